Background: an optimization exercise with open tools, aiming at small area. Do not read the settings as production practice.
Where RTL was checked, it was by simulation tests only, not by an equivalence proof against the original.
Runs are listed by start time; runs that overlapped did not see each other's results, and the first one shown may already differ from the original design.
Some runs may be left out. An edit can pass the tests and still lose a function that they never use.
Function not checked in runs 1, 2, 8 and 11: the RTL went through the layout flow alone.
Power figures rest on the tool's default switching activity, not on a simulated workload. The flow treats the clock pin as an ideal source, which a real chip does not have.

<file path="design/flow/config.mk">
export PLATFORM = sky130hd
export DESIGN_NAME = decode_regfile
export DESIGN_NICKNAME = decode_regfile
export VERILOG_FILES = /design/flow/design.v
export SDC_FILE = /design/flow/constraint.sdc
export NUM_CORES = 4
export LEC_CHECK = 0
export CAP_MARGIN = 20
export CORE_MARGIN = 2
export CORE_UTILIZATION = 40
export SLEW_MARGIN = 20
</file>
<file path="design/flow/constraint.sdc">
create_clock -name core_clock -period 8.0 [get_ports {clock}]
set_input_delay 1.6000 -clock core_clock [delete_from_list [all_inputs] [get_ports {clock}]]
set_output_delay 1.6000 -clock core_clock [all_outputs]
set_load 0.01 [all_outputs]
</file>
<file path="design/flow/design.v">
package decode_regfile_pkg;
    localparam int ADDR_W = 5;
    localparam logic [ADDR_W-1:0] REG_ZERO = 5'd0;
    localparam int DEF_DATA_W = 32;
    localparam int DEF_NREGS  = 32;
    localparam int DEF_CNT_W  = 2;
endpackage
import decode_regfile_pkg::*;
module reg_scoreboard
#(
    parameter int NREGS = DEF_NREGS
) (
    input  logic             clk_i,
    input  logic             rst_n_i,
    input  logic [NREGS-1:0] inc_oh_i,    
    input  logic [NREGS-1:0] dec_oh_i,    
    input  logic             err_set_i,   
    output logic [NREGS-1:0] busy_o,      
    output logic [NREGS-1:0] zero_o,      
    output logic [NREGS-1:0] full_o,      
    output logic             sb_err_o
);
    logic [1:0] cnt_q [NREGS];
    logic       sb_err_q;
    always_comb begin
        busy_o[0] = 1'b0;
        zero_o[0] = 1'b1;
        full_o[0] = 1'b0;
        for (int i = 1; i < NREGS; i++) begin
            zero_o[i] = (cnt_q[i] == 2'd0);
            full_o[i] = (cnt_q[i] == 2'd3);
            busy_o[i] = dec_oh_i[i] ? (cnt_q[i] != 2'd1) : !zero_o[i];
        end
    end
    always_ff @(posedge clk_i or negedge rst_n_i) begin
        if (!rst_n_i) begin
            for (int i = 1; i < NREGS; i++) begin
                cnt_q[i] <= 2'd0;
            end
            sb_err_q <= 1'b0;
        end else begin
            for (int i = 1; i < NREGS; i++) begin
                if (inc_oh_i[i] && !dec_oh_i[i]) begin
                    cnt_q[i] <= cnt_q[i] + 2'd1;
                end else if (dec_oh_i[i] && !inc_oh_i[i] && !zero_o[i]) begin
                    cnt_q[i] <= cnt_q[i] - 2'd1;
                end
            end
            if (err_set_i) begin
                sb_err_q <= 1'b1;
            end
        end
    end
    assign sb_err_o = sb_err_q;
endmodule
import decode_regfile_pkg::*;
module decode_regfile
#(
    parameter int DATA_W = DEF_DATA_W,
    parameter int NREGS  = DEF_NREGS
) (
    input  logic              clock,
    input  logic              reset_n,
    input  logic [ADDR_W-1:0] rs_addr,
    input  logic [ADDR_W-1:0] rt_addr,
    input  logic              rs_used,
    input  logic              rt_used,
    input  logic              issue_valid,
    input  logic              issue_rwe,
    input  logic [ADDR_W-1:0] issue_d,
    output logic [DATA_W-1:0] rsval,
    output logic [DATA_W-1:0] rtval,
    output logic              stall,
    input  logic              wb_rwe,
    input  logic [ADDR_W-1:0] wb_d,
    input  logic [DATA_W-1:0] wb_rdval,
    output logic              sb_err
);
    logic [DATA_W-1:0] regs_q [NREGS];
    logic [NREGS-1:0]  valid_q;
    logic [NREGS-1:0]  wb_oh;      
    logic [NREGS-1:0]  rs_oh;      
    logic [NREGS-1:0]  rt_oh;
    logic [NREGS-1:0]  is_oh;      
    logic [NREGS-1:0]  inc_oh;
    logic [NREGS-1:0]  rs_sel;     
    logic [NREGS-1:0]  rt_sel;
    logic [NREGS-1:0]  busy;
    logic [NREGS-1:0]  zero;
    logic [NREGS-1:0]  full;
    logic              rs_hit;
    logic              rt_hit;
    logic              rs_busy;
    logic              rt_busy;
    logic              dst_sat;
    logic              issue_fire;
    always_comb begin
        for (int i = 0; i < NREGS; i++) begin
            wb_oh[i] = (i != 0) && wb_rwe && (wb_d == ADDR_W'(i));
            rs_oh[i] = (i != 0) && (rs_addr == ADDR_W'(i));
            rt_oh[i] = (i != 0) && (rt_addr == ADDR_W'(i));
            is_oh[i] = (i != 0) && (issue_d == ADDR_W'(i));
        end
    end
    always_ff @(posedge clock) begin
        for (int i = 1; i < NREGS; i++) begin
            if (wb_oh[i]) begin
                regs_q[i] <= wb_rdval;
            end
        end
    end
    always_ff @(posedge clock or negedge reset_n) begin
        if (!reset_n) begin
            valid_q <= '0;
        end else begin
            valid_q <= valid_q | wb_oh;
        end
    end
    assign rs_hit = |(rs_oh & wb_oh);
    assign rt_hit = |(rt_oh & wb_oh);
    assign rs_sel = rs_oh & valid_q & {NREGS{!rs_hit}};
    assign rt_sel = rt_oh & valid_q & {NREGS{!rt_hit}};
    always_comb begin
        rsval = {DATA_W{rs_hit}} & wb_rdval;
        rtval = {DATA_W{rt_hit}} & wb_rdval;
        for (int i = 1; i < NREGS; i++) begin
            rsval = rsval | ({DATA_W{rs_sel[i]}} & regs_q[i]);
            rtval = rtval | ({DATA_W{rt_sel[i]}} & regs_q[i]);
        end
    end
    assign rs_busy = |(rs_oh & busy);
    assign rt_busy = |(rt_oh & busy);
    assign dst_sat = issue_rwe && |(is_oh & full);
    assign stall = issue_valid && ((rs_used && rs_busy) || (rt_used && rt_busy) || dst_sat);
    assign issue_fire = issue_valid && !stall && issue_rwe;
    assign inc_oh = is_oh & {NREGS{issue_fire}};
    reg_scoreboard #(
        .NREGS (NREGS)
    ) u_scoreboard (
        .clk_i     (clock),
        .rst_n_i   (reset_n),
        .inc_oh_i  (inc_oh),
        .dec_oh_i  (wb_oh),
        .err_set_i (|(wb_oh & zero)),
        .busy_o    (busy),
        .zero_o    (zero),
        .full_o    (full),
        .sb_err_o  (sb_err)
    );
endmodule
</file>
<file path="design/flow/run.sh">
#!/bin/bash
# synth_recipe.tcl (not shown) runs the flow's synth.tcl, then flattens the netlist and writes it again
# the make line also repeats each setting of config.mk as NAME=value (left out here)
make -C /OpenROAD-flow-scripts/flow DESIGN_CONFIG=/design/flow/config.mk WORK_HOME=/design/flow/orfs CLKGATE_MAP_FILE= SYNTH_SCRIPT=/design/flow/synth_recipe.tcl finish
</file>
==> results.cfg, run 1 <==
[status]
status = failed layout checks
so_faults = setup timing

[synthesis]
synth-xor-area-share = 0.00538
yosys_warnings = 4
synth_cells = 3805
syn_nets = 3957
synth_compound_area_frac = 0.211
synthSimpleGateAreaFrac = 0.0824
syn_avg_cell_area_um2 = 13.3
synthFlopType = edfxtp_1
yosysUniqueCellTypes = 85
yosysSeqAreaShare = 0.637
synth_edf_count = 992
synthAdderAreaFrac = 0.0231
synth_comb_area_leader = compound AO/OA/AOI/OAI gates
ys_ff_latch = 1086
synth.mux.area_fraction = 0.00737
synthArstFlopShare = 0.0866
syn-cell-area_um2 = 50400

[critical_path]
cp_num_buf_inv = 3
endpoint_kind = output port
critPathMostFrequentCell = clkdlybuf4s50_1
ff2ff_path_depth = 12
r2r_start = u_scoreboard.cnt_q[26][1]
cp_slowest_stage_delay_ns = 0.74
critPathMaxFanout = 16
rrSetupSlack_ns = 3.33
cp.arrival_ns = 6.42
critPathRequiredTime_ns = 6.40
cp_slowest_cell = clkdlybuf4s50_1
start_kind = input pin
critical_path.cell_chain = clkdlybuf4s50_1 > and4b_1 > and3_1 > o21ai_0 > o2111ai_1 > a311o_1 > or2_2 > nor2b_2 > buf_4 > a222oi_1 > nand2_1 > clkdlybuf4s50_1
crit_family = simple AND/OR/NAND/NOR gates
criticalPathCategory = in2out
timing.rr.end = u_scoreboard.cnt_q[31][1]

[timing]
setup_viol = 1
whs_ns = 0.478
period_needed_ns = 8.02
max_freq_mhz = 125
tightest_slew_ns = 1.34
final_max_slew_viol_count = 0
fin_skew_ns = 0.0346
max-slew-margin-rel = 0.0993
rsz0062_at_grt = no
hold_viol_final = 0
finalCritPeriodShare = 1.00
fin_ws_ns = -0.0205

[cells_and_area]
seq_area_um2 = 32100
final_cells = 5801
area_growth_pct = 17.8
fill_cells = 11000
drive_gt1_frac = 0.160
nets = 4191
multiInputGateArea_um2 = 16800
fin_util = 0.474

[clock_tree]
cts_root_buf = clkbuf_16
clk_pin_slew_ns = 0.06
cts_tree = built
htreeDepth = 3
post-cts-setup-buffer-count = 0
clk_path_buf_depth = 3
cts_sinks = 1086
numCtsBuffers = 115
insertion_delay_ns = 0.76

[pwr]
seqPwrFrac = 0.465
p_switching_w = 0.00379
power_frac_clock = 0.402
cellPowerDensity_nw_per_um2 = 237
ir_worst_vdd_uv = 194
p_int_w = 0.0103
power_frac_comb = 0.133
p_leak_nw = 19.9
swShare = 0.269

[floorplanning]
rows = 130
start_util = 0.402
die_height_um = 359
die_width_um = 359
die-area_um2 = 129000
coreArea_um2 = 125000
io_pins = 125

[place]
gp_congestion = 1.01
dp_hpwl_um = 158000
placedCellCount = 5571
io_buffers = 124

[drt]
drt_iter0_drc = 12000
routed_wl_um = 264000
ant_nets = 0
first_pass_iters = 13
wl_per_cell_um = 45.5
drc = 0
vias_per_cell = 7.83
vias = 45400

[hold_path]
hold_class = reg2reg
holdCritStartpoint = valid_q[7]
whs_path_depth = 1
hold_path_end = valid_q[7]

[global_routing]
grt_max_degree = 68
grt_usage = 0.393
grt_pass1_wl_um = 352000
first_global_vias = 42100
grt-ovfl-total = 0
antenna_found_initial = 12

[job]
maxCapViolations = 0
[how the worst max path moves through the flow]
stage	startpoint	end	slack, ns	depth (start not counted)
6_report	wb_d[0]	rtval[1]	-0.02	12
5_1_grt	wb_d[0]	rtval[1]	0.004	12
4_1_cts	wb_d[0]	rtval[6]	0.20	13
3_5_place_dp	wb_d[0]	rtval[6]	0.23	13
3_3_place_gp	wb_d[4]	rtval[11]	0.24	13
2_1_floorplan	wb_d[3]	rsval[10]	0.77	11
[synth_stat cells, types with 10 or more instances]
cell type    n  area, µm²
edfxtp_1   992      29800
a22oi_1    498       3740
clkbuf_1   293       1100
a221oi_1   153       1340
a22o_1     144       1260
nand2_1    144        541
a222oi_1   140       1400
nand3_1    123        616
nand4_1    113        707
inv_1       99        372
dfrtp_1     94       2350
ha_1        93       1160
o21ai_0     88        440
nor2_1      78        293
a21oi_1     69        345
and3_1      66        413
a31oi_1     46        288
nand2b_1    43        269
nor3_1      42        210
o2111ai_1   40        350
nor4_1      32        200
xnor2_1     31        272
buf_1       30        113
nor2b_1     29        181
and2_1      22        138
mux2i_1     18        180
or2_2       15       93.8
a221o_1     13        130
a2bb2oi_1   13        114
mux2_2      13        146
o22ai_1     13       81.3
o21bai_1    12       90.1
a311oi_1    11       96.3
buf_2       11       55.1
a31o_2      10       87.6
o221ai_1    10       87.6
o41ai_1     10       87.6
[registers in the layout (all words and copies together), names as in the netlist]
register and flops:
regs_q 992, u_scoreboard.sb_err_q 1, valid_q 31, u_scoreboard.cnt_q 62
[power groups by stage]
stage	logic, W	registers [W]	clock network (W)
6_report	0.00188	0.00656	0.00566
5_1_grt	0.00194	0.00657	0.00586
4_1_cts	0.00178	0.00655	0.00563
3_5_place_dp	0.00177	0.00667	0
3_3_place_gp	0.00177	0.00666	0
2_1_floorplan	0.000906	0.00661	0
[placed cells by master (no fill, tap or decap), types with 81 or more instances in the layout]
cell type	count
buf_4	301
a22o_1	144
nand4_1	113
a221oi_1	153
a22oi_1	498
ha_1	93
o21ai_0	88
clkdlybuf4s50_1	118
nand2_1	144
inv_1	81
a222oi_1	140
edfxtp_1	992
nand3_1	122
dfrtp_1	94
clkbuf_16	119
[layout make-up]
cell class / count / area share
well taps: 1650 / 0.0347
inverters: 104 / 0.00657
flip-flops and latches: 1086 / 0.541
clock inverters: 77 / 0.0146
repair buffers: 454 / 0.0682
multi-input cells: 2278 / 0.283
diodes: 14 / 0.000590
clock buffers: 138 / 0.0513
[layer usage]
layer,track usage,vias to the layer above,share of wire,routed length (µm)
li1,-,16400,-,-
met1,0.487,21900,0.33,87900
met2,0.547,5540,0.40,105000
met3,0.179,1551,0.18,48200
met4,0.265,12,0.088,23100
met5,0.00518,-,0.00033,88
[repair_timing]
item / in CTS / in global routing
hold buffers: 0 / 0
resized for setup: 0 / 2
setup endpoints to repair: 0 / 3
[logic make-up after synthesis]
kind of cell / after synthesis
compound gates: 1356
flops: 1086
simple gates: 765
buf+inv: 441
fa+ha+maj: 93
mux: 33
xor+xnor: 31
[stage by stage]
step,instance area [µm²],worst slack (ns),TNS (ns),power [W]
after floorplan,50400,0.767,0,0.00752
after global placement,55500,0.236,0,0.00843
after detailed placement,55500,0.234,0,0.00844
after CTS,59400,0.203,0,0.0140
final,59400,-0.0205,-0.0205,0.0141
after global routing,59400,0.00442,0,0.0144
==> run 2, diff against run 1 <==
--- a/design/flow/design.v
+++ b/design/flow/design.v
@@ -32,6 +32,13 @@
             busy_o[i] = dec_oh_i[i] ? (cnt_q[i] != 2'd1) : !zero_o[i];
         end
     end
+    logic [NREGS-1:0] en;
+    always_comb begin
+        en[0] = 1'b0;
+        for (int i = 1; i < NREGS; i++) begin
+            en[i] = dec_oh_i[i] ? (!inc_oh_i[i] && !zero_o[i]) : inc_oh_i[i];
+        end
+    end
     always_ff @(posedge clk_i or negedge rst_n_i) begin
         if (!rst_n_i) begin
             for (int i = 1; i < NREGS; i++) begin
@@ -40,11 +47,8 @@
             sb_err_q <= 1'b0;
         end else begin
             for (int i = 1; i < NREGS; i++) begin
-                if (inc_oh_i[i] && !dec_oh_i[i]) begin
-                    cnt_q[i] <= cnt_q[i] + 2'd1;
-                end else if (dec_oh_i[i] && !inc_oh_i[i] && !zero_o[i]) begin
-                    cnt_q[i] <= cnt_q[i] - 2'd1;
-                end
+                cnt_q[i][0] <= cnt_q[i][0] ^ en[i];
+                cnt_q[i][1] <= cnt_q[i][1] ^ (en[i] && (cnt_q[i][0] ^ dec_oh_i[i]));
             end
             if (err_set_i) begin
                 sb_err_q <= 1'b1;
@@ -116,8 +120,8 @@
             valid_q <= valid_q | wb_oh;
         end
     end
-    assign rs_hit = |(rs_oh & wb_oh);
-    assign rt_hit = |(rt_oh & wb_oh);
+    assign rs_hit = wb_rwe && (wb_d != REG_ZERO) && (wb_d == rs_addr);
+    assign rt_hit = wb_rwe && (wb_d != REG_ZERO) && (wb_d == rt_addr);
     assign rs_sel = rs_oh & valid_q & {NREGS{!rs_hit}};
     assign rt_sel = rt_oh & valid_q & {NREGS{!rt_hit}};
     always_comb begin
--- a/design/flow/config.mk
+++ b/design/flow/config.mk
@@ -5,7 +5,8 @@
 export SDC_FILE = /design/flow/constraint.sdc
 export NUM_CORES = 4
 export LEC_CHECK = 0
-export CAP_MARGIN = 20
+export CAP_MARGIN = 0
 export CORE_MARGIN = 2
 export CORE_UTILIZATION = 40
-export SLEW_MARGIN = 20
+export CTS_BUF_LIST = sky130_fd_sc_hd__clkbuf_4 sky130_fd_sc_hd__clkbuf_8
+export SLEW_MARGIN = 0
==> results.cfg, run 2 <==
[synthesis]
synthSimpleGateAreaFrac = 0.0991
yosysTopAreaCellShare = 0.612
synthArstFlopShare = 0.0866
yosysTopAreaCell = edfxtp_1
yosysUniqueCellTypes = 71
synthMostInstantiatedCell = edfxtp_1
synthFlopType = edfxtp_1
ys_top_cells_by_count = edfxtp_1 (992), a22oi_1 (567), clkbuf_1 (278)
synth_edf_count = 992
syn_nets = 3657
syn-cell-area_um2 = 48700
synthAdderAreaFrac = 0
synth_comb_area_leader = compound AO/OA/AOI/OAI gates
yosys_warnings = 4
synth-xor-area-share = 0.00252
synth_compound_area_frac = 0.208
syn_avg_cell_area_um2 = 13.5
ys_ff_latch = 1086
synthTopCellsByArea = edfxtp_1 (61%), a22oi_1 (8.7%), dfrtp_1 (4.8%)
synth_cells = 3598
synth.mux.area_fraction = 0.000437
yosysSeqAreaShare = 0.660

[cells_and_area]
final_common_cell = edfxtp_1
top_register = regs_q
reg.largest.list = regs_q: 992 flops, u_scoreboard.cnt_q: 62 flops, valid_q: 31 flops
final_cell_mix = edfxtp_1 (992), a22oi_1 (567), nand3_1 (261)
drive_gt1_frac = 0.179
nets = 3914
largest_register_ffs = 992
area_growth_pct = 17.5
fin_util = 0.475

[timing]
rsz0062_at_grt = no
tightest_slew_ns = 1.45
max-slew-margin-rel = 0.0321
hold_viol_final = 0
finalCritPeriodShare = 0.990
fin_skew_ns = 0.0525
final_max_slew_viol_count = 0
setup_viol = 0
fin_ws_ns = 0.0774
period_needed_ns = 7.92
final.setup.tns_ns = 0
max_freq_mhz = 126

[pwr]
p_leak_nw = 19.1
power_frac_clock = 0.405
p_switching_w = 0.00338
swShare = 0.261
ir_worst_vdd_uv = 150
power_frac_comb = 0.091
cellPowerDensity_nw_per_um2 = 227
seqPwrFrac = 0.504
p_int_w = 0.00958

[clock_tree]
cts_tree = built
cts_resized = 0
cts_sinks = 1086
clk_pin_slew_ns = 0.06
numCtsBuffers = 180
htreeDepth = 4
cts_root_buf = clkbuf_8
insertion_delay_ns = 0.92
clk_path_buf_depth = 3
post-cts-setup-buffer-count = 0
cts_hold_buf = 0

[place]
io_buffers = 124
gp_congestion = 0.992
place_ws_ns = 0.339
dp_hpwl_um = 143000

[critical_path]
cp_slowest_cell = nor4_2
critPathMaxFanout = 13
start_kind = input pin
cp_slowest_stage_delay_ns = 0.81
criticalPathCategory = in2out
critical_path.cell_chain = clkdlybuf4s50_1 > o41ai_1 > buf_4 > nor4_2 > nor2_1 > and3_2 > buf_4 > a221oi_1 > nand3_1 > or4_1 > clkdlybuf4s50_1
critPathRequiredTime_ns = 6.40
endpoint_kind = output port
crit_family = simple AND/OR/NAND/NOR gates
cp_num_buf_inv = 4
cp.arrival_ns = 6.32

[floorplanning]
rows = 127
coreArea_um2 = 120000
io_pins = 125
die-area_um2 = 124000
start_util = 0.405
die_height_um = 353
die_width_um = 353

[status]
status = finished clean

[global_routing]
grt_usage = 0.379
first_global_vias = 40700
antenna_found_initial = 15
grt_pass1_wl_um = 330000
grt-ovfl-total = 0
grt_max_degree = 62

[drt]
drt_iter0_drc = 10300
ant_nets = 0
routed_wl_um = 245000
wl_per_cell_um = 43.6
drc = 0
first_pass_iters = 9
vias = 43000
vias_per_cell = 7.66

[hold_path]
hold_class = reg2reg

[job]
maxCapViolations = 0
-- run 2: area by class of cell --
class | count | area, µm²
antenna | 6 | 15.0
sequential | 1086 | 32100
clock buffer | 227 | 2860
multi-input combinational | 2144 | 15500
fill | 10600 | 63100
tap | 1612 | 2020
timing repair buffer | 402 | 3640
inverter | 41 | 154
clock inverter | 99 | 880
-- run 2: worst paths after layout --
kind                                              to                      start  slack (ns)  cells after the start
max                                        rtval[10]                    wb_d[4]        0.08                     11
min                                      valid_q[10]                valid_q[10]        0.49                      1
max reg2reg                u_scoreboard.cnt_q[21][0]  u_scoreboard.cnt_q[27][0]        3.60                     11
min reg2reg                              valid_q[10]                valid_q[10]        0.49                      1
max in group asynchronous                 valid_q[4]                    reset_n        5.99                      2
min in group asynchronous   u_scoreboard.cnt_q[8][1]                    reset_n        0.68                      1
-- run 2: through the flow --
step                      area, µm²  power [W]  hold slack, ns  instances
after global placement        53400    0.00776           0.463       5285
after floorplan               48700    0.00710           0.446       3598
after CTS                     57200     0.0129           0.482       5611
after detailed placement      53400    0.00776           0.462       5285
after global routing          57200     0.0132           0.502       5612
final                         57200     0.0130           0.486       5617
-- run 2: kinds of logic (layout without fill, tap and decap cells) --
group	count (synthesis)	after routing
flops	1086	1086
buf+inv	368	769
mux	2	2
xor+xnor	14	14
other cells	0	6
simple gates	857	857
compound gates	1271	1271
-- run 2: worst register-to-register path: cells and delay by family, from the launching register on --
kind            cells  cell delay, ns
simple gates        6            2.40
compound gates      2            0.62
buf+inv             3            0.82
flops               1            0.44
-- run 2: power by group through the flow --
stage / registers (W) / logic (W) / clock network (W)
6_report: 0.00653 / 0.00118 / 0.00524
4_1_cts: 0.00651 / 0.00114 / 0.00525
3_5_place_dp: 0.00663 / 0.00114 / 0
3_3_place_gp: 0.00663 / 0.00113 / 0
2_1_floorplan: 0.00656 / 0.000536 / 0
5_1_grt: 0.00654 / 0.00122 / 0.00547
-- run 2: metal layers --
| layer | wire, µm | up-vias | GRT usage |
|---|---|---|---|
| li1 | - | 15800 | - |
| met1 | 84600 | 20800 | 0.482 |
| met2 | 101000 | 4975 | 0.545 |
| met3 | 39200 | 1426 | 0.138 |
| met4 | 20200 | 16 | 0.247 |
| met5 | 202 | - | 0.00792 |
==> run 3, diff against run 2 <==
--- a/design/flow/design.v
+++ b/design/flow/design.v
@@ -87,6 +87,7 @@
     logic [NREGS-1:0]  rt_oh;
     logic [NREGS-1:0]  is_oh;      
     logic [NREGS-1:0]  inc_oh;
+    logic [NREGS-1:0]  rd_ok;      
     logic [NREGS-1:0]  rs_sel;     
     logic [NREGS-1:0]  rt_sel;
     logic [NREGS-1:0]  busy;
@@ -122,15 +123,23 @@
     end
     assign rs_hit = wb_rwe && (wb_d != REG_ZERO) && (wb_d == rs_addr);
     assign rt_hit = wb_rwe && (wb_d != REG_ZERO) && (wb_d == rt_addr);
-    assign rs_sel = rs_oh & valid_q & {NREGS{!rs_hit}};
-    assign rt_sel = rt_oh & valid_q & {NREGS{!rt_hit}};
+    assign rd_ok  = valid_q & ~wb_oh;
+    assign rs_sel = rs_oh & rd_ok;
+    assign rt_sel = rt_oh & rd_ok;
+    logic [DATA_W-1:0] rd_data [NREGS];
     always_comb begin
-        rsval = {DATA_W{rs_hit}} & wb_rdval;
-        rtval = {DATA_W{rt_hit}} & wb_rdval;
+        rd_data[0] = wb_rdval;
         for (int i = 1; i < NREGS; i++) begin
-            rsval = rsval | ({DATA_W{rs_sel[i]}} & regs_q[i]);
-            rtval = rtval | ({DATA_W{rt_sel[i]}} & regs_q[i]);
+            rd_data[i] = regs_q[i];
         end
+    end
+    for (genvar b = 0; b < DATA_W; b++) begin : g_bit
+        logic [NREGS-1:0] col;
+        for (genvar i = 0; i < NREGS; i++) begin : g_col
+            assign col[i] = rd_data[i][b];
+        end
+        rf_read_bit #(.NREGS(NREGS)) u_rs (.sel_i({rs_sel[NREGS-1:1], rs_hit}), .data_i(col), .data_o(rsval[b]));
+        rf_read_bit #(.NREGS(NREGS)) u_rt (.sel_i({rt_sel[NREGS-1:1], rt_hit}), .data_i(col), .data_o(rtval[b]));
     end
     assign rs_busy = |(rs_oh & busy);
     assign rt_busy = |(rt_oh & busy);
@@ -152,3 +161,39 @@
         .sb_err_o  (sb_err)
     );
 endmodule
+module rf_read_bit
+#(
+    parameter int NREGS = DEF_NREGS
+) (
+    input  logic [NREGS-1:0] sel_i,
+    input  logic [NREGS-1:0] data_i,
+    output logic             data_o
+);
+    localparam int NG3 = NREGS / 3;
+    localparam int NG2 = (NREGS % 3) / 2;
+    localparam int NG  = NG3 + NG2 + (NREGS % 3) % 2;
+    logic [NG-1:0] g_n;
+    for (genvar g = 0; g < NG3; g++) begin : g_grp3
+        rf_aoi222 u_aoi (.a1(sel_i[3*g]), .a2(data_i[3*g]), .b1(sel_i[3*g+1]), .b2(data_i[3*g+1]),
+                         .c1(sel_i[3*g+2]), .c2(data_i[3*g+2]), .y(g_n[g]));
+    end
+    if (NG2 == 1) begin : g_grp2
+        rf_aoi22 u_aoi (.a1(sel_i[3*NG3]), .a2(data_i[3*NG3]), .b1(sel_i[3*NG3+1]),
+                        .b2(data_i[3*NG3+1]), .y(g_n[NG3]));
+    end else if (NREGS % 3 == 1) begin : g_grp1
+        assign g_n[NG3] = !(sel_i[NREGS-1] && data_i[NREGS-1]);
+    end
+    assign data_o = !(&g_n);
+endmodule
+module rf_aoi222 (
+    input  logic a1, a2, b1, b2, c1, c2,
+    output logic y
+);
+    assign y = !((a1 && a2) || (b1 && b2) || (c1 && c2));
+endmodule
+module rf_aoi22 (
+    input  logic a1, a2, b1, b2,
+    output logic y
+);
+    assign y = !((a1 && a2) || (b1 && b2));
+endmodule
--- a/design/flow/config.mk
+++ b/design/flow/config.mk
@@ -5,8 +5,10 @@
 export SDC_FILE = /design/flow/constraint.sdc
 export NUM_CORES = 4
 export LEC_CHECK = 0
-export CAP_MARGIN = 0
+export CAP_MARGIN = 10
 export CORE_MARGIN = 2
 export CORE_UTILIZATION = 40
 export CTS_BUF_LIST = sky130_fd_sc_hd__clkbuf_4 sky130_fd_sc_hd__clkbuf_8
-export SLEW_MARGIN = 0
+export SLEW_MARGIN = 10
+export SYNTH_HIERARCHICAL = 1
+export SYNTH_MINIMUM_KEEP_SIZE = 0
==> results.cfg, run 3 <==
[global_routing]
grt_util_met2 = 0.453
grt_use_met3 = 0.101
top_usage_layer = met2
grt-ovfl-total = 0
first_global_vias = 35900
grt_usage = 0.312
antenna_found_initial = 15
grt_util_met1 = 0.403
grt_pass1_wl_um = 264000
grt_max_degree = 75

[floorplanning]
start_util = 0.402
die_width_um = 345
rows = 125
io_pins = 125
die-area_um2 = 119000
coreArea_um2 = 116000
die_height_um = 345

[cells_and_area]
final_common_cell = edfxtp_1
fill_cells = 10100
largest_register_ffs = 992
drive_gt1_frac = 0.185
reg.largest.list = regs_q: 992 flops, u_scoreboard.cnt_q: 62 flops, valid_q: 31 flops
top_register = regs_q
final_cell_mix = edfxtp_1 (992), a222oi_1 (640), clkbuf_8 (177)
area_growth_pct = 17.1
fin_util = 0.471
nets = 3451

[critical_path]
rrSetupSlack_ns = 3.93
cp_slowest_stage_delay_ns = 1.06
cp_num_buf_inv = 4
cp_slowest_cell = nor3_4
crit_family = simple AND/OR/NAND/NOR gates
critPathRequiredTime_ns = 6.40
start_kind = input pin
cp.arrival_ns = 5.91
criticalPathCategory = in2out
critPathMaxFanout = 18
critical_path.cell_chain = clkdlybuf4s50_1 > buf_4 > nand2b_1 > o21ai_0 > nor3_4 > buf_12 > a222oi_1 > nand4_1 > or3_1 > clkdlybuf4s50_1
critPathMostFrequentCell = clkdlybuf4s50_1
endpoint_kind = output port

[drt]
wl_per_cell_um = 38.1
drc = 0
vias_per_cell = 7.32
first_pass_iters = 11
routed_wl_um = 192000
drt_iter0_drc = 9115
vias = 37000
ant_nets = 0

[timing]
max-slew-margin-rel = 0.166
fin_skew_ns = 0.0285
period_needed_ns = 7.51
setup_viol = 0
max_freq_mhz = 133
finalCritPeriodShare = 0.938
tightest_slew_ns = 1.25
rsz0062_at_grt = no
final_max_slew_viol_count = 0
hold_viol_final = 0
final.setup.tns_ns = 0

[clock_tree]
htreeDepth = 4
cts_tree = built
numCtsBuffers = 172
post-cts-setup-buffer-count = 0
insertion_delay_ns = 0.86
clk_path_buf_depth = 3
cts_root_buf = clkbuf_8
cts_resized = 0
clk_pin_slew_ns = 0.06
cts_hold_buf = 0
cts_sinks = 1086

[synthesis]
synth_cells = 2979
syn-cell-area_um2 = 46600
yosys_warnings = 11
syn_nets = 3038
syn_avg_cell_area_um2 = 15.7

[pwr]
cellPowerDensity_nw_per_um2 = 223
ir_worst_vdd_uv = 160
p_leak_nw = 17.4

[place]
dp_hpwl_um = 104000
io_buffers = 124
gp_congestion = 0.934

[status]
status = finished clean

[hold_path]
hold_class = reg2reg

[job]
maxCapViolations = 0
==> run 3: worst paths after layout <==
kind                                           startpoint                   endpoint  cells after the start
min in group asynchronous                         reset_n  u_scoreboard.cnt_q[19][0]                      1
worst min register to register                valid_q[25]                valid_q[25]                      1
worst max register to register  u_scoreboard.cnt_q[25][0]  u_scoreboard.cnt_q[15][1]                     11
worst min-delay path                          valid_q[25]                valid_q[25]                      1
max in group asynchronous                         reset_n  u_scoreboard.cnt_q[24][0]                      2
worst max-delay path                              wb_d[3]                   rtval[8]                     10
==> run 3: cell type report <==
class | count | area (µm²) | area share
antenna | 6 | 15.0 | 0.000275
inverter | 17 | 63.8 | 0.00117
multi-input combinational | 1831 | 14700 | 0.269
clock inverter | 76 | 442 | 0.00809
tap | 1524 | 1910 | 0.0349
timing repair buffer | 284 | 2530 | 0.0463
clock buffer | 232 | 2850 | 0.0522
sequential | 1086 | 32100 | 0.588
==> run 3: metal layers <==
layer / part of all wire / wire [µm] / vias up
li1: - / - / 14600
met1: 0.35 / 67700 / 18300
met2: 0.42 / 81800 / 3429
met3: 0.16 / 30400 / 691
met4: 0.066 / 12700 / 6
met5: 0.00035 / 67 / -
==> run 3: where the power goes <==
group	internal [W]	leakage, nW	switching, W	total, W
logic	0.000406	5.49	0.000732	0.00114
registers	0.00633	10.1	0.000115	0.00645
clock network	0.00236	1.73	0.00226	0.00462
==> run 3: metrics by stage <==
step | total power [W] | cells | setup slack [ns] | hold slack (ns) | instance area (µm²)
after floorplan | 0.00703 | 2979 | 0.0299 | 0.432 | 46600
after global placement | 0.00765 | 4741 | 0.693 | 0.445 | 51300
after detailed placement | 0.00767 | 4742 | 0.692 | 0.447 | 51300
after CTS | 0.0122 | 5050 | 0.660 | 0.464 | 54600
after global routing | 0.0125 | 5054 | 0.400 | 0.473 | 54600
final | 0.0122 | 5056 | 0.494 | 0.462 | 54600
==> run 4, diff against run 3 <==
==> design/flow/flow/run.sh (new file) <==
#!/bin/bash
# The standard layout (standard.sh: the ORFS flow, standard synthesis) with two
# arguments of ORFS's own steps changed:
#  - the port buffers that buffer_ports inserts are sky130_fd_sc_hd__buf_1 cells
#    (every input and output port still gets its own buffer);
#  - clock tree synthesis builds the tree from clkbuf_16 cells in sinks clusters of
#    up to 30 flip-flops, and adds no dummy load cells.
# ORFS writes each step's full log under orfs/logs/; the make output goes to
# run.log in the folder this script runs in.
set -euo pipefail
export BUFFER_PORTS_ARGS="-buffer_cell sky130_fd_sc_hd__buf_1"
export CTS_ARGS="-sink_clustering_enable -repair_clock_nets -dont_use_dummy_load -buf_list sky130_fd_sc_hd__clkbuf_16 -sink_clustering_size 30 -sink_clustering_max_diameter 120"
bash standard.sh > run.log 2>&1
==> design/flow/standard.sh (new file) <==
#!/bin/bash
# synth_recipe.tcl (not shown) runs the flow's synth.tcl, then flattens the netlist and writes it again
# the make line also repeats each setting of config.mk as NAME=value (left out here)
make -C /OpenROAD-flow-scripts/flow DESIGN_CONFIG=/design/flow/config.mk WORK_HOME=/design/flow/orfs CLKGATE_MAP_FILE= SYNTH_SCRIPT=/design/flow/synth_recipe.tcl "${@:-finish}"
--- a/design/flow/config.mk
+++ b/design/flow/config.mk
@@ -8,7 +8,6 @@
 export CAP_MARGIN = 10
 export CORE_MARGIN = 2
 export CORE_UTILIZATION = 40
-export CTS_BUF_LIST = sky130_fd_sc_hd__clkbuf_4 sky130_fd_sc_hd__clkbuf_8
 export SLEW_MARGIN = 10
 export SYNTH_HIERARCHICAL = 1
 export SYNTH_MINIMUM_KEEP_SIZE = 0
removed: design/flow/run.sh
==> results.cfg, run 4 <==
[drt]
routed_wl_um = 191000
drt_iter0_drc = 9250
vias_per_cell = 7.59
first_pass_iters = 11
vias = 36400
wl_per_cell_um = 39.9
drc = 0
ant_nets = 0

[cells_and_area]
final_cell_mix = edfxtp_1 (992), a222oi_1 (640), buf_4 (162)
multiInputGateArea_um2 = 14700
seq_area_um2 = 32100
area_growth_pct = 10.5
fin_util = 0.445
drive_gt1_frac = 0.132
top_register = regs_q
final_cells = 4794
reg.largest.list = regs_q: 992 flops, u_scoreboard.cnt_q: 62 flops, valid_q: 31 flops
fill_cells = 10300
nets = 3324
largest_register_ffs = 992
final_common_cell = edfxtp_1

[global_routing]
first_global_vias = 35000
grt_max_degree = 55
grt_usage = 0.310
grt_pass1_wl_um = 263000
antenna_found_initial = 16
grt-ovfl-total = 0

[critical_path]
cp.arrival_ns = 5.50
endpoint_kind = output port
timing.critical_path.to = stall
criticalPathCategory = in2out
critPathLaunch = wb_d[0]
critPathMaxFanout = 32
start_kind = input pin
r2r_start = u_scoreboard.cnt_q[24][0]
critPathRequiredTime_ns = 6.40
timing.rr.end = u_scoreboard.cnt_q[24][1]
ff2ff_path_depth = 11
rrSetupSlack_ns = 4.21

[timing]
setup_viol = 0
max_freq_mhz = 141
fin_skew_ns = 0.0607
tightest_slew_ns = 1.14
max-slew-margin-rel = 0.237
finalCritPeriodShare = 0.888
final.setup.tns_ns = 0
final_max_slew_viol_count = 0
hold_viol_final = 0
whs_ns = 0.467
period_needed_ns = 7.10
rsz0062_at_grt = no

[place]
dp_hpwl_um = 105000
io_buffers = 124
placedCellCount = 4744
gp_congestion = 0.978

[synthesis]
syn_nets = 3038
syn_avg_cell_area_um2 = 15.7
yosys_warnings = 11
syn-cell-area_um2 = 46600
synth_cells = 2979

[clock_tree]
insertion_delay_ns = 0.64
htreeDepth = 2
clk_pin_slew_ns = 0.08
cts_sinks = 1086
cts_hold_buf = 0
numCtsBuffers = 43
cts_root_buf = clkbuf_16
post-cts-setup-buffer-count = 0
clk_path_buf_depth = 3
cts_resized = 0
cts_tree = built

[floorplanning]
start_util = 0.402
die-area_um2 = 119000
io_pins = 125
rows = 125
die_height_um = 345
coreArea_um2 = 116000
die_width_um = 345

[pwr]
cellPowerDensity_nw_per_um2 = 197
ir_worst_vdd_uv = 217
p_leak_nw = 15.8
power_w = 0.0102

[hold_path]
hold_class = reg2reg

[job]
maxCapViolations = 0

[status]
status = finished clean
-- run 4: routing by layer --
| metal | part of all wire | track usage | up-vias | routed length (µm) |
|---|---|---|---|---|
| li1 | - | - | 14200 | - |
| met1 | 0.35 | 0.411 | 18000 | 67900 |
| met2 | 0.42 | 0.454 | 3475 | 80600 |
| met3 | 0.16 | 0.0967 | 662 | 30800 |
| met4 | 0.064 | 0.166 | 8 | 12200 |
| met5 | 0.00027 | 0 | - | 51 |
-- run 4: through the flow --
step,worst slack [ns],area (µm²)
2_1_floorplan,0.0299,46600
3_3_place_gp,1.08,50400
3_5_place_dp,0.966,50400
4_1_cts,0.958,51500
5_1_grt,0.662,51500
6_report,0.898,51500
-- run 4: worst max-delay path, cell delays in order --
cell      delay, ns
buf_1          0.31
nand4b_1       0.67
nor3_2         0.67
xnor2_1        0.13
nand2b_1       0.11
nand2b_1       0.06
a311o_1        0.34
a311o_1        0.26
o21ai_0        0.09
o31a_2         0.84
o31a_1         0.24
buf_1          0.16
-- run 4: final cells by class --
class                           instances  share of cell area
Tap cell                             1524              0.0370
Antenna cell                            7            0.000340
Timing Repair Buffer                  286              0.0327
Sequential cell                      1086               0.624
Clock buffer                           43              0.0209
Inverter                               17             0.00124
Multi-Input combinational cell       1831               0.284
-- run 4: worst min path at each step --
stage | slack (ns) | endpoint | cells past startpoint | startpoint
after detailed placement | 0.45 | valid_q[13] | 1 | valid_q[13]
after CTS | 0.47 | valid_q[13] | 1 | valid_q[13]
after global placement | 0.44 | valid_q[9] | 1 | valid_q[9]
final | 0.47 | valid_q[13] | 1 | valid_q[13]
after global routing | 0.49 | valid_q[24] | 1 | valid_q[24]
after floorplan | 0.43 | valid_q[10] | 1 | valid_q[10]
-- run 4: where the power goes --
| group | internal, W | switching [W] |
|---|---|---|
| logic | 0.000307 | 0.000729 |
| clock network | 0.000974 | 0.00170 |
| registers | 0.00632 | 0.000125 |
| total | 0.00760 | 0.00256 |
==> run 5, diff against run 4 <==
--- a/design/flow/design.v
+++ b/design/flow/design.v
@@ -169,21 +169,33 @@
     input  logic [NREGS-1:0] data_i,
     output logic             data_o
 );
-    localparam int NG3 = NREGS / 3;
-    localparam int NG2 = (NREGS % 3) / 2;
-    localparam int NG  = NG3 + NG2 + (NREGS % 3) % 2;
-    logic [NG-1:0] g_n;
+    localparam int NG3 = (NREGS - 2) / 3;
+    localparam int NN  = (NG3 + 1 + 3) / 4;
+    logic [NG3-1:0] g_n;
+    logic [NN-1:0]  part;
     for (genvar g = 0; g < NG3; g++) begin : g_grp3
         rf_aoi222 u_aoi (.a1(sel_i[3*g]), .a2(data_i[3*g]), .b1(sel_i[3*g+1]), .b2(data_i[3*g+1]),
                          .c1(sel_i[3*g+2]), .c2(data_i[3*g+2]), .y(g_n[g]));
     end
-    if (NG2 == 1) begin : g_grp2
-        rf_aoi22 u_aoi (.a1(sel_i[3*NG3]), .a2(data_i[3*NG3]), .b1(sel_i[3*NG3+1]),
-                        .b2(data_i[3*NG3+1]), .y(g_n[NG3]));
-    end else if (NREGS % 3 == 1) begin : g_grp1
-        assign g_n[NG3] = !(sel_i[NREGS-1] && data_i[NREGS-1]);
-    end
-    assign data_o = !(&g_n);
+    for (genvar n = 0; n < NN - 1; n++) begin : g_nand
+        rf_nand #(.W(4)) u_nand (.a(g_n[4*n +: 4]), .y(part[n]));
+    end
+    rf_nand_aoi #(.W(NG3 - 4*(NN-1))) u_tail (
+        .a  (g_n[NG3-1:4*(NN-1)]),
+        .b1 (sel_i[NREGS-2]), .b2 (data_i[NREGS-2]),
+        .c1 (sel_i[NREGS-1]), .c2 (data_i[NREGS-1]),
+        .y  (part[NN-1])
+    );
+    rf_or #(.W(NN)) u_or (.a(part), .y(data_o));
+endmodule
+module rf_nand_aoi #(
+    parameter int W = 2
+) (
+    input  logic [W-1:0] a,
+    input  logic         b1, b2, c1, c2,
+    output logic         y
+);
+    assign y = !(&a) || (b1 && b2) || (c1 && c2);
 endmodule
 module rf_aoi222 (
     input  logic a1, a2, b1, b2, c1, c2,
@@ -191,9 +203,19 @@
 );
     assign y = !((a1 && a2) || (b1 && b2) || (c1 && c2));
 endmodule
-module rf_aoi22 (
-    input  logic a1, a2, b1, b2,
-    output logic y
-);
-    assign y = !((a1 && a2) || (b1 && b2));
-endmodule
+module rf_nand #(
+    parameter int W = 4
+) (
+    input  logic [W-1:0] a,
+    output logic         y
+);
+    assign y = !(&a);
+endmodule
+module rf_or #(
+    parameter int W = 3
+) (
+    input  logic [W-1:0] a,
+    output logic         y
+);
+    assign y = |a;
+endmodule
==> design/flow/run.sh (new file) <==
#!/bin/bash
# synth_recipe.tcl (not shown) runs the flow's synth.tcl, then flattens the netlist and writes it again
# the make line also repeats each setting of config.mk as NAME=value (left out here)
make -C /OpenROAD-flow-scripts/flow DESIGN_CONFIG=/design/flow/config.mk WORK_HOME=/design/flow/orfs CLKGATE_MAP_FILE= SYNTH_SCRIPT=/design/flow/synth_recipe.tcl finish
--- a/design/flow/config.mk
+++ b/design/flow/config.mk
@@ -8,6 +8,7 @@
 export CAP_MARGIN = 10
 export CORE_MARGIN = 2
 export CORE_UTILIZATION = 40
+export CTS_BUF_LIST = sky130_fd_sc_hd__clkbuf_4 sky130_fd_sc_hd__clkbuf_8
 export SLEW_MARGIN = 10
 export SYNTH_HIERARCHICAL = 1
 export SYNTH_MINIMUM_KEEP_SIZE = 0
removed: design/flow/flow/run.sh
removed: design/flow/standard.sh
==> results.cfg, run 5 <==
[synthesis]
yosys_warnings = 11
syn-cell-area_um2 = 46300
synth_cells = 2979
syn_avg_cell_area_um2 = 15.5
syn_nets = 3038

[cells_and_area]
final_cell_mix = edfxtp_1 (992), a222oi_1 (640), clkbuf_8 (181)
reg.largest.list = regs_q: 992 flops, u_scoreboard.cnt_q: 62 flops, valid_q: 31 flops
top_register = regs_q
final_cells = 5076
drive_gt1_frac = 0.174
fill_cells = 9904
seq_area_um2 = 32100
area_growth_pct = 17.9
multiInputGateArea_um2 = 14400
largest_register_ffs = 992
stdcell_area_um2 = 54600
nets = 3476
final_common_cell = edfxtp_1

[timing]
rsz0062_at_grt = no
max_freq_mhz = 132
finalCritPeriodShare = 0.945
period_needed_ns = 7.56
tightest_slew_ns = 1.22
fin_skew_ns = 0.0183
setup_viol = 0
final_max_slew_viol_count = 0
max-slew-margin-rel = 0.184
final.setup.tns_ns = 0
hold_viol_final = 0

[global_routing]
grt-ovfl-total = 0
first_global_vias = 35400
grt_use_met3 = 0.134
grt_util_met2 = 0.434
grt_usage = 0.304
grt_pass1_wl_um = 255000
grt_max_degree = 70
grt_util_met1 = 0.395
top_usage_layer = met2
antenna_found_initial = 12

[floorplanning]
rows = 124
die-area_um2 = 119000
start_util = 0.404
die_height_um = 344
coreArea_um2 = 115000
io_pins = 125
die_width_um = 344

[critical_path]
cp.arrival_ns = 5.96
endpoint_kind = output port
criticalPathCategory = in2out
cp_slowest_stage_delay_ns = 0.98
timing.critical_path.to = rtval[31]
rrSetupSlack_ns = 4.05
ff2ff_path_depth = 11
critical_path.cell_chain = clkdlybuf4s50_1 > nand2b_1 > nor2_1 > nand2_1 > nand2_1 > nor3_2 > buf_4 > a222oi_1 > nand4_1 > or3_1 > clkdlybuf4s50_1
r2r_start = u_scoreboard.cnt_q[30][0]
timing.rr.end = u_scoreboard.cnt_q[8][1]
start_kind = input pin
critPathMaxFanout = 24
cp_slowest_cell = nor3_2
critPathRequiredTime_ns = 6.40
critPathLaunch = wb_d[3]

[pwr]
power_w = 0.0123
cellPowerDensity_nw_per_um2 = 225
ir_worst_vdd_uv = 166
p_leak_nw = 17.5

[drt]
drt_iter0_drc = 9069
vias = 37000
routed_wl_um = 185000
drc = 0
wl_per_cell_um = 36.4
first_pass_iters = 15
ant_nets = 0
vias_per_cell = 7.29

[clock_tree]
post-cts-setup-buffer-count = 0
cts_root_buf = clkbuf_8
cts_tree = built
cts_resized = 0
numCtsBuffers = 171
cts_hold_buf = 0
clk_path_buf_depth = 3
cts_sinks = 1086
clk_pin_slew_ns = 0.05
insertion_delay_ns = 0.87
htreeDepth = 4

[place]
dp_hpwl_um = 106000
placedCellCount = 4755
placed_cell_area_um2 = 51200
io_buffers = 124
gp_congestion = 0.962

[status]
status = finished clean

[job]
maxCapViolations = 0

[hold_path]
hold_class = reg2reg
==> run 5: critical path, delay by kind of cell <==
kind,cells,cell delay [ns]
buffers and inverters,3,2.11
AND/OR/NAND/NOR,7,2.07
AO/OA/AOI/OAI,1,0.14
==> run 5: report_power, final <==
part           internal (W)  switching (W)
clock               0.00241        0.00231
sequential          0.00633       0.000114
combinational      0.000407       0.000696
total               0.00915        0.00312
==> run 5: worst min path at each step <==
| stage | slack [ns] | cells after the start | from | to |
|---|---|---|---|---|
| after floorplan | 0.43 | 1 | valid_q[10] | valid_q[10] |
| after detailed placement | 0.45 | 1 | valid_q[21] | valid_q[21] |
| after global routing | 0.48 | 1 | valid_q[30] | valid_q[30] |
| final | 0.46 | 1 | valid_q[28] | valid_q[28] |
| after global placement | 0.45 | 1 | valid_q[25] | valid_q[25] |
| after CTS | 0.46 | 1 | valid_q[31] | valid_q[31] |
==> run 5: cell type report <==
class                      instances  area share
antenna                            7    0.000321
clock buffer                     228      0.0520
clock inverter                    85     0.00986
inverter                          17     0.00117
multi-input combinational       1831       0.263
sequential                      1086       0.589
tap                             1512      0.0347
timing repair buffer             310      0.0500
==> run 5: layer usage <==
metal / wire length, µm / part of all wire / vias up
li1: - / - / 14600
met1: 65400 / 0.35 / 18200
met2: 77800 / 0.42 / 3549
met3: 32600 / 0.18 / 595
met4: 9020 / 0.049 / 6
met5: 149 / 0.00081 / -
==> run 5: stage by stage <==
| stage | util | worst slack [ns] | hold slack (ns) |
|---|---|---|---|
| finish | 0.476 | 0.439 | 0.464 |
| global route | 0.476 | 0.482 | 0.479 |
| CTS | 0.476 | 0.713 | 0.463 |
| detailed placement | 0.446 | 0.720 | 0.447 |
| global placement | 0.446 | 0.741 | 0.445 |
| floorplan | - | 0.0299 | 0.432 |
==> run 6, diff against run 5 <==
==> design/flow/design.v (replaced) <==
package decode_regfile_pkg;
    localparam int ADDR_W = 5;
    localparam logic [ADDR_W-1:0] REG_ZERO = 5'd0;
    localparam int DEF_DATA_W = 32;
    localparam int DEF_NREGS  = 32;
    localparam int DEF_CNT_W  = 2;
endpackage
import decode_regfile_pkg::*;
module reg_scoreboard
#(
    parameter int NREGS = DEF_NREGS
) (
    input  logic             clk_i,
    input  logic             rst_n_i,
    input  logic [NREGS-1:0] inc_oh_i,    
    input  logic [NREGS-1:0] dec_oh_i,    
    input  logic             err_set_i,   
    output logic [NREGS-1:0] busy_o,      
    output logic [NREGS-1:0] zero_o,      
    output logic [NREGS-1:0] full_o,      
    output logic             sb_err_o
);
    logic [1:0]       cnt_q [NREGS];
    logic [NREGS-1:0] l_d, h_d;
    logic             sb_err_q;
    assign busy_o[0] = 1'b0;
    assign zero_o[0] = 1'b1;
    assign full_o[0] = 1'b0;
    assign l_d[0]    = 1'b0;
    assign h_d[0]    = 1'b0;
    for (genvar i = 1; i < NREGS; i++) begin : g_cnt
        sb_counter_next u_next (
            .h_i    (cnt_q[i][1]),
            .l_i    (cnt_q[i][0]),
            .inc_i  (inc_oh_i[i]),
            .dec_i  (dec_oh_i[i]),
            .h_o    (h_d[i]),
            .l_o    (l_d[i]),
            .busy_o (busy_o[i]),
            .zero_o (zero_o[i]),
            .full_o (full_o[i])
        );
    end
    always_ff @(posedge clk_i or negedge rst_n_i) begin
        if (!rst_n_i) begin
            for (int i = 1; i < NREGS; i++) begin
                cnt_q[i] <= 2'd0;
            end
            sb_err_q <= 1'b0;
        end else begin
            for (int i = 1; i < NREGS; i++) begin
                cnt_q[i] <= {h_d[i], l_d[i]};
            end
            if (err_set_i) begin
                sb_err_q <= 1'b1;
            end
        end
    end
    assign sb_err_o = sb_err_q;
endmodule
module sb_counter_next (
    input  logic h_i,
    input  logic l_i,
    input  logic inc_i,
    input  logic dec_i,
    output logic h_o,
    output logic l_o,
    output logic busy_o,    
    output logic zero_o,    
    output logic full_o     
);
    logic t_n, nz_not_inc, en_n, ht;
    sb_xnor2  u_t    (.a(l_i), .b(dec_i), .y(t_n));
    sb_or2n   u_busy (.a(h_i), .b_n(t_n), .y(busy_o));
    sb_nor2   u_zero (.a(h_i), .b(l_i), .y(zero_o));
    sb_and2   u_full (.a(h_i), .b(l_i), .y(full_o));
    sb_nor2   u_nzi  (.a(inc_i), .b(zero_o), .y(nz_not_inc));
    sb_mux2i  u_en   (.a0(inc_i), .a1(nz_not_inc), .s(dec_i), .y(en_n));
    sb_xnor2  u_l    (.a(l_i), .b(en_n), .y(l_o));
    sb_nor2   u_ht   (.a(en_n), .b(t_n), .y(ht));
    sb_xor2   u_h    (.a(h_i), .b(ht), .y(h_o));
endmodule
module sb_xor2 (input logic a, b, output logic y);
    assign y = a ^ b;
endmodule
module sb_xnor2 (input logic a, b, output logic y);
    assign y = !(a ^ b);
endmodule
module sb_or2n (input logic a, b_n, output logic y);
    assign y = a || !b_n;
endmodule
module sb_nor2 (input logic a, b, output logic y);
    assign y = !(a || b);
endmodule
module sb_and2 (input logic a, b, output logic y);
    assign y = a && b;
endmodule
module sb_mux2i (input logic a0, a1, s, output logic y);
    assign y = !(s ? a1 : a0);
endmodule
import decode_regfile_pkg::*;
module decode_regfile
#(
    parameter int DATA_W = DEF_DATA_W,
    parameter int NREGS  = DEF_NREGS
) (
    input  logic              clock,
    input  logic              reset_n,
    input  logic [ADDR_W-1:0] rs_addr,
    input  logic [ADDR_W-1:0] rt_addr,
    input  logic              rs_used,
    input  logic              rt_used,
    input  logic              issue_valid,
    input  logic              issue_rwe,
    input  logic [ADDR_W-1:0] issue_d,
    output logic [DATA_W-1:0] rsval,
    output logic [DATA_W-1:0] rtval,
    output logic              stall,
    input  logic              wb_rwe,
    input  logic [ADDR_W-1:0] wb_d,
    input  logic [DATA_W-1:0] wb_rdval,
    output logic              sb_err
);
    logic [DATA_W-1:0] regs_q [NREGS];
    logic [NREGS-1:0]  valid_q;
    logic [NREGS-1:0]  valid_d;
    logic [3:0] wb_lo_n, rs_lo_n, rt_lo_n, is_lo_n, inc_lo_n;
    logic [7:0] wb_hi_n, rs_hi_n, rt_hi_n, is_hi_n;
    logic [NREGS-1:0] wb_oh;      
    logic [NREGS-1:0] rd_ok;      
    logic [NREGS-1:0] rs_oh;      
    logic [NREGS-1:0] rt_oh;
    logic [NREGS-1:0] rs_sel;     
    logic [NREGS-1:0] rt_sel;
    logic [NREGS-1:0] is_oh;      
    logic [NREGS-1:0] inc_oh;     
    logic [NREGS-1:0] busy;
    logic [NREGS-1:0] zero;
    logic [NREGS-1:0] full;
    logic rs_hit, rt_hit;
    logic rs_busy, rt_busy, any_full, err_set;
    logic issue_fire;
    rf_predec_lo u_wb_lo  (.en_i(wb_rwe),     .a_i(wb_d[1:0]),    .y_n_o(wb_lo_n));
    rf_predec_lo u_inc_lo (.en_i(issue_fire), .a_i(issue_d[1:0]), .y_n_o(inc_lo_n));
    rf_predec_lo u_is_lo  (.en_i(issue_rwe),  .a_i(issue_d[1:0]), .y_n_o(is_lo_n));
    rf_predec_lo2 u_rs_lo (.a_i(rs_addr[1:0]), .y_n_o(rs_lo_n));
    rf_predec_lo2 u_rt_lo (.a_i(rt_addr[1:0]), .y_n_o(rt_lo_n));
    rf_predec_hi u_wb_hi (.a_i(wb_d[4:2]),    .y_n_o(wb_hi_n));
    rf_predec_hi u_rs_hi (.a_i(rs_addr[4:2]), .y_n_o(rs_hi_n));
    rf_predec_hi u_rt_hi (.a_i(rt_addr[4:2]), .y_n_o(rt_hi_n));
    rf_predec_hi u_is_hi (.a_i(issue_d[4:2]), .y_n_o(is_hi_n));
    assign wb_oh[0]   = 1'b0;
    assign rd_ok[0]   = 1'b0;
    assign rs_oh[0]   = 1'b0;
    assign rt_oh[0]   = 1'b0;
    assign rs_sel[0]  = 1'b0;
    assign rt_sel[0]  = 1'b0;
    assign is_oh[0]   = 1'b0;
    assign inc_oh[0]  = 1'b0;
    assign valid_d[0] = 1'b0;
    for (genvar i = 1; i < NREGS; i++) begin : g_reg
        rf_nor2  u_wb   (.a(wb_lo_n[i%4]),  .b(wb_hi_n[i/4]),  .y(wb_oh[i]));
        rf_o21a  u_rdok (.a1(wb_lo_n[i%4]), .a2(wb_hi_n[i/4]), .b(valid_q[i]), .y(rd_ok[i]));
        rf_or2   u_vld  (.a(wb_oh[i]),      .b(valid_q[i]),    .y(valid_d[i]));
        rf_nor2  u_rs   (.a(rs_lo_n[i%4]),  .b(rs_hi_n[i/4]),  .y(rs_oh[i]));
        rf_nor2  u_rt   (.a(rt_lo_n[i%4]),  .b(rt_hi_n[i/4]),  .y(rt_oh[i]));
        rf_and2  u_rss  (.a(rs_oh[i]),      .b(rd_ok[i]),      .y(rs_sel[i]));
        rf_and2  u_rts  (.a(rt_oh[i]),      .b(rd_ok[i]),      .y(rt_sel[i]));
        rf_nor2  u_is   (.a(is_lo_n[i%4]),  .b(is_hi_n[i/4]),  .y(is_oh[i]));
        rf_nor2  u_inc  (.a(inc_lo_n[i%4]), .b(is_hi_n[i/4]),  .y(inc_oh[i]));
    end
    always_ff @(posedge clock) begin
        for (int i = 1; i < NREGS; i++) begin
            if (wb_oh[i]) begin
                regs_q[i] <= wb_rdval;
            end
        end
    end
    always_ff @(posedge clock or negedge reset_n) begin
        if (!reset_n) begin
            valid_q <= '0;
        end else begin
            valid_q <= valid_d;
        end
    end
    assign rs_hit = wb_rwe && (wb_d != REG_ZERO) && (wb_d == rs_addr);
    assign rt_hit = wb_rwe && (wb_d != REG_ZERO) && (wb_d == rt_addr);
    for (genvar b = 0; b < DATA_W; b++) begin : g_bit
        logic [NREGS-1:0] col;
        assign col[0] = wb_rdval[b];
        for (genvar i = 1; i < NREGS; i++) begin : g_col
            assign col[i] = regs_q[i][b];
        end
        rf_ao_reduce #(.N(NREGS)) u_rs (.sel_i({rs_sel[NREGS-1:1], rs_hit}), .data_i(col), .y_o(rsval[b]));
        rf_ao_reduce #(.N(NREGS)) u_rt (.sel_i({rt_sel[NREGS-1:1], rt_hit}), .data_i(col), .y_o(rtval[b]));
    end
    rf_ao_reduce #(.N(NREGS-1)) u_rs_busy (.sel_i(rs_oh[NREGS-1:1]), .data_i(busy[NREGS-1:1]), .y_o(rs_busy));
    rf_ao_reduce #(.N(NREGS-1)) u_rt_busy (.sel_i(rt_oh[NREGS-1:1]), .data_i(busy[NREGS-1:1]), .y_o(rt_busy));
    rf_ao_reduce #(.N(NREGS-1)) u_full    (.sel_i(is_oh[NREGS-1:1]), .data_i(full[NREGS-1:1]), .y_o(any_full));
    rf_ao_reduce #(.N(NREGS-1)) u_err     (.sel_i(wb_oh[NREGS-1:1]), .data_i(zero[NREGS-1:1]), .y_o(err_set));
    assign stall = issue_valid && ((rs_used && rs_busy) || (rt_used && rt_busy) || any_full);
    assign issue_fire = issue_valid && !stall && issue_rwe;
    reg_scoreboard #(
        .NREGS (NREGS)
    ) u_scoreboard (
        .clk_i     (clock),
        .rst_n_i   (reset_n),
        .inc_oh_i  (inc_oh),
        .dec_oh_i  (wb_oh),
        .err_set_i (err_set),
        .busy_o    (busy),
        .zero_o    (zero),
        .full_o    (full),
        .sb_err_o  (sb_err)
    );
endmodule
module rf_predec_lo (
    input  logic       en_i,
    input  logic [1:0] a_i,
    output logic [3:0] y_n_o
);
    always_comb begin
        for (int k = 0; k < 4; k++) begin
            y_n_o[k] = !(en_i && (a_i == 2'(k)));
        end
    end
endmodule
module rf_predec_lo2 (
    input  logic [1:0] a_i,
    output logic [3:0] y_n_o
);
    always_comb begin
        for (int k = 0; k < 4; k++) begin
            y_n_o[k] = (a_i != 2'(k));
        end
    end
endmodule
module rf_predec_hi (
    input  logic [2:0] a_i,
    output logic [7:0] y_n_o
);
    always_comb begin
        for (int j = 0; j < 8; j++) begin
            y_n_o[j] = (a_i != 3'(j));
        end
    end
endmodule
module rf_ao_reduce
#(
    parameter int N = 32
) (
    input  logic [N-1:0] sel_i,
    input  logic [N-1:0] data_i,
    output logic         y_o
);
    localparam int NG3 = N / 3;
    localparam int R   = N % 3;
    localparam int NN  = (NG3 + (R != 0) + 3) / 4;
    localparam int WT  = NG3 - 4*(NN-1);    
    logic [NG3-1:0] g_n;
    logic [NN-1:0]  part;
    for (genvar g = 0; g < NG3; g++) begin : g_grp3
        rf_aoi222 u_aoi (.a1(sel_i[3*g]), .a2(data_i[3*g]), .b1(sel_i[3*g+1]), .b2(data_i[3*g+1]),
                         .c1(sel_i[3*g+2]), .c2(data_i[3*g+2]), .y(g_n[g]));
    end
    for (genvar n = 0; n < NN - 1; n++) begin : g_nand
        rf_nand #(.W(4)) u_nand (.a(g_n[4*n +: 4]), .y(part[n]));
    end
    if (R == 2) begin : g_tail2
        rf_nand_ao2 #(.W(WT)) u_tail (
            .a  (g_n[NG3-1 -: WT]),
            .b1 (sel_i[N-2]), .b2 (data_i[N-2]),
            .c1 (sel_i[N-1]), .c2 (data_i[N-1]),
            .y  (part[NN-1])
        );
    end else if (R == 1) begin : g_tail1
        rf_nand_ao1 #(.W(WT)) u_tail (
            .a  (g_n[NG3-1 -: WT]),
            .b1 (sel_i[N-1]), .b2 (data_i[N-1]),
            .y  (part[NN-1])
        );
    end else begin : g_tail0
        rf_nand #(.W(WT)) u_tail (.a(g_n[NG3-1 -: WT]), .y(part[NN-1]));
    end
    rf_or #(.W(NN)) u_or (.a(part), .y(y_o));
endmodule
module rf_nand_ao2 #(
    parameter int W = 2
) (
    input  logic [W-1:0] a,
    input  logic         b1, b2, c1, c2,
    output logic         y
);
    assign y = !(&a) || (b1 && b2) || (c1 && c2);
endmodule
module rf_nand_ao1 #(
    parameter int W = 2
) (
    input  logic [W-1:0] a,
    input  logic         b1, b2,
    output logic         y
);
    assign y = !(&a) || (b1 && b2);
endmodule
module rf_aoi222 (
    input  logic a1, a2, b1, b2, c1, c2,
    output logic y
);
    assign y = !((a1 && a2) || (b1 && b2) || (c1 && c2));
endmodule
module rf_nand #(
    parameter int W = 4
) (
    input  logic [W-1:0] a,
    output logic         y
);
    assign y = !(&a);
endmodule
module rf_or #(
    parameter int W = 3
) (
    input  logic [W-1:0] a,
    output logic         y
);
    assign y = |a;
endmodule
module rf_nor2 (
    input  logic a, b,
    output logic y
);
    assign y = !(a || b);
endmodule
module rf_and2 (
    input  logic a, b,
    output logic y
);
    assign y = a && b;
endmodule
module rf_o21a (
    input  logic a1, a2, b,
    output logic y
);
    assign y = (a1 || a2) && b;
endmodule
module rf_or2 (
    input  logic a, b,
    output logic y
);
    assign y = a || b;
endmodule
==> design/flow/flow/run.sh (new file) <==
#!/bin/bash
# The standard layout (standard.sh: the ORFS flow, standard synthesis) with two
# arguments of ORFS's own steps changed:
#  - the port buffers that buffer_ports inserts are sky130_fd_sc_hd__buf_1 cells
#    (every input and output port still gets its own buffer);
#  - clock tree synthesis builds the tree from clkbuf_16 cells, in clusters of
#    up to 24 flip-flops, and adds no dummy load cells.
# ORFS writes each step's full log under orfs/logs/; the make output goes to
# run.log in the folder this script runs in.
set -euo pipefail
export BUFFER_PORTS_ARGS="-buffer_cell sky130_fd_sc_hd__buf_1"
export CTS_ARGS="-sink_clustering_enable -repair_clock_nets -dont_use_dummy_load -buf_list sky130_fd_sc_hd__clkbuf_16 -sink_clustering_size 24 -sink_clustering_max_diameter 100"
bash standard.sh > run.log 2>&1
==> design/flow/standard.sh (new file) <==
#!/bin/bash
# synth_recipe.tcl (not shown) runs the flow's synth.tcl, then flattens the netlist and writes it again
# the make line also repeats each setting of config.mk as NAME=value (left out here)
make -C /OpenROAD-flow-scripts/flow DESIGN_CONFIG=/design/flow/config.mk WORK_HOME=/design/flow/orfs CLKGATE_MAP_FILE= SYNTH_SCRIPT=/design/flow/synth_recipe.tcl "${@:-finish}"
--- a/design/flow/config.mk
+++ b/design/flow/config.mk
@@ -8,7 +8,6 @@
 export CAP_MARGIN = 10
 export CORE_MARGIN = 2
 export CORE_UTILIZATION = 40
-export CTS_BUF_LIST = sky130_fd_sc_hd__clkbuf_4 sky130_fd_sc_hd__clkbuf_8
 export SLEW_MARGIN = 10
 export SYNTH_HIERARCHICAL = 1
 export SYNTH_MINIMUM_KEEP_SIZE = 0
removed: design/flow/run.sh
==> results.cfg, run 6 <==
[pwr]
p_int_w = 0.00800
seqPwrFrac = 0.617
ir_worst_vdd_uv = 149
power_frac_clock = 0.268
p_switching_w = 0.00270
power_w = 0.0107
power_frac_comb = 0.115
cellPowerDensity_nw_per_um2 = 216
swShare = 0.253
p_leak_nw = 15.4

[timing]
rsz0062_at_grt = no
hold_viol_final = 0
final.setup.tns_ns = 0
max_freq_mhz = 147
final_max_slew_viol_count = 0
setup_viol = 0
max-slew-margin-rel = 0.0432
whs_ns = 0.482
fin_skew_ns = 0.0410
tightest_slew_ns = 1.44
period_needed_ns = 6.81
finalCritPeriodShare = 0.851

[drt]
vias_per_cell = 7.68
vias = 34600
ant_nets = 0
first_pass_iters = 13
routed_wl_um = 176000
wl_per_cell_um = 39.0
drt_iter0_drc = 8969
drc = 0

[cells_and_area]
fin_util = 0.447
nets = 3083
largest_register_ffs = 992
final_common_cell = edfxtp_1
top_register = regs_q
reg.largest.list = regs_q: 992 flops, u_scoreboard.cnt_q: 62 flops, valid_q: 31 flops
final_cell_mix = edfxtp_1 (992), a222oi_1 (680), nor2_1 (218)
fill_cells = 9673
drive_gt1_frac = 0.0850
stdcell_area_um2 = 49600
area_growth_pct = 10.7

[clock_tree]
cts_sinks = 1086
htreeDepth = 2
cts_hold_buf = 0
clk_pin_slew_ns = 0.10
cts_root_buf = clkbuf_16
clk_path_buf_depth = 3
post-cts-setup-buffer-count = 0
insertion_delay_ns = 0.66
cts_tree = built
cts_resized = 0
numCtsBuffers = 52

[global_routing]
first_global_vias = 33900
grt-ovfl-total = 0
antenna_found_initial = 4
grt_pass1_wl_um = 243000
grt_usage = 0.295
grt_max_degree = 69

[floorplanning]
die-area_um2 = 115000
die_height_um = 339
start_util = 0.404
rows = 122
die_width_um = 339
coreArea_um2 = 111000
io_pins = 125

[critical_path]
crit_family = simple AND/OR/NAND/NOR gates
critPathRequiredTime_ns = 6.40
ff2ff_path_depth = 13
critical_path_depth = 9
start_kind = input pin
cp_slowest_cell = or3b_1
cp.arrival_ns = 5.21
critPathMaxFanout = 19
critical_path.cell_chain = buf_1 > or3b_1 > o21a_1 > and2_1 > buf_4 > a222oi_1 > nand4_1 > or3_1 > buf_1
criticalPathCategory = in2out
cp_slowest_stage_delay_ns = 0.67
critPathMostFrequentCell = buf_1
rrSetupSlack_ns = 4.02
cp_num_buf_inv = 3
endpoint_kind = output port

[synthesis]
synth_cells = 2736
yosys_warnings = 14
syn_avg_cell_area_um2 = 16.4
syn_nets = 2795
syn-cell-area_um2 = 44800

[hold_path]
whs_path_depth = 1
hold_class = reg2reg

[status]
status = finished clean

[place]
io_buffers = 124
dp_hpwl_um = 92700
placed_cell_area_um2 = 48300
gp_congestion = 0.901

[job]
maxCapViolations = 0
==> run 6: cell type report <==
type,count,area [µm²],area share
well taps,1488,1860,0.0375
diodes,3,7.51,0.000151
flip-flops and latches,1086,32100,0.648
clock buffers,52,1300,0.0262
repair buffers,234,1300,0.0262
multi-input cells,1650,13000,0.262
==> run 6: path summary, 6_finish.rpt <==
path	endpoint	startpoint
worst max-delay path	rsval[15]	wb_d[2]
worst min-delay path	valid_q[12]	valid_q[12]
worst max register to register	u_scoreboard.cnt_q[3][1]	u_scoreboard.cnt_q[10][0]
worst min register to register	valid_q[12]	valid_q[12]
max in group asynchronous	u_scoreboard.cnt_q[25][1]	reset_n
min in group asynchronous	u_scoreboard.cnt_q[15][0]	reset_n
==> run 6: metal layers <==
metal | vias up | global-route usage | part of all wire
met1 | 17200 | 0.394 | 0.34
met2 | 3535 | 0.437 | 0.43
met3 | 686 | 0.0922 | 0.18
li1 | 13200 | - | -
met4 | 2 | 0.142 | 0.056
met5 | - | 0 | 0.000085
==> run 6: per-stage QoR <==
stage          cells  setup WS, ns
3_5_place_dp    4458          1.31
3_3_place_gp    4458          1.35
4_1_cts         4510          1.30
6_report        4513          1.19
5_1_grt         4511          1.09
2_1_floorplan   2736          1.19
==> run 6: power by group through the flow <==
| stage | sequential, W | clock [W] | combinational, W |
|---|---|---|---|
| final | 0.00660 | 0.00287 | 0.00123 |
| after global routing | 0.00663 | 0.00310 | 0.00130 |
| after CTS | 0.00660 | 0.00289 | 0.00120 |
| after detailed placement | 0.00672 | 0 | 0.00119 |
| after global placement | 0.00671 | 0 | 0.00117 |
| after floorplan | 0.00668 | 0 | 0.000689 |
==> run 7, diff against run 6 <==
--- a/design/flow/config.mk
+++ b/design/flow/config.mk
@@ -7,7 +7,8 @@
 export LEC_CHECK = 0
 export CAP_MARGIN = 10
 export CORE_MARGIN = 2
-export CORE_UTILIZATION = 40
+export CORE_UTILIZATION = 55
+export PLACE_DENSITY = 0.7
 export SLEW_MARGIN = 10
 export SYNTH_HIERARCHICAL = 1
 export SYNTH_MINIMUM_KEEP_SIZE = 0
==> results.cfg, run 7 <==
[clock_tree]
cts_resized = 0
cts_sinks = 1086
htreeDepth = 2
clk_pin_slew_ns = 0.07
cts_hold_buf = 0
clk_path_buf_depth = 3
numCtsBuffers = 51
insertion_delay_ns = 0.65
cts_root_buf = clkbuf_16
cts_tree = built
post-cts-setup-buffer-count = 0

[timing]
max_freq_mhz = 141
final_max_slew_viol_count = 0
fin_skew_ns = 0.0573
period_needed_ns = 7.08
max-slew-margin-rel = 0.0872
hold_viol_final = 0
final.setup.tns_ns = 0
tightest_slew_ns = 1.37
setup_viol = 0
finalCritPeriodShare = 0.885
rsz0062_at_grt = no
whs_ns = 0.467

[floorplanning]
rows = 104
die_height_um = 290
start_util = 0.556
die-area_um2 = 83800
die_width_um = 290
io_pins = 125
coreArea_um2 = 80700

[synthesis]
yosys_warnings = 14
synth_cells = 2736
syn-cell-area_um2 = 44800
syn_avg_cell_area_um2 = 16.4
syn_nets = 2795

[place]
dp_hpwl_um = 90700
placedCellCount = 4032
gp_congestion = 0.914
io_buffers = 124
placed_cell_area_um2 = 47800

[hold_path]
whs_path_depth = 1
hold_class = reg2reg
holdCritStartpoint = valid_q[31]
hold_path_end = valid_q[31]

[global_routing]
first_global_vias = 34200
grt_pass1_wl_um = 237000
grt-ovfl-total = 0
antenna_found_initial = 12
grt_usage = 0.401
grt_max_degree = 51

[pwr]
power_w = 0.0107
ir_worst_vdd_uv = 216
cellPowerDensity_nw_per_um2 = 217
p_leak_nw = 15.4

[drt]
drc = 0
vias_per_cell = 8.52
wl_per_cell_um = 41.8
first_pass_iters = 14
drt_iter0_drc = 10400
ant_nets = 0
vias = 34800
routed_wl_um = 171000

[critical_path]
r2r_start = u_scoreboard.cnt_q[7][0]
critPathMaxFanout = 18
cp.arrival_ns = 5.48
ff2ff_path_depth = 13
cp_slowest_stage_delay_ns = 0.59
criticalPathCategory = in2out
start_kind = input pin
critical_path.cell_chain = buf_1 > nand3b_1 > o21a_1 > and2_1 > buf_4 > a222oi_1 > nand4_1 > or3_1 > buf_1
critPathMostFrequentCell = buf_1
critPathRequiredTime_ns = 6.40
rrSetupSlack_ns = 3.90
cp_slowest_cell = and2_1
critPathLaunch = wb_d[3]
endpoint_kind = output port
timing.rr.end = u_scoreboard.cnt_q[7][1]

[status]
status = finished clean

[cells_and_area]
final_cells = 4089
final_common_cell = edfxtp_1
top_register = regs_q
largest_register_ffs = 992
area_growth_pct = 9.42
stdcell_area_um2 = 49100
final_cell_mix = edfxtp_1 (992), a222oi_1 (680), nor2_1 (218)
nets = 3084
reg.largest.list = regs_q: 992 flops, u_scoreboard.cnt_q: 62 flops, valid_q: 31 flops
drive_gt1_frac = 0.0781

[job]
maxCapViolations = 0
==> run 7: cell count changes in the layout (fill, tap and decap cells not counted) <==
cell / change
buf_1: +1
and2_2: -22
clkbuf_2: -1
buf_4: +2
and2_1: +21
clkbuf_16: -1
and2_4: +1
diode_2: +3
==> run 7: layer usage <==
layer / GRT usage / routed length, µm
met1: 0.510 / 53500
met3: 0.163 / 32800
met5: 0.00455 / 42
met4: 0.225 / 11000
met2: 0.586 / 73400
==> run 7: critical path, delay by kind of cell <==
| kind | cells | cell delay, ns |
|---|---|---|
| AND/OR/NAND/NOR | 4 | 1.90 |
| buffers and inverters | 3 | 1.07 |
| AO/OA/AOI/OAI | 2 | 0.90 |
==> run 7: final cells by class <==
cell class,count,area (µm²)
Clock buffer,51,1280
Multi-Input combinational cell,1650,13000
Timing Repair Buffer,236,1310
Fill cell,5993,31600
Antenna cell,6,15.0
Sequential cell,1086,32100
Tap cell,1060,1330
==> run 7: power breakdown <==
group	leakage, nW	internal, W	switching, W	total [W]
registers	10.1	0.00640	0.000196	0.00660
logic	4.62	0.000435	0.000794	0.00123
clock network	0.629	0.00114	0.00169	0.00283
total	15.4	0.00798	0.00268	0.0107
==> run 7: worst max path at each step <==
stage | to | depth (start not counted)
after floorplan | stall | 9
after global placement | rsval[15] | 9
after detailed placement | rsval[15] | 9
after CTS | rsval[15] | 9
after global routing | rsval[15] | 9
final | rsval[15] | 9
==> run 7: through the flow <==
stage / util / setup slack [ns]
after detailed placement: 0.592 / 1.16
after global routing: 0.608 / 0.877
after global placement: 0.592 / 1.31
after floorplan: - / 1.19
final: 0.608 / 0.917
after CTS: 0.608 / 1.15
==> run 8, diff against run 7 <==
--- a/design/flow/design.v
+++ b/design/flow/design.v
@@ -127,6 +127,7 @@
     logic [3:0] wb_lo_n, rs_lo_n, rt_lo_n, is_lo_n, inc_lo_n;
     logic [7:0] wb_hi_n, rs_hi_n, rt_hi_n, is_hi_n;
     logic [NREGS-1:0] wb_oh;      
+    logic [NREGS-1:0] wb_we_hi;   
     logic [NREGS-1:0] rd_ok;      
     logic [NREGS-1:0] rs_oh;      
     logic [NREGS-1:0] rt_oh;
@@ -150,6 +151,7 @@
     rf_predec_hi u_rt_hi (.a_i(rt_addr[4:2]), .y_n_o(rt_hi_n));
     rf_predec_hi u_is_hi (.a_i(issue_d[4:2]), .y_n_o(is_hi_n));
     assign wb_oh[0]   = 1'b0;
+    assign wb_we_hi[0] = 1'b0;
     assign rd_ok[0]   = 1'b0;
     assign rs_oh[0]   = 1'b0;
     assign rt_oh[0]   = 1'b0;
@@ -160,8 +162,9 @@
     assign valid_d[0] = 1'b0;
     for (genvar i = 1; i < NREGS; i++) begin : g_reg
         rf_nor2  u_wb   (.a(wb_lo_n[i%4]),  .b(wb_hi_n[i/4]),  .y(wb_oh[i]));
+        rf_nor2  u_wbh  (.a(wb_lo_n[i%4]),  .b(wb_hi_n[i/4]),  .y(wb_we_hi[i]));
         rf_o21a  u_rdok (.a1(wb_lo_n[i%4]), .a2(wb_hi_n[i/4]), .b(valid_q[i]), .y(rd_ok[i]));
-        rf_or2   u_vld  (.a(wb_oh[i]),      .b(valid_q[i]),    .y(valid_d[i]));
+        rf_or2   u_vld  (.a(wb_we_hi[i]),   .b(valid_q[i]),    .y(valid_d[i]));
         rf_nor2  u_rs   (.a(rs_lo_n[i%4]),  .b(rs_hi_n[i/4]),  .y(rs_oh[i]));
         rf_nor2  u_rt   (.a(rt_lo_n[i%4]),  .b(rt_hi_n[i/4]),  .y(rt_oh[i]));
         rf_and2  u_rss  (.a(rs_oh[i]),      .b(rd_ok[i]),      .y(rs_sel[i]));
@@ -172,7 +175,10 @@
     always_ff @(posedge clock) begin
         for (int i = 1; i < NREGS; i++) begin
             if (wb_oh[i]) begin
-                regs_q[i] <= wb_rdval;
+                regs_q[i][DATA_W/2-1:0] <= wb_rdval[DATA_W/2-1:0];
+            end
+            if (wb_we_hi[i]) begin
+                regs_q[i][DATA_W-1:DATA_W/2] <= wb_rdval[DATA_W-1:DATA_W/2];
             end
         end
     end
==> design/flow/flow/run.sh (replaced) <==
#!/bin/bash
# The standard layout (standard.sh: the ORFS flow, standard synthesis) with two
# arguments of ORFS's own steps changed:
#  - the port buffers that buffer_ports inserts are sky130_fd_sc_hd__buf_1 cells
#    (every input and output port still gets its own buffer);
#  - clock tree synthesis builds the tree from clkbuf_16 cells, in clusters of
#    up to 27 flip-flops, and adds no dummy load cells.
# ORFS writes each step's full log under orfs/logs/; the make output goes to
# run.log in the folder this script runs in.
set -euo pipefail
export BUFFER_PORTS_ARGS="-buffer_cell sky130_fd_sc_hd__buf_1"
export CTS_ARGS="-sink_clustering_enable -repair_clock_nets -dont_use_dummy_load -buf_list sky130_fd_sc_hd__clkbuf_16 -sink_clustering_size 27 -sink_clustering_max_diameter 100"
bash standard.sh > run.log 2>&1
--- a/design/flow/config.mk
+++ b/design/flow/config.mk
@@ -7,8 +7,7 @@
 export LEC_CHECK = 0
 export CAP_MARGIN = 10
 export CORE_MARGIN = 2
-export CORE_UTILIZATION = 55
-export PLACE_DENSITY = 0.7
+export CORE_UTILIZATION = 40
 export SLEW_MARGIN = 10
 export SYNTH_HIERARCHICAL = 1
 export SYNTH_MINIMUM_KEEP_SIZE = 0
==> results.cfg, run 8 <==
[timing]
hold_viol_final = 0
max_freq_mhz = 141
finalCritPeriodShare = 0.889
setup_viol = 0
rsz0062_at_grt = no
tightest_slew_ns = 1.22
fin_skew_ns = 0.0392
final_max_slew_viol_count = 0
max-slew-margin-rel = 0.187
whs_ns = 0.471
final.setup.tns_ns = 0
period_needed_ns = 7.11

[drt]
ant_nets = 0
drc = 0
first_pass_iters = 12
vias = 33700
vias_per_cell = 7.34
drt_iter0_drc = 8640
wl_per_cell_um = 36.7
routed_wl_um = 169000

[cells_and_area]
drive_gt1_frac = 0.0904
stdcell_area_um2 = 49900
reg.largest.list = regs_q: 992 flops, u_scoreboard.cnt_q: 62 flops, valid_q: 31 flops
area_growth_pct = 11.0
final_cell_mix = edfxtp_1 (992), a222oi_1 (680), nor2_1 (218)
fill_cells = 9763
fin_util = 0.449
top_register = regs_q
nets = 3168
largest_register_ffs = 992
final_common_cell = edfxtp_1
final_cells = 4597

[place]
dp_hpwl_um = 103000
io_buffers = 124
placed_cell_area_um2 = 48700
placedCellCount = 4548
gp_congestion = 0.939

[global_routing]
antenna_found_initial = 1
grt-ovfl-total = 0
grt_max_degree = 74
first_global_vias = 32700
grt_pass1_wl_um = 234000
grt_usage = 0.280

[hold_path]
hold_class = reg2reg
holdCritStartpoint = u_scoreboard.sb_err_q
whs_path_depth = 1
hold_path_end = u_scoreboard.sb_err_q

[pwr]
p_int_w = 0.00790
seqPwrFrac = 0.621
p_switching_w = 0.00273
cellPowerDensity_nw_per_um2 = 213
power_frac_comb = 0.122
p_leak_nw = 15.6
swShare = 0.257
power_frac_clock = 0.258
ir_worst_vdd_uv = 169

[critical_path]
timing.rr.end = u_scoreboard.cnt_q[4][1]
critPathRequiredTime_ns = 6.40
cp_num_buf_inv = 4
criticalPathCategory = in2out
r2r_start = u_scoreboard.cnt_q[13][0]
cp.arrival_ns = 5.51
crit_family = simple AND/OR/NAND/NOR gates
ff2ff_path_depth = 13
cp_slowest_stage_delay_ns = 0.79
endpoint_kind = output port
rrSetupSlack_ns = 3.75
cp_slowest_cell = or3b_1
critical_path.cell_chain = buf_1 > or3b_1 > buf_4 > o21a_1 > and2_1 > buf_4 > a222oi_1 > nand4_1 > or3_1 > buf_1
critPathMaxFanout = 21
start_kind = input pin

[clock_tree]
cts_hold_buf = 0
cts_sinks = 1086
clk_path_buf_depth = 3
insertion_delay_ns = 0.63
numCtsBuffers = 47
cts_root_buf = clkbuf_16
post-cts-setup-buffer-count = 0
clk_pin_slew_ns = 0.08
cts_tree = built
cts_resized = 0
htreeDepth = 2

[synthesis]
syn-cell-area_um2 = 45000
yosys_warnings = 14
syn_nets = 2826
syn_avg_cell_area_um2 = 16.2
synth_cells = 2767

[floorplanning]
coreArea_um2 = 111000
die_height_um = 339
die_width_um = 339
die-area_um2 = 115000
io_pins = 125
rows = 122
start_util = 0.405

[status]
status = finished clean

[job]
maxCapViolations = 0
## run 8: worst max-delay path by stage
| stage | startpoint | to | depth (start not counted) |
|---|---|---|---|
| 2_1_floorplan | rs_addr[3] | rsval[0] | 6 |
| 3_3_place_gp | wb_d[0] | stall | 13 |
| 3_5_place_dp | wb_d[0] | stall | 13 |
| 4_1_cts | wb_d[0] | stall | 13 |
| 5_1_grt | wb_rwe | stall | 14 |
| 6_report | wb_rwe | rsval[10] | 10 |
## run 8: power groups by stage
stage / sequential (W) / combinational [W] / clock (W)
6_report: 0.00660 / 0.00129 / 0.00274
5_1_grt: 0.00663 / 0.00136 / 0.00295
4_1_cts: 0.00659 / 0.00126 / 0.00277
3_5_place_dp: 0.00672 / 0.00126 / 0
3_3_place_gp: 0.00670 / 0.00123 / 0
2_1_floorplan: 0.00668 / 0.000691 / 0
## run 8: metrics by stage
stage               power, W  setup WS, ns
finish                0.0106         0.885
global route          0.0109         0.793
CTS                   0.0106          1.03
detailed placement   0.00798          1.03
global placement     0.00793          1.04
floorplan            0.00737          1.64
## run 8: per-layer routing
metal  track usage  vias to the layer above  part of all wire
met5             0                        -                 0
met2         0.416                     3015              0.43
li1              -                    13400                 -
met1         0.385                    16800              0.36
met4         0.149                        0             0.062
met3        0.0603                      494              0.14
## run 8: final cells by class
class,count,area [µm²],share of cell area
Tap cell,1488,1860,0.0373
Timing Repair Buffer,293,1740,0.0348
Antenna cell,2,5.00,0.000100
Multi-Input combinational cell,1681,13000,0.260
Sequential cell,1086,32100,0.644
Clock buffer,47,1180,0.0236
## run 8: worst reg2reg max path, delay by kind of cell (launching register included)
kind,cells,cell delay (ns)
and+or+nand+nor,8,2.17
AOI/OAI and AO/OA,2,0.89
DFF,1,0.43
xor gates and xnor gates,2,0.36
muxes,1,0.23
==> run 9, diff against run 8 <==
--- a/design/flow/design.v
+++ b/design/flow/design.v
@@ -127,7 +127,6 @@
     logic [3:0] wb_lo_n, rs_lo_n, rt_lo_n, is_lo_n, inc_lo_n;
     logic [7:0] wb_hi_n, rs_hi_n, rt_hi_n, is_hi_n;
     logic [NREGS-1:0] wb_oh;      
-    logic [NREGS-1:0] wb_we_hi;   
     logic [NREGS-1:0] rd_ok;      
     logic [NREGS-1:0] rs_oh;      
     logic [NREGS-1:0] rt_oh;
@@ -151,7 +150,6 @@
     rf_predec_hi u_rt_hi (.a_i(rt_addr[4:2]), .y_n_o(rt_hi_n));
     rf_predec_hi u_is_hi (.a_i(issue_d[4:2]), .y_n_o(is_hi_n));
     assign wb_oh[0]   = 1'b0;
-    assign wb_we_hi[0] = 1'b0;
     assign rd_ok[0]   = 1'b0;
     assign rs_oh[0]   = 1'b0;
     assign rt_oh[0]   = 1'b0;
@@ -162,9 +160,8 @@
     assign valid_d[0] = 1'b0;
     for (genvar i = 1; i < NREGS; i++) begin : g_reg
         rf_nor2  u_wb   (.a(wb_lo_n[i%4]),  .b(wb_hi_n[i/4]),  .y(wb_oh[i]));
-        rf_nor2  u_wbh  (.a(wb_lo_n[i%4]),  .b(wb_hi_n[i/4]),  .y(wb_we_hi[i]));
         rf_o21a  u_rdok (.a1(wb_lo_n[i%4]), .a2(wb_hi_n[i/4]), .b(valid_q[i]), .y(rd_ok[i]));
-        rf_or2   u_vld  (.a(wb_we_hi[i]),   .b(valid_q[i]),    .y(valid_d[i]));
+        rf_or2   u_vld  (.a(wb_oh[i]),      .b(valid_q[i]),    .y(valid_d[i]));
         rf_nor2  u_rs   (.a(rs_lo_n[i%4]),  .b(rs_hi_n[i/4]),  .y(rs_oh[i]));
         rf_nor2  u_rt   (.a(rt_lo_n[i%4]),  .b(rt_hi_n[i/4]),  .y(rt_oh[i]));
         rf_and2  u_rss  (.a(rs_oh[i]),      .b(rd_ok[i]),      .y(rs_sel[i]));
@@ -175,10 +172,7 @@
     always_ff @(posedge clock) begin
         for (int i = 1; i < NREGS; i++) begin
             if (wb_oh[i]) begin
-                regs_q[i][DATA_W/2-1:0] <= wb_rdval[DATA_W/2-1:0];
-            end
-            if (wb_we_hi[i]) begin
-                regs_q[i][DATA_W-1:DATA_W/2] <= wb_rdval[DATA_W-1:DATA_W/2];
+                regs_q[i] <= wb_rdval;
             end
         end
     end
==> results.cfg, run 9 <==
[place]
dp_hpwl_um = 92700
io_buffers = 124
place_ws_ns = 1.31
gp_congestion = 0.901

[pwr]
ir_worst_vdd_uv = 173
p_int_w = 0.00792
seqPwrFrac = 0.623
p_leak_nw = 15.3
p_switching_w = 0.00268
power_frac_clock = 0.261
cellPowerDensity_nw_per_um2 = 214
swShare = 0.253
power_frac_comb = 0.116

[timing]
max_freq_mhz = 147
rsz0062_at_grt = no
fin_ws_ns = 1.21
finalCritPeriodShare = 0.848
period_needed_ns = 6.79
max-slew-margin-rel = 0.0780
hold_viol_final = 0
final.setup.tns_ns = 0
whs_ns = 0.475
setup_viol = 0
fin_skew_ns = 0.0685
final_max_slew_viol_count = 0
tightest_slew_ns = 1.38

[floorplanning]
die-area_um2 = 115000
io_pins = 125
coreArea_um2 = 111000
die_width_um = 339
die_height_um = 339
start_util = 0.404
rows = 122

[critical_path]
critPathMostFrequentCell = buf_1
critical_path_depth = 9
cp.arrival_ns = 5.19
cp_slowest_stage_delay_ns = 0.68
cp_num_buf_inv = 3
ff2ff_path_depth = 13
crit_family = simple AND/OR/NAND/NOR gates
critical_path.cell_chain = buf_1 > or3b_1 > o21a_1 > and2_1 > buf_4 > a222oi_1 > nand4_1 > or3_1 > buf_1
cp_slowest_cell = or3b_1
start_kind = input pin
critPathMaxFanout = 19
critPathRequiredTime_ns = 6.40
endpoint_kind = output port
timing.rr.end = u_scoreboard.cnt_q[22][1]
r2r_start = u_scoreboard.cnt_q[10][0]
rrSetupSlack_ns = 4.00
criticalPathCategory = in2out

[hold_path]
whs_path_depth = 1
holdCritStartpoint = valid_q[25]
hold_class = reg2reg
hold_path_end = valid_q[25]

[clock_tree]
clk_path_buf_depth = 3
post-cts-setup-buffer-count = 0
cts_resized = 0
cts_hold_buf = 0
cts_tree = built
insertion_delay_ns = 0.67
htreeDepth = 2
clk_pin_slew_ns = 0.09
cts_root_buf = clkbuf_16
numCtsBuffers = 48
cts_sinks = 1086

[synthesis]
syn-cell-area_um2 = 44800
syn_nets = 2795
synth_cells = 2736
syn_avg_cell_area_um2 = 16.4
yosys_warnings = 14

[cells_and_area]
nets = 3079
area_growth_pct = 10.5
final_common_cell = edfxtp_1
drive_gt1_frac = 0.0838
final_cell_mix = edfxtp_1 (992), a222oi_1 (680), nor2_1 (218)
reg.largest.list = regs_q: 992 flops, u_scoreboard.cnt_q: 62 flops, valid_q: 31 flops
top_register = regs_q
largest_register_ffs = 992

[global_routing]
grt-ovfl-total = 0
grt_max_degree = 69
grt_pass1_wl_um = 243000
first_global_vias = 33800
antenna_found_initial = 6
grt_usage = 0.293

[drt]
ant_nets = 0
first_pass_iters = 15
drt_iter0_drc = 9050
vias_per_cell = 7.69
vias = 34700
wl_per_cell_um = 39.0
routed_wl_um = 176000
drc = 0

[status]
status = finished clean

[job]
maxCapViolations = 0
run 9: cell types whose count changed in the layout (fill, tap and decap cells not counted):
cell and delta:
buf_1 -4, buf_4 -59, diode_2 +4, and2_2 +57, nor2_2 -59, nor2_4 +28, and2_1 -57, clkbuf_16 +1
clkbuf_2 +4
run 9: layer usage:
| metal | part of all wire | track usage | vias to the layer above |
|---|---|---|---|
| li1 | - | - | 13200 |
| met1 | 0.35 | 0.394 | 17300 |
| met2 | 0.43 | 0.435 | 3527 |
| met3 | 0.17 | 0.0898 | 638 |
| met4 | 0.053 | 0.141 | 2 |
| met5 | 0.000074 | 0 | - |
run 9: stage by stage:
stage / cells / instance area [µm²] / total power (W) / util
after floorplan: 2736 / 44800 / 0.00737 / -
after global routing: 4507 / 49500 / 0.0109 / 0.446
after detailed placement: 4458 / 48300 / 0.00791 / 0.435
after CTS: 4506 / 49500 / 0.0106 / 0.446
final: 4512 / 49500 / 0.0106 / 0.446
after global placement: 4458 / 48300 / 0.00787 / 0.435
run 9: layout make-up:
class / instances / area, µm²
flip-flops and latches: 1086 / 32100
fillers: 9684 / 61400
well taps: 1488 / 1860
clock buffers: 48 / 1200
repair buffers: 234 / 1300
multi-input cells: 1650 / 13000
diodes: 6 / 15.0
run 9: power groups by stage:
stage	Clock [W]	Combinational (W)	Sequential (W)
after detailed placement	0	0.00119	0.00672
after global routing	0.00297	0.00130	0.00663
after CTS	0.00278	0.00120	0.00660
final	0.00277	0.00123	0.00660
after global placement	0	0.00117	0.00671
after floorplan	0	0.000689	0.00668
run 9: how the worst max path moves through the flow:
stage / start / endpoint / slack [ns]
final: wb_d[2] / rsval[22] / 1.21
after global routing: wb_d[2] / rsval[15] / 1.09
after CTS: wb_d[2] / rtval[7] / 1.30
after detailed placement: wb_d[2] / rtval[7] / 1.31
after global placement: wb_d[2] / rtval[15] / 1.35
after floorplan: wb_d[1] / stall / 1.19
==> run 10, diff against run 9 <==
--- a/design/flow/config.mk
+++ b/design/flow/config.mk
@@ -5,9 +5,9 @@
 export SDC_FILE = /design/flow/constraint.sdc
 export NUM_CORES = 4
 export LEC_CHECK = 0
-export CAP_MARGIN = 10
+export CAP_MARGIN = 5
 export CORE_MARGIN = 2
 export CORE_UTILIZATION = 40
-export SLEW_MARGIN = 10
+export SLEW_MARGIN = 5
 export SYNTH_HIERARCHICAL = 1
 export SYNTH_MINIMUM_KEEP_SIZE = 0
==> results.cfg, run 10 <==
[timing]
max-slew-margin-rel = 0.0759
final.setup.tns_ns = 0
setup_viol = 0
hold_viol_final = 0
fin_skew_ns = 0.0699
period_needed_ns = 6.79
max_freq_mhz = 147
tightest_slew_ns = 1.39
rsz0062_at_grt = no
finalCritPeriodShare = 0.849
final_max_slew_viol_count = 0

[clock_tree]
clk_path_buf_depth = 3
cts_hold_buf = 0
cts_resized = 0
htreeDepth = 2
numCtsBuffers = 48
cts_tree = built
clk_pin_slew_ns = 0.09
insertion_delay_ns = 0.67
cts_root_buf = clkbuf_16
cts_sinks = 1086
post-cts-setup-buffer-count = 0

[drt]
routed_wl_um = 175000
ant_nets = 0
drt_iter0_drc = 9032
vias_per_cell = 7.67
first_pass_iters = 13
vias = 34600
drc = 0
wl_per_cell_um = 38.9

[floorplanning]
io_pins = 125
start_util = 0.404
rows = 122
die_height_um = 339
coreArea_um2 = 111000
die-area_um2 = 115000
die_width_um = 339

[cells_and_area]
top_register = regs_q
largest_register_ffs = 992
drive_gt1_frac = 0.0832
nets = 3079
final_cell_mix = edfxtp_1 (992), a222oi_1 (680), nor2_1 (218)
reg.largest.list = regs_q: 992 flops, u_scoreboard.cnt_q: 62 flops, valid_q: 31 flops
seq_area_um2 = 32100
area_growth_pct = 10.5
multiInputGateArea_um2 = 13000
final_common_cell = edfxtp_1
stdcell_area_um2 = 49500
fill_cells = 9683

[hold_path]
hold_class = reg2reg
holdCritStartpoint = valid_q[25]
whs_path_depth = 1
hold_path_end = valid_q[25]

[critical_path]
critical_path.cell_chain = buf_1 > or3b_1 > o21a_1 > and2_1 > buf_4 > a222oi_1 > nand4_1 > or3_1 > buf_1
critPathLaunch = wb_d[2]
critPathMostFrequentCell = buf_1
ff2ff_path_depth = 13
cp_slowest_cell = or3b_1
cp.arrival_ns = 5.19
rrSetupSlack_ns = 4.03
criticalPathCategory = in2out
critPathRequiredTime_ns = 6.40
timing.rr.end = u_scoreboard.cnt_q[3][1]
r2r_start = u_scoreboard.cnt_q[10][0]
cp_slowest_stage_delay_ns = 0.67
start_kind = input pin
critPathMaxFanout = 19
endpoint_kind = output port

[place]
placed_cell_area_um2 = 48300
dp_hpwl_um = 92700
io_buffers = 124
gp_congestion = 0.901

[pwr]
ir_worst_vdd_uv = 174
cellPowerDensity_nw_per_um2 = 214
p_leak_nw = 15.3

[status]
status = finished clean

[global_routing]
grt-ovfl-total = 0
first_global_vias = 33800
grt_max_degree = 69
grt_pass1_wl_um = 243000
grt_usage = 0.293
antenna_found_initial = 6

[synthesis]
syn_nets = 2795
syn-cell-area_um2 = 44800
syn_avg_cell_area_um2 = 16.4
yosys_warnings = 14
synth_cells = 2736

[job]
maxCapViolations = 0
[run 10: changes by cell type in the layout (fill, tap and decap cells not counted), sizes merged]
| cell | change |
|---|---|
| buf | +2 |
| diode | +1 |
| clkbuf | -2 |
[run 10: power breakdown]
group	total, W	switching, W	internal (W)
Clock	0.00277	0.00169	0.00108
Combinational	0.00123	0.000792	0.000435
Sequential	0.00660	0.000196	0.00640
[run 10: cell type report]
cell class,count,area share
diodes,7,0.000354
clock buffers,48,0.0242
multi-input cells,1650,0.263
flip-flops and latches,1086,0.649
well taps,1488,0.0376
repair buffers,234,0.0262
[run 10: worst max-delay path by stage]
| stage | end | slack, ns | depth (start not counted) |
|---|---|---|---|
| 2_1_floorplan | stall | 1.19 | 9 |
| 3_3_place_gp | rtval[15] | 1.35 | 9 |
| 3_5_place_dp | rtval[7] | 1.31 | 9 |
| 4_1_cts | rtval[7] | 1.30 | 9 |
| 5_1_grt | rsval[15] | 1.09 | 9 |
| 6_report | rsval[22] | 1.21 | 9 |
[run 10: per-stage QoR]
stage / setup WS [ns] / hold WS [ns] / total power (W) / utilization / cells
after floorplan: 1.19 / 0.434 / 0.00737 / - / 2736
after global placement: 1.35 / 0.449 / 0.00787 / 0.435 / 4458
after detailed placement: 1.31 / 0.454 / 0.00791 / 0.435 / 4458
after CTS: 1.30 / 0.475 / 0.0106 / 0.446 / 4506
after global routing: 1.09 / 0.492 / 0.0109 / 0.446 / 4507
final: 1.21 / 0.473 / 0.0106 / 0.446 / 4513
[run 10: metal layers]
layer  GRT usage  wire [µm]  up-vias
met1       0.394      60600    17100
met3      0.0898      30700      659
met4       0.141       9330        2
li1            -          -    13200
met5           0         13        -
met2       0.435      74800     3584
[run 10: worst max-delay path: cells and delay by family]
kind / cells / cell delay (ns)
buffers and inverters: 3 / 0.98
AOI/OAI and AO/OA: 2 / 0.67
and+or+nand+nor: 4 / 1.90
==> run 11, diff against run 10 <==
--- a/design/flow/design.v
+++ b/design/flow/design.v
@@ -124,12 +124,12 @@
     logic [DATA_W-1:0] regs_q [NREGS];
     logic [NREGS-1:0]  valid_q;
     logic [NREGS-1:0]  valid_d;
-    logic [3:0] wb_lo_n, rs_lo_n, rt_lo_n, is_lo_n, inc_lo_n;
-    logic [7:0] wb_hi_n, rs_hi_n, rt_hi_n, is_hi_n;
+    logic [3:0] wb_lo_n, is_lo_n, inc_lo_n;
+    logic [7:0] wb_hi_n, is_hi_n;
+    logic [3:0] wb_lo, rs_lo, rt_lo;
+    logic [7:0] wb_hi, rs_hi, rt_hi;
     logic [NREGS-1:0] wb_oh;      
     logic [NREGS-1:0] rd_ok;      
-    logic [NREGS-1:0] rs_oh;      
-    logic [NREGS-1:0] rt_oh;
     logic [NREGS-1:0] rs_sel;     
     logic [NREGS-1:0] rt_sel;
     logic [NREGS-1:0] is_oh;      
@@ -143,29 +143,27 @@
     rf_predec_lo u_wb_lo  (.en_i(wb_rwe),     .a_i(wb_d[1:0]),    .y_n_o(wb_lo_n));
     rf_predec_lo u_inc_lo (.en_i(issue_fire), .a_i(issue_d[1:0]), .y_n_o(inc_lo_n));
     rf_predec_lo u_is_lo  (.en_i(issue_rwe),  .a_i(issue_d[1:0]), .y_n_o(is_lo_n));
-    rf_predec_lo2 u_rs_lo (.a_i(rs_addr[1:0]), .y_n_o(rs_lo_n));
-    rf_predec_lo2 u_rt_lo (.a_i(rt_addr[1:0]), .y_n_o(rt_lo_n));
     rf_predec_hi u_wb_hi (.a_i(wb_d[4:2]),    .y_n_o(wb_hi_n));
-    rf_predec_hi u_rs_hi (.a_i(rs_addr[4:2]), .y_n_o(rs_hi_n));
-    rf_predec_hi u_rt_hi (.a_i(rt_addr[4:2]), .y_n_o(rt_hi_n));
     rf_predec_hi u_is_hi (.a_i(issue_d[4:2]), .y_n_o(is_hi_n));
+    rf_predec_lo_p  u_wb_lo_p (.en_i(wb_rwe), .a_i(wb_d[1:0]),    .y_o(wb_lo));
+    rf_predec_lo2_p u_rs_lo_p (.a_i(rs_addr[1:0]), .y_o(rs_lo));
+    rf_predec_lo2_p u_rt_lo_p (.a_i(rt_addr[1:0]), .y_o(rt_lo));
+    rf_predec_hi_p  u_wb_hi_p (.a_i(wb_d[4:2]),    .y_o(wb_hi));
+    rf_predec_hi_p  u_rs_hi_p (.a_i(rs_addr[4:2]), .y_o(rs_hi));
+    rf_predec_hi_p  u_rt_hi_p (.a_i(rt_addr[4:2]), .y_o(rt_hi));
     assign wb_oh[0]   = 1'b0;
     assign rd_ok[0]   = 1'b0;
-    assign rs_oh[0]   = 1'b0;
-    assign rt_oh[0]   = 1'b0;
     assign rs_sel[0]  = 1'b0;
     assign rt_sel[0]  = 1'b0;
     assign is_oh[0]   = 1'b0;
     assign inc_oh[0]  = 1'b0;
     assign valid_d[0] = 1'b0;
     for (genvar i = 1; i < NREGS; i++) begin : g_reg
-        rf_nor2  u_wb   (.a(wb_lo_n[i%4]),  .b(wb_hi_n[i/4]),  .y(wb_oh[i]));
+        rf_and2  u_wb   (.a(wb_lo[i%4]),    .b(wb_hi[i/4]),    .y(wb_oh[i]));
         rf_o21a  u_rdok (.a1(wb_lo_n[i%4]), .a2(wb_hi_n[i/4]), .b(valid_q[i]), .y(rd_ok[i]));
         rf_or2   u_vld  (.a(wb_oh[i]),      .b(valid_q[i]),    .y(valid_d[i]));
-        rf_nor2  u_rs   (.a(rs_lo_n[i%4]),  .b(rs_hi_n[i/4]),  .y(rs_oh[i]));
-        rf_nor2  u_rt   (.a(rt_lo_n[i%4]),  .b(rt_hi_n[i/4]),  .y(rt_oh[i]));
-        rf_and2  u_rss  (.a(rs_oh[i]),      .b(rd_ok[i]),      .y(rs_sel[i]));
-        rf_and2  u_rts  (.a(rt_oh[i]),      .b(rd_ok[i]),      .y(rt_sel[i]));
+        rf_and3  u_rss  (.a(rs_lo[i%4]),    .b(rs_hi[i/4]),    .c(rd_ok[i]), .y(rs_sel[i]));
+        rf_and3  u_rts  (.a(rt_lo[i%4]),    .b(rt_hi[i/4]),    .c(rd_ok[i]), .y(rt_sel[i]));
         rf_nor2  u_is   (.a(is_lo_n[i%4]),  .b(is_hi_n[i/4]),  .y(is_oh[i]));
         rf_nor2  u_inc  (.a(inc_lo_n[i%4]), .b(is_hi_n[i/4]),  .y(inc_oh[i]));
     end
@@ -194,8 +192,8 @@
         rf_ao_reduce #(.N(NREGS)) u_rs (.sel_i({rs_sel[NREGS-1:1], rs_hit}), .data_i(col), .y_o(rsval[b]));
         rf_ao_reduce #(.N(NREGS)) u_rt (.sel_i({rt_sel[NREGS-1:1], rt_hit}), .data_i(col), .y_o(rtval[b]));
     end
-    rf_ao_reduce #(.N(NREGS-1)) u_rs_busy (.sel_i(rs_oh[NREGS-1:1]), .data_i(busy[NREGS-1:1]), .y_o(rs_busy));
-    rf_ao_reduce #(.N(NREGS-1)) u_rt_busy (.sel_i(rt_oh[NREGS-1:1]), .data_i(busy[NREGS-1:1]), .y_o(rt_busy));
+    rf_lookup u_rs_busy (.lo_i(rs_lo), .hi_i(rs_hi), .data_i(busy), .y_o(rs_busy));
+    rf_lookup u_rt_busy (.lo_i(rt_lo), .hi_i(rt_hi), .data_i(busy), .y_o(rt_busy));
     rf_ao_reduce #(.N(NREGS-1)) u_full    (.sel_i(is_oh[NREGS-1:1]), .data_i(full[NREGS-1:1]), .y_o(any_full));
     rf_ao_reduce #(.N(NREGS-1)) u_err     (.sel_i(wb_oh[NREGS-1:1]), .data_i(zero[NREGS-1:1]), .y_o(err_set));
     assign stall = issue_valid && ((rs_used && rs_busy) || (rt_used && rt_busy) || any_full);
@@ -225,16 +223,50 @@
         end
     end
 endmodule
-module rf_predec_lo2 (
+module rf_predec_lo_p (
+    input  logic       en_i,
     input  logic [1:0] a_i,
-    output logic [3:0] y_n_o
+    output logic [3:0] y_o
 );
     always_comb begin
         for (int k = 0; k < 4; k++) begin
-            y_n_o[k] = (a_i != 2'(k));
+            y_o[k] = en_i && (a_i == 2'(k));
         end
     end
 endmodule
+module rf_predec_lo2_p (
+    input  logic [1:0] a_i,
+    output logic [3:0] y_o
+);
+    always_comb begin
+        for (int k = 0; k < 4; k++) begin
+            y_o[k] = (a_i == 2'(k));
+        end
+    end
+endmodule
+module rf_predec_hi_p (
+    input  logic [2:0] a_i,
+    output logic [7:0] y_o
+);
+    always_comb begin
+        for (int j = 0; j < 8; j++) begin
+            y_o[j] = (a_i == 3'(j));
+        end
+    end
+endmodule
+module rf_lookup (
+    input  logic [3:0]  lo_i,
+    input  logic [7:0]  hi_i,
+    input  logic [31:0] data_i,
+    output logic        y_o
+);
+    logic [7:0] grp;
+    rf_ao_reduce #(.N(3)) u_g0 (.sel_i(lo_i[3:1]), .data_i(data_i[3:1]), .y_o(grp[0]));
+    for (genvar j = 1; j < 8; j++) begin : g_grp
+        rf_ao_reduce #(.N(4)) u_g (.sel_i(lo_i), .data_i(data_i[4*j +: 4]), .y_o(grp[j]));
+    end
+    rf_ao_reduce #(.N(8)) u_top (.sel_i(hi_i), .data_i(grp), .y_o(y_o));
+endmodule
 module rf_predec_hi (
     input  logic [2:0] a_i,
     output logic [7:0] y_n_o
@@ -257,32 +289,40 @@
     localparam int R   = N % 3;
     localparam int NN  = (NG3 + (R != 0) + 3) / 4;
     localparam int WT  = NG3 - 4*(NN-1);    
-    logic [NG3-1:0] g_n;
-    logic [NN-1:0]  part;
-    for (genvar g = 0; g < NG3; g++) begin : g_grp3
-        rf_aoi222 u_aoi (.a1(sel_i[3*g]), .a2(data_i[3*g]), .b1(sel_i[3*g+1]), .b2(data_i[3*g+1]),
-                         .c1(sel_i[3*g+2]), .c2(data_i[3*g+2]), .y(g_n[g]));
-    end
-    for (genvar n = 0; n < NN - 1; n++) begin : g_nand
-        rf_nand #(.W(4)) u_nand (.a(g_n[4*n +: 4]), .y(part[n]));
-    end
-    if (R == 2) begin : g_tail2
-        rf_nand_ao2 #(.W(WT)) u_tail (
-            .a  (g_n[NG3-1 -: WT]),
-            .b1 (sel_i[N-2]), .b2 (data_i[N-2]),
-            .c1 (sel_i[N-1]), .c2 (data_i[N-1]),
-            .y  (part[NN-1])
-        );
-    end else if (R == 1) begin : g_tail1
-        rf_nand_ao1 #(.W(WT)) u_tail (
-            .a  (g_n[NG3-1 -: WT]),
-            .b1 (sel_i[N-1]), .b2 (data_i[N-1]),
-            .y  (part[NN-1])
-        );
-    end else begin : g_tail0
-        rf_nand #(.W(WT)) u_tail (.a(g_n[NG3-1 -: WT]), .y(part[NN-1]));
+    if (N <= 4) begin : g_small
+        assign y_o = |(sel_i & data_i);
+    end else begin : g_wide
+        logic [NG3-1:0] g_n;
+        logic [NN-1:0]  part;
+        for (genvar g = 0; g < NG3; g++) begin : g_grp3
+            rf_aoi222 u_aoi (.a1(sel_i[3*g]), .a2(data_i[3*g]), .b1(sel_i[3*g+1]), .b2(data_i[3*g+1]),
+                             .c1(sel_i[3*g+2]), .c2(data_i[3*g+2]), .y(g_n[g]));
+        end
+        for (genvar n = 0; n < NN - 1; n++) begin : g_nand
+            rf_nand #(.W(4)) u_nand (.a(g_n[4*n +: 4]), .y(part[n]));
+        end
+        if (R == 2) begin : g_tail2
+            rf_nand_ao2 #(.W(WT)) u_tail (
+                .a  (g_n[NG3-1 -: WT]),
+                .b1 (sel_i[N-2]), .b2 (data_i[N-2]),
+                .c1 (sel_i[N-1]), .c2 (data_i[N-1]),
+                .y  (part[NN-1])
+            );
+        end else if (R == 1) begin : g_tail1
+            rf_nand_ao1 #(.W(WT)) u_tail (
+                .a  (g_n[NG3-1 -: WT]),
+                .b1 (sel_i[N-1]), .b2 (data_i[N-1]),
+                .y  (part[NN-1])
+            );
+        end else begin : g_tail0
+            rf_nand #(.W(WT)) u_tail (.a(g_n[NG3-1 -: WT]), .y(part[NN-1]));
+        end
+        if (NN == 1) begin : g_one
+            assign y_o = part[0];
+        end else begin : g_or
+            rf_or #(.W(NN)) u_or (.a(part), .y(y_o));
+        end
     end
-    rf_or #(.W(NN)) u_or (.a(part), .y(y_o));
 endmodule
 module rf_nand_ao2 #(
     parameter int W = 2
@@ -336,6 +376,12 @@
 );
     assign y = a && b;
 endmodule
+module rf_and3 (
+    input  logic a, b, c,
+    output logic y
+);
+    assign y = a && b && c;
+endmodule
 module rf_o21a (
     input  logic a1, a2, b,
     output logic y
==> results.cfg, run 11 <==
[timing]
final_max_slew_viol_count = 0
hold_viol_final = 0
tightest_slew_ns = 1.40
fin_ws_ns = 1.11
period_needed_ns = 6.89
fin_skew_ns = 0.0360
final.setup.tns_ns = 0
max-slew-margin-rel = 0.0671
setup_viol = 0
rsz0062_at_grt = no
max_freq_mhz = 145
finalCritPeriodShare = 0.861

[drt]
wl_per_cell_um = 39.5
first_pass_iters = 14
vias_per_cell = 7.71
drc = 0
routed_wl_um = 177000
vias = 34600
drt_iter0_drc = 8490
ant_nets = 0

[clock_tree]
cts_sinks = 1086
htreeDepth = 2
cts_tree = built
cts_resized = 0
numCtsBuffers = 47
cts_root_buf = clkbuf_16
clk_pin_slew_ns = 0.07
insertion_delay_ns = 0.65
clk_path_buf_depth = 3
post-cts-setup-buffer-count = 0
cts_hold_buf = 0

[place]
gp_congestion = 0.872
io_buffers = 124
dp_hpwl_um = 97500
placedCellCount = 4438
place_ws_ns = 1.29

[critical_path]
cp.arrival_ns = 5.29
cp_slowest_stage_delay_ns = 0.75
crit_family = simple AND/OR/NAND/NOR gates
endpoint_kind = output port
critical_path.cell_chain = buf_1 > or3b_1 > o21a_1 > and3_2 > a222oi_1 > nand4_1 > or3_1 > buf_1
cp_num_buf_inv = 2
criticalPathCategory = in2out
start_kind = input pin
critPathMaxFanout = 32
critPathRequiredTime_ns = 6.40
cp_slowest_cell = buf_1
rrSetupSlack_ns = 3.86
critPathMostFrequentCell = buf_1

[floorplanning]
coreArea_um2 = 111000
die_height_um = 339
io_pins = 125
die-area_um2 = 115000
start_util = 0.405
rows = 122
die_width_um = 339

[global_routing]
first_global_vias = 33900
grt_pass1_wl_um = 245000
grt_usage = 0.296
grt-ovfl-total = 0
grt_max_degree = 77
antenna_found_initial = 7

[job]
maxCapViolations = 0

[hold_path]
hold_class = reg2reg

[cells_and_area]
final_cells = 4488
final_common_cell = edfxtp_1
largest_register_ffs = 992
top_register = regs_q
drive_gt1_frac = 0.0924
area_growth_pct = 10.3
final_cell_mix = edfxtp_1 (992), a222oi_1 (666), nor2_1 (158)
reg.largest.list = regs_q: 992 flops, u_scoreboard.cnt_q: 62 flops, valid_q: 31 flops
fill_cells = 9692
fin_util = 0.446
nets = 3058

[synthesis]
syn_nets = 2769
syn-cell-area_um2 = 44900
syn_avg_cell_area_um2 = 16.6
synth_cells = 2710
yosys_warnings = 16

[status]
status = finished clean

[pwr]
cellPowerDensity_nw_per_um2 = 215
p_leak_nw = 15.6
ir_worst_vdd_uv = 140
## run 11: worst paths after layout
path / start / to / cells after the start
max reg2reg: u_scoreboard.cnt_q[1][0] / u_scoreboard.cnt_q[1][1] / 14
max: wb_d[3] / rsval[12] / 8
min reg2reg: valid_q[24] / valid_q[24] / 1
max in group asynchronous: reset_n / u_scoreboard.cnt_q[8][1] / 2
min in group asynchronous: reset_n / u_scoreboard.cnt_q[29][0] / 1
min: valid_q[24] / valid_q[24] / 1
## run 11: routing by layer
layer | global-route usage | up-vias | wire [µm]
li1 | - | 13200 | -
met2 | 0.439 | 3407 | 76300
met3 | 0.104 | 595 | 29400
met5 | 0.00458 | - | 101
met4 | 0.135 | 10 | 8910
met1 | 0.389 | 17400 | 62700
## run 11: report_power, final
part / switching (W) / internal [W]
Clock: 0.00171 / 0.00106
Sequential: 0.000198 / 0.00640
Combinational: 0.000817 / 0.000461
## run 11: through the flow
stage | hold slack [ns] | cell area, µm² | total power [W]
final | 0.477 | 49500 | 0.0106
after global routing | 0.490 | 49500 | 0.0109
after CTS | 0.478 | 49500 | 0.0106
after detailed placement | 0.452 | 48300 | 0.00796
after global placement | 0.448 | 48300 | 0.00792
after floorplan | 0.434 | 44900 | 0.00740
## run 11: area by class of cell
class,instances,area (µm²),area share
repair buffers,240,1440,0.0291
clock buffers,47,1180,0.0238
diodes,3,7.51,0.000152
multi-input cells,1622,12900,0.260
well taps,1488,1860,0.0376
inverters,2,7.51,0.000152
flip-flops and latches,1086,32100,0.649
==> run 12, diff against run 11 <==
--- a/design/flow/design.v
+++ b/design/flow/design.v
@@ -122,14 +122,16 @@
     output logic              sb_err
 );
     logic [DATA_W-1:0] regs_q [NREGS];
+    logic [DATA_W-1:0] regs_d [NREGS];
     logic [NREGS-1:0]  valid_q;
     logic [NREGS-1:0]  valid_d;
-    logic [3:0] wb_lo_n, is_lo_n, inc_lo_n;
-    logic [7:0] wb_hi_n, is_hi_n;
-    logic [3:0] wb_lo, rs_lo, rt_lo;
-    logic [7:0] wb_hi, rs_hi, rt_hi;
+    logic [3:0] wb_lo_n, rs_lo_n, rt_lo_n, is_lo_n, inc_lo_n;
+    logic [7:0] wb_hi_n, rs_hi_n, rt_hi_n, is_hi_n;
     logic [NREGS-1:0] wb_oh;      
+    logic [NREGS-1:0] wb_hold;    
     logic [NREGS-1:0] rd_ok;      
+    logic [NREGS-1:0] rs_oh;      
+    logic [NREGS-1:0] rt_oh;
     logic [NREGS-1:0] rs_sel;     
     logic [NREGS-1:0] rt_sel;
     logic [NREGS-1:0] is_oh;      
@@ -143,35 +145,42 @@
     rf_predec_lo u_wb_lo  (.en_i(wb_rwe),     .a_i(wb_d[1:0]),    .y_n_o(wb_lo_n));
     rf_predec_lo u_inc_lo (.en_i(issue_fire), .a_i(issue_d[1:0]), .y_n_o(inc_lo_n));
     rf_predec_lo u_is_lo  (.en_i(issue_rwe),  .a_i(issue_d[1:0]), .y_n_o(is_lo_n));
+    rf_predec_lo2 u_rs_lo (.a_i(rs_addr[1:0]), .y_n_o(rs_lo_n));
+    rf_predec_lo2 u_rt_lo (.a_i(rt_addr[1:0]), .y_n_o(rt_lo_n));
     rf_predec_hi u_wb_hi (.a_i(wb_d[4:2]),    .y_n_o(wb_hi_n));
+    rf_predec_hi u_rs_hi (.a_i(rs_addr[4:2]), .y_n_o(rs_hi_n));
+    rf_predec_hi u_rt_hi (.a_i(rt_addr[4:2]), .y_n_o(rt_hi_n));
     rf_predec_hi u_is_hi (.a_i(issue_d[4:2]), .y_n_o(is_hi_n));
-    rf_predec_lo_p  u_wb_lo_p (.en_i(wb_rwe), .a_i(wb_d[1:0]),    .y_o(wb_lo));
-    rf_predec_lo2_p u_rs_lo_p (.a_i(rs_addr[1:0]), .y_o(rs_lo));
-    rf_predec_lo2_p u_rt_lo_p (.a_i(rt_addr[1:0]), .y_o(rt_lo));
-    rf_predec_hi_p  u_wb_hi_p (.a_i(wb_d[4:2]),    .y_o(wb_hi));
-    rf_predec_hi_p  u_rs_hi_p (.a_i(rs_addr[4:2]), .y_o(rs_hi));
-    rf_predec_hi_p  u_rt_hi_p (.a_i(rt_addr[4:2]), .y_o(rt_hi));
     assign wb_oh[0]   = 1'b0;
+    assign wb_hold[0] = 1'b1;
+    assign regs_d[0]  = '0;
     assign rd_ok[0]   = 1'b0;
+    assign rs_oh[0]   = 1'b0;
+    assign rt_oh[0]   = 1'b0;
     assign rs_sel[0]  = 1'b0;
     assign rt_sel[0]  = 1'b0;
     assign is_oh[0]   = 1'b0;
     assign inc_oh[0]  = 1'b0;
     assign valid_d[0] = 1'b0;
     for (genvar i = 1; i < NREGS; i++) begin : g_reg
-        rf_and2  u_wb   (.a(wb_lo[i%4]),    .b(wb_hi[i/4]),    .y(wb_oh[i]));
+        rf_nor2  u_wb   (.a(wb_lo_n[i%4]),  .b(wb_hi_n[i/4]),  .y(wb_oh[i]));
+        rf_or2   u_hold (.a(wb_lo_n[i%4]),  .b(wb_hi_n[i/4]),  .y(wb_hold[i]));
+        for (genvar b = 0; b < DATA_W; b++) begin : g_wbit
+            rf_a22o u_next (.a1(wb_oh[i]), .a2(wb_rdval[b]), .b1(wb_hold[i]), .b2(regs_q[i][b]),
+                            .y(regs_d[i][b]));
+        end
         rf_o21a  u_rdok (.a1(wb_lo_n[i%4]), .a2(wb_hi_n[i/4]), .b(valid_q[i]), .y(rd_ok[i]));
         rf_or2   u_vld  (.a(wb_oh[i]),      .b(valid_q[i]),    .y(valid_d[i]));
-        rf_and3  u_rss  (.a(rs_lo[i%4]),    .b(rs_hi[i/4]),    .c(rd_ok[i]), .y(rs_sel[i]));
-        rf_and3  u_rts  (.a(rt_lo[i%4]),    .b(rt_hi[i/4]),    .c(rd_ok[i]), .y(rt_sel[i]));
+        rf_nor2  u_rs   (.a(rs_lo_n[i%4]),  .b(rs_hi_n[i/4]),  .y(rs_oh[i]));
+        rf_nor2  u_rt   (.a(rt_lo_n[i%4]),  .b(rt_hi_n[i/4]),  .y(rt_oh[i]));
+        rf_and2  u_rss  (.a(rs_oh[i]),      .b(rd_ok[i]),      .y(rs_sel[i]));
+        rf_and2  u_rts  (.a(rt_oh[i]),      .b(rd_ok[i]),      .y(rt_sel[i]));
         rf_nor2  u_is   (.a(is_lo_n[i%4]),  .b(is_hi_n[i/4]),  .y(is_oh[i]));
         rf_nor2  u_inc  (.a(inc_lo_n[i%4]), .b(is_hi_n[i/4]),  .y(inc_oh[i]));
     end
     always_ff @(posedge clock) begin
         for (int i = 1; i < NREGS; i++) begin
-            if (wb_oh[i]) begin
-                regs_q[i] <= wb_rdval;
-            end
+            regs_q[i] <= regs_d[i];
         end
     end
     always_ff @(posedge clock or negedge reset_n) begin
@@ -192,8 +201,8 @@
         rf_ao_reduce #(.N(NREGS)) u_rs (.sel_i({rs_sel[NREGS-1:1], rs_hit}), .data_i(col), .y_o(rsval[b]));
         rf_ao_reduce #(.N(NREGS)) u_rt (.sel_i({rt_sel[NREGS-1:1], rt_hit}), .data_i(col), .y_o(rtval[b]));
     end
-    rf_lookup u_rs_busy (.lo_i(rs_lo), .hi_i(rs_hi), .data_i(busy), .y_o(rs_busy));
-    rf_lookup u_rt_busy (.lo_i(rt_lo), .hi_i(rt_hi), .data_i(busy), .y_o(rt_busy));
+    rf_ao_reduce #(.N(NREGS-1)) u_rs_busy (.sel_i(rs_oh[NREGS-1:1]), .data_i(busy[NREGS-1:1]), .y_o(rs_busy));
+    rf_ao_reduce #(.N(NREGS-1)) u_rt_busy (.sel_i(rt_oh[NREGS-1:1]), .data_i(busy[NREGS-1:1]), .y_o(rt_busy));
     rf_ao_reduce #(.N(NREGS-1)) u_full    (.sel_i(is_oh[NREGS-1:1]), .data_i(full[NREGS-1:1]), .y_o(any_full));
     rf_ao_reduce #(.N(NREGS-1)) u_err     (.sel_i(wb_oh[NREGS-1:1]), .data_i(zero[NREGS-1:1]), .y_o(err_set));
     assign stall = issue_valid && ((rs_used && rs_busy) || (rt_used && rt_busy) || any_full);
@@ -223,50 +232,16 @@
         end
     end
 endmodule
-module rf_predec_lo_p (
-    input  logic       en_i,
+module rf_predec_lo2 (
     input  logic [1:0] a_i,
-    output logic [3:0] y_o
-);
-    always_comb begin
-        for (int k = 0; k < 4; k++) begin
-            y_o[k] = en_i && (a_i == 2'(k));
-        end
-    end
-endmodule
-module rf_predec_lo2_p (
-    input  logic [1:0] a_i,
-    output logic [3:0] y_o
+    output logic [3:0] y_n_o
 );
     always_comb begin
         for (int k = 0; k < 4; k++) begin
-            y_o[k] = (a_i == 2'(k));
+            y_n_o[k] = (a_i != 2'(k));
         end
     end
 endmodule
-module rf_predec_hi_p (
-    input  logic [2:0] a_i,
-    output logic [7:0] y_o
-);
-    always_comb begin
-        for (int j = 0; j < 8; j++) begin
-            y_o[j] = (a_i == 3'(j));
-        end
-    end
-endmodule
-module rf_lookup (
-    input  logic [3:0]  lo_i,
-    input  logic [7:0]  hi_i,
-    input  logic [31:0] data_i,
-    output logic        y_o
-);
-    logic [7:0] grp;
-    rf_ao_reduce #(.N(3)) u_g0 (.sel_i(lo_i[3:1]), .data_i(data_i[3:1]), .y_o(grp[0]));
-    for (genvar j = 1; j < 8; j++) begin : g_grp
-        rf_ao_reduce #(.N(4)) u_g (.sel_i(lo_i), .data_i(data_i[4*j +: 4]), .y_o(grp[j]));
-    end
-    rf_ao_reduce #(.N(8)) u_top (.sel_i(hi_i), .data_i(grp), .y_o(y_o));
-endmodule
 module rf_predec_hi (
     input  logic [2:0] a_i,
     output logic [7:0] y_n_o
@@ -289,40 +264,32 @@
     localparam int R   = N % 3;
     localparam int NN  = (NG3 + (R != 0) + 3) / 4;
     localparam int WT  = NG3 - 4*(NN-1);    
-    if (N <= 4) begin : g_small
-        assign y_o = |(sel_i & data_i);
-    end else begin : g_wide
-        logic [NG3-1:0] g_n;
-        logic [NN-1:0]  part;
-        for (genvar g = 0; g < NG3; g++) begin : g_grp3
-            rf_aoi222 u_aoi (.a1(sel_i[3*g]), .a2(data_i[3*g]), .b1(sel_i[3*g+1]), .b2(data_i[3*g+1]),
-                             .c1(sel_i[3*g+2]), .c2(data_i[3*g+2]), .y(g_n[g]));
-        end
-        for (genvar n = 0; n < NN - 1; n++) begin : g_nand
-            rf_nand #(.W(4)) u_nand (.a(g_n[4*n +: 4]), .y(part[n]));
-        end
-        if (R == 2) begin : g_tail2
-            rf_nand_ao2 #(.W(WT)) u_tail (
-                .a  (g_n[NG3-1 -: WT]),
-                .b1 (sel_i[N-2]), .b2 (data_i[N-2]),
-                .c1 (sel_i[N-1]), .c2 (data_i[N-1]),
-                .y  (part[NN-1])
-            );
-        end else if (R == 1) begin : g_tail1
-            rf_nand_ao1 #(.W(WT)) u_tail (
-                .a  (g_n[NG3-1 -: WT]),
-                .b1 (sel_i[N-1]), .b2 (data_i[N-1]),
-                .y  (part[NN-1])
-            );
-        end else begin : g_tail0
-            rf_nand #(.W(WT)) u_tail (.a(g_n[NG3-1 -: WT]), .y(part[NN-1]));
-        end
-        if (NN == 1) begin : g_one
-            assign y_o = part[0];
-        end else begin : g_or
-            rf_or #(.W(NN)) u_or (.a(part), .y(y_o));
-        end
+    logic [NG3-1:0] g_n;
+    logic [NN-1:0]  part;
+    for (genvar g = 0; g < NG3; g++) begin : g_grp3
+        rf_aoi222 u_aoi (.a1(sel_i[3*g]), .a2(data_i[3*g]), .b1(sel_i[3*g+1]), .b2(data_i[3*g+1]),
+                         .c1(sel_i[3*g+2]), .c2(data_i[3*g+2]), .y(g_n[g]));
+    end
+    for (genvar n = 0; n < NN - 1; n++) begin : g_nand
+        rf_nand #(.W(4)) u_nand (.a(g_n[4*n +: 4]), .y(part[n]));
+    end
+    if (R == 2) begin : g_tail2
+        rf_nand_ao2 #(.W(WT)) u_tail (
+            .a  (g_n[NG3-1 -: WT]),
+            .b1 (sel_i[N-2]), .b2 (data_i[N-2]),
+            .c1 (sel_i[N-1]), .c2 (data_i[N-1]),
+            .y  (part[NN-1])
+        );
+    end else if (R == 1) begin : g_tail1
+        rf_nand_ao1 #(.W(WT)) u_tail (
+            .a  (g_n[NG3-1 -: WT]),
+            .b1 (sel_i[N-1]), .b2 (data_i[N-1]),
+            .y  (part[NN-1])
+        );
+    end else begin : g_tail0
+        rf_nand #(.W(WT)) u_tail (.a(g_n[NG3-1 -: WT]), .y(part[NN-1]));
     end
+    rf_or #(.W(NN)) u_or (.a(part), .y(y_o));
 endmodule
 module rf_nand_ao2 #(
     parameter int W = 2
@@ -376,18 +343,18 @@
 );
     assign y = a && b;
 endmodule
-module rf_and3 (
-    input  logic a, b, c,
-    output logic y
-);
-    assign y = a && b && c;
-endmodule
 module rf_o21a (
     input  logic a1, a2, b,
     output logic y
 );
     assign y = (a1 || a2) && b;
 endmodule
+module rf_a22o (
+    input  logic a1, a2, b1, b2,
+    output logic y
+);
+    assign y = (a1 && a2) || (b1 && b2);
+endmodule
 module rf_or2 (
     input  logic a, b,
     output logic y
==> results.cfg, run 12 <==
[status]
status = finished clean

[global_routing]
grt_util_met1 = 0.457
grt_max_degree = 72
top_usage_layer = met2
grt-ovfl-total = 0
antenna_found_initial = 4
grt_pass1_wl_um = 286000
grt_util_met2 = 0.480
first_global_vias = 40500
grt_use_met3 = 0.0989
grt_usage = 0.341

[drt]
wl_per_cell_um = 36.9
first_pass_iters = 13
vias = 42600
drt_iter0_drc = 9590
routed_wl_um = 202000
ant_nets = 0
vias_per_cell = 7.79
drc = 0

[job]
maxCapViolations = 0

[critical_path]
cp_slowest_stage_delay_ns = 0.76
critPathRequiredTime_ns = 6.40
criticalPathCategory = in2out
critPathMaxFanout = 32
critical_path.cell_chain = buf_1 > nand3b_1 > buf_4 > o21a_1 > and2_2 > a222oi_1 > nand4_1 > or3_1 > buf_1
endpoint_kind = output port
cp_slowest_cell = nand3b_1
start_kind = input pin
cp.arrival_ns = 5.43
ff2ff_path_depth = 13
critPathMostFrequentCell = buf_1

[clock_tree]
htreeDepth = 2
insertion_delay_ns = 0.65
numCtsBuffers = 47
post-cts-setup-buffer-count = 0
cts_resized = 0
cts_tree = built
cts_root_buf = clkbuf_16
cts_hold_buf = 0
clk_pin_slew_ns = 0.08
clk_path_buf_depth = 3
cts_sinks = 1086

[cells_and_area]
area_growth_pct = 10.5
top_register = regs_q
final_cell_mix = a22o_1 (992), dfxtp_1 (992), a222oi_1 (680)
reg.largest.list = regs_q: 992 flops, u_scoreboard.cnt_q: 62 flops, valid_q: 31 flops
largest_register_ffs = 992
nets = 4105
drive_gt1_frac = 0.0655

[floorplanning]
io_pins = 125
die_width_um = 335
coreArea_um2 = 109000
rows = 121
start_util = 0.403
die-area_um2 = 112000
die_height_um = 335

[pwr]
ir_worst_vdd_uv = 181
cellPowerDensity_nw_per_um2 = 257
power_w = 0.0124
p_leak_nw = 18.9

[synthesis]
yosys_warnings = 17
syn_nets = 3818
syn-cell-area_um2 = 43800
synth_cells = 3759
syn_avg_cell_area_um2 = 11.7

[timing]
finalCritPeriodShare = 0.879
period_needed_ns = 7.03
rsz0062_at_grt = no
tightest_slew_ns = 1.26
hold_viol_final = 0
final.setup.tns_ns = 0
setup_viol = 0
final_max_slew_viol_count = 0
max-slew-margin-rel = 0.163
max_freq_mhz = 142
fin_skew_ns = 0.0308

[hold_path]
hold_class = reg2reg
whs_path_depth = 1

[place]
dp_hpwl_um = 114000
gp_congestion = 0.926
io_buffers = 124
==> run 12: changes by cell type in the layout (fill, tap and decap cells not counted), moves of 15 or more <==
| cell | previous run | this run |
|---|---|---|
| and3_2 | 66 | 0 |
| dfxtp_1 | 0 | 992 |
| a22oi_1 | 94 | 64 |
| edfxtp_1 | 992 | 0 |
| and2_2 | 33 | 48 |
| nor2_4 | 0 | 31 |
| or2_1 | 32 | 51 |
| nor2_1 | 158 | 218 |
| a22o_1 | 0 | 992 |
==> run 12: metrics by stage <==
step	std cells	cell area [µm²]	hold slack [ns]	utilization	setup slack, ns
global route	5459	48400	0.481	0.445	1.03
global placement	5411	47200	0.447	0.434	1.29
floorplan	3759	43800	0.434	-	1.49
detailed placement	5411	47200	0.452	0.434	1.21
finish	5463	48400	0.474	0.445	0.969
CTS	5458	48400	0.473	0.445	1.21
==> run 12: report_power, final <==
part	switching [W]	leakage (nW)	total, W	internal (W)
Sequential	0.000950	9.43	0.00750	0.00655
Combinational	0.00106	8.89	0.00210	0.00105
Clock	0.00178	0.579	0.00283	0.00106
Total	0.00378	18.9	0.0124	0.00866
==> run 12: final cells by class <==
cell class	count	area, µm²
Sequential cell	1086	22200
Tap cell	1414	1770
Timing Repair Buffer	238	1340
Multi-Input combinational cell	2673	21900
Antenna cell	5	12.5
Clock buffer	47	1180
Fill cell	10200	60300
==> run 12: metal layers <==
| metal | up-vias | routed length, µm | share of wire |
|---|---|---|---|
| li1 | 17400 | - | - |
| met1 | 20900 | 77100 | 0.38 |
| met2 | 3655 | 81600 | 0.40 |
| met3 | 641 | 28800 | 0.14 |
| met4 | 0 | 14200 | 0.070 |
| met5 | - | 0 | 0 |
==> run 12: final timing paths <==
| kind | end | from | slack, ns |
|---|---|---|---|
| setup / recovery | rtval[26] | wb_d[0] | 0.97 |
| hold / removal | valid_q[28] | valid_q[28] | 0.47 |
| setup reg to reg | u_scoreboard.cnt_q[12][1] | u_scoreboard.cnt_q[10][0] | 3.97 |
| hold reg to reg | valid_q[28] | valid_q[28] | 0.47 |
| max in group asynchronous | u_scoreboard.cnt_q[31][0] | reset_n | 5.78 |
| min in group asynchronous | valid_q[1] | reset_n | 0.89 |
==> run 12: worst max-delay path, delay by kind of cell <==
kind	cells	cell delay, ns
buffers and inverters	3	0.86
AOI/OAI and AO/OA	2	0.64
and+or+nand+nor	4	2.30
==> run 13, diff against run 12 <==
--- a/design/flow/design.v
+++ b/design/flow/design.v
@@ -125,13 +125,13 @@
     logic [DATA_W-1:0] regs_d [NREGS];
     logic [NREGS-1:0]  valid_q;
     logic [NREGS-1:0]  valid_d;
-    logic [3:0] wb_lo_n, rs_lo_n, rt_lo_n, is_lo_n, inc_lo_n;
-    logic [7:0] wb_hi_n, rs_hi_n, rt_hi_n, is_hi_n;
+    logic [3:0] wb_lo_n, is_lo_n, inc_lo_n;
+    logic [7:0] wb_hi_n, is_hi_n;
+    logic [3:0] rs_lo, rt_lo;
+    logic [7:0] rs_hi, rt_hi;
     logic [NREGS-1:0] wb_oh;      
     logic [NREGS-1:0] wb_hold;    
     logic [NREGS-1:0] rd_ok;      
-    logic [NREGS-1:0] rs_oh;      
-    logic [NREGS-1:0] rt_oh;
     logic [NREGS-1:0] rs_sel;     
     logic [NREGS-1:0] rt_sel;
     logic [NREGS-1:0] is_oh;      
@@ -145,18 +145,16 @@
     rf_predec_lo u_wb_lo  (.en_i(wb_rwe),     .a_i(wb_d[1:0]),    .y_n_o(wb_lo_n));
     rf_predec_lo u_inc_lo (.en_i(issue_fire), .a_i(issue_d[1:0]), .y_n_o(inc_lo_n));
     rf_predec_lo u_is_lo  (.en_i(issue_rwe),  .a_i(issue_d[1:0]), .y_n_o(is_lo_n));
-    rf_predec_lo2 u_rs_lo (.a_i(rs_addr[1:0]), .y_n_o(rs_lo_n));
-    rf_predec_lo2 u_rt_lo (.a_i(rt_addr[1:0]), .y_n_o(rt_lo_n));
     rf_predec_hi u_wb_hi (.a_i(wb_d[4:2]),    .y_n_o(wb_hi_n));
-    rf_predec_hi u_rs_hi (.a_i(rs_addr[4:2]), .y_n_o(rs_hi_n));
-    rf_predec_hi u_rt_hi (.a_i(rt_addr[4:2]), .y_n_o(rt_hi_n));
     rf_predec_hi u_is_hi (.a_i(issue_d[4:2]), .y_n_o(is_hi_n));
+    rf_predec_lo2_p u_rs_lo_p (.a_i(rs_addr[1:0]), .y_o(rs_lo));
+    rf_predec_lo2_p u_rt_lo_p (.a_i(rt_addr[1:0]), .y_o(rt_lo));
+    rf_predec_hi_p  u_rs_hi_p (.a_i(rs_addr[4:2]), .y_o(rs_hi));
+    rf_predec_hi_p  u_rt_hi_p (.a_i(rt_addr[4:2]), .y_o(rt_hi));
     assign wb_oh[0]   = 1'b0;
     assign wb_hold[0] = 1'b1;
     assign regs_d[0]  = '0;
     assign rd_ok[0]   = 1'b0;
-    assign rs_oh[0]   = 1'b0;
-    assign rt_oh[0]   = 1'b0;
     assign rs_sel[0]  = 1'b0;
     assign rt_sel[0]  = 1'b0;
     assign is_oh[0]   = 1'b0;
@@ -169,12 +167,10 @@
             rf_a22o u_next (.a1(wb_oh[i]), .a2(wb_rdval[b]), .b1(wb_hold[i]), .b2(regs_q[i][b]),
                             .y(regs_d[i][b]));
         end
-        rf_o21a  u_rdok (.a1(wb_lo_n[i%4]), .a2(wb_hi_n[i/4]), .b(valid_q[i]), .y(rd_ok[i]));
+        rf_and2  u_rdok (.a(wb_hold[i]),    .b(valid_q[i]),    .y(rd_ok[i]));
         rf_or2   u_vld  (.a(wb_oh[i]),      .b(valid_q[i]),    .y(valid_d[i]));
-        rf_nor2  u_rs   (.a(rs_lo_n[i%4]),  .b(rs_hi_n[i/4]),  .y(rs_oh[i]));
-        rf_nor2  u_rt   (.a(rt_lo_n[i%4]),  .b(rt_hi_n[i/4]),  .y(rt_oh[i]));
-        rf_and2  u_rss  (.a(rs_oh[i]),      .b(rd_ok[i]),      .y(rs_sel[i]));
-        rf_and2  u_rts  (.a(rt_oh[i]),      .b(rd_ok[i]),      .y(rt_sel[i]));
+        rf_and3  u_rss  (.a(rs_lo[i%4]),    .b(rs_hi[i/4]),    .c(rd_ok[i]), .y(rs_sel[i]));
+        rf_and3  u_rts  (.a(rt_lo[i%4]),    .b(rt_hi[i/4]),    .c(rd_ok[i]), .y(rt_sel[i]));
         rf_nor2  u_is   (.a(is_lo_n[i%4]),  .b(is_hi_n[i/4]),  .y(is_oh[i]));
         rf_nor2  u_inc  (.a(inc_lo_n[i%4]), .b(is_hi_n[i/4]),  .y(inc_oh[i]));
     end
@@ -201,8 +197,8 @@
         rf_ao_reduce #(.N(NREGS)) u_rs (.sel_i({rs_sel[NREGS-1:1], rs_hit}), .data_i(col), .y_o(rsval[b]));
         rf_ao_reduce #(.N(NREGS)) u_rt (.sel_i({rt_sel[NREGS-1:1], rt_hit}), .data_i(col), .y_o(rtval[b]));
     end
-    rf_ao_reduce #(.N(NREGS-1)) u_rs_busy (.sel_i(rs_oh[NREGS-1:1]), .data_i(busy[NREGS-1:1]), .y_o(rs_busy));
-    rf_ao_reduce #(.N(NREGS-1)) u_rt_busy (.sel_i(rt_oh[NREGS-1:1]), .data_i(busy[NREGS-1:1]), .y_o(rt_busy));
+    rf_lookup u_rs_busy (.lo_i(rs_lo), .hi_i(rs_hi), .data_i(busy), .y_o(rs_busy));
+    rf_lookup u_rt_busy (.lo_i(rt_lo), .hi_i(rt_hi), .data_i(busy), .y_o(rt_busy));
     rf_ao_reduce #(.N(NREGS-1)) u_full    (.sel_i(is_oh[NREGS-1:1]), .data_i(full[NREGS-1:1]), .y_o(any_full));
     rf_ao_reduce #(.N(NREGS-1)) u_err     (.sel_i(wb_oh[NREGS-1:1]), .data_i(zero[NREGS-1:1]), .y_o(err_set));
     assign stall = issue_valid && ((rs_used && rs_busy) || (rt_used && rt_busy) || any_full);
@@ -232,16 +228,39 @@
         end
     end
 endmodule
-module rf_predec_lo2 (
+module rf_predec_lo2_p (
     input  logic [1:0] a_i,
-    output logic [3:0] y_n_o
+    output logic [3:0] y_o
 );
     always_comb begin
         for (int k = 0; k < 4; k++) begin
-            y_n_o[k] = (a_i != 2'(k));
+            y_o[k] = (a_i == 2'(k));
+        end
+    end
+endmodule
+module rf_predec_hi_p (
+    input  logic [2:0] a_i,
+    output logic [7:0] y_o
+);
+    always_comb begin
+        for (int j = 0; j < 8; j++) begin
+            y_o[j] = (a_i == 3'(j));
         end
     end
 endmodule
+module rf_lookup (
+    input  logic [3:0]  lo_i,
+    input  logic [7:0]  hi_i,
+    input  logic [31:0] data_i,
+    output logic        y_o
+);
+    logic [7:0] grp;
+    rf_ao_reduce #(.N(3)) u_g0 (.sel_i(lo_i[3:1]), .data_i(data_i[3:1]), .y_o(grp[0]));
+    for (genvar j = 1; j < 8; j++) begin : g_grp
+        rf_ao_reduce #(.N(4)) u_g (.sel_i(lo_i), .data_i(data_i[4*j +: 4]), .y_o(grp[j]));
+    end
+    rf_ao_reduce #(.N(8)) u_top (.sel_i(hi_i), .data_i(grp), .y_o(y_o));
+endmodule
 module rf_predec_hi (
     input  logic [2:0] a_i,
     output logic [7:0] y_n_o
@@ -264,32 +283,40 @@
     localparam int R   = N % 3;
     localparam int NN  = (NG3 + (R != 0) + 3) / 4;
     localparam int WT  = NG3 - 4*(NN-1);    
-    logic [NG3-1:0] g_n;
-    logic [NN-1:0]  part;
-    for (genvar g = 0; g < NG3; g++) begin : g_grp3
-        rf_aoi222 u_aoi (.a1(sel_i[3*g]), .a2(data_i[3*g]), .b1(sel_i[3*g+1]), .b2(data_i[3*g+1]),
-                         .c1(sel_i[3*g+2]), .c2(data_i[3*g+2]), .y(g_n[g]));
-    end
-    for (genvar n = 0; n < NN - 1; n++) begin : g_nand
-        rf_nand #(.W(4)) u_nand (.a(g_n[4*n +: 4]), .y(part[n]));
-    end
-    if (R == 2) begin : g_tail2
-        rf_nand_ao2 #(.W(WT)) u_tail (
-            .a  (g_n[NG3-1 -: WT]),
-            .b1 (sel_i[N-2]), .b2 (data_i[N-2]),
-            .c1 (sel_i[N-1]), .c2 (data_i[N-1]),
-            .y  (part[NN-1])
-        );
-    end else if (R == 1) begin : g_tail1
-        rf_nand_ao1 #(.W(WT)) u_tail (
-            .a  (g_n[NG3-1 -: WT]),
-            .b1 (sel_i[N-1]), .b2 (data_i[N-1]),
-            .y  (part[NN-1])
-        );
-    end else begin : g_tail0
-        rf_nand #(.W(WT)) u_tail (.a(g_n[NG3-1 -: WT]), .y(part[NN-1]));
+    if (N <= 4) begin : g_small
+        assign y_o = |(sel_i & data_i);
+    end else begin : g_wide
+        logic [NG3-1:0] g_n;
+        logic [NN-1:0]  part;
+        for (genvar g = 0; g < NG3; g++) begin : g_grp3
+            rf_aoi222 u_aoi (.a1(sel_i[3*g]), .a2(data_i[3*g]), .b1(sel_i[3*g+1]), .b2(data_i[3*g+1]),
+                             .c1(sel_i[3*g+2]), .c2(data_i[3*g+2]), .y(g_n[g]));
+        end
+        for (genvar n = 0; n < NN - 1; n++) begin : g_nand
+            rf_nand #(.W(4)) u_nand (.a(g_n[4*n +: 4]), .y(part[n]));
+        end
+        if (R == 2) begin : g_tail2
+            rf_nand_ao2 #(.W(WT)) u_tail (
+                .a  (g_n[NG3-1 -: WT]),
+                .b1 (sel_i[N-2]), .b2 (data_i[N-2]),
+                .c1 (sel_i[N-1]), .c2 (data_i[N-1]),
+                .y  (part[NN-1])
+            );
+        end else if (R == 1) begin : g_tail1
+            rf_nand_ao1 #(.W(WT)) u_tail (
+                .a  (g_n[NG3-1 -: WT]),
+                .b1 (sel_i[N-1]), .b2 (data_i[N-1]),
+                .y  (part[NN-1])
+            );
+        end else begin : g_tail0
+            rf_nand #(.W(WT)) u_tail (.a(g_n[NG3-1 -: WT]), .y(part[NN-1]));
+        end
+        if (NN == 1) begin : g_one
+            assign y_o = part[0];
+        end else begin : g_or
+            rf_or #(.W(NN)) u_or (.a(part), .y(y_o));
+        end
     end
-    rf_or #(.W(NN)) u_or (.a(part), .y(y_o));
 endmodule
 module rf_nand_ao2 #(
     parameter int W = 2
@@ -343,11 +370,11 @@
 );
     assign y = a && b;
 endmodule
-module rf_o21a (
-    input  logic a1, a2, b,
+module rf_and3 (
+    input  logic a, b, c,
     output logic y
 );
-    assign y = (a1 || a2) && b;
+    assign y = a && b && c;
 endmodule
 module rf_a22o (
     input  logic a1, a2, b1, b2,
==> results.cfg, run 13 <==
[floorplanning]
die-area_um2 = 112000
io_pins = 125
start_util = 0.402
die_height_um = 334
die_width_um = 334
rows = 121
coreArea_um2 = 109000

[timing]
final_max_slew_viol_count = 0
setup_viol = 0
final.setup.tns_ns = 0
hold_viol_final = 0
fin_skew_ns = 0.0182
period_needed_ns = 7.26
max_freq_mhz = 138
finalCritPeriodShare = 0.908
max-slew-margin-rel = 0.131
tightest_slew_ns = 1.30
rsz0062_at_grt = no

[clock_tree]
htreeDepth = 2
cts_sinks = 1086
post-cts-setup-buffer-count = 0
cts_resized = 0
clk_pin_slew_ns = 0.11
clk_path_buf_depth = 3
cts_tree = built
cts_root_buf = clkbuf_16
insertion_delay_ns = 0.66
numCtsBuffers = 46
cts_hold_buf = 0

[critical_path]
critPathMaxFanout = 32
start_kind = input pin
critPathRequiredTime_ns = 6.40
criticalPathCategory = in2out
endpoint_kind = output port
cp.arrival_ns = 5.66

[drt]
wl_per_cell_um = 38.4
first_pass_iters = 15
vias = 43100
drc = 0
routed_wl_um = 209000
drt_iter0_drc = 10100
ant_nets = 0
vias_per_cell = 7.91

[place]
dp_hpwl_um = 118000
io_buffers = 124
placedCellCount = 5394
gp_congestion = 0.900

[job]
maxCapViolations = 0

[global_routing]
grt-ovfl-total = 0
antenna_found_initial = 8
grt_usage = 0.356
grt_max_degree = 68
first_global_vias = 41100
grt_pass1_wl_um = 294000

[pwr]
cellPowerDensity_nw_per_um2 = 257
ir_worst_vdd_uv = 166
p_leak_nw = 19.2

[hold_path]
hold_class = reg2reg

[synthesis]
yosys_warnings = 18
syn_avg_cell_area_um2 = 11.7
syn_nets = 3780
syn-cell-area_um2 = 43600
synth_cells = 3721

[cells_and_area]
reg.largest.list = regs_q: 992 flops, u_scoreboard.cnt_q: 62 flops, valid_q: 31 flops
nets = 4087
seq_area_um2 = 22200
fill_cells = 10000
final_cells = 5443
area_growth_pct = 10.8
top_register = regs_q
largest_register_ffs = 992
final_cell_mix = a22o_1 (992), dfxtp_1 (992), a222oi_1 (666)
drive_gt1_frac = 0.0733
multiInputGateArea_um2 = 21700

[status]
status = finished clean
==> run 13: layer usage <==
layer,GRT usage,part of all wire,up-vias
met5,0.00217,0.00035,-
met4,0.245,0.082,10
met3,0.117,0.15,840
met2,0.482,0.39,3946
met1,0.473,0.37,21000
li1,-,-,17300
==> run 13: layout make-up <==
type                            count  area share
Antenna cell                        3    0.000155
Inverter                            2    0.000155
Timing Repair Buffer              259      0.0308
Sequential cell                  1086       0.459
Tap cell                         1414      0.0366
Clock buffer                       46      0.0238
Multi-Input combinational cell   2633       0.449
==> run 13: final timing paths <==
path / startpoint / end / slack (ns) / cells past startpoint
worst max-delay path: wb_d[3] / rtval[15] / 0.74 / 9
worst min-delay path: valid_q[26] / valid_q[26] / 0.47 / 1
worst max register to register: u_scoreboard.cnt_q[1][0] / u_scoreboard.cnt_q[12][1] / 3.71 / 14
worst min register to register: valid_q[26] / valid_q[26] / 0.47 / 1
max in group asynchronous: reset_n / valid_q[16] / 5.82 / 2
min in group asynchronous: reset_n / u_scoreboard.cnt_q[5][1] / 0.89 / 1
==> run 13: worst max-delay path, stage by stage <==
cell and delay (ns):
buf_1 0.34, or3b_1 0.63, or2_2 0.39, and2_1 0.17, and3_2 0.59, a222oi_1 0.47, nand4_1 0.67, or3_1 0.60
buf_1 0.14
==> run 13: stage by stage <==
| step | total power [W] | hold slack, ns | utilization | setup WS [ns] | cell area (µm²) |
|---|---|---|---|---|---|
| global route | 0.0129 | 0.488 | 0.445 | 0.620 | 48300 |
| floorplan | 0.00877 | 0.424 | - | 1.64 | 43600 |
| detailed placement | 0.00963 | 0.441 | 0.435 | 1.00 | 47200 |
| finish | 0.0124 | 0.469 | 0.445 | 0.736 | 48400 |
| CTS | 0.0123 | 0.468 | 0.445 | 1.01 | 48300 |
| global placement | 0.00957 | 0.438 | 0.435 | 1.04 | 47200 |
==> run 13: where the power goes <==
part	switching, W	internal [W]
sequential	0.000964	0.00655
combinational	0.00106	0.00107
clock	0.00176	0.00104
total	0.00379	0.00865
==> run 14, diff against run 13 <==
==> design/flow/flow/run.sh (replaced) <==
#!/bin/bash
# The standard layout (standard.sh: the ORFS flow, standard synthesis) with two
# arguments of ORFS's own steps changed:
#  - the port buffers that buffer_ports inserts are sky130_fd_sc_hd__buf_1 cells
#    (every input and output port still gets its own buffer);
#  - clock tree synthesis builds the tree from clkbuf_16 cells, in clusters of
#    up to 24 flip-flops, and adds no dummy load cells.
# ORFS writes each step's full log under orfs/logs/; the make output goes to
# run.log in the folder this script runs in.
set -euo pipefail
export BUFFER_PORTS_ARGS="-buffer_cell sky130_fd_sc_hd__buf_1"
export CTS_ARGS="-sink_clustering_enable -repair_clock_nets -dont_use_dummy_load -buf_list sky130_fd_sc_hd__clkbuf_16 -sink_clustering_size 24 -sink_clustering_max_diameter 100"
bash standard.sh > run.log 2>&1
==> results.cfg, run 14 <==
[critical_path]
critical_path.cell_chain = buf_1 > or3_1 > or2_1 > and2_1 > and3_1 > buf_4 > a222oi_1 > nand4_1 > or3_1 > buf_1
critPathRequiredTime_ns = 6.40
cp_num_buf_inv = 3
cp.arrival_ns = 5.68
crit_family = simple AND/OR/NAND/NOR gates
start_kind = input pin
cp_slowest_stage_delay_ns = 0.64
endpoint_kind = output port
cp_slowest_cell = or3_1
critPathMaxFanout = 18
criticalPathCategory = in2out

[timing]
tightest_slew_ns = 1.30
hold_viol_final = 0
fin_skew_ns = 0.0186
max_freq_mhz = 137
final_max_slew_viol_count = 0
rsz0062_at_grt = no
finalCritPeriodShare = 0.910
period_needed_ns = 7.28
max-slew-margin-rel = 0.134
final.setup.tns_ns = 0
setup_viol = 0

[global_routing]
grt-ovfl-total = 0
first_global_vias = 41300
antenna_found_initial = 8
grt_usage = 0.356
grt_max_degree = 68
grt_pass1_wl_um = 295000

[floorplanning]
die-area_um2 = 112000
coreArea_um2 = 109000
io_pins = 125
die_width_um = 334
die_height_um = 334
rows = 121
start_util = 0.402

[drt]
drc = 0
vias = 43300
vias_per_cell = 7.94
drt_iter0_drc = 10600
wl_per_cell_um = 38.4
first_pass_iters = 13
routed_wl_um = 209000
ant_nets = 0

[cells_and_area]
top_register = regs_q
reg.largest.list = regs_q: 992 flops, u_scoreboard.cnt_q: 62 flops, valid_q: 31 flops
fin_util = 0.447
area_growth_pct = 11.1
nets = 4092
final_cells = 5452
multiInputGateArea_um2 = 21700
final_cell_mix = a22o_1 (992), dfxtp_1 (992), a222oi_1 (666)
drive_gt1_frac = 0.0744
stdcell_area_um2 = 48500
largest_register_ffs = 992
fill_cells = 9997
seq_area_um2 = 22200

[synthesis]
syn_nets = 3780
syn_avg_cell_area_um2 = 11.7
synth_cells = 3721
syn-cell-area_um2 = 43600
yosys_warnings = 18

[clock_tree]
cts_sinks = 1086
cts_hold_buf = 0
insertion_delay_ns = 0.66
numCtsBuffers = 51
post-cts-setup-buffer-count = 0
htreeDepth = 2
clk_pin_slew_ns = 0.10
cts_tree = built
clk_path_buf_depth = 3
cts_root_buf = clkbuf_16
cts_resized = 0

[pwr]
power_w = 0.0126
power_frac_clock = 0.234
ir_worst_vdd_uv = 159
p_int_w = 0.00876
swShare = 0.304
p_switching_w = 0.00383
p_leak_nw = 19.2
cellPowerDensity_nw_per_um2 = 260
seqPwrFrac = 0.597
power_frac_comb = 0.169

[place]
placedCellCount = 5394
placed_cell_area_um2 = 47200
io_buffers = 124
gp_congestion = 0.900
dp_hpwl_um = 118000

[status]
status = finished clean

[hold_path]
hold_class = reg2reg

[job]
maxCapViolations = 0
-- run 14: power groups by stage --
stage	Combinational (W)	Sequential (W)	Clock [W]
final	0.00213	0.00751	0.00294
after CTS	0.00207	0.00746	0.00295
after global routing	0.00229	0.00764	0.00312
after floorplan	0.00145	0.00732	0
after detailed placement	0.00207	0.00756	0
after global placement	0.00201	0.00756	0
-- run 14: routing by layer --
layer | vias to the layer above | part of all wire | GRT usage
met3 | 842 | 0.16 | 0.114
met4 | 8 | 0.078 | 0.247
li1 | 17300 | - | -
met2 | 4138 | 0.40 | 0.486
met5 | - | 0.00029 | 0.00217
met1 | 21000 | 0.37 | 0.473
-- run 14: cell type report --
type | instances | share of cell area
antenna | 7 | 0.000361
clock buffer | 51 | 0.0263
inverter | 2 | 0.000155
multi-input combinational | 2633 | 0.448
sequential | 1086 | 0.458
tap | 1414 | 0.0365
timing repair buffer | 259 | 0.0307
-- run 14: worst paths after layout --
check / start / end / slack [ns] / depth (start not counted)
max: wb_d[4] / rsval[26] / 0.72 / 10
min: valid_q[26] / valid_q[26] / 0.47 / 1
min reg2reg: valid_q[26] / valid_q[26] / 0.47 / 1
max reg2reg: u_scoreboard.cnt_q[1][0] / u_scoreboard.cnt_q[12][1] / 3.70 / 14
max in group asynchronous: reset_n / u_scoreboard.cnt_q[27][0] / 5.83 / 2
min in group asynchronous: reset_n / u_scoreboard.cnt_q[1][0] / 0.89 / 1
-- run 14: stage by stage --
step	setup slack, ns	hold WS [ns]
final	0.724	0.466
after global routing	0.745	0.487
after CTS	1.01	0.468
after detailed placement	1.00	0.441
after global placement	1.04	0.438
after floorplan	1.64	0.424
==> run 15, diff against run 14 <==
--- a/design/flow/design.v
+++ b/design/flow/design.v
@@ -125,10 +125,10 @@
     logic [DATA_W-1:0] regs_d [NREGS];
     logic [NREGS-1:0]  valid_q;
     logic [NREGS-1:0]  valid_d;
-    logic [3:0] wb_lo_n, is_lo_n, inc_lo_n;
-    logic [7:0] wb_hi_n, is_hi_n;
-    logic [3:0] rs_lo, rt_lo;
-    logic [7:0] rs_hi, rt_hi;
+    logic [3:0] is_lo_n, inc_lo_n;
+    logic [7:0] is_hi_n;
+    logic [3:0] wb_lo, rs_lo, rt_lo;
+    logic [7:0] wb_hi, rs_hi, rt_hi;
     logic [NREGS-1:0] wb_oh;      
     logic [NREGS-1:0] wb_hold;    
     logic [NREGS-1:0] rd_ok;      
@@ -142,10 +142,10 @@
     logic rs_hit, rt_hit;
     logic rs_busy, rt_busy, any_full, err_set;
     logic issue_fire;
-    rf_predec_lo u_wb_lo  (.en_i(wb_rwe),     .a_i(wb_d[1:0]),    .y_n_o(wb_lo_n));
+    rf_predec_lo_p u_wb_lo (.en_i(wb_rwe),    .a_i(wb_d[1:0]),    .y_o(wb_lo));
     rf_predec_lo u_inc_lo (.en_i(issue_fire), .a_i(issue_d[1:0]), .y_n_o(inc_lo_n));
     rf_predec_lo u_is_lo  (.en_i(issue_rwe),  .a_i(issue_d[1:0]), .y_n_o(is_lo_n));
-    rf_predec_hi u_wb_hi (.a_i(wb_d[4:2]),    .y_n_o(wb_hi_n));
+    rf_predec_hi_p  u_wb_hi_p (.a_i(wb_d[4:2]),    .y_o(wb_hi));
     rf_predec_hi u_is_hi (.a_i(issue_d[4:2]), .y_n_o(is_hi_n));
     rf_predec_lo2_p u_rs_lo_p (.a_i(rs_addr[1:0]), .y_o(rs_lo));
     rf_predec_lo2_p u_rt_lo_p (.a_i(rt_addr[1:0]), .y_o(rt_lo));
@@ -161,8 +161,8 @@
     assign inc_oh[0]  = 1'b0;
     assign valid_d[0] = 1'b0;
     for (genvar i = 1; i < NREGS; i++) begin : g_reg
-        rf_nor2  u_wb   (.a(wb_lo_n[i%4]),  .b(wb_hi_n[i/4]),  .y(wb_oh[i]));
-        rf_or2   u_hold (.a(wb_lo_n[i%4]),  .b(wb_hi_n[i/4]),  .y(wb_hold[i]));
+        rf_and2  u_wb   (.a(wb_lo[i%4]),    .b(wb_hi[i/4]),    .y(wb_oh[i]));
+        rf_nand2 u_hold (.a(wb_lo[i%4]),    .b(wb_hi[i/4]),    .y(wb_hold[i]));
         for (genvar b = 0; b < DATA_W; b++) begin : g_wbit
             rf_a22o u_next (.a1(wb_oh[i]), .a2(wb_rdval[b]), .b1(wb_hold[i]), .b2(regs_q[i][b]),
                             .y(regs_d[i][b]));
@@ -228,6 +228,17 @@
         end
     end
 endmodule
+module rf_predec_lo_p (
+    input  logic       en_i,
+    input  logic [1:0] a_i,
+    output logic [3:0] y_o
+);
+    always_comb begin
+        for (int k = 0; k < 4; k++) begin
+            y_o[k] = en_i && (a_i == 2'(k));
+        end
+    end
+endmodule
 module rf_predec_lo2_p (
     input  logic [1:0] a_i,
     output logic [3:0] y_o
@@ -364,6 +375,12 @@
 );
     assign y = !(a || b);
 endmodule
+module rf_nand2 (
+    input  logic a, b,
+    output logic y
+);
+    assign y = !(a && b);
+endmodule
 module rf_and2 (
     input  logic a, b,
     output logic y
==> design/flow/flow/run.sh (replaced) <==
#!/bin/bash
# The standard layout (standard.sh: the ORFS flow, standard synthesis) with two
# arguments of ORFS's own steps changed:
#  - the port buffers that buffer_ports inserts are sky130_fd_sc_hd__buf_1 cells
#    (every input and output port still gets its own buffer);
#  - clock tree synthesis builds the tree from clkbuf_16 cells, in clusters of
#    up to 27 flip-flops, and adds no dummy load cells.
# ORFS writes each step's full log under orfs/logs/; the make output goes to
# run.log in the folder this script runs in.
set -euo pipefail
export BUFFER_PORTS_ARGS="-buffer_cell sky130_fd_sc_hd__buf_1"
export CTS_ARGS="-sink_clustering_enable -repair_clock_nets -dont_use_dummy_load -buf_list sky130_fd_sc_hd__clkbuf_16 -sink_clustering_size 27 -sink_clustering_max_diameter 100"
bash standard.sh > run.log 2>&1
==> results.cfg, run 15 <==
[critical_path]
cp_slowest_cell = a222oi_1
criticalPathCategory = in2out
cp.arrival_ns = 5.59
critPathRequiredTime_ns = 6.40
cp_slowest_stage_delay_ns = 0.62
critPathMaxFanout = 23
start_kind = input pin
critical_path.cell_chain = buf_1 > nor3b_1 > buf_4 > nand2_1 > and2_1 > and3_1 > buf_4 > a222oi_1 > nand4_1 > or3_1 > buf_1
endpoint_kind = output port

[global_routing]
grt-ovfl-total = 0
grt_max_degree = 54
first_global_vias = 39900
grt_pass1_wl_um = 289000
grt_usage = 0.345
antenna_found_initial = 5

[drt]
vias_per_cell = 7.84
drc = 0
ant_nets = 0
first_pass_iters = 15
wl_per_cell_um = 37.2
vias = 42900
drt_iter0_drc = 9765
routed_wl_um = 203000

[timing]
tightest_slew_ns = 1.33
rsz0062_at_grt = no
setup_viol = 0
final.setup.tns_ns = 0
hold_viol_final = 0
period_needed_ns = 7.19
max-slew-margin-rel = 0.116
fin_skew_ns = 0.0404
finalCritPeriodShare = 0.899
final_max_slew_viol_count = 0
max_freq_mhz = 139

[synthesis]
syn-cell-area_um2 = 43700
syn_nets = 3780
yosys_warnings = 19
syn_avg_cell_area_um2 = 11.7
synth_cells = 3721

[floorplanning]
rows = 121
die-area_um2 = 112000
io_pins = 125
die_height_um = 334
die_width_um = 334
start_util = 0.402
coreArea_um2 = 109000

[hold_path]
hold_class = reg2reg

[pwr]
cellPowerDensity_nw_per_um2 = 257
p_leak_nw = 19.4
ir_worst_vdd_uv = 187
power_w = 0.0124

[place]
dp_hpwl_um = 121000
placed_cell_area_um2 = 47200
gp_congestion = 0.926
io_buffers = 124

[clock_tree]
numCtsBuffers = 46
clk_pin_slew_ns = 0.09
insertion_delay_ns = 0.67
cts_root_buf = clkbuf_16
cts_sinks = 1086
cts_tree = built
htreeDepth = 2
post-cts-setup-buffer-count = 0
cts_hold_buf = 0
clk_path_buf_depth = 3
cts_resized = 0

[cells_and_area]
stdcell_area_um2 = 48400
nets = 4111
reg.largest.list = regs_q: 992 flops, u_scoreboard.cnt_q: 62 flops, valid_q: 31 flops
top_register = regs_q
final_cell_mix = a22o_1 (992), dfxtp_1 (992), a222oi_1 (666)
drive_gt1_frac = 0.0723
area_growth_pct = 10.8
fin_util = 0.445
fill_cells = 10100
largest_register_ffs = 992

[job]
maxCapViolations = 0

[status]
status = finished clean
## run 15: power by group
part | internal, W | switching, W
Combinational | 0.00107 | 0.00105
Clock | 0.00104 | 0.00177
Sequential | 0.00655 | 0.000960
Total | 0.00866 | 0.00378
## run 15: path summary, 6_finish.rpt
path                                           from                        end  slack, ns  cells past startpoint
setup / recovery                            wb_d[2]                  rsval[20]       0.81                     11
hold / removal                          valid_q[12]                valid_q[12]       0.47                      1
setup reg to reg           u_scoreboard.cnt_q[1][0]  u_scoreboard.cnt_q[16][1]       3.83                     14
hold reg to reg                         valid_q[12]                valid_q[12]       0.47                      1
max in group asynchronous                   reset_n  u_scoreboard.cnt_q[18][0]       5.83                      2
min in group asynchronous                   reset_n  u_scoreboard.cnt_q[25][1]       0.97                      1
## run 15: final cells by class
cell class | count | area [µm²] | share of cell area
Multi-Input combinational cell | 2633 | 21500 | 0.445
Antenna cell | 6 | 15.0 | 0.000311
Tap cell | 1414 | 1770 | 0.0366
Sequential cell | 1086 | 22200 | 0.459
Timing Repair Buffer | 283 | 1670 | 0.0346
Clock buffer | 46 | 1150 | 0.0238
Inverter | 2 | 7.51 | 0.000155
## run 15: metrics by stage
| stage | setup slack (ns) | hold WS (ns) | instances |
|---|---|---|---|
| after floorplan | 1.64 | 0.424 | 3721 |
| after global placement | 1.11 | 0.438 | 5418 |
| after detailed placement | 1.07 | 0.443 | 5418 |
| after CTS | 1.05 | 0.467 | 5464 |
| after global routing | 0.689 | 0.475 | 5464 |
| final | 0.806 | 0.466 | 5470 |
## run 15: routing by layer
layer,vias up,track usage,share of wire
met1,21000,0.458,0.38
met4,0,0.198,0.066
met5,-,0.00261,0
met3,721,0.0902,0.14
li1,17300,-,-
met2,3886,0.506,0.42
## run 15: worst max-delay path: cells and delay by family
family	cells	cell delay, ns
buffers and inverters	4	1.14
AO/OA/AOI/OAI	1	0.62
AND/OR/NAND/NOR	6	2.21

[re-timing with driven ports]
Ports are ideal in the flow. The routed layouts listed here were re-timed in OpenROAD.
Step 1 assumes that a clkbuf_16 drives the clock port and a buf_2 every other input.
Step 2 adds t to the input delays and takes it off the output delays; t is the mean of the earliest and latest rising clock arrival at the registers after step 1. Input paths then give back, and output paths get back, about the clock's delay inside the block.
Three values: ideal ports, drivers, drivers and shift; two values: the first two.
run | shift t [ns] | slack for setup (ns) | cell pins on the clock port's net
run 1 | 0.811 | -0.020 / -0.049 / -0.049 | 1
run 2 | 0.976 | 0.077 / 0.040 / 0.040 | 1
run 3 | 0.925 | 0.494 / 0.468 / 0.468 | 1
run 4 | 0.696 | 0.898 / 0.879 / 0.879 | 1
run 5 | 0.941 | 0.439 / 0.408 / 0.408 | 1
run 6 | 0.722 | 1.190 / 1.141 / 1.141 | 1
run 7 | 0.702 | 0.917 / 0.882 / 0.882 | 1
run 8 | 0.710 | 0.885 / 0.863 / 0.863 | 1
run 9 | 0.705 | 1.214 / 1.166 / 1.166 | 1
run 10 | 0.704 | 1.212 / 1.164 / 1.164 | 1
run 11 | 0.716 | 1.110 / 1.077 / 1.077 | 1
run 12 | 0.726 | 0.969 / 0.946 / 0.946 | 1
run 13 | 0.722 | 0.736 / 0.712 / 0.712 | 1
run 14 | 0.736 | 0.724 / 0.704 / 0.704 | 1
run 15 | 0.726 | 0.806 / 0.784 / 0.784 | 1
For run 6, which loses most, drivers alone change the setup slack by -0.049 ns; drivers and shift together by -0.049 ns.
